Background: an optimization exercise with open tools, aiming at a short achievable clock period and few clock cycles. Do not read the settings as production practice.
In this exercise RTL edits were held to simulation tests only and were not proved equivalent to the original.
The runs stand in the order in which they began. Some may have run side by side, so a run need not build on the results above it, and the first need not be the original design.
Not every run is shown, and edits may drop behaviour that the tests do not exercise.
Power and IR drop assume default switching activity.

==> design/flow/design.v <==
`default_nettype none
package cpuPkg;
	typedef logic [32-1:0] word_t;
	typedef logic [12-1:0] pcAddr_t;
	typedef logic [5-1:0] regAddr_t;
	typedef enum logic [8-1:0] {
		opNop = 8'h00,
		opAdd = 8'h01,
		opSub = 8'h02,
		opMul = 8'h03,
		opXor = 8'h04,
		opOr = 8'h05,
		opAnd = 8'h06,
		opSll = 8'h07,
		opSra = 8'h08,
		opSrl = 8'h09,
		opSle = 8'h0A,
		opAddi = 8'h10,
		opSlli = 8'h11,
		opLw = 8'h20,
		opSw = 8'h21
	} opcode_t;
	typedef enum logic [3:0] {
		aluAdd, aluSub, aluMul, aluXor, aluOr,
		aluAnd, aluSll, aluSra, aluSrl, aluSle
	} aluOp_t;
	typedef enum logic [1:0] {srcReg, srcImm, srcShamt} operandSrc_t;
endpackage
`default_nettype wire
`default_nettype none
module fetchStage (
	input wire logic clk,
	input wire logic reset,
	input wire logic icacheReady,
	input cpuPkg::word_t icacheInstr,
	input wire logic hold,
	input wire logic memBusy,
	output cpuPkg::pcAddr_t icacheAddress,
	output logic icacheRequest,
	output cpuPkg::word_t ifInstr
);
	cpuPkg::pcAddr_t pc;
	logic frozen;
	logic accept;
	assign frozen = hold || memBusy;
	assign accept = icacheReady && !frozen;  
	assign icacheAddress = pc;
	assign icacheRequest = !reset;  
	always_ff @(posedge clk) begin
		if (reset)
			pc <= cpuPkg::pcAddr_t'(0);
		else if (accept)
			pc <= pc + cpuPkg::pcAddr_t'(4);
	end
	always_ff @(posedge clk) begin
		if (reset) begin
			ifInstr <= cpuPkg::word_t'(cpuPkg::opNop);
		end else if (!frozen) begin
			if (icacheReady)
				ifInstr <= icacheInstr;
			else
				ifInstr <= cpuPkg::word_t'(cpuPkg::opNop);  
		end
	end
endmodule
`default_nettype wire
`default_nettype none
module decodeStage (
	input wire logic clk,
	input wire logic reset,
	input cpuPkg::word_t ifInstr,
	input wire logic memBusy,
	input wire logic wbEnable,
	input cpuPkg::regAddr_t wbAddr,
	input cpuPkg::word_t wbData,
	output logic hold,
	output cpuPkg::aluOp_t idAluOp,
	output cpuPkg::operandSrc_t idSrc,
	output logic idRegWrite,
	output logic idMemRead,
	output logic idMemWrite,
	output cpuPkg::regAddr_t idRd,
	output cpuPkg::regAddr_t idRa,
	output cpuPkg::regAddr_t idRb,
	output cpuPkg::word_t idA,
	output cpuPkg::word_t idB,
	output cpuPkg::word_t idImm,
	output cpuPkg::regAddr_t idShamt
);
	cpuPkg::word_t regFile [2**5];
	cpuPkg::opcode_t opcode;
	cpuPkg::regAddr_t rdField;
	cpuPkg::regAddr_t raField;
	cpuPkg::regAddr_t rbField;
	cpuPkg::regAddr_t rbSel;
	logic [14-1:0] immField;
	cpuPkg::aluOp_t aluOp;
	cpuPkg::operandSrc_t src;
	logic regWrite;
	logic memRead;
	logic memWrite;
	cpuPkg::word_t aData;
	cpuPkg::word_t bData;
	function automatic cpuPkg::word_t readReg(cpuPkg::regAddr_t addr);
		if (addr == '0)
			readReg = '0;
		else if (wbEnable && addr == wbAddr)
			readReg = wbData;
		else
			readReg = regFile[addr];
	endfunction
	assign opcode = cpuPkg::opcode_t'(ifInstr[8-1:0]);
	assign rdField = ifInstr[27 +: 5];
	assign raField = ifInstr[22 +: 5];
	assign rbField = ifInstr[17 +: 5];
	assign immField = ifInstr[8 +: 14];
	assign rbSel = memWrite ? rdField : rbField;  
	always_comb begin
		src = cpuPkg::srcReg;
		regWrite = 1'b0;
		memRead = 1'b0;
		memWrite = 1'b0;
		case (opcode)
			cpuPkg::opAdd, cpuPkg::opSub, cpuPkg::opMul, cpuPkg::opXor, cpuPkg::opOr, cpuPkg::opAnd, cpuPkg::opSll, cpuPkg::opSra, cpuPkg::opSrl, cpuPkg::opSle:
				regWrite = 1'b1;
			cpuPkg::opAddi: begin
				regWrite = 1'b1;
				src = cpuPkg::srcImm;
			end
			cpuPkg::opSlli: begin
				regWrite = 1'b1;
				src = cpuPkg::srcShamt;
			end
			cpuPkg::opLw: begin
				regWrite = 1'b1;
				memRead = 1'b1;
				src = cpuPkg::srcImm;
			end
			cpuPkg::opSw: begin
				memWrite = 1'b1;
				src = cpuPkg::srcImm;  
			end
			default: ;
		endcase
	end
	always_comb begin
		case (opcode)
			cpuPkg::opSub: aluOp = cpuPkg::aluSub;
			cpuPkg::opMul: aluOp = cpuPkg::aluMul;
			cpuPkg::opXor: aluOp = cpuPkg::aluXor;
			cpuPkg::opOr: aluOp = cpuPkg::aluOr;
			cpuPkg::opAnd: aluOp = cpuPkg::aluAnd;
			cpuPkg::opSll, cpuPkg::opSlli: aluOp = cpuPkg::aluSll;
			cpuPkg::opSra: aluOp = cpuPkg::aluSra;
			cpuPkg::opSrl: aluOp = cpuPkg::aluSrl;
			cpuPkg::opSle: aluOp = cpuPkg::aluSle;
			default: aluOp = cpuPkg::aluAdd;
		endcase
	end
	always_comb begin
		aData = readReg(raField);
		bData = readReg(rbSel);
	end
	always_ff @(posedge clk) begin
		if (wbEnable && wbAddr != '0)
			regFile[wbAddr] <= wbData;
	end
	assign hold = idMemRead && (idRd == raField || idRd == rbSel);
	always_ff @(posedge clk) begin
		if (reset) begin
			idRegWrite <= 1'b0;
			idMemRead <= 1'b0;
			idMemWrite <= 1'b0;
		end else if (!memBusy) begin
			idRegWrite <= regWrite && !hold;
			idMemRead <= memRead && !hold;
			idMemWrite <= memWrite && !hold;
		end
	end
	always_ff @(posedge clk) begin
		if (!memBusy) begin
			idAluOp <= aluOp;
			idSrc <= src;
			idRd <= rdField;
			idRa <= raField;
			idRb <= rbSel;
			idA <= aData;
			idB <= bData;
			idImm <= {{(32 - 14){immField[14-1]}}, immField};
			idShamt <= ifInstr[12 +: 5];
		end
	end
endmodule
`default_nettype wire
`default_nettype none
module executeStage (
	input wire logic clk,
	input wire logic reset,
	input wire logic memBusy,
	input cpuPkg::aluOp_t idAluOp,
	input cpuPkg::operandSrc_t idSrc,
	input wire logic idRegWrite,
	input wire logic idMemRead,
	input wire logic idMemWrite,
	input cpuPkg::regAddr_t idRd,
	input cpuPkg::regAddr_t idRa,
	input cpuPkg::regAddr_t idRb,
	input cpuPkg::word_t idA,
	input cpuPkg::word_t idB,
	input cpuPkg::word_t idImm,
	input cpuPkg::regAddr_t idShamt,
	input wire logic wbEnable,
	input cpuPkg::regAddr_t wbAddr,
	input cpuPkg::word_t wbData,
	output logic exRegWrite,
	output logic exMemRead,
	output logic exMemWrite,
	output cpuPkg::regAddr_t exRd,
	output cpuPkg::word_t exResult,
	output cpuPkg::word_t exStoreData
);
	cpuPkg::word_t opA;
	cpuPkg::word_t regB;
	cpuPkg::word_t opB;
	cpuPkg::word_t aluResult;
	cpuPkg::regAddr_t shiftAmount;
	function automatic cpuPkg::word_t forwardValue(cpuPkg::regAddr_t addr, cpuPkg::word_t decoded);
		if (exRegWrite && exRd != '0 && exRd == addr)
			forwardValue = exResult;
		else if (wbEnable && wbAddr != '0 && wbAddr == addr)
			forwardValue = wbData;
		else
			forwardValue = decoded;
	endfunction
	always_comb begin
		opA = forwardValue(idRa, idA);
		regB = forwardValue(idRb, idB);  
		case (idSrc)
			cpuPkg::srcImm: opB = idImm;
			cpuPkg::srcShamt: opB = cpuPkg::word_t'(idShamt);
			default: opB = regB;
		endcase
	end
	assign shiftAmount = cpuPkg::regAddr_t'(opB);
	always_comb begin
		case (idAluOp)
			cpuPkg::aluSub: aluResult = opA - opB;
			cpuPkg::aluMul: aluResult = opA * opB;
			cpuPkg::aluXor: aluResult = opA ^ opB;
			cpuPkg::aluOr: aluResult = opA | opB;
			cpuPkg::aluAnd: aluResult = opA & opB;
			cpuPkg::aluSll: aluResult = opA << shiftAmount;
			cpuPkg::aluSra: aluResult = cpuPkg::word_t'($signed(opA) >>> shiftAmount);
			cpuPkg::aluSrl: aluResult = opA >> shiftAmount;
			cpuPkg::aluSle: aluResult = cpuPkg::word_t'(opA <= opB);  
			default: aluResult = opA + opB;
		endcase
	end
	always_ff @(posedge clk) begin
		if (reset) begin
			exRegWrite <= 1'b0;
			exMemRead <= 1'b0;
			exMemWrite <= 1'b0;
		end else if (!memBusy) begin
			exRegWrite <= idRegWrite;
			exMemRead <= idMemRead;
			exMemWrite <= idMemWrite;
		end
	end
	always_ff @(posedge clk) begin
		if (!memBusy) begin
			exRd <= idRd;
			exResult <= aluResult;
			exStoreData <= regB;
		end
	end
endmodule
`default_nettype wire
`default_nettype none
module memoryStage (
	input wire logic clk,
	input wire logic reset,
	input wire logic exRegWrite,
	input wire logic exMemRead,
	input wire logic exMemWrite,
	input cpuPkg::regAddr_t exRd,
	input cpuPkg::word_t exResult,
	input cpuPkg::word_t exStoreData,
	input wire logic dcacheReady,
	input cpuPkg::word_t dcacheReadData,
	output cpuPkg::pcAddr_t dcacheAddress,
	output logic dcacheRead,
	output logic dcacheWrite,
	output logic memBusy,
	output cpuPkg::word_t dcacheWriteData,
	output logic wbEnable,
	output cpuPkg::regAddr_t wbAddr,
	output cpuPkg::word_t wbData
);
	assign dcacheAddress = exResult[12-1:0];
	assign dcacheRead = exMemRead;  
	assign dcacheWrite = exMemWrite;
	assign dcacheWriteData = exStoreData;
	assign memBusy = dcacheRead && !dcacheReady;
	always_ff @(posedge clk) begin
		if (reset)
			wbEnable <= 1'b0;
		else if (!memBusy)
			wbEnable <= exRegWrite;
	end
	always_ff @(posedge clk) begin
		if (!memBusy) begin
			wbAddr <= exRd;
			wbData <= exMemRead ? dcacheReadData : exResult;
		end
	end
endmodule
`default_nettype wire
`default_nettype none
module cpuCore (
	input wire logic clk,
	input wire logic reset,
	input wire logic icacheReady,
	input cpuPkg::word_t icacheInstr,
	output cpuPkg::pcAddr_t icacheAddress,
	output logic icacheRequest,
	input wire logic dcacheReady,
	input cpuPkg::word_t dcacheReadData,
	output cpuPkg::pcAddr_t dcacheAddress,
	output logic dcacheRead,
	output logic dcacheWrite,
	output cpuPkg::word_t dcacheWriteData
);
	logic hold;
	logic memBusy;
	cpuPkg::word_t ifInstr;  
	cpuPkg::aluOp_t idAluOp;
	cpuPkg::operandSrc_t idSrc;
	logic idRegWrite;
	logic idMemRead;
	logic idMemWrite;
	cpuPkg::regAddr_t idRd;
	cpuPkg::regAddr_t idRa;
	cpuPkg::regAddr_t idRb;
	cpuPkg::word_t idA;
	cpuPkg::word_t idB;
	cpuPkg::word_t idImm;
	cpuPkg::regAddr_t idShamt;
	logic exRegWrite;
	logic exMemRead;
	logic exMemWrite;
	cpuPkg::regAddr_t exRd;
	cpuPkg::word_t exResult;
	cpuPkg::word_t exStoreData;
	logic wbEnable;
	cpuPkg::regAddr_t wbAddr;
	cpuPkg::word_t wbData;
	fetchStage fetch (.*);
	decodeStage decode (.*);
	executeStage execute (.*);
	memoryStage memory (.*);
endmodule
`default_nettype wire
==> design/flow/run.sh <==
#!/bin/bash
# synth_recipe.tcl (not shown) runs the flow's synth.tcl, then flattens the netlist and writes it again
# the make line also repeats each setting of config.mk as NAME=value (left out here)
make -C /OpenROAD-flow-scripts/flow DESIGN_CONFIG=/design/flow/config.mk WORK_HOME=/design/flow/orfs CLKGATE_MAP_FILE= SYNTH_SCRIPT=/design/flow/synth_recipe.tcl finish
==> design/flow/config.mk <==
export PLATFORM = sky130hd
export DESIGN_NAME = cpuCore
export DESIGN_NICKNAME = cpuCore
export VERILOG_FILES = /design/flow/design.v
export SDC_FILE = /design/flow/constraint.sdc
export NUM_CORES = 4
export LEC_CHECK = 0
export CAP_MARGIN = 20
export CORE_MARGIN = 2
export CORE_UTILIZATION = 40
export SLEW_MARGIN = 20
export SYNTH_MEMORY_MAX_BITS = 65536
==> design/flow/constraint.sdc <==
create_clock -name core_clock -period 12.5 [get_ports {clk}]
set_input_delay 2.5000 -clock core_clock [delete_from_list [all_inputs] [get_ports {clk}]]
set_output_delay 2.5000 -clock core_clock [all_outputs]
set_load 0.01 [all_outputs]
==> impl_metrics.env, run 1 <==
export IMPL_p_leak_nw=34.62
export IMPL_rr_worst_depth=30
export IMPL_crit_arrival_ns=11.97
export IMPL_pwr_share_seq_pct=29.3
export IMPL_synth_enable_flop_cells=1229
export IMPL_clkSinkCount=1283
export IMPL_setup_ws_ns=1.030
export IMPL_r2r_end="execute.exResult[28]"
export IMPL_start_util_pct=40.13
export IMPL_synth_common_cells="nand2_1 (1417), edfxtp_1 (1229), nand3_1 (595)"
export IMPL_crit_type="reg2reg"
export IMPL_min_from="fetch.ifInstr[16]"
export IMPL_synthCells=7654
export IMPL_max_cap_violations=0
export IMPL_core_area_sq_mm=0.2092
export IMPL_die_x_microns=462.0
export IMPL_power_per_cell_area_mw_per_mm2=213.5
export IMPL_min_to="decode.idImm[8]"
export IMPL_drive_above_1_share_pct=11.81
export IMPL_combPwrFrac_pct=50.7
export IMPL_met2_usage_pct=49.49
export IMPL_cp_max_fo=28
export IMPL_end_kind="register"
export IMPL_ir_worst_vdd_mv=0.3724
export IMPL_drtIter0Drc=7752
export IMPL_synthArstFlopShare_pct=0
export IMPL_clock_fmax_mhz=87.18
export IMPL_holdBufCountCts=0
export IMPL_dp_cells=10275
export IMPL_post_route_period_util_pct=91.76
export IMPL_slew_limit_headroom_pct=22.22
export IMPL_num_io_pins=127
export IMPL_wl_microns=328100
export IMPL_grt_max_degree=158
export IMPL_drtPass1Iterations=6
export IMPL_grt_usage_pct=30.48
export IMPL_rrSetupSlack_ns=1.03
export IMPL_cts_buffers_inserted=132
export IMPL_setup_viol=0
export IMPL_intPower_mw=11.25
export IMPL_syn_cell_area_sq_mm=0.08392
export IMPL_syn_to_final_growth_pct=10.93
export IMPL_grt_setup_unrepaired="false"
export IMPL_ant_nets=0
export IMPL_start_kind="register"
export IMPL_yosysTopAreaCellShare_pct=43.98
export IMPL_tns_ns=0
export IMPL_pre_cts_slack_ns=1.249
export IMPL_power_mw=19.87
export IMPL_use_met3_pct=5.997
export IMPL_route_detailed_drc=0
export IMPL_timing_worst_slew_pin_value_ns=1.160
export IMPL_overflow=0
export IMPL_wl_per_cell_microns=31.18
export IMPL_cts_htree_levels=4
export IMPL_path_clk_slew_ns=0.06
export IMPL_p_clk_share_pct=20.1
export IMPL_vias=64188
export IMPL_clk_latency_ns=0.78
export IMPL_cts_setup_buffers=0
export IMPL_synth_cell_type_count=101
export IMPL_p_sw_share_pct=43.42
export IMPL_met1_usage_pct=36.61
export IMPL_skew_ns=0.03247
export IMPL_cts_path_max_buffers=3
export IMPL_dieArea_sq_mm=0.2135
export IMPL_r2r_start="execute.exRd[3]"
export IMPL_num_rows=168
export IMPL_die_y_microns=462.0
export IMPL_via_per_inst=6.101
export IMPL_worstPathRequired_ns=13.00
export IMPL_synth_ff_type="edfxtp_1"
export IMPL_final_hold_viol_count=0
export IMPL_status="complete, no violations"
export IMPL_yosys_warnings=4
export IMPL_cts_root_buffer_cell="clkbuf_16"
export IMPL_synth_avg_cell_area_sq_um=10.96
export IMPL_yosysMostFrequentCell="nand2_1"
export IMPL_yosysSeqAreaShare_pct=45.26
export IMPL_cp_slowest_cell="a311oi_1"
export IMPL_p_sw_mw=8.629
export IMPL_hold_class="reg2reg"
export IMPL_synthTopCellsByArea="edfxtp_1 (44%), fa_1 (9.8%), mux4_2 (8.7%)"
export IMPL_place_hpwl_microns=219100
export IMPL_cts_tree="built"
export IMPL_grt_first_pass_wirelength_microns=465100
export IMPL_cts_repair_resized=0
export IMPL_drv_slew=0
export IMPL_antenna_found_initial=12
export IMPL_final_cells=10521
export IMPL_grt_pass1_vias=63759
export IMPL_io_buffers=124
export IMPL_cp_common_cell="fa_1"
export IMPL_top_usage_layer="met2"
export IMPL_period_needed_ns=11.47
export IMPL_place_gp_congestion=1.016
export IMPL_synth_top_cell_by_area="edfxtp_1"
export IMPL_whs_path_depth=0
export IMPL_ys_ff_latch=1283
export IMPL_slowest_delay_ns=0.71
export IMPL_fin_nets=8314
==> power by group through the flow <==
stage	logic, mW	registers [mW]	clock network [mW]
2_1_floorplan	5.77	5.93	0
3_3_place_gp	9.69	5.97	0
3_5_place_dp	9.74	5.94	0
4_1_cts	9.80	5.85	4.04
5_1_grt	10.7	5.82	4.20
6_report	10.1	5.82	3.99
==> cell type report <==
cell class	count	area [sq um]
repair buffers	356	3156
multi-input cells	5325	42200
well taps	2805	3510
flip-flops and latches	1283	38010
inverters	510	1939
clock inverters	65	664.4
clock buffers	169	3600
diodes	8	20.02
fillers	19241	116100
==> critical path: cells and delay by family, from the launching register on <==
| family | cells | cell delay (ns) |
|---|---|---|
| flip-flops | 1 | 0.47 |
| AND/OR/NAND/NOR | 9 | 2.63 |
| buffers and inverters | 5 | 1.19 |
| adder cells (fa/ha/maj) | 9 | 4.36 |
| AO/OA/AOI/OAI | 7 | 2.52 |
==> flip-flops by register name (all words and copies together) (netlist names), 4 cells and up, named ones only <==
signal	cells
fetch.pc	10
decode.idRa	5
decode.idB	32
execute.exStoreData	32
decode.idAluOp	4
execute.exResult	32
execute.exRd	5
decode.idRb	5
decode.idA	32
decode.regFile	1024
fetch.ifInstr	32
decode.idShamt	4
decode.idImm	10
memory.wbAddr	5
decode.idRd	5
memory.wbData	32
==> worst max path at each step <==
stage,slack [ns],endpoint,depth (start not counted),start
after CTS,1.21,execute.exResult[28],30,execute.exRd[3]
after floorplan,2.83,execute.exResult[26],39,execute.exRd[3]
after detailed placement,1.25,execute.exResult[28],30,execute.exRd[3]
after global placement,1.44,execute.exResult[28],30,execute.exRd[3]
after global routing,0.62,execute.exResult[28],30,execute.exRd[3]
final,1.03,execute.exResult[28],30,execute.exRd[3]
==> per-stage QoR <==
step                      instance area (sq um)  hold WS (ns)  utilization, %
final                                     93100        0.4323           44.51
after floorplan                           84050        0.4064               -
after detailed placement                  88750        0.4175           42.43
after global placement                    88710        0.4161           42.41
after global routing                      93080        0.4366           44.51
after CTS                                 93020        0.4317           44.47
==> cell usage in the layout, fill, tap and decap left out, types with 52 or more instances in the layout <==
master           count
and3_1              88
o21ai_0            126
ha_1               228
mux4_2             325
a21o_1              52
nor3_1              54
a311oi_1           165
fa_1               410
nand2_1           1415
buf_4              215
xnor2_1            119
inv_1              475
a31oi_1             77
a211oi_1           118
nand3_1            594
mux2i_1            163
clkbuf_16          138
edfxtp_1          1229
a21oi_1            251
nor2_1             556
clkdlybuf4s50_1    123
==> cells by family (layout without fill, tap and decap cells) <==
| kind of cell | count (synthesis) | in the layout | synth area share [%] |
|---|---|---|---|
| simple gates | 2884 | 2884 | 14.64 |
| flops | 1283 | 1283 | 45.26 |
| compound gates | 1085 | 1085 | 8.904 |
| buf+inv | 1079 | 1100 | 5.090 |
| fa+ha+maj | 638 | 638 | 13.18 |
| mux | 519 | 519 | 11.07 |
| xor+xnor | 165 | 165 | 1.847 |
| other cells | 1 | 42 | 0.004468 |
==> layer usage <==
metal  share of wire, %  vias to the layer above
li1                   -                    27388
met1                 36                    32187
met2                 47                     3628
met3                9.0                      975
met4                8.2                       10
met5              0.020                        -
Testbench counts, summed over its fixed seeds: cycles 10,327.
==> inputs of run 2 (changes only) <==
==> design/flow/design.v (replaced) <==
`default_nettype none
package cpuPkg;
	typedef logic [32-1:0] word_t;
	typedef logic [12-1:0] pcAddr_t;
	typedef logic [5-1:0] regAddr_t;
	typedef enum logic [8-1:0] {
		opNop = 8'h00,
		opAdd = 8'h01,
		opSub = 8'h02,
		opMul = 8'h03,
		opXor = 8'h04,
		opOr = 8'h05,
		opAnd = 8'h06,
		opSll = 8'h07,
		opSra = 8'h08,
		opSrl = 8'h09,
		opSle = 8'h0A,
		opAddi = 8'h10,
		opSlli = 8'h11,
		opLw = 8'h20,
		opSw = 8'h21
	} opcode_t;
	typedef enum logic [3:0] {
		aluAdd, aluSub, aluMul, aluXor, aluOr,
		aluAnd, aluSll, aluSra, aluSrl, aluSle
	} aluOp_t;
	typedef enum logic [1:0] {srcReg, srcImm, srcShamt} operandSrc_t;
endpackage
`default_nettype wire
`default_nettype none
module mulUnit (
	input wire logic clk,
	input wire logic en,
	input wire logic [31:0] a,
	input wire logic [31:0] b,
	output logic [31:0] p
);
	logic [15:0] bOne, bTwo, bNeg;
	logic [32:0] bx;
	assign bx = {b, 1'b0};
	genvar gj;
	generate for (gj = 0; gj < 16; gj++) begin : g_booth
		assign bOne[gj] = bx[2*gj+1] ^ bx[2*gj];
		assign bTwo[gj] = (bx[2*gj+2] & ~bx[2*gj+1] & ~bx[2*gj]) | (~bx[2*gj+2] & bx[2*gj+1] & bx[2*gj]);
		assign bNeg[gj] = bx[2*gj+2];
	end endgenerate
	logic pp_0_0;
	logic pp_0_1;
	logic pp_0_2;
	logic pp_0_3;
	logic pp_0_4;
	logic pp_0_5;
	logic pp_0_6;
	logic pp_0_7;
	logic pp_0_8;
	logic pp_0_9;
	logic pp_0_10;
	logic pp_0_11;
	logic pp_0_12;
	logic pp_0_13;
	logic pp_0_14;
	logic pp_0_15;
	logic pp_0_16;
	logic pp_0_17;
	logic pp_0_18;
	logic pp_0_19;
	logic pp_0_20;
	logic pp_0_21;
	logic pp_0_22;
	logic pp_0_23;
	logic pp_0_24;
	logic pp_0_25;
	logic pp_0_26;
	logic pp_0_27;
	logic pp_0_28;
	logic pp_0_29;
	logic pp_0_30;
	logic pp_0_31;
	logic pp_1_0;
	logic pp_1_1;
	logic pp_1_2;
	logic pp_1_3;
	logic pp_1_4;
	logic pp_1_5;
	logic pp_1_6;
	logic pp_1_7;
	logic pp_1_8;
	logic pp_1_9;
	logic pp_1_10;
	logic pp_1_11;
	logic pp_1_12;
	logic pp_1_13;
	logic pp_1_14;
	logic pp_1_15;
	logic pp_1_16;
	logic pp_1_17;
	logic pp_1_18;
	logic pp_1_19;
	logic pp_1_20;
	logic pp_1_21;
	logic pp_1_22;
	logic pp_1_23;
	logic pp_1_24;
	logic pp_1_25;
	logic pp_1_26;
	logic pp_1_27;
	logic pp_1_28;
	logic pp_1_29;
	logic pp_2_0;
	logic pp_2_1;
	logic pp_2_2;
	logic pp_2_3;
	logic pp_2_4;
	logic pp_2_5;
	logic pp_2_6;
	logic pp_2_7;
	logic pp_2_8;
	logic pp_2_9;
	logic pp_2_10;
	logic pp_2_11;
	logic pp_2_12;
	logic pp_2_13;
	logic pp_2_14;
	logic pp_2_15;
	logic pp_2_16;
	logic pp_2_17;
	logic pp_2_18;
	logic pp_2_19;
	logic pp_2_20;
	logic pp_2_21;
	logic pp_2_22;
	logic pp_2_23;
	logic pp_2_24;
	logic pp_2_25;
	logic pp_2_26;
	logic pp_2_27;
	logic pp_3_0;
	logic pp_3_1;
	logic pp_3_2;
	logic pp_3_3;
	logic pp_3_4;
	logic pp_3_5;
	logic pp_3_6;
	logic pp_3_7;
	logic pp_3_8;
	logic pp_3_9;
	logic pp_3_10;
	logic pp_3_11;
	logic pp_3_12;
	logic pp_3_13;
	logic pp_3_14;
	logic pp_3_15;
	logic pp_3_16;
	logic pp_3_17;
	logic pp_3_18;
	logic pp_3_19;
	logic pp_3_20;
	logic pp_3_21;
	logic pp_3_22;
	logic pp_3_23;
	logic pp_3_24;
	logic pp_3_25;
	logic pp_4_0;
	logic pp_4_1;
	logic pp_4_2;
	logic pp_4_3;
	logic pp_4_4;
	logic pp_4_5;
	logic pp_4_6;
	logic pp_4_7;
	logic pp_4_8;
	logic pp_4_9;
	logic pp_4_10;
	logic pp_4_11;
	logic pp_4_12;
	logic pp_4_13;
	logic pp_4_14;
	logic pp_4_15;
	logic pp_4_16;
	logic pp_4_17;
	logic pp_4_18;
	logic pp_4_19;
	logic pp_4_20;
	logic pp_4_21;
	logic pp_4_22;
	logic pp_4_23;
	logic pp_5_0;
	logic pp_5_1;
	logic pp_5_2;
	logic pp_5_3;
	logic pp_5_4;
	logic pp_5_5;
	logic pp_5_6;
	logic pp_5_7;
	logic pp_5_8;
	logic pp_5_9;
	logic pp_5_10;
	logic pp_5_11;
	logic pp_5_12;
	logic pp_5_13;
	logic pp_5_14;
	logic pp_5_15;
	logic pp_5_16;
	logic pp_5_17;
	logic pp_5_18;
	logic pp_5_19;
	logic pp_5_20;
	logic pp_5_21;
	logic pp_6_0;
	logic pp_6_1;
	logic pp_6_2;
	logic pp_6_3;
	logic pp_6_4;
	logic pp_6_5;
	logic pp_6_6;
	logic pp_6_7;
	logic pp_6_8;
	logic pp_6_9;
	logic pp_6_10;
	logic pp_6_11;
	logic pp_6_12;
	logic pp_6_13;
	logic pp_6_14;
	logic pp_6_15;
	logic pp_6_16;
	logic pp_6_17;
	logic pp_6_18;
	logic pp_6_19;
	logic pp_7_0;
	logic pp_7_1;
	logic pp_7_2;
	logic pp_7_3;
	logic pp_7_4;
	logic pp_7_5;
	logic pp_7_6;
	logic pp_7_7;
	logic pp_7_8;
	logic pp_7_9;
	logic pp_7_10;
	logic pp_7_11;
	logic pp_7_12;
	logic pp_7_13;
	logic pp_7_14;
	logic pp_7_15;
	logic pp_7_16;
	logic pp_7_17;
	logic pp_8_0;
	logic pp_8_1;
	logic pp_8_2;
	logic pp_8_3;
	logic pp_8_4;
	logic pp_8_5;
	logic pp_8_6;
	logic pp_8_7;
	logic pp_8_8;
	logic pp_8_9;
	logic pp_8_10;
	logic pp_8_11;
	logic pp_8_12;
	logic pp_8_13;
	logic pp_8_14;
	logic pp_8_15;
	logic pp_9_0;
	logic pp_9_1;
	logic pp_9_2;
	logic pp_9_3;
	logic pp_9_4;
	logic pp_9_5;
	logic pp_9_6;
	logic pp_9_7;
	logic pp_9_8;
	logic pp_9_9;
	logic pp_9_10;
	logic pp_9_11;
	logic pp_9_12;
	logic pp_9_13;
	logic pp_10_0;
	logic pp_10_1;
	logic pp_10_2;
	logic pp_10_3;
	logic pp_10_4;
	logic pp_10_5;
	logic pp_10_6;
	logic pp_10_7;
	logic pp_10_8;
	logic pp_10_9;
	logic pp_10_10;
	logic pp_10_11;
	logic pp_11_0;
	logic pp_11_1;
	logic pp_11_2;
	logic pp_11_3;
	logic pp_11_4;
	logic pp_11_5;
	logic pp_11_6;
	logic pp_11_7;
	logic pp_11_8;
	logic pp_11_9;
	logic pp_12_0;
	logic pp_12_1;
	logic pp_12_2;
	logic pp_12_3;
	logic pp_12_4;
	logic pp_12_5;
	logic pp_12_6;
	logic pp_12_7;
	logic pp_13_0;
	logic pp_13_1;
	logic pp_13_2;
	logic pp_13_3;
	logic pp_13_4;
	logic pp_13_5;
	logic pp_14_0;
	logic pp_14_1;
	logic pp_14_2;
	logic pp_14_3;
	logic pp_15_0;
	logic pp_15_1;
	logic hs1;
	logic hc2;
	logic hs3;
	logic hc4;
	logic fs5;
	logic fc6;
	logic hs7;
	logic hc8;
	logic fs9;
	logic fc10;
	logic hs11;
	logic hc12;
	logic fs13;
	logic fc14;
	logic fs15;
	logic fc16;
	logic hs17;
	logic hc18;
	logic fs19;
	logic fc20;
	logic fs21;
	logic fc22;
	logic hs23;
	logic hc24;
	logic fs25;
	logic fc26;
	logic fs27;
	logic fc28;
	logic fs29;
	logic fc30;
	logic hs31;
	logic hc32;
	logic fs33;
	logic fs34;
	logic fs35;
	logic hs36;
	logic hs37;
	logic hc38;
	logic hs39;
	logic hc40;
	logic fs41;
	logic fc42;
	logic hs43;
	logic hc44;
	logic fs45;
	logic fc46;
	logic hs47;
	logic hc48;
	logic fs49;
	logic fc50;
	logic fs51;
	logic fc52;
	logic hs53;
	logic hc54;
	logic fs55;
	logic fc56;
	logic fs57;
	logic fc58;
	logic hs59;
	logic hc60;
	logic fs61;
	logic fc62;
	logic fs63;
	logic fc64;
	logic fs65;
	logic fc66;
	logic hs67;
	logic hc68;
	logic fs69;
	logic fc70;
	logic fs71;
	logic fc72;
	logic fs73;
	logic fc74;
	logic hs75;
	logic hc76;
	logic fs77;
	logic fc78;
	logic fs79;
	logic fc80;
	logic fs81;
	logic fc82;
	logic fs83;
	logic fc84;
	logic fs85;
	logic fc86;
	logic fs87;
	logic fc88;
	logic fs89;
	logic fc90;
	logic fs91;
	logic fc92;
	logic fs93;
	logic fc94;
	logic fs95;
	logic fc96;
	logic fs97;
	logic fc98;
	logic fs99;
	logic fc100;
	logic fs101;
	logic fc102;
	logic fs103;
	logic fc104;
	logic fs105;
	logic fc106;
	logic fs107;
	logic fc108;
	logic fs109;
	logic fc110;
	logic fs111;
	logic fc112;
	logic fs113;
	logic fc114;
	logic fs115;
	logic fc116;
	logic fs117;
	logic fc118;
	logic fs119;
	logic fc120;
	logic fs121;
	logic fc122;
	logic fs123;
	logic fc124;
	logic fs125;
	logic fc126;
	logic fs127;
	logic fc128;
	logic fs129;
	logic fc130;
	logic fs131;
	logic fc132;
	logic fs133;
	logic fs134;
	logic fs135;
	logic fs136;
	logic hs137;
	logic hc138;
	logic hs139;
	logic hc140;
	logic fs141;
	logic fc142;
	logic hs143;
	logic hc144;
	logic fs145;
	logic fc146;
	logic hs147;
	logic hc148;
	logic fs149;
	logic fc150;
	logic fs151;
	logic fc152;
	logic hs153;
	logic hc154;
	logic fs155;
	logic fc156;
	logic fs157;
	logic fc158;
	logic hs159;
	logic hc160;
	logic fs161;
	logic fc162;
	logic fs163;
	logic fc164;
	logic fs165;
	logic fc166;
	logic fs167;
	logic fc168;
	logic fs169;
	logic fc170;
	logic fs171;
	logic fc172;
	logic fs173;
	logic fc174;
	logic fs175;
	logic fc176;
	logic fs177;
	logic fc178;
	logic fs179;
	logic fc180;
	logic fs181;
	logic fc182;
	logic fs183;
	logic fc184;
	logic fs185;
	logic fc186;
	logic fs187;
	logic fc188;
	logic fs189;
	logic fc190;
	logic fs191;
	logic fc192;
	logic fs193;
	logic fc194;
	logic fs195;
	logic fc196;
	logic fs197;
	logic fc198;
	logic fs199;
	logic fc200;
	logic fs201;
	logic fc202;
	logic fs203;
	logic fc204;
	logic fs205;
	logic fc206;
	logic fs207;
	logic fc208;
	logic fs209;
	logic fc210;
	logic fs211;
	logic fc212;
	logic fs213;
	logic fc214;
	logic fs215;
	logic fc216;
	logic fs217;
	logic fc218;
	logic fs219;
	logic fc220;
	logic fs221;
	logic fc222;
	logic fs223;
	logic fc224;
	logic fs225;
	logic fc226;
	logic fs227;
	logic fc228;
	logic fs229;
	logic fc230;
	logic fs231;
	logic fc232;
	logic fs233;
	logic fc234;
	logic fs235;
	logic fc236;
	logic fs237;
	logic fc238;
	logic fs239;
	logic fc240;
	logic fs241;
	logic fc242;
	logic fs243;
	logic fc244;
	logic fs245;
	logic fc246;
	logic fs247;
	logic fc248;
	logic fs249;
	logic fc250;
	logic fs251;
	logic fs252;
	logic fs253;
	logic hs254;
	logic hc255;
	logic hs256;
	logic hc257;
	logic fs258;
	logic fc259;
	logic hs260;
	logic hc261;
	logic fs262;
	logic fc263;
	logic hs264;
	logic hc265;
	logic fs266;
	logic fc267;
	logic fs268;
	logic fc269;
	logic fs270;
	logic fc271;
	logic fs272;
	logic fc273;
	logic fs274;
	logic fc275;
	logic fs276;
	logic fc277;
	logic fs278;
	logic fc279;
	logic fs280;
	logic fc281;
	logic fs282;
	logic fc283;
	logic fs284;
	logic fc285;
	logic fs286;
	logic fc287;
	logic fs288;
	logic fc289;
	logic fs290;
	logic fc291;
	logic fs292;
	logic fc293;
	logic fs294;
	logic fc295;
	logic fs296;
	logic fc297;
	logic fs298;
	logic fc299;
	logic fs300;
	logic fc301;
	logic fs302;
	logic fc303;
	logic fs304;
	logic fc305;
	logic fs306;
	logic fc307;
	logic fs308;
	logic fc309;
	logic fs310;
	logic fc311;
	logic fs312;
	logic fc313;
	logic fs314;
	logic fc315;
	logic fs316;
	logic fc317;
	logic fs318;
	logic fc319;
	logic fs320;
	logic fc321;
	logic fs322;
	logic fc323;
	logic fs324;
	logic fc325;
	logic fs326;
	logic fc327;
	logic fs328;
	logic fc329;
	logic fs330;
	logic fc331;
	logic fs332;
	logic fc333;
	logic fs334;
	logic fc335;
	logic fs336;
	logic fc337;
	logic fs338;
	logic fc339;
	logic fs340;
	logic fc341;
	logic fs342;
	logic fc343;
	logic fs344;
	logic fc345;
	logic fs346;
	logic fc347;
	logic fs348;
	logic fc349;
	logic fs350;
	logic fs351;
	logic hs352;
	logic hc353;
	logic hs354;
	logic hc355;
	logic fs356;
	logic fc357;
	logic fs358;
	logic fc359;
	logic fs360;
	logic fc361;
	logic fs362;
	logic fc363;
	logic fs364;
	logic fc365;
	logic fs366;
	logic fc367;
	logic fs368;
	logic fc369;
	logic fs370;
	logic fc371;
	logic fs372;
	logic fc373;
	logic fs374;
	logic fc375;
	logic fs376;
	logic fc377;
	logic fs378;
	logic fc379;
	logic fs380;
	logic fc381;
	logic fs382;
	logic fc383;
	logic fs384;
	logic fc385;
	logic fs386;
	logic fc387;
	logic fs388;
	logic fc389;
	logic fs390;
	logic fc391;
	logic fs392;
	logic fc393;
	logic fs394;
	logic fc395;
	logic fs396;
	logic fc397;
	logic fs398;
	logic fc399;
	logic fs400;
	logic fc401;
	logic fs402;
	logic fc403;
	logic fs404;
	logic fc405;
	logic fs406;
	logic hs407;
	logic hc408;
	logic hs409;
	logic hc410;
	logic fs411;
	logic fc412;
	logic fs413;
	logic fc414;
	logic fs415;
	logic fc416;
	logic fs417;
	logic fc418;
	logic fs419;
	logic fc420;
	logic fs421;
	logic fc422;
	logic fs423;
	logic fc424;
	logic fs425;
	logic fc426;
	logic fs427;
	logic fc428;
	logic fs429;
	logic fc430;
	logic fs431;
	logic fc432;
	logic fs433;
	logic fc434;
	logic fs435;
	logic fc436;
	logic fs437;
	logic fc438;
	logic fs439;
	logic fc440;
	logic fs441;
	logic fc442;
	logic fs443;
	logic fc444;
	logic fs445;
	logic fc446;
	logic fs447;
	logic fc448;
	logic fs449;
	logic fc450;
	logic fs451;
	logic fc452;
	logic fs453;
	logic fc454;
	logic fs455;
	logic fc456;
	logic fs457;
	logic fc458;
	logic fs459;
	logic fc460;
	logic fs461;
	logic fc462;
	logic fs463;
	logic fc464;
	logic fs465;
	logic [166:0] s1q;
	logic [31:0] rowA, rowB;
	assign pp_0_0 = ((bOne[0] & a[0]) | (bTwo[0] & 1'b0)) ^ bNeg[0];
	assign pp_0_1 = ((bOne[0] & a[1]) | (bTwo[0] & a[0])) ^ bNeg[0];
	assign pp_0_2 = ((bOne[0] & a[2]) | (bTwo[0] & a[1])) ^ bNeg[0];
	assign pp_0_3 = ((bOne[0] & a[3]) | (bTwo[0] & a[2])) ^ bNeg[0];
	assign pp_0_4 = ((bOne[0] & a[4]) | (bTwo[0] & a[3])) ^ bNeg[0];
	assign pp_0_5 = ((bOne[0] & a[5]) | (bTwo[0] & a[4])) ^ bNeg[0];
	assign pp_0_6 = ((bOne[0] & a[6]) | (bTwo[0] & a[5])) ^ bNeg[0];
	assign pp_0_7 = ((bOne[0] & a[7]) | (bTwo[0] & a[6])) ^ bNeg[0];
	assign pp_0_8 = ((bOne[0] & a[8]) | (bTwo[0] & a[7])) ^ bNeg[0];
	assign pp_0_9 = ((bOne[0] & a[9]) | (bTwo[0] & a[8])) ^ bNeg[0];
	assign pp_0_10 = ((bOne[0] & a[10]) | (bTwo[0] & a[9])) ^ bNeg[0];
	assign pp_0_11 = ((bOne[0] & a[11]) | (bTwo[0] & a[10])) ^ bNeg[0];
	assign pp_0_12 = ((bOne[0] & a[12]) | (bTwo[0] & a[11])) ^ bNeg[0];
	assign pp_0_13 = ((bOne[0] & a[13]) | (bTwo[0] & a[12])) ^ bNeg[0];
	assign pp_0_14 = ((bOne[0] & a[14]) | (bTwo[0] & a[13])) ^ bNeg[0];
	assign pp_0_15 = ((bOne[0] & a[15]) | (bTwo[0] & a[14])) ^ bNeg[0];
	assign pp_0_16 = ((bOne[0] & a[16]) | (bTwo[0] & a[15])) ^ bNeg[0];
	assign pp_0_17 = ((bOne[0] & a[17]) | (bTwo[0] & a[16])) ^ bNeg[0];
	assign pp_0_18 = ((bOne[0] & a[18]) | (bTwo[0] & a[17])) ^ bNeg[0];
	assign pp_0_19 = ((bOne[0] & a[19]) | (bTwo[0] & a[18])) ^ bNeg[0];
	assign pp_0_20 = ((bOne[0] & a[20]) | (bTwo[0] & a[19])) ^ bNeg[0];
	assign pp_0_21 = ((bOne[0] & a[21]) | (bTwo[0] & a[20])) ^ bNeg[0];
	assign pp_0_22 = ((bOne[0] & a[22]) | (bTwo[0] & a[21])) ^ bNeg[0];
	assign pp_0_23 = ((bOne[0] & a[23]) | (bTwo[0] & a[22])) ^ bNeg[0];
	assign pp_0_24 = ((bOne[0] & a[24]) | (bTwo[0] & a[23])) ^ bNeg[0];
	assign pp_0_25 = ((bOne[0] & a[25]) | (bTwo[0] & a[24])) ^ bNeg[0];
	assign pp_0_26 = ((bOne[0] & a[26]) | (bTwo[0] & a[25])) ^ bNeg[0];
	assign pp_0_27 = ((bOne[0] & a[27]) | (bTwo[0] & a[26])) ^ bNeg[0];
	assign pp_0_28 = ((bOne[0] & a[28]) | (bTwo[0] & a[27])) ^ bNeg[0];
	assign pp_0_29 = ((bOne[0] & a[29]) | (bTwo[0] & a[28])) ^ bNeg[0];
	assign pp_0_30 = ((bOne[0] & a[30]) | (bTwo[0] & a[29])) ^ bNeg[0];
	assign pp_0_31 = ((bOne[0] & a[31]) | (bTwo[0] & a[30])) ^ bNeg[0];
	assign pp_1_0 = ((bOne[1] & a[0]) | (bTwo[1] & 1'b0)) ^ bNeg[1];
	assign pp_1_1 = ((bOne[1] & a[1]) | (bTwo[1] & a[0])) ^ bNeg[1];
	assign pp_1_2 = ((bOne[1] & a[2]) | (bTwo[1] & a[1])) ^ bNeg[1];
	assign pp_1_3 = ((bOne[1] & a[3]) | (bTwo[1] & a[2])) ^ bNeg[1];
	assign pp_1_4 = ((bOne[1] & a[4]) | (bTwo[1] & a[3])) ^ bNeg[1];
	assign pp_1_5 = ((bOne[1] & a[5]) | (bTwo[1] & a[4])) ^ bNeg[1];
	assign pp_1_6 = ((bOne[1] & a[6]) | (bTwo[1] & a[5])) ^ bNeg[1];
	assign pp_1_7 = ((bOne[1] & a[7]) | (bTwo[1] & a[6])) ^ bNeg[1];
	assign pp_1_8 = ((bOne[1] & a[8]) | (bTwo[1] & a[7])) ^ bNeg[1];
	assign pp_1_9 = ((bOne[1] & a[9]) | (bTwo[1] & a[8])) ^ bNeg[1];
	assign pp_1_10 = ((bOne[1] & a[10]) | (bTwo[1] & a[9])) ^ bNeg[1];
	assign pp_1_11 = ((bOne[1] & a[11]) | (bTwo[1] & a[10])) ^ bNeg[1];
	assign pp_1_12 = ((bOne[1] & a[12]) | (bTwo[1] & a[11])) ^ bNeg[1];
	assign pp_1_13 = ((bOne[1] & a[13]) | (bTwo[1] & a[12])) ^ bNeg[1];
	assign pp_1_14 = ((bOne[1] & a[14]) | (bTwo[1] & a[13])) ^ bNeg[1];
	assign pp_1_15 = ((bOne[1] & a[15]) | (bTwo[1] & a[14])) ^ bNeg[1];
	assign pp_1_16 = ((bOne[1] & a[16]) | (bTwo[1] & a[15])) ^ bNeg[1];
	assign pp_1_17 = ((bOne[1] & a[17]) | (bTwo[1] & a[16])) ^ bNeg[1];
	assign pp_1_18 = ((bOne[1] & a[18]) | (bTwo[1] & a[17])) ^ bNeg[1];
	assign pp_1_19 = ((bOne[1] & a[19]) | (bTwo[1] & a[18])) ^ bNeg[1];
	assign pp_1_20 = ((bOne[1] & a[20]) | (bTwo[1] & a[19])) ^ bNeg[1];
	assign pp_1_21 = ((bOne[1] & a[21]) | (bTwo[1] & a[20])) ^ bNeg[1];
	assign pp_1_22 = ((bOne[1] & a[22]) | (bTwo[1] & a[21])) ^ bNeg[1];
	assign pp_1_23 = ((bOne[1] & a[23]) | (bTwo[1] & a[22])) ^ bNeg[1];
	assign pp_1_24 = ((bOne[1] & a[24]) | (bTwo[1] & a[23])) ^ bNeg[1];
	assign pp_1_25 = ((bOne[1] & a[25]) | (bTwo[1] & a[24])) ^ bNeg[1];
	assign pp_1_26 = ((bOne[1] & a[26]) | (bTwo[1] & a[25])) ^ bNeg[1];
	assign pp_1_27 = ((bOne[1] & a[27]) | (bTwo[1] & a[26])) ^ bNeg[1];
	assign pp_1_28 = ((bOne[1] & a[28]) | (bTwo[1] & a[27])) ^ bNeg[1];
	assign pp_1_29 = ((bOne[1] & a[29]) | (bTwo[1] & a[28])) ^ bNeg[1];
	assign pp_2_0 = ((bOne[2] & a[0]) | (bTwo[2] & 1'b0)) ^ bNeg[2];
	assign pp_2_1 = ((bOne[2] & a[1]) | (bTwo[2] & a[0])) ^ bNeg[2];
	assign pp_2_2 = ((bOne[2] & a[2]) | (bTwo[2] & a[1])) ^ bNeg[2];
	assign pp_2_3 = ((bOne[2] & a[3]) | (bTwo[2] & a[2])) ^ bNeg[2];
	assign pp_2_4 = ((bOne[2] & a[4]) | (bTwo[2] & a[3])) ^ bNeg[2];
	assign pp_2_5 = ((bOne[2] & a[5]) | (bTwo[2] & a[4])) ^ bNeg[2];
	assign pp_2_6 = ((bOne[2] & a[6]) | (bTwo[2] & a[5])) ^ bNeg[2];
	assign pp_2_7 = ((bOne[2] & a[7]) | (bTwo[2] & a[6])) ^ bNeg[2];
	assign pp_2_8 = ((bOne[2] & a[8]) | (bTwo[2] & a[7])) ^ bNeg[2];
	assign pp_2_9 = ((bOne[2] & a[9]) | (bTwo[2] & a[8])) ^ bNeg[2];
	assign pp_2_10 = ((bOne[2] & a[10]) | (bTwo[2] & a[9])) ^ bNeg[2];
	assign pp_2_11 = ((bOne[2] & a[11]) | (bTwo[2] & a[10])) ^ bNeg[2];
	assign pp_2_12 = ((bOne[2] & a[12]) | (bTwo[2] & a[11])) ^ bNeg[2];
	assign pp_2_13 = ((bOne[2] & a[13]) | (bTwo[2] & a[12])) ^ bNeg[2];
	assign pp_2_14 = ((bOne[2] & a[14]) | (bTwo[2] & a[13])) ^ bNeg[2];
	assign pp_2_15 = ((bOne[2] & a[15]) | (bTwo[2] & a[14])) ^ bNeg[2];
	assign pp_2_16 = ((bOne[2] & a[16]) | (bTwo[2] & a[15])) ^ bNeg[2];
	assign pp_2_17 = ((bOne[2] & a[17]) | (bTwo[2] & a[16])) ^ bNeg[2];
	assign pp_2_18 = ((bOne[2] & a[18]) | (bTwo[2] & a[17])) ^ bNeg[2];
	assign pp_2_19 = ((bOne[2] & a[19]) | (bTwo[2] & a[18])) ^ bNeg[2];
	assign pp_2_20 = ((bOne[2] & a[20]) | (bTwo[2] & a[19])) ^ bNeg[2];
	assign pp_2_21 = ((bOne[2] & a[21]) | (bTwo[2] & a[20])) ^ bNeg[2];
	assign pp_2_22 = ((bOne[2] & a[22]) | (bTwo[2] & a[21])) ^ bNeg[2];
	assign pp_2_23 = ((bOne[2] & a[23]) | (bTwo[2] & a[22])) ^ bNeg[2];
	assign pp_2_24 = ((bOne[2] & a[24]) | (bTwo[2] & a[23])) ^ bNeg[2];
	assign pp_2_25 = ((bOne[2] & a[25]) | (bTwo[2] & a[24])) ^ bNeg[2];
	assign pp_2_26 = ((bOne[2] & a[26]) | (bTwo[2] & a[25])) ^ bNeg[2];
	assign pp_2_27 = ((bOne[2] & a[27]) | (bTwo[2] & a[26])) ^ bNeg[2];
	assign pp_3_0 = ((bOne[3] & a[0]) | (bTwo[3] & 1'b0)) ^ bNeg[3];
	assign pp_3_1 = ((bOne[3] & a[1]) | (bTwo[3] & a[0])) ^ bNeg[3];
	assign pp_3_2 = ((bOne[3] & a[2]) | (bTwo[3] & a[1])) ^ bNeg[3];
	assign pp_3_3 = ((bOne[3] & a[3]) | (bTwo[3] & a[2])) ^ bNeg[3];
	assign pp_3_4 = ((bOne[3] & a[4]) | (bTwo[3] & a[3])) ^ bNeg[3];
	assign pp_3_5 = ((bOne[3] & a[5]) | (bTwo[3] & a[4])) ^ bNeg[3];
	assign pp_3_6 = ((bOne[3] & a[6]) | (bTwo[3] & a[5])) ^ bNeg[3];
	assign pp_3_7 = ((bOne[3] & a[7]) | (bTwo[3] & a[6])) ^ bNeg[3];
	assign pp_3_8 = ((bOne[3] & a[8]) | (bTwo[3] & a[7])) ^ bNeg[3];
	assign pp_3_9 = ((bOne[3] & a[9]) | (bTwo[3] & a[8])) ^ bNeg[3];
	assign pp_3_10 = ((bOne[3] & a[10]) | (bTwo[3] & a[9])) ^ bNeg[3];
	assign pp_3_11 = ((bOne[3] & a[11]) | (bTwo[3] & a[10])) ^ bNeg[3];
	assign pp_3_12 = ((bOne[3] & a[12]) | (bTwo[3] & a[11])) ^ bNeg[3];
	assign pp_3_13 = ((bOne[3] & a[13]) | (bTwo[3] & a[12])) ^ bNeg[3];
	assign pp_3_14 = ((bOne[3] & a[14]) | (bTwo[3] & a[13])) ^ bNeg[3];
	assign pp_3_15 = ((bOne[3] & a[15]) | (bTwo[3] & a[14])) ^ bNeg[3];
	assign pp_3_16 = ((bOne[3] & a[16]) | (bTwo[3] & a[15])) ^ bNeg[3];
	assign pp_3_17 = ((bOne[3] & a[17]) | (bTwo[3] & a[16])) ^ bNeg[3];
	assign pp_3_18 = ((bOne[3] & a[18]) | (bTwo[3] & a[17])) ^ bNeg[3];
	assign pp_3_19 = ((bOne[3] & a[19]) | (bTwo[3] & a[18])) ^ bNeg[3];
	assign pp_3_20 = ((bOne[3] & a[20]) | (bTwo[3] & a[19])) ^ bNeg[3];
	assign pp_3_21 = ((bOne[3] & a[21]) | (bTwo[3] & a[20])) ^ bNeg[3];
	assign pp_3_22 = ((bOne[3] & a[22]) | (bTwo[3] & a[21])) ^ bNeg[3];
	assign pp_3_23 = ((bOne[3] & a[23]) | (bTwo[3] & a[22])) ^ bNeg[3];
	assign pp_3_24 = ((bOne[3] & a[24]) | (bTwo[3] & a[23])) ^ bNeg[3];
	assign pp_3_25 = ((bOne[3] & a[25]) | (bTwo[3] & a[24])) ^ bNeg[3];
	assign pp_4_0 = ((bOne[4] & a[0]) | (bTwo[4] & 1'b0)) ^ bNeg[4];
	assign pp_4_1 = ((bOne[4] & a[1]) | (bTwo[4] & a[0])) ^ bNeg[4];
	assign pp_4_2 = ((bOne[4] & a[2]) | (bTwo[4] & a[1])) ^ bNeg[4];
	assign pp_4_3 = ((bOne[4] & a[3]) | (bTwo[4] & a[2])) ^ bNeg[4];
	assign pp_4_4 = ((bOne[4] & a[4]) | (bTwo[4] & a[3])) ^ bNeg[4];
	assign pp_4_5 = ((bOne[4] & a[5]) | (bTwo[4] & a[4])) ^ bNeg[4];
	assign pp_4_6 = ((bOne[4] & a[6]) | (bTwo[4] & a[5])) ^ bNeg[4];
	assign pp_4_7 = ((bOne[4] & a[7]) | (bTwo[4] & a[6])) ^ bNeg[4];
	assign pp_4_8 = ((bOne[4] & a[8]) | (bTwo[4] & a[7])) ^ bNeg[4];
	assign pp_4_9 = ((bOne[4] & a[9]) | (bTwo[4] & a[8])) ^ bNeg[4];
	assign pp_4_10 = ((bOne[4] & a[10]) | (bTwo[4] & a[9])) ^ bNeg[4];
	assign pp_4_11 = ((bOne[4] & a[11]) | (bTwo[4] & a[10])) ^ bNeg[4];
	assign pp_4_12 = ((bOne[4] & a[12]) | (bTwo[4] & a[11])) ^ bNeg[4];
	assign pp_4_13 = ((bOne[4] & a[13]) | (bTwo[4] & a[12])) ^ bNeg[4];
	assign pp_4_14 = ((bOne[4] & a[14]) | (bTwo[4] & a[13])) ^ bNeg[4];
	assign pp_4_15 = ((bOne[4] & a[15]) | (bTwo[4] & a[14])) ^ bNeg[4];
	assign pp_4_16 = ((bOne[4] & a[16]) | (bTwo[4] & a[15])) ^ bNeg[4];
	assign pp_4_17 = ((bOne[4] & a[17]) | (bTwo[4] & a[16])) ^ bNeg[4];
	assign pp_4_18 = ((bOne[4] & a[18]) | (bTwo[4] & a[17])) ^ bNeg[4];
	assign pp_4_19 = ((bOne[4] & a[19]) | (bTwo[4] & a[18])) ^ bNeg[4];
	assign pp_4_20 = ((bOne[4] & a[20]) | (bTwo[4] & a[19])) ^ bNeg[4];
	assign pp_4_21 = ((bOne[4] & a[21]) | (bTwo[4] & a[20])) ^ bNeg[4];
	assign pp_4_22 = ((bOne[4] & a[22]) | (bTwo[4] & a[21])) ^ bNeg[4];
	assign pp_4_23 = ((bOne[4] & a[23]) | (bTwo[4] & a[22])) ^ bNeg[4];
	assign pp_5_0 = ((bOne[5] & a[0]) | (bTwo[5] & 1'b0)) ^ bNeg[5];
	assign pp_5_1 = ((bOne[5] & a[1]) | (bTwo[5] & a[0])) ^ bNeg[5];
	assign pp_5_2 = ((bOne[5] & a[2]) | (bTwo[5] & a[1])) ^ bNeg[5];
	assign pp_5_3 = ((bOne[5] & a[3]) | (bTwo[5] & a[2])) ^ bNeg[5];
	assign pp_5_4 = ((bOne[5] & a[4]) | (bTwo[5] & a[3])) ^ bNeg[5];
	assign pp_5_5 = ((bOne[5] & a[5]) | (bTwo[5] & a[4])) ^ bNeg[5];
	assign pp_5_6 = ((bOne[5] & a[6]) | (bTwo[5] & a[5])) ^ bNeg[5];
	assign pp_5_7 = ((bOne[5] & a[7]) | (bTwo[5] & a[6])) ^ bNeg[5];
	assign pp_5_8 = ((bOne[5] & a[8]) | (bTwo[5] & a[7])) ^ bNeg[5];
	assign pp_5_9 = ((bOne[5] & a[9]) | (bTwo[5] & a[8])) ^ bNeg[5];
	assign pp_5_10 = ((bOne[5] & a[10]) | (bTwo[5] & a[9])) ^ bNeg[5];
	assign pp_5_11 = ((bOne[5] & a[11]) | (bTwo[5] & a[10])) ^ bNeg[5];
	assign pp_5_12 = ((bOne[5] & a[12]) | (bTwo[5] & a[11])) ^ bNeg[5];
	assign pp_5_13 = ((bOne[5] & a[13]) | (bTwo[5] & a[12])) ^ bNeg[5];
	assign pp_5_14 = ((bOne[5] & a[14]) | (bTwo[5] & a[13])) ^ bNeg[5];
	assign pp_5_15 = ((bOne[5] & a[15]) | (bTwo[5] & a[14])) ^ bNeg[5];
	assign pp_5_16 = ((bOne[5] & a[16]) | (bTwo[5] & a[15])) ^ bNeg[5];
	assign pp_5_17 = ((bOne[5] & a[17]) | (bTwo[5] & a[16])) ^ bNeg[5];
	assign pp_5_18 = ((bOne[5] & a[18]) | (bTwo[5] & a[17])) ^ bNeg[5];
	assign pp_5_19 = ((bOne[5] & a[19]) | (bTwo[5] & a[18])) ^ bNeg[5];
	assign pp_5_20 = ((bOne[5] & a[20]) | (bTwo[5] & a[19])) ^ bNeg[5];
	assign pp_5_21 = ((bOne[5] & a[21]) | (bTwo[5] & a[20])) ^ bNeg[5];
	assign pp_6_0 = ((bOne[6] & a[0]) | (bTwo[6] & 1'b0)) ^ bNeg[6];
	assign pp_6_1 = ((bOne[6] & a[1]) | (bTwo[6] & a[0])) ^ bNeg[6];
	assign pp_6_2 = ((bOne[6] & a[2]) | (bTwo[6] & a[1])) ^ bNeg[6];
	assign pp_6_3 = ((bOne[6] & a[3]) | (bTwo[6] & a[2])) ^ bNeg[6];
	assign pp_6_4 = ((bOne[6] & a[4]) | (bTwo[6] & a[3])) ^ bNeg[6];
	assign pp_6_5 = ((bOne[6] & a[5]) | (bTwo[6] & a[4])) ^ bNeg[6];
	assign pp_6_6 = ((bOne[6] & a[6]) | (bTwo[6] & a[5])) ^ bNeg[6];
	assign pp_6_7 = ((bOne[6] & a[7]) | (bTwo[6] & a[6])) ^ bNeg[6];
	assign pp_6_8 = ((bOne[6] & a[8]) | (bTwo[6] & a[7])) ^ bNeg[6];
	assign pp_6_9 = ((bOne[6] & a[9]) | (bTwo[6] & a[8])) ^ bNeg[6];
	assign pp_6_10 = ((bOne[6] & a[10]) | (bTwo[6] & a[9])) ^ bNeg[6];
	assign pp_6_11 = ((bOne[6] & a[11]) | (bTwo[6] & a[10])) ^ bNeg[6];
	assign pp_6_12 = ((bOne[6] & a[12]) | (bTwo[6] & a[11])) ^ bNeg[6];
	assign pp_6_13 = ((bOne[6] & a[13]) | (bTwo[6] & a[12])) ^ bNeg[6];
	assign pp_6_14 = ((bOne[6] & a[14]) | (bTwo[6] & a[13])) ^ bNeg[6];
	assign pp_6_15 = ((bOne[6] & a[15]) | (bTwo[6] & a[14])) ^ bNeg[6];
	assign pp_6_16 = ((bOne[6] & a[16]) | (bTwo[6] & a[15])) ^ bNeg[6];
	assign pp_6_17 = ((bOne[6] & a[17]) | (bTwo[6] & a[16])) ^ bNeg[6];
	assign pp_6_18 = ((bOne[6] & a[18]) | (bTwo[6] & a[17])) ^ bNeg[6];
	assign pp_6_19 = ((bOne[6] & a[19]) | (bTwo[6] & a[18])) ^ bNeg[6];
	assign pp_7_0 = ((bOne[7] & a[0]) | (bTwo[7] & 1'b0)) ^ bNeg[7];
	assign pp_7_1 = ((bOne[7] & a[1]) | (bTwo[7] & a[0])) ^ bNeg[7];
	assign pp_7_2 = ((bOne[7] & a[2]) | (bTwo[7] & a[1])) ^ bNeg[7];
	assign pp_7_3 = ((bOne[7] & a[3]) | (bTwo[7] & a[2])) ^ bNeg[7];
	assign pp_7_4 = ((bOne[7] & a[4]) | (bTwo[7] & a[3])) ^ bNeg[7];
	assign pp_7_5 = ((bOne[7] & a[5]) | (bTwo[7] & a[4])) ^ bNeg[7];
	assign pp_7_6 = ((bOne[7] & a[6]) | (bTwo[7] & a[5])) ^ bNeg[7];
	assign pp_7_7 = ((bOne[7] & a[7]) | (bTwo[7] & a[6])) ^ bNeg[7];
	assign pp_7_8 = ((bOne[7] & a[8]) | (bTwo[7] & a[7])) ^ bNeg[7];
	assign pp_7_9 = ((bOne[7] & a[9]) | (bTwo[7] & a[8])) ^ bNeg[7];
	assign pp_7_10 = ((bOne[7] & a[10]) | (bTwo[7] & a[9])) ^ bNeg[7];
	assign pp_7_11 = ((bOne[7] & a[11]) | (bTwo[7] & a[10])) ^ bNeg[7];
	assign pp_7_12 = ((bOne[7] & a[12]) | (bTwo[7] & a[11])) ^ bNeg[7];
	assign pp_7_13 = ((bOne[7] & a[13]) | (bTwo[7] & a[12])) ^ bNeg[7];
	assign pp_7_14 = ((bOne[7] & a[14]) | (bTwo[7] & a[13])) ^ bNeg[7];
	assign pp_7_15 = ((bOne[7] & a[15]) | (bTwo[7] & a[14])) ^ bNeg[7];
	assign pp_7_16 = ((bOne[7] & a[16]) | (bTwo[7] & a[15])) ^ bNeg[7];
	assign pp_7_17 = ((bOne[7] & a[17]) | (bTwo[7] & a[16])) ^ bNeg[7];
	assign pp_8_0 = ((bOne[8] & a[0]) | (bTwo[8] & 1'b0)) ^ bNeg[8];
	assign pp_8_1 = ((bOne[8] & a[1]) | (bTwo[8] & a[0])) ^ bNeg[8];
	assign pp_8_2 = ((bOne[8] & a[2]) | (bTwo[8] & a[1])) ^ bNeg[8];
	assign pp_8_3 = ((bOne[8] & a[3]) | (bTwo[8] & a[2])) ^ bNeg[8];
	assign pp_8_4 = ((bOne[8] & a[4]) | (bTwo[8] & a[3])) ^ bNeg[8];
	assign pp_8_5 = ((bOne[8] & a[5]) | (bTwo[8] & a[4])) ^ bNeg[8];
	assign pp_8_6 = ((bOne[8] & a[6]) | (bTwo[8] & a[5])) ^ bNeg[8];
	assign pp_8_7 = ((bOne[8] & a[7]) | (bTwo[8] & a[6])) ^ bNeg[8];
	assign pp_8_8 = ((bOne[8] & a[8]) | (bTwo[8] & a[7])) ^ bNeg[8];
	assign pp_8_9 = ((bOne[8] & a[9]) | (bTwo[8] & a[8])) ^ bNeg[8];
	assign pp_8_10 = ((bOne[8] & a[10]) | (bTwo[8] & a[9])) ^ bNeg[8];
	assign pp_8_11 = ((bOne[8] & a[11]) | (bTwo[8] & a[10])) ^ bNeg[8];
	assign pp_8_12 = ((bOne[8] & a[12]) | (bTwo[8] & a[11])) ^ bNeg[8];
	assign pp_8_13 = ((bOne[8] & a[13]) | (bTwo[8] & a[12])) ^ bNeg[8];
	assign pp_8_14 = ((bOne[8] & a[14]) | (bTwo[8] & a[13])) ^ bNeg[8];
	assign pp_8_15 = ((bOne[8] & a[15]) | (bTwo[8] & a[14])) ^ bNeg[8];
	assign pp_9_0 = ((bOne[9] & a[0]) | (bTwo[9] & 1'b0)) ^ bNeg[9];
	assign pp_9_1 = ((bOne[9] & a[1]) | (bTwo[9] & a[0])) ^ bNeg[9];
	assign pp_9_2 = ((bOne[9] & a[2]) | (bTwo[9] & a[1])) ^ bNeg[9];
	assign pp_9_3 = ((bOne[9] & a[3]) | (bTwo[9] & a[2])) ^ bNeg[9];
	assign pp_9_4 = ((bOne[9] & a[4]) | (bTwo[9] & a[3])) ^ bNeg[9];
	assign pp_9_5 = ((bOne[9] & a[5]) | (bTwo[9] & a[4])) ^ bNeg[9];
	assign pp_9_6 = ((bOne[9] & a[6]) | (bTwo[9] & a[5])) ^ bNeg[9];
	assign pp_9_7 = ((bOne[9] & a[7]) | (bTwo[9] & a[6])) ^ bNeg[9];
	assign pp_9_8 = ((bOne[9] & a[8]) | (bTwo[9] & a[7])) ^ bNeg[9];
	assign pp_9_9 = ((bOne[9] & a[9]) | (bTwo[9] & a[8])) ^ bNeg[9];
	assign pp_9_10 = ((bOne[9] & a[10]) | (bTwo[9] & a[9])) ^ bNeg[9];
	assign pp_9_11 = ((bOne[9] & a[11]) | (bTwo[9] & a[10])) ^ bNeg[9];
	assign pp_9_12 = ((bOne[9] & a[12]) | (bTwo[9] & a[11])) ^ bNeg[9];
	assign pp_9_13 = ((bOne[9] & a[13]) | (bTwo[9] & a[12])) ^ bNeg[9];
	assign pp_10_0 = ((bOne[10] & a[0]) | (bTwo[10] & 1'b0)) ^ bNeg[10];
	assign pp_10_1 = ((bOne[10] & a[1]) | (bTwo[10] & a[0])) ^ bNeg[10];
	assign pp_10_2 = ((bOne[10] & a[2]) | (bTwo[10] & a[1])) ^ bNeg[10];
	assign pp_10_3 = ((bOne[10] & a[3]) | (bTwo[10] & a[2])) ^ bNeg[10];
	assign pp_10_4 = ((bOne[10] & a[4]) | (bTwo[10] & a[3])) ^ bNeg[10];
	assign pp_10_5 = ((bOne[10] & a[5]) | (bTwo[10] & a[4])) ^ bNeg[10];
	assign pp_10_6 = ((bOne[10] & a[6]) | (bTwo[10] & a[5])) ^ bNeg[10];
	assign pp_10_7 = ((bOne[10] & a[7]) | (bTwo[10] & a[6])) ^ bNeg[10];
	assign pp_10_8 = ((bOne[10] & a[8]) | (bTwo[10] & a[7])) ^ bNeg[10];
	assign pp_10_9 = ((bOne[10] & a[9]) | (bTwo[10] & a[8])) ^ bNeg[10];
	assign pp_10_10 = ((bOne[10] & a[10]) | (bTwo[10] & a[9])) ^ bNeg[10];
	assign pp_10_11 = ((bOne[10] & a[11]) | (bTwo[10] & a[10])) ^ bNeg[10];
	assign pp_11_0 = ((bOne[11] & a[0]) | (bTwo[11] & 1'b0)) ^ bNeg[11];
	assign pp_11_1 = ((bOne[11] & a[1]) | (bTwo[11] & a[0])) ^ bNeg[11];
	assign pp_11_2 = ((bOne[11] & a[2]) | (bTwo[11] & a[1])) ^ bNeg[11];
	assign pp_11_3 = ((bOne[11] & a[3]) | (bTwo[11] & a[2])) ^ bNeg[11];
	assign pp_11_4 = ((bOne[11] & a[4]) | (bTwo[11] & a[3])) ^ bNeg[11];
	assign pp_11_5 = ((bOne[11] & a[5]) | (bTwo[11] & a[4])) ^ bNeg[11];
	assign pp_11_6 = ((bOne[11] & a[6]) | (bTwo[11] & a[5])) ^ bNeg[11];
	assign pp_11_7 = ((bOne[11] & a[7]) | (bTwo[11] & a[6])) ^ bNeg[11];
	assign pp_11_8 = ((bOne[11] & a[8]) | (bTwo[11] & a[7])) ^ bNeg[11];
	assign pp_11_9 = ((bOne[11] & a[9]) | (bTwo[11] & a[8])) ^ bNeg[11];
	assign pp_12_0 = ((bOne[12] & a[0]) | (bTwo[12] & 1'b0)) ^ bNeg[12];
	assign pp_12_1 = ((bOne[12] & a[1]) | (bTwo[12] & a[0])) ^ bNeg[12];
	assign pp_12_2 = ((bOne[12] & a[2]) | (bTwo[12] & a[1])) ^ bNeg[12];
	assign pp_12_3 = ((bOne[12] & a[3]) | (bTwo[12] & a[2])) ^ bNeg[12];
	assign pp_12_4 = ((bOne[12] & a[4]) | (bTwo[12] & a[3])) ^ bNeg[12];
	assign pp_12_5 = ((bOne[12] & a[5]) | (bTwo[12] & a[4])) ^ bNeg[12];
	assign pp_12_6 = ((bOne[12] & a[6]) | (bTwo[12] & a[5])) ^ bNeg[12];
	assign pp_12_7 = ((bOne[12] & a[7]) | (bTwo[12] & a[6])) ^ bNeg[12];
	assign pp_13_0 = ((bOne[13] & a[0]) | (bTwo[13] & 1'b0)) ^ bNeg[13];
	assign pp_13_1 = ((bOne[13] & a[1]) | (bTwo[13] & a[0])) ^ bNeg[13];
	assign pp_13_2 = ((bOne[13] & a[2]) | (bTwo[13] & a[1])) ^ bNeg[13];
	assign pp_13_3 = ((bOne[13] & a[3]) | (bTwo[13] & a[2])) ^ bNeg[13];
	assign pp_13_4 = ((bOne[13] & a[4]) | (bTwo[13] & a[3])) ^ bNeg[13];
	assign pp_13_5 = ((bOne[13] & a[5]) | (bTwo[13] & a[4])) ^ bNeg[13];
	assign pp_14_0 = ((bOne[14] & a[0]) | (bTwo[14] & 1'b0)) ^ bNeg[14];
	assign pp_14_1 = ((bOne[14] & a[1]) | (bTwo[14] & a[0])) ^ bNeg[14];
	assign pp_14_2 = ((bOne[14] & a[2]) | (bTwo[14] & a[1])) ^ bNeg[14];
	assign pp_14_3 = ((bOne[14] & a[3]) | (bTwo[14] & a[2])) ^ bNeg[14];
	assign pp_15_0 = ((bOne[15] & a[0]) | (bTwo[15] & 1'b0)) ^ bNeg[15];
	assign pp_15_1 = ((bOne[15] & a[1]) | (bTwo[15] & a[0])) ^ bNeg[15];
	assign hs1 = pp_0_24 ^ pp_1_22;
	assign hc2 = pp_0_24 & pp_1_22;
	assign hs3 = pp_0_25 ^ pp_1_23;
	assign hc4 = pp_0_25 & pp_1_23;
	assign fs5 = pp_0_26 ^ pp_1_24 ^ pp_2_22;
	assign fc6 = (pp_0_26 & pp_1_24) | (pp_2_22 & (pp_0_26 ^ pp_1_24));
	assign hs7 = pp_3_20 ^ pp_4_18;
	assign hc8 = pp_3_20 & pp_4_18;
	assign fs9 = pp_0_27 ^ pp_1_25 ^ pp_2_23;
	assign fc10 = (pp_0_27 & pp_1_25) | (pp_2_23 & (pp_0_27 ^ pp_1_25));
	assign hs11 = pp_3_21 ^ pp_4_19;
	assign hc12 = pp_3_21 & pp_4_19;
	assign fs13 = pp_0_28 ^ pp_1_26 ^ pp_2_24;
	assign fc14 = (pp_0_28 & pp_1_26) | (pp_2_24 & (pp_0_28 ^ pp_1_26));
	assign fs15 = pp_3_22 ^ pp_4_20 ^ pp_5_18;
	assign fc16 = (pp_3_22 & pp_4_20) | (pp_5_18 & (pp_3_22 ^ pp_4_20));
	assign hs17 = pp_6_16 ^ pp_7_14;
	assign hc18 = pp_6_16 & pp_7_14;
	assign fs19 = pp_0_29 ^ pp_1_27 ^ pp_2_25;
	assign fc20 = (pp_0_29 & pp_1_27) | (pp_2_25 & (pp_0_29 ^ pp_1_27));
	assign fs21 = pp_3_23 ^ pp_4_21 ^ pp_5_19;
	assign fc22 = (pp_3_23 & pp_4_21) | (pp_5_19 & (pp_3_23 ^ pp_4_21));
	assign hs23 = pp_6_17 ^ pp_7_15;
	assign hc24 = pp_6_17 & pp_7_15;
	assign fs25 = pp_0_30 ^ pp_1_28 ^ pp_2_26;
	assign fc26 = (pp_0_30 & pp_1_28) | (pp_2_26 & (pp_0_30 ^ pp_1_28));
	assign fs27 = pp_3_24 ^ pp_4_22 ^ pp_5_20;
	assign fc28 = (pp_3_24 & pp_4_22) | (pp_5_20 & (pp_3_24 ^ pp_4_22));
	assign fs29 = pp_6_18 ^ pp_7_16 ^ pp_8_14;
	assign fc30 = (pp_6_18 & pp_7_16) | (pp_8_14 & (pp_6_18 ^ pp_7_16));
	assign hs31 = pp_9_12 ^ pp_10_10;
	assign hc32 = pp_9_12 & pp_10_10;
	assign fs33 = pp_0_31 ^ pp_1_29 ^ pp_2_27;
	assign fs34 = pp_3_25 ^ pp_4_23 ^ pp_5_21;
	assign fs35 = pp_6_19 ^ pp_7_17 ^ pp_8_15;
	assign hs36 = pp_9_13 ^ pp_10_11;
	assign hs37 = pp_0_16 ^ pp_1_14;
	assign hc38 = pp_0_16 & pp_1_14;
	assign hs39 = pp_0_17 ^ pp_1_15;
	assign hc40 = pp_0_17 & pp_1_15;
	assign fs41 = pp_0_18 ^ pp_1_16 ^ pp_2_14;
	assign fc42 = (pp_0_18 & pp_1_16) | (pp_2_14 & (pp_0_18 ^ pp_1_16));
	assign hs43 = pp_3_12 ^ pp_4_10;
	assign hc44 = pp_3_12 & pp_4_10;
	assign fs45 = pp_0_19 ^ pp_1_17 ^ pp_2_15;
	assign fc46 = (pp_0_19 & pp_1_17) | (pp_2_15 & (pp_0_19 ^ pp_1_17));
	assign hs47 = pp_3_13 ^ pp_4_11;
	assign hc48 = pp_3_13 & pp_4_11;
	assign fs49 = pp_0_20 ^ pp_1_18 ^ pp_2_16;
	assign fc50 = (pp_0_20 & pp_1_18) | (pp_2_16 & (pp_0_20 ^ pp_1_18));
	assign fs51 = pp_3_14 ^ pp_4_12 ^ pp_5_10;
	assign fc52 = (pp_3_14 & pp_4_12) | (pp_5_10 & (pp_3_14 ^ pp_4_12));
	assign hs53 = pp_6_8 ^ pp_7_6;
	assign hc54 = pp_6_8 & pp_7_6;
	assign fs55 = pp_0_21 ^ pp_1_19 ^ pp_2_17;
	assign fc56 = (pp_0_21 & pp_1_19) | (pp_2_17 & (pp_0_21 ^ pp_1_19));
	assign fs57 = pp_3_15 ^ pp_4_13 ^ pp_5_11;
	assign fc58 = (pp_3_15 & pp_4_13) | (pp_5_11 & (pp_3_15 ^ pp_4_13));
	assign hs59 = pp_6_9 ^ pp_7_7;
	assign hc60 = pp_6_9 & pp_7_7;
	assign fs61 = pp_0_22 ^ pp_1_20 ^ pp_2_18;
	assign fc62 = (pp_0_22 & pp_1_20) | (pp_2_18 & (pp_0_22 ^ pp_1_20));
	assign fs63 = pp_3_16 ^ pp_4_14 ^ pp_5_12;
	assign fc64 = (pp_3_16 & pp_4_14) | (pp_5_12 & (pp_3_16 ^ pp_4_14));
	assign fs65 = pp_6_10 ^ pp_7_8 ^ pp_8_6;
	assign fc66 = (pp_6_10 & pp_7_8) | (pp_8_6 & (pp_6_10 ^ pp_7_8));
	assign hs67 = pp_9_4 ^ pp_10_2;
	assign hc68 = pp_9_4 & pp_10_2;
	assign fs69 = pp_0_23 ^ pp_1_21 ^ pp_2_19;
	assign fc70 = (pp_0_23 & pp_1_21) | (pp_2_19 & (pp_0_23 ^ pp_1_21));
	assign fs71 = pp_3_17 ^ pp_4_15 ^ pp_5_13;
	assign fc72 = (pp_3_17 & pp_4_15) | (pp_5_13 & (pp_3_17 ^ pp_4_15));
	assign fs73 = pp_6_11 ^ pp_7_9 ^ pp_8_7;
	assign fc74 = (pp_6_11 & pp_7_9) | (pp_8_7 & (pp_6_11 ^ pp_7_9));
	assign hs75 = pp_9_5 ^ pp_10_3;
	assign hc76 = pp_9_5 & pp_10_3;
	assign fs77 = hs1 ^ pp_2_20 ^ pp_3_18;
	assign fc78 = (hs1 & pp_2_20) | (pp_3_18 & (hs1 ^ pp_2_20));
	assign fs79 = pp_4_16 ^ pp_5_14 ^ pp_6_12;
	assign fc80 = (pp_4_16 & pp_5_14) | (pp_6_12 & (pp_4_16 ^ pp_5_14));
	assign fs81 = pp_7_10 ^ pp_8_8 ^ pp_9_6;
	assign fc82 = (pp_7_10 & pp_8_8) | (pp_9_6 & (pp_7_10 ^ pp_8_8));
	assign fs83 = pp_10_4 ^ pp_11_2 ^ pp_12_0;
	assign fc84 = (pp_10_4 & pp_11_2) | (pp_12_0 & (pp_10_4 ^ pp_11_2));
	assign fs85 = hc2 ^ hs3 ^ pp_2_21;
	assign fc86 = (hc2 & hs3) | (pp_2_21 & (hc2 ^ hs3));
	assign fs87 = pp_3_19 ^ pp_4_17 ^ pp_5_15;
	assign fc88 = (pp_3_19 & pp_4_17) | (pp_5_15 & (pp_3_19 ^ pp_4_17));
	assign fs89 = pp_6_13 ^ pp_7_11 ^ pp_8_9;
	assign fc90 = (pp_6_13 & pp_7_11) | (pp_8_9 & (pp_6_13 ^ pp_7_11));
	assign fs91 = pp_9_7 ^ pp_10_5 ^ pp_11_3;
	assign fc92 = (pp_9_7 & pp_10_5) | (pp_11_3 & (pp_9_7 ^ pp_10_5));
	assign fs93 = hc4 ^ fs5 ^ hs7;
	assign fc94 = (hc4 & fs5) | (hs7 & (hc4 ^ fs5));
	assign fs95 = pp_5_16 ^ pp_6_14 ^ pp_7_12;
	assign fc96 = (pp_5_16 & pp_6_14) | (pp_7_12 & (pp_5_16 ^ pp_6_14));
	assign fs97 = pp_8_10 ^ pp_9_8 ^ pp_10_6;
	assign fc98 = (pp_8_10 & pp_9_8) | (pp_10_6 & (pp_8_10 ^ pp_9_8));
	assign fs99 = pp_11_4 ^ pp_12_2 ^ pp_13_0;
	assign fc100 = (pp_11_4 & pp_12_2) | (pp_13_0 & (pp_11_4 ^ pp_12_2));
	assign fs101 = fc6 ^ hc8 ^ fs9;
	assign fc102 = (fc6 & hc8) | (fs9 & (fc6 ^ hc8));
	assign fs103 = hs11 ^ pp_5_17 ^ pp_6_15;
	assign fc104 = (hs11 & pp_5_17) | (pp_6_15 & (hs11 ^ pp_5_17));
	assign fs105 = pp_7_13 ^ pp_8_11 ^ pp_9_9;
	assign fc106 = (pp_7_13 & pp_8_11) | (pp_9_9 & (pp_7_13 ^ pp_8_11));
	assign fs107 = pp_10_7 ^ pp_11_5 ^ pp_12_3;
	assign fc108 = (pp_10_7 & pp_11_5) | (pp_12_3 & (pp_10_7 ^ pp_11_5));
	assign fs109 = fc10 ^ hc12 ^ fs13;
	assign fc110 = (fc10 & hc12) | (fs13 & (fc10 ^ hc12));
	assign fs111 = fs15 ^ hs17 ^ pp_8_12;
	assign fc112 = (fs15 & hs17) | (pp_8_12 & (fs15 ^ hs17));
	assign fs113 = pp_9_10 ^ pp_10_8 ^ pp_11_6;
	assign fc114 = (pp_9_10 & pp_10_8) | (pp_11_6 & (pp_9_10 ^ pp_10_8));
	assign fs115 = pp_12_4 ^ pp_13_2 ^ pp_14_0;
	assign fc116 = (pp_12_4 & pp_13_2) | (pp_14_0 & (pp_12_4 ^ pp_13_2));
	assign fs117 = fc14 ^ fc16 ^ hc18;
	assign fc118 = (fc14 & fc16) | (hc18 & (fc14 ^ fc16));
	assign fs119 = fs19 ^ fs21 ^ hs23;
	assign fc120 = (fs19 & fs21) | (hs23 & (fs19 ^ fs21));
	assign fs121 = pp_8_13 ^ pp_9_11 ^ pp_10_9;
	assign fc122 = (pp_8_13 & pp_9_11) | (pp_10_9 & (pp_8_13 ^ pp_9_11));
	assign fs123 = pp_11_7 ^ pp_12_5 ^ pp_13_3;
	assign fc124 = (pp_11_7 & pp_12_5) | (pp_13_3 & (pp_11_7 ^ pp_12_5));
	assign fs125 = fc20 ^ fc22 ^ hc24;
	assign fc126 = (fc20 & fc22) | (hc24 & (fc20 ^ fc22));
	assign fs127 = fs25 ^ fs27 ^ fs29;
	assign fc128 = (fs25 & fs27) | (fs29 & (fs25 ^ fs27));
	assign fs129 = hs31 ^ pp_11_8 ^ pp_12_6;
	assign fc130 = (hs31 & pp_11_8) | (pp_12_6 & (hs31 ^ pp_11_8));
	assign fs131 = pp_13_4 ^ pp_14_2 ^ pp_15_0;
	assign fc132 = (pp_13_4 & pp_14_2) | (pp_15_0 & (pp_13_4 ^ pp_14_2));
	assign fs133 = fc26 ^ fc28 ^ fc30;
	assign fs134 = hc32 ^ fs33 ^ fs34;
	assign fs135 = fs35 ^ hs36 ^ pp_11_9;
	assign fs136 = pp_12_7 ^ pp_13_5 ^ pp_14_3;
	assign hs137 = pp_0_10 ^ pp_1_8;
	assign hc138 = pp_0_10 & pp_1_8;
	assign hs139 = pp_0_11 ^ pp_1_9;
	assign hc140 = pp_0_11 & pp_1_9;
	assign fs141 = pp_0_12 ^ pp_1_10 ^ pp_2_8;
	assign fc142 = (pp_0_12 & pp_1_10) | (pp_2_8 & (pp_0_12 ^ pp_1_10));
	assign hs143 = pp_3_6 ^ pp_4_4;
	assign hc144 = pp_3_6 & pp_4_4;
	assign fs145 = pp_0_13 ^ pp_1_11 ^ pp_2_9;
	assign fc146 = (pp_0_13 & pp_1_11) | (pp_2_9 & (pp_0_13 ^ pp_1_11));
	assign hs147 = pp_3_7 ^ pp_4_5;
	assign hc148 = pp_3_7 & pp_4_5;
	assign fs149 = pp_0_14 ^ pp_1_12 ^ pp_2_10;
	assign fc150 = (pp_0_14 & pp_1_12) | (pp_2_10 & (pp_0_14 ^ pp_1_12));
	assign fs151 = pp_3_8 ^ pp_4_6 ^ pp_5_4;
	assign fc152 = (pp_3_8 & pp_4_6) | (pp_5_4 & (pp_3_8 ^ pp_4_6));
	assign hs153 = pp_6_2 ^ pp_7_0;
	assign hc154 = pp_6_2 & pp_7_0;
	assign fs155 = pp_0_15 ^ pp_1_13 ^ pp_2_11;
	assign fc156 = (pp_0_15 & pp_1_13) | (pp_2_11 & (pp_0_15 ^ pp_1_13));
	assign fs157 = pp_3_9 ^ pp_4_7 ^ pp_5_5;
	assign fc158 = (pp_3_9 & pp_4_7) | (pp_5_5 & (pp_3_9 ^ pp_4_7));
	assign hs159 = pp_6_3 ^ pp_7_1;
	assign hc160 = pp_6_3 & pp_7_1;
	assign fs161 = hs37 ^ pp_2_12 ^ pp_3_10;
	assign fc162 = (hs37 & pp_2_12) | (pp_3_10 & (hs37 ^ pp_2_12));
	assign fs163 = pp_4_8 ^ pp_5_6 ^ pp_6_4;
	assign fc164 = (pp_4_8 & pp_5_6) | (pp_6_4 & (pp_4_8 ^ pp_5_6));
	assign fs165 = pp_7_2 ^ pp_8_0 ^ bNeg[8];
	assign fc166 = (pp_7_2 & pp_8_0) | (bNeg[8] & (pp_7_2 ^ pp_8_0));
	assign fs167 = hc38 ^ hs39 ^ pp_2_13;
	assign fc168 = (hc38 & hs39) | (pp_2_13 & (hc38 ^ hs39));
	assign fs169 = pp_3_11 ^ pp_4_9 ^ pp_5_7;
	assign fc170 = (pp_3_11 & pp_4_9) | (pp_5_7 & (pp_3_11 ^ pp_4_9));
	assign fs171 = pp_6_5 ^ pp_7_3 ^ pp_8_1;
	assign fc172 = (pp_6_5 & pp_7_3) | (pp_8_1 & (pp_6_5 ^ pp_7_3));
	assign fs173 = hc40 ^ fs41 ^ hs43;
	assign fc174 = (hc40 & fs41) | (hs43 & (hc40 ^ fs41));
	assign fs175 = pp_5_8 ^ pp_6_6 ^ pp_7_4;
	assign fc176 = (pp_5_8 & pp_6_6) | (pp_7_4 & (pp_5_8 ^ pp_6_6));
	assign fs177 = pp_8_2 ^ pp_9_0 ^ bNeg[9];
	assign fc178 = (pp_8_2 & pp_9_0) | (bNeg[9] & (pp_8_2 ^ pp_9_0));
	assign fs179 = fc42 ^ hc44 ^ fs45;
	assign fc180 = (fc42 & hc44) | (fs45 & (fc42 ^ hc44));
	assign fs181 = hs47 ^ pp_5_9 ^ pp_6_7;
	assign fc182 = (hs47 & pp_5_9) | (pp_6_7 & (hs47 ^ pp_5_9));
	assign fs183 = pp_7_5 ^ pp_8_3 ^ pp_9_1;
	assign fc184 = (pp_7_5 & pp_8_3) | (pp_9_1 & (pp_7_5 ^ pp_8_3));
	assign fs185 = fc46 ^ hc48 ^ fs49;
	assign fc186 = (fc46 & hc48) | (fs49 & (fc46 ^ hc48));
	assign fs187 = fs51 ^ hs53 ^ pp_8_4;
	assign fc188 = (fs51 & hs53) | (pp_8_4 & (fs51 ^ hs53));
	assign fs189 = pp_9_2 ^ pp_10_0 ^ bNeg[10];
	assign fc190 = (pp_9_2 & pp_10_0) | (bNeg[10] & (pp_9_2 ^ pp_10_0));
	assign fs191 = fc50 ^ fc52 ^ hc54;
	assign fc192 = (fc50 & fc52) | (hc54 & (fc50 ^ fc52));
	assign fs193 = fs55 ^ fs57 ^ hs59;
	assign fc194 = (fs55 & fs57) | (hs59 & (fs55 ^ fs57));
	assign fs195 = pp_8_5 ^ pp_9_3 ^ pp_10_1;
	assign fc196 = (pp_8_5 & pp_9_3) | (pp_10_1 & (pp_8_5 ^ pp_9_3));
	assign fs197 = fc56 ^ fc58 ^ hc60;
	assign fc198 = (fc56 & fc58) | (hc60 & (fc56 ^ fc58));
	assign fs199 = fs61 ^ fs63 ^ fs65;
	assign fc200 = (fs61 & fs63) | (fs65 & (fs61 ^ fs63));
	assign fs201 = hs67 ^ pp_11_0 ^ bNeg[11];
	assign fc202 = (hs67 & pp_11_0) | (bNeg[11] & (hs67 ^ pp_11_0));
	assign fs203 = fc62 ^ fc64 ^ fc66;
	assign fc204 = (fc62 & fc64) | (fc66 & (fc62 ^ fc64));
	assign fs205 = hc68 ^ fs69 ^ fs71;
	assign fc206 = (hc68 & fs69) | (fs71 & (hc68 ^ fs69));
	assign fs207 = fs73 ^ hs75 ^ pp_11_1;
	assign fc208 = (fs73 & hs75) | (pp_11_1 & (fs73 ^ hs75));
	assign fs209 = fc70 ^ fc72 ^ fc74;
	assign fc210 = (fc70 & fc72) | (fc74 & (fc70 ^ fc72));
	assign fs211 = hc76 ^ fs77 ^ fs79;
	assign fc212 = (hc76 & fs77) | (fs79 & (hc76 ^ fs77));
	assign fs213 = fs81 ^ fs83 ^ bNeg[12];
	assign fc214 = (fs81 & fs83) | (bNeg[12] & (fs81 ^ fs83));
	assign fs215 = fc78 ^ fc80 ^ fc82;
	assign fc216 = (fc78 & fc80) | (fc82 & (fc78 ^ fc80));
	assign fs217 = fc84 ^ fs85 ^ fs87;
	assign fc218 = (fc84 & fs85) | (fs87 & (fc84 ^ fs85));
	assign fs219 = fs89 ^ fs91 ^ pp_12_1;
	assign fc220 = (fs89 & fs91) | (pp_12_1 & (fs89 ^ fs91));
	assign fs221 = fc86 ^ fc88 ^ fc90;
	assign fc222 = (fc86 & fc88) | (fc90 & (fc86 ^ fc88));
	assign fs223 = fc92 ^ fs93 ^ fs95;
	assign fc224 = (fc92 & fs93) | (fs95 & (fc92 ^ fs93));
	assign fs225 = fs97 ^ fs99 ^ bNeg[13];
	assign fc226 = (fs97 & fs99) | (bNeg[13] & (fs97 ^ fs99));
	assign fs227 = fc94 ^ fc96 ^ fc98;
	assign fc228 = (fc94 & fc96) | (fc98 & (fc94 ^ fc96));
	assign fs229 = fc100 ^ fs101 ^ fs103;
	assign fc230 = (fc100 & fs101) | (fs103 & (fc100 ^ fs101));
	assign fs231 = fs105 ^ fs107 ^ pp_13_1;
	assign fc232 = (fs105 & fs107) | (pp_13_1 & (fs105 ^ fs107));
	assign fs233 = fc102 ^ fc104 ^ fc106;
	assign fc234 = (fc102 & fc104) | (fc106 & (fc102 ^ fc104));
	assign fs235 = fc108 ^ fs109 ^ fs111;
	assign fc236 = (fc108 & fs109) | (fs111 & (fc108 ^ fs109));
	assign fs237 = fs113 ^ fs115 ^ bNeg[14];
	assign fc238 = (fs113 & fs115) | (bNeg[14] & (fs113 ^ fs115));
	assign fs239 = fc110 ^ fc112 ^ fc114;
	assign fc240 = (fc110 & fc112) | (fc114 & (fc110 ^ fc112));
	assign fs241 = fc116 ^ fs117 ^ fs119;
	assign fc242 = (fc116 & fs117) | (fs119 & (fc116 ^ fs117));
	assign fs243 = fs121 ^ fs123 ^ pp_14_1;
	assign fc244 = (fs121 & fs123) | (pp_14_1 & (fs121 ^ fs123));
	assign fs245 = fc118 ^ fc120 ^ fc122;
	assign fc246 = (fc118 & fc120) | (fc122 & (fc118 ^ fc120));
	assign fs247 = fc124 ^ fs125 ^ fs127;
	assign fc248 = (fc124 & fs125) | (fs127 & (fc124 ^ fs125));
	assign fs249 = fs129 ^ fs131 ^ bNeg[15];
	assign fc250 = (fs129 & fs131) | (bNeg[15] & (fs129 ^ fs131));
	assign fs251 = fc126 ^ fc128 ^ fc130;
	assign fs252 = fc132 ^ fs133 ^ fs134;
	assign fs253 = fs135 ^ fs136 ^ pp_15_1;
	always_ff @(posedge clk)
		if (en)
			s1q <= {fs253, fs252, fs251, fc250, fc248, fc246, fs249, fs247, fs245, fc244, fc242, fc240, fs243, fs241, fs239, fc238, fc236, fc234, fs237, fs235, fs233, fc232, fc230, fc228, fs231, fs229, fs227, fc226, fc224, fc222, fs225, fs223, fs221, fc220, fc218, fc216, fs219, fs217, fs215, fc214, fc212, fc210, fs213, fs211, fs209, fc208, fc206, fc204, fs207, fs205, fs203, fc202, fc200, fc198, fs201, fs199, fs197, fc196, fc194, fc192, fs195, fs193, fs191, fc190, fc188, fc186, fs189, fs187, fs185, fc184, fc182, fc180, fs183, fs181, fs179, fc178, fc176, fc174, fs177, fs175, fs173, fc172, fc170, fc168, fs171, fs169, fs167, fc166, fc164, fc162, fs165, fs163, fs161, hc160, fc158, fc156, hs159, fs157, fs155, hc154, fc152, fc150, bNeg[7], hs153, fs151, fs149, hc148, fc146, pp_6_1, pp_5_3, hs147, fs145, hc144, fc142, bNeg[6], pp_6_0, pp_5_2, hs143, fs141, hc140, pp_5_1, pp_4_3, pp_3_5, pp_2_7, hs139, hc138, bNeg[5], pp_5_0, pp_4_2, pp_3_4, pp_2_6, hs137, pp_4_1, pp_3_3, pp_2_5, pp_1_7, pp_0_9, bNeg[4], pp_4_0, pp_3_2, pp_2_4, pp_1_6, pp_0_8, pp_3_1, pp_2_3, pp_1_5, pp_0_7, bNeg[3], pp_3_0, pp_2_2, pp_1_4, pp_0_6, pp_2_1, pp_1_3, pp_0_5, bNeg[2], pp_2_0, pp_1_2, pp_0_4, pp_1_1, pp_0_3, bNeg[1], pp_1_0, pp_0_2, pp_0_1, bNeg[0], pp_0_0};
	assign hs254 = s1q[15] ^ s1q[16];
	assign hc255 = s1q[15] & s1q[16];
	assign hs256 = s1q[20] ^ s1q[21];
	assign hc257 = s1q[20] & s1q[21];
	assign fs258 = s1q[24] ^ s1q[25] ^ s1q[26];
	assign fc259 = (s1q[24] & s1q[25]) | (s1q[26] & (s1q[24] ^ s1q[25]));
	assign hs260 = s1q[27] ^ s1q[28];
	assign hc261 = s1q[27] & s1q[28];
	assign fs262 = s1q[30] ^ s1q[31] ^ s1q[32];
	assign fc263 = (s1q[30] & s1q[31]) | (s1q[32] & (s1q[30] ^ s1q[31]));
	assign hs264 = s1q[33] ^ s1q[34];
	assign hc265 = s1q[33] & s1q[34];
	assign fs266 = s1q[35] ^ s1q[36] ^ s1q[37];
	assign fc267 = (s1q[35] & s1q[36]) | (s1q[37] & (s1q[35] ^ s1q[36]));
	assign fs268 = s1q[38] ^ s1q[39] ^ s1q[40];
	assign fc269 = (s1q[38] & s1q[39]) | (s1q[40] & (s1q[38] ^ s1q[39]));
	assign fs270 = s1q[41] ^ s1q[42] ^ s1q[43];
	assign fc271 = (s1q[41] & s1q[42]) | (s1q[43] & (s1q[41] ^ s1q[42]));
	assign fs272 = s1q[44] ^ s1q[45] ^ s1q[46];
	assign fc273 = (s1q[44] & s1q[45]) | (s1q[46] & (s1q[44] ^ s1q[45]));
	assign fs274 = s1q[47] ^ s1q[48] ^ s1q[49];
	assign fc275 = (s1q[47] & s1q[48]) | (s1q[49] & (s1q[47] ^ s1q[48]));
	assign fs276 = s1q[50] ^ s1q[51] ^ s1q[52];
	assign fc277 = (s1q[50] & s1q[51]) | (s1q[52] & (s1q[50] ^ s1q[51]));
	assign fs278 = s1q[53] ^ s1q[54] ^ s1q[55];
	assign fc279 = (s1q[53] & s1q[54]) | (s1q[55] & (s1q[53] ^ s1q[54]));
	assign fs280 = s1q[56] ^ s1q[57] ^ s1q[58];
	assign fc281 = (s1q[56] & s1q[57]) | (s1q[58] & (s1q[56] ^ s1q[57]));
	assign fs282 = s1q[59] ^ s1q[60] ^ s1q[61];
	assign fc283 = (s1q[59] & s1q[60]) | (s1q[61] & (s1q[59] ^ s1q[60]));
	assign fs284 = s1q[62] ^ s1q[63] ^ s1q[64];
	assign fc285 = (s1q[62] & s1q[63]) | (s1q[64] & (s1q[62] ^ s1q[63]));
	assign fs286 = s1q[65] ^ s1q[66] ^ s1q[67];
	assign fc287 = (s1q[65] & s1q[66]) | (s1q[67] & (s1q[65] ^ s1q[66]));
	assign fs288 = s1q[68] ^ s1q[69] ^ s1q[70];
	assign fc289 = (s1q[68] & s1q[69]) | (s1q[70] & (s1q[68] ^ s1q[69]));
	assign fs290 = s1q[71] ^ s1q[72] ^ s1q[73];
	assign fc291 = (s1q[71] & s1q[72]) | (s1q[73] & (s1q[71] ^ s1q[72]));
	assign fs292 = s1q[74] ^ s1q[75] ^ s1q[76];
	assign fc293 = (s1q[74] & s1q[75]) | (s1q[76] & (s1q[74] ^ s1q[75]));
	assign fs294 = s1q[77] ^ s1q[78] ^ s1q[79];
	assign fc295 = (s1q[77] & s1q[78]) | (s1q[79] & (s1q[77] ^ s1q[78]));
	assign fs296 = s1q[80] ^ s1q[81] ^ s1q[82];
	assign fc297 = (s1q[80] & s1q[81]) | (s1q[82] & (s1q[80] ^ s1q[81]));
	assign fs298 = s1q[83] ^ s1q[84] ^ s1q[85];
	assign fc299 = (s1q[83] & s1q[84]) | (s1q[85] & (s1q[83] ^ s1q[84]));
	assign fs300 = s1q[86] ^ s1q[87] ^ s1q[88];
	assign fc301 = (s1q[86] & s1q[87]) | (s1q[88] & (s1q[86] ^ s1q[87]));
	assign fs302 = s1q[89] ^ s1q[90] ^ s1q[91];
	assign fc303 = (s1q[89] & s1q[90]) | (s1q[91] & (s1q[89] ^ s1q[90]));
	assign fs304 = s1q[92] ^ s1q[93] ^ s1q[94];
	assign fc305 = (s1q[92] & s1q[93]) | (s1q[94] & (s1q[92] ^ s1q[93]));
	assign fs306 = s1q[95] ^ s1q[96] ^ s1q[97];
	assign fc307 = (s1q[95] & s1q[96]) | (s1q[97] & (s1q[95] ^ s1q[96]));
	assign fs308 = s1q[98] ^ s1q[99] ^ s1q[100];
	assign fc309 = (s1q[98] & s1q[99]) | (s1q[100] & (s1q[98] ^ s1q[99]));
	assign fs310 = s1q[101] ^ s1q[102] ^ s1q[103];
	assign fc311 = (s1q[101] & s1q[102]) | (s1q[103] & (s1q[101] ^ s1q[102]));
	assign fs312 = s1q[104] ^ s1q[105] ^ s1q[106];
	assign fc313 = (s1q[104] & s1q[105]) | (s1q[106] & (s1q[104] ^ s1q[105]));
	assign fs314 = s1q[107] ^ s1q[108] ^ s1q[109];
	assign fc315 = (s1q[107] & s1q[108]) | (s1q[109] & (s1q[107] ^ s1q[108]));
	assign fs316 = s1q[110] ^ s1q[111] ^ s1q[112];
	assign fc317 = (s1q[110] & s1q[111]) | (s1q[112] & (s1q[110] ^ s1q[111]));
	assign fs318 = s1q[113] ^ s1q[114] ^ s1q[115];
	assign fc319 = (s1q[113] & s1q[114]) | (s1q[115] & (s1q[113] ^ s1q[114]));
	assign fs320 = s1q[116] ^ s1q[117] ^ s1q[118];
	assign fc321 = (s1q[116] & s1q[117]) | (s1q[118] & (s1q[116] ^ s1q[117]));
	assign fs322 = s1q[119] ^ s1q[120] ^ s1q[121];
	assign fc323 = (s1q[119] & s1q[120]) | (s1q[121] & (s1q[119] ^ s1q[120]));
	assign fs324 = s1q[122] ^ s1q[123] ^ s1q[124];
	assign fc325 = (s1q[122] & s1q[123]) | (s1q[124] & (s1q[122] ^ s1q[123]));
	assign fs326 = s1q[125] ^ s1q[126] ^ s1q[127];
	assign fc327 = (s1q[125] & s1q[126]) | (s1q[127] & (s1q[125] ^ s1q[126]));
	assign fs328 = s1q[128] ^ s1q[129] ^ s1q[130];
	assign fc329 = (s1q[128] & s1q[129]) | (s1q[130] & (s1q[128] ^ s1q[129]));
	assign fs330 = s1q[131] ^ s1q[132] ^ s1q[133];
	assign fc331 = (s1q[131] & s1q[132]) | (s1q[133] & (s1q[131] ^ s1q[132]));
	assign fs332 = s1q[134] ^ s1q[135] ^ s1q[136];
	assign fc333 = (s1q[134] & s1q[135]) | (s1q[136] & (s1q[134] ^ s1q[135]));
	assign fs334 = s1q[137] ^ s1q[138] ^ s1q[139];
	assign fc335 = (s1q[137] & s1q[138]) | (s1q[139] & (s1q[137] ^ s1q[138]));
	assign fs336 = s1q[140] ^ s1q[141] ^ s1q[142];
	assign fc337 = (s1q[140] & s1q[141]) | (s1q[142] & (s1q[140] ^ s1q[141]));
	assign fs338 = s1q[143] ^ s1q[144] ^ s1q[145];
	assign fc339 = (s1q[143] & s1q[144]) | (s1q[145] & (s1q[143] ^ s1q[144]));
	assign fs340 = s1q[146] ^ s1q[147] ^ s1q[148];
	assign fc341 = (s1q[146] & s1q[147]) | (s1q[148] & (s1q[146] ^ s1q[147]));
	assign fs342 = s1q[149] ^ s1q[150] ^ s1q[151];
	assign fc343 = (s1q[149] & s1q[150]) | (s1q[151] & (s1q[149] ^ s1q[150]));
	assign fs344 = s1q[152] ^ s1q[153] ^ s1q[154];
	assign fc345 = (s1q[152] & s1q[153]) | (s1q[154] & (s1q[152] ^ s1q[153]));
	assign fs346 = s1q[155] ^ s1q[156] ^ s1q[157];
	assign fc347 = (s1q[155] & s1q[156]) | (s1q[157] & (s1q[155] ^ s1q[156]));
	assign fs348 = s1q[158] ^ s1q[159] ^ s1q[160];
	assign fc349 = (s1q[158] & s1q[159]) | (s1q[160] & (s1q[158] ^ s1q[159]));
	assign fs350 = s1q[161] ^ s1q[162] ^ s1q[163];
	assign fs351 = s1q[164] ^ s1q[165] ^ s1q[166];
	assign hs352 = s1q[8] ^ s1q[9];
	assign hc353 = s1q[8] & s1q[9];
	assign hs354 = s1q[12] ^ s1q[13];
	assign hc355 = s1q[12] & s1q[13];
	assign fs356 = hs254 ^ s1q[17] ^ s1q[18];
	assign fc357 = (hs254 & s1q[17]) | (s1q[18] & (hs254 ^ s1q[17]));
	assign fs358 = hc255 ^ hs256 ^ s1q[22];
	assign fc359 = (hc255 & hs256) | (s1q[22] & (hc255 ^ hs256));
	assign fs360 = hc257 ^ fs258 ^ hs260;
	assign fc361 = (hc257 & fs258) | (hs260 & (hc257 ^ fs258));
	assign fs362 = fc259 ^ hc261 ^ fs262;
	assign fc363 = (fc259 & hc261) | (fs262 & (fc259 ^ hc261));
	assign fs364 = fc263 ^ hc265 ^ fs266;
	assign fc365 = (fc263 & hc265) | (fs266 & (fc263 ^ hc265));
	assign fs366 = fc267 ^ fc269 ^ fs270;
	assign fc367 = (fc267 & fc269) | (fs270 & (fc267 ^ fc269));
	assign fs368 = fc271 ^ fc273 ^ fs274;
	assign fc369 = (fc271 & fc273) | (fs274 & (fc271 ^ fc273));
	assign fs370 = fc275 ^ fc277 ^ fs278;
	assign fc371 = (fc275 & fc277) | (fs278 & (fc275 ^ fc277));
	assign fs372 = fc279 ^ fc281 ^ fs282;
	assign fc373 = (fc279 & fc281) | (fs282 & (fc279 ^ fc281));
	assign fs374 = fc283 ^ fc285 ^ fs286;
	assign fc375 = (fc283 & fc285) | (fs286 & (fc283 ^ fc285));
	assign fs376 = fc287 ^ fc289 ^ fs290;
	assign fc377 = (fc287 & fc289) | (fs290 & (fc287 ^ fc289));
	assign fs378 = fc291 ^ fc293 ^ fs294;
	assign fc379 = (fc291 & fc293) | (fs294 & (fc291 ^ fc293));
	assign fs380 = fc295 ^ fc297 ^ fs298;
	assign fc381 = (fc295 & fc297) | (fs298 & (fc295 ^ fc297));
	assign fs382 = fc299 ^ fc301 ^ fs302;
	assign fc383 = (fc299 & fc301) | (fs302 & (fc299 ^ fc301));
	assign fs384 = fc303 ^ fc305 ^ fs306;
	assign fc385 = (fc303 & fc305) | (fs306 & (fc303 ^ fc305));
	assign fs386 = fc307 ^ fc309 ^ fs310;
	assign fc387 = (fc307 & fc309) | (fs310 & (fc307 ^ fc309));
	assign fs388 = fc311 ^ fc313 ^ fs314;
	assign fc389 = (fc311 & fc313) | (fs314 & (fc311 ^ fc313));
	assign fs390 = fc315 ^ fc317 ^ fs318;
	assign fc391 = (fc315 & fc317) | (fs318 & (fc315 ^ fc317));
	assign fs392 = fc319 ^ fc321 ^ fs322;
	assign fc393 = (fc319 & fc321) | (fs322 & (fc319 ^ fc321));
	assign fs394 = fc323 ^ fc325 ^ fs326;
	assign fc395 = (fc323 & fc325) | (fs326 & (fc323 ^ fc325));
	assign fs396 = fc327 ^ fc329 ^ fs330;
	assign fc397 = (fc327 & fc329) | (fs330 & (fc327 ^ fc329));
	assign fs398 = fc331 ^ fc333 ^ fs334;
	assign fc399 = (fc331 & fc333) | (fs334 & (fc331 ^ fc333));
	assign fs400 = fc335 ^ fc337 ^ fs338;
	assign fc401 = (fc335 & fc337) | (fs338 & (fc335 ^ fc337));
	assign fs402 = fc339 ^ fc341 ^ fs342;
	assign fc403 = (fc339 & fc341) | (fs342 & (fc339 ^ fc341));
	assign fs404 = fc343 ^ fc345 ^ fs346;
	assign fc405 = (fc343 & fc345) | (fs346 & (fc343 ^ fc345));
	assign fs406 = fc347 ^ fc349 ^ fs350;
	assign hs407 = s1q[3] ^ s1q[4];
	assign hc408 = s1q[3] & s1q[4];
	assign hs409 = s1q[6] ^ s1q[7];
	assign hc410 = s1q[6] & s1q[7];
	assign fs411 = hs352 ^ s1q[10] ^ s1q[11];
	assign fc412 = (hs352 & s1q[10]) | (s1q[11] & (hs352 ^ s1q[10]));
	assign fs413 = hc353 ^ hs354 ^ s1q[14];
	assign fc414 = (hc353 & hs354) | (s1q[14] & (hc353 ^ hs354));
	assign fs415 = hc355 ^ fs356 ^ s1q[19];
	assign fc416 = (hc355 & fs356) | (s1q[19] & (hc355 ^ fs356));
	assign fs417 = fc357 ^ fs358 ^ s1q[23];
	assign fc418 = (fc357 & fs358) | (s1q[23] & (fc357 ^ fs358));
	assign fs419 = fc359 ^ fs360 ^ s1q[29];
	assign fc420 = (fc359 & fs360) | (s1q[29] & (fc359 ^ fs360));
	assign fs421 = fc361 ^ fs362 ^ hs264;
	assign fc422 = (fc361 & fs362) | (hs264 & (fc361 ^ fs362));
	assign fs423 = fc363 ^ fs364 ^ fs268;
	assign fc424 = (fc363 & fs364) | (fs268 & (fc363 ^ fs364));
	assign fs425 = fc365 ^ fs366 ^ fs272;
	assign fc426 = (fc365 & fs366) | (fs272 & (fc365 ^ fs366));
	assign fs427 = fc367 ^ fs368 ^ fs276;
	assign fc428 = (fc367 & fs368) | (fs276 & (fc367 ^ fs368));
	assign fs429 = fc369 ^ fs370 ^ fs280;
	assign fc430 = (fc369 & fs370) | (fs280 & (fc369 ^ fs370));
	assign fs431 = fc371 ^ fs372 ^ fs284;
	assign fc432 = (fc371 & fs372) | (fs284 & (fc371 ^ fs372));
	assign fs433 = fc373 ^ fs374 ^ fs288;
	assign fc434 = (fc373 & fs374) | (fs288 & (fc373 ^ fs374));
	assign fs435 = fc375 ^ fs376 ^ fs292;
	assign fc436 = (fc375 & fs376) | (fs292 & (fc375 ^ fs376));
	assign fs437 = fc377 ^ fs378 ^ fs296;
	assign fc438 = (fc377 & fs378) | (fs296 & (fc377 ^ fs378));
	assign fs439 = fc379 ^ fs380 ^ fs300;
	assign fc440 = (fc379 & fs380) | (fs300 & (fc379 ^ fs380));
	assign fs441 = fc381 ^ fs382 ^ fs304;
	assign fc442 = (fc381 & fs382) | (fs304 & (fc381 ^ fs382));
	assign fs443 = fc383 ^ fs384 ^ fs308;
	assign fc444 = (fc383 & fs384) | (fs308 & (fc383 ^ fs384));
	assign fs445 = fc385 ^ fs386 ^ fs312;
	assign fc446 = (fc385 & fs386) | (fs312 & (fc385 ^ fs386));
	assign fs447 = fc387 ^ fs388 ^ fs316;
	assign fc448 = (fc387 & fs388) | (fs316 & (fc387 ^ fs388));
	assign fs449 = fc389 ^ fs390 ^ fs320;
	assign fc450 = (fc389 & fs390) | (fs320 & (fc389 ^ fs390));
	assign fs451 = fc391 ^ fs392 ^ fs324;
	assign fc452 = (fc391 & fs392) | (fs324 & (fc391 ^ fs392));
	assign fs453 = fc393 ^ fs394 ^ fs328;
	assign fc454 = (fc393 & fs394) | (fs328 & (fc393 ^ fs394));
	assign fs455 = fc395 ^ fs396 ^ fs332;
	assign fc456 = (fc395 & fs396) | (fs332 & (fc395 ^ fs396));
	assign fs457 = fc397 ^ fs398 ^ fs336;
	assign fc458 = (fc397 & fs398) | (fs336 & (fc397 ^ fs398));
	assign fs459 = fc399 ^ fs400 ^ fs340;
	assign fc460 = (fc399 & fs400) | (fs340 & (fc399 ^ fs400));
	assign fs461 = fc401 ^ fs402 ^ fs344;
	assign fc462 = (fc401 & fs402) | (fs344 & (fc401 ^ fs402));
	assign fs463 = fc403 ^ fs404 ^ fs348;
	assign fc464 = (fc403 & fs404) | (fs348 & (fc403 ^ fs404));
	assign fs465 = fc405 ^ fs406 ^ fs351;
	assign rowA = {fc464, fc462, fc460, fc458, fc456, fc454, fc452, fc450, fc448, fc446, fc444, fc442, fc440, fc438, fc436, fc434, fc432, fc430, fc428, fc426, fc424, fc422, fc420, fc418, fc416, fc414, fc412, hc410, hc408, hs407, s1q[2], s1q[0]};
	assign rowB = {fs465, fs463, fs461, fs459, fs457, fs455, fs453, fs451, fs449, fs447, fs445, fs443, fs441, fs439, fs437, fs435, fs433, fs431, fs429, fs427, fs425, fs423, fs421, fs419, fs417, fs415, fs413, fs411, hs409, s1q[5], 1'b0, s1q[1]};
	logic [31:0] ksG0, ksP0;
	assign ksG0 = rowA & rowB;
	assign ksP0 = rowA ^ rowB;
	logic [31:0] ksG1, ksP1;
	assign ksG1 = ksG0 | (ksP0 & {ksG0[30:0], 1'd0});
	assign ksP1 = ksP0 & {ksP0[30:0], {1{1'b1}}};
	logic [31:0] ksG2, ksP2;
	assign ksG2 = ksG1 | (ksP1 & {ksG1[29:0], 2'd0});
	assign ksP2 = ksP1 & {ksP1[29:0], {2{1'b1}}};
	logic [31:0] ksG3, ksP3;
	assign ksG3 = ksG2 | (ksP2 & {ksG2[27:0], 4'd0});
	assign ksP3 = ksP2 & {ksP2[27:0], {4{1'b1}}};
	logic [31:0] ksG4, ksP4;
	assign ksG4 = ksG3 | (ksP3 & {ksG3[23:0], 8'd0});
	assign ksP4 = ksP3 & {ksP3[23:0], {8{1'b1}}};
	logic [31:0] ksG5, ksP5;
	assign ksG5 = ksG4 | (ksP4 & {ksG4[15:0], 16'd0});
	assign ksP5 = ksP4 & {ksP4[15:0], {16{1'b1}}};
	assign p = ksP0 ^ {ksG5[30:0], 1'b0};
endmodule
`default_nettype wire
`default_nettype none
module cpuCore (
	input wire logic clk,
	input wire logic reset,
	input wire logic icacheReady,
	input wire logic [31:0] icacheInstr,
	output logic [11:0] icacheAddress,
	output logic icacheRequest,
	input wire logic dcacheReady,
	input wire logic [31:0] dcacheReadData,
	output logic [11:0] dcacheAddress,
	output logic dcacheRead,
	output logic dcacheWrite,
	output logic [31:0] dcacheWriteData
);
	localparam int QD = 32;  
	localparam int QW = 5;
	logic rstQ;
	always_ff @(posedge clk)
		rstQ <= reset;
	logic [11:0] pcQ;
	logic fetchEnQ;
	wire [11:0] pc = rstQ ? 12'd0 : pcQ;
	wire fetchEn = rstQ || fetchEnQ;
	assign icacheAddress = pc;
	assign icacheRequest = !reset;
	wire fetchNow = icacheReady && fetchEn;
	always_ff @(posedge clk)
		pcQ <= fetchNow ? pc + 12'd4 : pc;
	logic [QD-1:0][31:0] qMem;
	logic [QW-1:0] qWpQ, qRpQ;
	logic [QW:0] qCntQ;
	wire [QW-1:0] qWp = rstQ ? '0 : qWpQ;
	wire [QW-1:0] qRp = rstQ ? '0 : qRpQ;
	wire [QW:0] qCnt = rstQ ? '0 : qCntQ;
	logic dValidQ;
	wire dValid = dValidQ && !rstQ;
	logic [31:0] dInstr;
	logic dIssue;
	wire qEmpty = qCnt == '0;
	wire dTake = !dValid || dIssue;
	wire qPop = dTake && (!qEmpty || fetchNow);
	wire [QW:0] qCntNext = qCnt + (fetchNow ? 1'b1 : 1'b0) - (qPop ? 1'b1 : 1'b0);
	always_ff @(posedge clk) begin
		qWpQ <= qWp + (fetchNow ? 1'b1 : 1'b0);
		qRpQ <= qRp + (qPop ? 1'b1 : 1'b0);
		qCntQ <= qCntNext;
		fetchEnQ <= qCntNext <= (QD - 1);
		if (fetchNow)
			qMem[qWp] <= icacheInstr;
	end
	always_ff @(posedge clk) begin
		dValidQ <= dTake ? qPop : dValid;
		if (dTake)
			dInstr <= qEmpty ? icacheInstr : qMem[qRp];
	end
	logic [31:1][31:0] rf;
	logic xValidQ;
	wire xValid = xValidQ && !rstQ;
	logic [4:0] xRd;
	logic xAluWr;  
	logic xIsMul;  
	logic xIsLd;
	logic xIsSt;
	logic xSub, xAdd, xXor, xOr, xAnd, xSll, xSrl, xSra, xSle;
	logic [31:0] xA, xB, xS;
	logic xARx, xARm, xALd;
	logic xBRx, xBRm, xBLd;
	logic xSRx, xSRm, xSLd;
	logic rxValidQ;
	wire rxValid = rxValidQ && !rstQ;
	logic [4:0] rxRd;
	logic [31:0] rxVal;
	logic s2ValidQ;
	wire s2Valid = s2ValidQ && !rstQ;
	logic [4:0] s2Rd;
	logic [31:0] mulP;
	logic rmValidQ;
	wire rmValid = rmValidQ && !rstQ;
	logic [4:0] rmRd;
	logic [31:0] rmVal;
	logic ldPendQ;
	wire ldPend = ldPendQ && !rstQ;
	logic [4:0] ldRd;
	logic ldKill;
	logic xStall;
	logic xDone;
	wire ldWe = ldPend && dcacheReady && !ldKill;
	wire [7:0] dOp = dInstr[7:0];
	wire [4:0] dRd = dInstr[31:27];
	wire [4:0] dRa = dInstr[26:22];
	wire [4:0] dRbF = dInstr[21:17];
	wire [4:0] dSh = dInstr[16:12];
	wire [31:0] dImm = {{18{dInstr[21]}}, dInstr[21:8]};
	wire dIsRR = dOp >= 8'h01 && dOp <= 8'h0A;
	wire dIsMulOp = dOp == 8'h03;
	wire dIsAddi = dOp == 8'h10;
	wire dIsSlli = dOp == 8'h11;
	wire dIsLd = dOp == 8'h20;
	wire dIsSt = dOp == 8'h21;
	wire dRdNz = dRd != 5'd0;
	wire dIsAluW = (dIsRR && !dIsMulOp || dIsAddi || dIsSlli) && dRdNz;
	wire dIsMul = dIsMulOp && dRdNz;
	wire dNop = !(dIsAluW || dIsMul || dIsLd || dIsSt);
	wire dWr = (dIsAluW || dIsMul || dIsLd) && dRdNz;
	wire dUseA = !dNop;
	wire dUseB = dIsRR && dRdNz;
	wire dUseS = dIsSt;
	wire [4:0] dRb = dIsSt ? dRd : dRbF;  
	function automatic logic [31:0] readReg(input logic [4:0] r);
		logic [31:0] v;
		v = '0;
		if (r != 5'd0) begin
			if (rxValid && rxRd == r)
				v = rxVal;
			else if (rmValid && rmRd == r)
				v = rmVal;
			else if (ldWe && ldRd == r)
				v = dcacheReadData;
			else
				v = rf[r];
		end
		readReg = v;
	endfunction
	wire [31:0] dAv = readReg(dRa);
	wire [31:0] dBv = readReg(dRb);
	function automatic logic matchRx(input logic [4:0] r);
		matchRx = r != 5'd0 && xValid && xAluWr && xRd == r;
	endfunction
	function automatic logic matchRm(input logic [4:0] r);
		matchRm = r != 5'd0 && s2Valid && s2Rd == r;
	endfunction
	function automatic logic matchLd(input logic [4:0] r);
		matchLd = r != 5'd0 && ((xValid && xIsLd && xRd == r) ||
			(ldPend && !dcacheReady && !ldKill && ldRd == r));
	endfunction
	function automatic logic matchMulX(input logic [4:0] r);
		matchMulX = r != 5'd0 && xValid && xIsMul && xRd == r;
	endfunction
	wire mulHaz = (dUseA && matchMulX(dRa)) || (dUseB && matchMulX(dRb)) ||
		(dUseS && matchMulX(dRb)) || (dWr && matchMulX(dRd));
	wire dStall = xStall || mulHaz;
	assign dIssue = dValid && (dNop || !dStall);
	wire dToX = dIssue && !dNop;
	wire [31:0] opA = xARx ? rxVal : xARm ? rmVal : xALd ? dcacheReadData : xA;
	wire [31:0] opB = xBRx ? rxVal : xBRm ? rmVal : xBLd ? dcacheReadData : xB;
	wire [31:0] opS = xSRx ? rxVal : xSRm ? rmVal : xSLd ? dcacheReadData : xS;
	wire xWait = ((xIsLd || xIsSt) && ldPend) || xALd || xBLd || xSLd;
	assign xStall = xValid && xWait && !dcacheReady;
	assign xDone = xValid && !xStall;
	wire [31:0] sum = opA + (xSub ? ~opB : opB) + {31'd0, xSub};
	wire [4:0] shamt = opB[4:0];
	wire [31:0] aluRes =
		({32{xAdd | xSub}} & sum) |
		({32{xXor}} & (opA ^ opB)) |
		({32{xOr}} & (opA | opB)) |
		({32{xAnd}} & (opA & opB)) |
		({32{xSll}} & (opA << shamt)) |
		({32{xSrl}} & (opA >> shamt)) |
		({32{xSra}} & 32'($signed(opA) >>> shamt)) |
		({32{xSle}} & {31'd0, opA <= opB});
	always_ff @(posedge clk) begin
		xValidQ <= dToX || (xValid && !xDone);
		if (dToX) begin
			xRd <= dRd;
			xAluWr <= dIsAluW;
			xIsMul <= dIsMul;
			xIsLd <= dIsLd;
			xIsSt <= dIsSt;
			xSub <= dOp == 8'h02;
			xAdd <= dOp == 8'h01 || dIsAddi || dIsLd || dIsSt;
			xXor <= dOp == 8'h04;
			xOr <= dOp == 8'h05;
			xAnd <= dOp == 8'h06;
			xSll <= dOp == 8'h07 || dIsSlli;
			xSra <= dOp == 8'h08;
			xSrl <= dOp == 8'h09;
			xSle <= dOp == 8'h0A;
			xA <= dAv;
			xARx <= matchRx(dRa);
			xARm <= matchRm(dRa);
			xALd <= matchLd(dRa);
			if (dUseB) begin
				xB <= dBv;
				xBRx <= matchRx(dRb);
				xBRm <= matchRm(dRb);
				xBLd <= matchLd(dRb);
			end else begin
				xB <= dIsSlli ? {27'd0, dSh} : dImm;
				xBRx <= 1'b0;
				xBRm <= 1'b0;
				xBLd <= 1'b0;
			end
			xS <= dBv;
			xSRx <= dUseS && matchRx(dRb);
			xSRm <= dUseS && matchRm(dRb);
			xSLd <= dUseS && matchLd(dRb);
		end else if (xStall) begin
			if (!xALd) begin
				xA <= opA;
				xARx <= 1'b0;
				xARm <= 1'b0;
			end
			if (!xBLd) begin
				xB <= opB;
				xBRx <= 1'b0;
				xBRm <= 1'b0;
			end
			if (!xSLd) begin
				xS <= opS;
				xSRx <= 1'b0;
				xSRm <= 1'b0;
			end
		end
	end
	always_ff @(posedge clk) begin
		rxValidQ <= xDone && xAluWr;
		rxRd <= xRd;
		rxVal <= aluRes;
	end
	always_ff @(posedge clk) begin
		s2ValidQ <= xDone && xIsMul;
		rmValidQ <= s2Valid;
		s2Rd <= xRd;
		rmRd <= s2Rd;
		rmVal <= mulP;
	end
	mulUnit mul (.clk(clk), .en(1'b1), .a(opA), .b(opB), .p(mulP));
	logic dcacheWriteQ;
	assign dcacheRead = ldPend;
	assign dcacheWrite = dcacheWriteQ && !rstQ;
	always_ff @(posedge clk) begin
		ldPendQ <= (xDone && xIsLd) || (ldPend && !dcacheReady);
		dcacheWriteQ <= xDone && xIsSt;
		if (!(ldPend && !dcacheReady))
			dcacheAddress <= sum[11:0];
		dcacheWriteData <= opS;
		if (xDone && xIsLd) begin
			ldRd <= xRd;
			ldKill <= xRd == 5'd0 || (dToX && dWr && dRd == xRd);
		end else if (dToX && dWr && dRd == ldRd) begin
			ldKill <= 1'b1;
		end
	end
	always_ff @(posedge clk) begin
		for (int r = 1; r < 32; r++) begin
			if (rxValid && rxRd == r[4:0])
				rf[r] <= rxVal;
			else if (rmValid && rmRd == r[4:0])
				rf[r] <= rmVal;
			else if (ldWe && ldRd == r[4:0])
				rf[r] <= dcacheReadData;
		end
	end
endmodule
`default_nettype wire
==> design/flow/flow/run.sh (new file) <==
#!/bin/bash
# Standard synthesis and layout. Timing repair aims at a 5.2 ns path instead
# of the 12.5 ns clock: the design's floor is the reset to icacheRequest path
# (2.5 ns input delay + 2.5 ns output delay + its buffers).
set -euo pipefail
bash standard.sh synth > synth.log 2>&1
bash standard.sh finish SETUP_SLACK_MARGIN=7.3 > layout.log 2>&1
==> design/flow/standard.sh (new file) <==
#!/bin/bash
# synth_recipe.tcl (not shown) runs the flow's synth.tcl, then flattens the netlist and writes it again
# the make line also repeats each setting of config.mk as NAME=value (left out here)
make -C /OpenROAD-flow-scripts/flow DESIGN_CONFIG=/design/flow/config.mk WORK_HOME=/design/flow/orfs CLKGATE_MAP_FILE= SYNTH_SCRIPT=/design/flow/synth_recipe.tcl "${@:-finish}"
--- a/design/flow/config.mk
+++ b/design/flow/config.mk
@@ -7,6 +7,10 @@
 export LEC_CHECK = 0
+export ABC_CLOCK_PERIOD_IN_PS = 3000
 export CAP_MARGIN = 20
 export CORE_MARGIN = 2
-export CORE_UTILIZATION = 40
+export CORE_UTILIZATION = 30
+export PLACE_DENSITY = 0.45
+export SETUP_SLACK_MARGIN = 5
 export SLEW_MARGIN = 20
 export SYNTH_MEMORY_MAX_BITS = 65536
+export TNS_END_PERCENT = 100
removed: design/flow/run.sh
==> run 2 against run 1 <==
Still clean. Fmax increased by 110%. Utilization decreased by 9.3 points. Clock-buffer cell count rose by 245. Clock power is 130% higher. Critical path type is now in2reg. Largest cell class unchanged. Largest power group unchanged. Highest routed layer unchanged.
==> impl_metrics.env, run 2 <==
export IMPL_drtIter0Drc=20382
export IMPL_io_buffers=126
export IMPL_hold_class="reg2reg"
export IMPL_wl_microns=796000
export IMPL_crit_arrival_ns=6.30
export IMPL_crit_buf_inv=5
export IMPL_start_kind="input port"
export IMPL_synth_enable_flop_cells=2189
export IMPL_fillers=53174
export IMPL_synth_top_cell_by_area="edfxtp_1"
export IMPL_slew_limit_headroom_pct=9.968
export IMPL_final_cell_area_sq_mm=0.1887
export IMPL_crit_family="compound AO/OA/AOI/OAI gates"
export IMPL_dieArea_sq_mm=0.5444
export IMPL_synthArstFlopShare_pct=0
export IMPL_ff_latch_area_sq_mm=0.07196
export IMPL_top_usage_layer="met2"
export IMPL_wl_per_cell_microns=35.57
export IMPL_cts_path_max_buffers=4
export IMPL_overflow=0
export IMPL_largestRegisters="qMem (1024), rf (992), mul.s1q (167)"
export IMPL_synthTopCellsByArea="edfxtp_1 (41%), mux4_2 (9.1%), mux2_2 (7.3%)"
export IMPL_place_gp_congestion=0.9490
export IMPL_cts_root_buffer_cell="clkbuf_16"
export IMPL_p_leak_nw=66.53
export IMPL_num_rows=269
export IMPL_largest_reg_flops=1024
export IMPL_end_kind="register"
export IMPL_placed_cell_area_sq_mm=0.1710
export IMPL_timing_worst_slew_pin_value_ns=1.341
export IMPL_grt_first_pass_wirelength_microns=1069000
export IMPL_final_hold_viol_count=0
export IMPL_ant_nets=0
export IMPL_cts_buffers_inserted=322
export IMPL_clkSinkCount=2499
export IMPL_final_cell_mix="edfxtp_1 (2189), a21oi_1 (1568), nand2_1 (1441)"
export IMPL_route_detailed_drc=0
export IMPL_grt_pass1_vias=125437
export IMPL_max_cap_violations=0
export IMPL_setup_viol=0
export IMPL_synth_avg_cell_area_sq_um=10.58
export IMPL_core_area_sq_mm=0.5365
export IMPL_worstPathRequired_ns=13.42
export IMPL_met2_usage_pct=42.13
export IMPL_final_common_cell="edfxtp_1"
export IMPL_grt_usage_pct=27.83
export IMPL_crit_type="in2reg"
export IMPL_place_hpwl_microns=453400
export IMPL_post_route_period_util_pct=43.02
export IMPL_cts_htree_levels=5
export IMPL_via_per_inst=6.064
export IMPL_use_met3_pct=7.399
export IMPL_yosys_warnings=2
export IMPL_regMostFlops="qMem"
export IMPL_synthCells=15268
export IMPL_drtPass1Iterations=7
export IMPL_ys_ff_latch=2499
export IMPL_syn_cell_area_sq_mm=0.1615
export IMPL_fin_nets=15372
export IMPL_power_per_cell_area_mw_per_mm2=248.1
export IMPL_yosysTopAreaCellShare_pct=40.69
export IMPL_multi_input_area_sq_mm=0.08411
export IMPL_status="complete, no violations"
export IMPL_clk_latency_ns=1.01
export IMPL_skew_ns=0.05621
export IMPL_die_y_microns=737.8
export IMPL_hold_slack_ns=0.4531
export IMPL_path_clk_slew_ns=0.06
export IMPL_drive_above_1_share_pct=23.59
export IMPL_synth_common_cells="edfxtp_1 (2189), a21oi_1 (1589), nand2_1 (1489)"
export IMPL_synth_ff_type="edfxtp_1"
export IMPL_drv_slew=0
export IMPL_yosysMostFrequentCell="edfxtp_1"
export IMPL_antenna_found_initial=49
export IMPL_slowest_delay_ns=0.49
export IMPL_cp_max_fo=4
export IMPL_vias=135703
export IMPL_clock_fmax_mhz=185.9
export IMPL_syn_to_final_growth_pct=16.78
export IMPL_synth_cell_type_count=100
export IMPL_period_needed_ns=5.378
export IMPL_rrSetupSlack_ns=7.26
export IMPL_grt_setup_unrepaired="true"
export IMPL_cts_tree="built"
export IMPL_grt_max_degree=167
export IMPL_yosysSeqAreaShare_pct=44.53
export IMPL_holdBufCountCts=0
export IMPL_ir_worst_vdd_mv=0.2917
export IMPL_die_x_microns=737.8
export IMPL_cp_slowest_cell="or4b_4"
export IMPL_start_util_pct=30.11
export IMPL_cp_cell_sequence="buf_16 > mux2_4 > mux2i_4 > o21a_4 > buf_6 > buf_12 > buf_16 > xnor2_4 > ha_4 > o21a_1 > a211oi_2 > o21a_1 > o21ai_4 > buf_6 > a311oi_4 > o32a_1 > a21oi_2 > a21oi_1 > or4b_4 > nand3_2"
export IMPL_met1_usage_pct=36.13
export IMPL_num_io_pins=127
[run 2: cell types whose count changed after synthesis, moves of 151 or more]
cell      previous run  this run
clkbuf_1           429      1427
dfxtp_1             54       310
mux4_2             325       655
nand3_1            595       171
a311oi_1           165        14
edfxtp_1          1229      2189
nor2_1             591      1462
fa_1               410       194
o21ai_0            127      1036
o22ai_1             12       283
a21oi_1            253      1589
mux2i_1            168       982
mux2_2              26      1049
[run 2: repair_timing]
action | in CTS | in global routing
gates cloned | 55 | 23
pin swaps | 80 | 71
gates resized for setup | 647 | 204
setup buffers | 165 | 106
endpoints found under the setup margin | 1166 | 199
[run 2: kinds of logic (layout without fill, tap and decap cells)]
kind of cell	after synthesis	in the layout	share of synthesized area, %
compound gates	3770	3774	13.68
mux	2687	2687	22.54
buf+inv	2209	2094	5.239
fa+ha+maj	400	400	3.997
flops	2499	2499	44.53
xor+xnor	225	225	1.228
simple gates	3478	3484	8.783
other cells	0	33	0
[run 2: power by group]
group / leakage, nW / switching, mW / internal, mW
clock network: 4.98 / 4.07 / 5.28
registers: 23.0 / 0.595 / 10.5
logic: 38.6 / 16.5 / 9.86
[run 2: layout make-up]
| type | instances | area share [%] |
|---|---|---|
| multi-input cells | 10570 | 44.58 |
| flip-flops and latches | 2499 | 38.14 |
| repair buffers | 1017 | 5.966 |
| well taps | 7181 | 4.763 |
| clock buffers | 414 | 4.631 |
| inverters | 492 | 1.094 |
| clock inverters | 167 | 0.7581 |
| diodes | 33 | 0.04377 |
| repair inverters | 4 | 0.01592 |
[run 2: stage by stage]
| stage | setup TNS (ns) | util, % | setup WS [ns] | power, mW | cells |
|---|---|---|---|---|---|
| after global placement | 0 | 31.87 | 3.489 | 35.20 | 21408 |
| after global routing | 0 | 35.15 | 7.102 | 48.53 | 22350 |
| after detailed placement | 0 | 31.88 | 3.413 | 35.30 | 21411 |
| final | 0 | 35.16 | 7.122 | 46.81 | 22377 |
| after floorplan | -6252.72 | - | -6.750 | 26.51 | 15268 |
| after CTS | 0 | 34.73 | 7.032 | 45.88 | 22212 |
[run 2: layer usage]
| layer | vias up | routed length (microns) |
|---|---|---|
| met3 | 2160 | 91620 |
| met2 | 9256 | 344500 |
| li1 | 55771 | - |
| met1 | 68476 | 306100 |
| met4 | 40 | 53450 |
| met5 | - | 316 |
[run 2: worst paths after layout]
kind                     startpoint        end  depth (start not counted)
setup / recovery  dcacheReadData[3]  rxVal[30]                         20
setup reg to reg          rmVal[23]  rxVal[30]                         13
hold reg to reg          mul.s1q[0]   rmVal[0]                          1
hold / removal           mul.s1q[0]   rmVal[0]                          1
Testbench counts for the RTL of run 2, summed over its fixed seeds: cycles 8,907.
==> inputs of run 3 (changes only) <==
--- a/design/flow/design.v
+++ b/design/flow/design.v
@@ -1692,5 +1692,8 @@
 	wire dToX = dIssue && !dNop;
-	wire [31:0] opA = xARx ? rxVal : xARm ? rmVal : xALd ? dcacheReadData : xA;
-	wire [31:0] opB = xBRx ? rxVal : xBRm ? rmVal : xBLd ? dcacheReadData : xB;
-	wire [31:0] opS = xSRx ? rxVal : xSRm ? rmVal : xSLd ? dcacheReadData : xS;
+	wire [31:0] earlyA = xARx ? rxVal : xARm ? rmVal : xA;
+	wire [31:0] earlyB = xBRx ? rxVal : xBRm ? rmVal : xB;
+	wire [31:0] earlyS = xSRx ? rxVal : xSRm ? rmVal : xS;
+	wire [31:0] opA = xALd ? dcacheReadData : earlyA;
+	wire [31:0] opB = xBLd ? dcacheReadData : earlyB;
+	wire [31:0] opS = xSLd ? dcacheReadData : earlyS;
 	wire xWait = ((xIsLd || xIsSt) && ldPend) || xALd || xBLd || xSLd;
==> run 3 against run 2 <==
Sequential share of layout area up 0.59 points. Worst setup slack improved by 0.051 ns. Non-clock buffer count fell by 194. Still clean. Worst hold slack better by 0.012 ns. Total power fell by 4.8%. Critical path depth down 3. Clock-buffer cell count down 6.
==> impl_metrics.env, run 3 <==
export IMPL_pwr_share_seq_pct=24.5
export IMPL_grt_max_degree=128
export IMPL_final_cells=21467
export IMPL_synth_common_cells="edfxtp_1 (2189), clkbuf_1 (1399), nand2_1 (1384)"
export IMPL_synthArstFlopShare_pct=0
export IMPL_clkSinkCount=2499
export IMPL_met2_usage_pct=38.18
export IMPL_multi_input_area_sq_mm=0.08415
export IMPL_wl_per_cell_microns=34.79
export IMPL_ant_nets=0
export IMPL_ff_latch_area_sq_mm=0.07197
export IMPL_yosysTopAreaCellShare_pct=40.59
export IMPL_fillers=53592
export IMPL_crit_type="in2reg"
export IMPL_start_util_pct=30.15
export IMPL_synth_top_cell_by_area="edfxtp_1"
export IMPL_intPower_mw=24.31
export IMPL_p_sw_share_pct=45.41
export IMPL_setup_viol=0
export IMPL_cts_tree="built"
export IMPL_syn_cell_area_sq_mm=0.1619
export IMPL_crit_arrival_ns=6.25
export IMPL_synth_enable_flop_cells=2189
export IMPL_dp_cells=20672
export IMPL_period_needed_ns=5.327
export IMPL_wl_microns=746800
export IMPL_tns_ns=0
export IMPL_skew_ns=0.1196
export IMPL_io_buffers=126
export IMPL_core_area_sq_mm=0.5372
export IMPL_drive_above_1_share_pct=23.81
export IMPL_post_route_period_util_pct=42.62
export IMPL_syn_to_final_growth_pct=14.73
export IMPL_start_kind="input port"
export IMPL_use_met3_pct=6.958
export IMPL_grt_setup_unrepaired="true"
export IMPL_slew_limit_headroom_pct=11.75
export IMPL_hold_slack_ns=0.4647
export IMPL_cts_path_max_buffers=4
export IMPL_num_rows=269
export IMPL_grt_first_pass_wirelength_microns=1017000
export IMPL_yosysSeqAreaShare_pct=44.43
export IMPL_place_gp_congestion=0.9265
export IMPL_timing_worst_slew_pin_value_ns=1.310
export IMPL_clock_fmax_mhz=187.7
export IMPL_drtPass1Iterations=10
export IMPL_synth_ff_type="edfxtp_1"
export IMPL_yosys_warnings=2
export IMPL_fin_nets=14460
export IMPL_p_sw_mw=20.23
export IMPL_via_per_inst=5.999
export IMPL_hold_class="reg2reg"
export IMPL_cts_root_buffer_cell="clkbuf_16"
export IMPL_die_x_microns=738.7
export IMPL_cts_htree_levels=5
export IMPL_ir_worst_vdd_mv=0.7931
export IMPL_power_mw=44.54
export IMPL_final_util_pct=34.59
export IMPL_final_cell_mix="edfxtp_1 (2189), nand2_1 (1339), mux2i_1 (1292)"
export IMPL_yosysMostFrequentCell="edfxtp_1"
export IMPL_drtIter0Drc=18388
export IMPL_cts_buffers_inserted=315
export IMPL_route_detailed_drc=0
export IMPL_overflow=0
export IMPL_p_leak_nw=64.97
export IMPL_die_y_microns=738.7
export IMPL_synth_cell_type_count=93
export IMPL_met1_usage_pct=35.78
export IMPL_synthCells=14530
export IMPL_grt_pass1_vias=120962
export IMPL_cp_max_fo=20
export IMPL_num_io_pins=127
export IMPL_synth_avg_cell_area_sq_um=11.14
export IMPL_holdBufCountCts=0
export IMPL_final_common_cell="edfxtp_1"
export IMPL_final_hold_viol_count=0
export IMPL_top_usage_layer="met2"
export IMPL_status="complete, no violations"
export IMPL_ys_ff_latch=2499
export IMPL_end_kind="register"
export IMPL_vias=128781
export IMPL_grt_usage_pct=26.05
export IMPL_regMostFlops="qMem"
export IMPL_path_clk_slew_ns=0.07
export IMPL_largestRegisters="qMem (1024), rf (992), mul.s1q (167)"
export IMPL_largest_reg_flops=1024
export IMPL_combPwrFrac_pct=55.1
export IMPL_place_hpwl_microns=451000
export IMPL_drv_slew=0
export IMPL_power_per_cell_area_mw_per_mm2=239.7
export IMPL_max_cap_violations=0
export IMPL_dieArea_sq_mm=0.5457
export IMPL_antenna_found_initial=55
export IMPL_p_clk_share_pct=20.4
export IMPL_synthTopCellsByArea="edfxtp_1 (41%), mux4_2 (10%), mux2i_1 (8.0%)"
export IMPL_clk_latency_ns=1.00
export IMPL_worstPathRequired_ns=13.42
## run 3: changes by cell type after synthesis, sizes merged, moves of 36 or more
cell	previous run	this run
a21oi	1589	1079
o21ai	1041	873
mux4	655	735
o221ai	109	146
mux2i	983	1294
nor2	1464	984
a22o	53	5
inv	466	430
a32oi	43	4
mux2	1049	1089
a221oi	77	113
nand2	1490	1386
## run 3: worst paths after layout
path,start,to,slack [ns],cells past startpoint
max,dcacheReadData[9],rxVal[28],7.17,17
min,pcQ[0],pcQ[0],0.46,1
max reg2reg,dInstr[5],xB[31],7.29,11
min reg2reg,pcQ[0],pcQ[0],0.46,1
## run 3: per-stage QoR
step / area, sq um / setup WS (ns)
final: 185800 / 7.173
after global routing: 185700 / 7.143
after CTS: 184300 / 7.078
after detailed placement: 171200 / 4.572
after global placement: 171100 / 4.425
after floorplan: 162000 / -6.739
## run 3: final cells by class
class	count	area share (%)
Timing Repair Buffer	823	4.756
Timing Repair inverter	5	0.01751
Inverter	449	0.9981
Multi-Input combinational cell	9901	45.29
Clock buffer	408	4.611
Antenna cell	40	0.05388
Tap cell	7181	4.836
Clock inverter	161	0.6984
Sequential cell	2499	38.74
## run 3: metal layers
| layer | routed length [microns] | vias to the layer above |
|---|---|---|
| li1 | - | 53313 |
| met1 | 309300 | 66022 |
| met2 | 316500 | 7799 |
| met3 | 79380 | 1619 |
| met4 | 41440 | 28 |
| met5 | 170 | - |
## run 3: what timing repair did
action	in CTS	in global routing
cloned	44	13
endpoints found under the setup margin	255	460
pin swaps	32	20
setup buffers	83	40
gates resized for setup	424	184
## run 3: power groups by stage
stage / combinational [mW] / clock [mW] / sequential, mW
CTS: 23.6 / 9.23 / 10.9
global placement: 22.5 / 0 / 11.1
detailed placement: 22.7 / 0 / 11.1
global route: 25.4 / 9.50 / 11.0
floorplan: 13.5 / 0 / 11.0
finish: 24.5 / 9.10 / 10.9
## run 3: kinds of logic (layout without fill, tap and decap cells)
logic type,after synthesis,in the layout,share of synthesized area (%)
simple gates,3045,3053,7.990
compound gates,3105,3105,11.49
flops,2499,2499,44.43
mux,3118,3118,25.79
fa+ha+maj,398,398,3.975
other cells,0,40,0
buf+inv,2138,1846,5.083
xor+xnor,227,227,1.239
## run 3: worst max-delay path: stages
cell	delay, ns
clkdlybuf4s18_2	0.30
buf_12	0.21
nand2_1	0.10
o31a_4	0.26
buf_12	0.21
xnor2_1	0.18
ha_1	0.31
a21oi_1	0.16
o211ai_1	0.15
a21oi_2	0.19
o211a_1	0.25
o31ai_4	0.13
a221o_1	0.39
or4b_2	0.64
o21ai_2	0.07
nand2_1	0.06
nand3_1	0.10
Testbench counts for the RTL of run 3, summed over its fixed seeds: cycles 8,907.
==> inputs of run 4 (changes only) <==
--- a/design/flow/design.v
+++ b/design/flow/design.v
@@ -1614,5 +1614,5 @@
 	logic [31:0] xA, xB, xS;
-	logic xARx, xARm, xALd;
-	logic xBRx, xBRm, xBLd;
-	logic xSRx, xSRm, xSLd;
+	logic xARx, xARm;
+	logic xBRx, xBRm;
+	logic xSRx, xSRm;
 	logic rxValidQ;
@@ -1689,12 +1689,11 @@
 		(dUseS && matchMulX(dRb)) || (dWr && matchMulX(dRd));
-	wire dStall = xStall || mulHaz;
+	wire ldHaz = (dUseA && matchLd(dRa)) || (dUseB && matchLd(dRb)) ||
+		(dUseS && matchLd(dRb));
+	wire dStall = xStall || mulHaz || ldHaz;
 	assign dIssue = dValid && (dNop || !dStall);
 	wire dToX = dIssue && !dNop;
-	wire [31:0] earlyA = xARx ? rxVal : xARm ? rmVal : xA;
-	wire [31:0] earlyB = xBRx ? rxVal : xBRm ? rmVal : xB;
-	wire [31:0] earlyS = xSRx ? rxVal : xSRm ? rmVal : xS;
-	wire [31:0] opA = xALd ? dcacheReadData : earlyA;
-	wire [31:0] opB = xBLd ? dcacheReadData : earlyB;
-	wire [31:0] opS = xSLd ? dcacheReadData : earlyS;
-	wire xWait = ((xIsLd || xIsSt) && ldPend) || xALd || xBLd || xSLd;
+	wire [31:0] opA = xARx ? rxVal : xARm ? rmVal : xA;
+	wire [31:0] opB = xBRx ? rxVal : xBRm ? rmVal : xB;
+	wire [31:0] opS = xSRx ? rxVal : xSRm ? rmVal : xS;
+	wire xWait = (xIsLd || xIsSt) && ldPend;
 	assign xStall = xValid && xWait && !dcacheReady;
@@ -1732,3 +1731,2 @@
 			xARm <= matchRm(dRa);
-			xALd <= matchLd(dRa);
 			if (dUseB) begin
@@ -1737,3 +1735,2 @@
 				xBRm <= matchRm(dRb);
-				xBLd <= matchLd(dRb);
 			end else begin
@@ -1742,3 +1739,2 @@
 				xBRm <= 1'b0;
-				xBLd <= 1'b0;
 			end
@@ -1747,19 +1743,12 @@
 			xSRm <= dUseS && matchRm(dRb);
-			xSLd <= dUseS && matchLd(dRb);
 		end else if (xStall) begin
-			if (!xALd) begin
-				xA <= opA;
-				xARx <= 1'b0;
-				xARm <= 1'b0;
-			end
-			if (!xBLd) begin
-				xB <= opB;
-				xBRx <= 1'b0;
-				xBRm <= 1'b0;
-			end
-			if (!xSLd) begin
-				xS <= opS;
-				xSRx <= 1'b0;
-				xSRm <= 1'b0;
-			end
+			xA <= opA;
+			xARx <= 1'b0;
+			xARm <= 1'b0;
+			xB <= opB;
+			xBRx <= 1'b0;
+			xBRm <= 1'b0;
+			xS <= opS;
+			xSRx <= 1'b0;
+			xSRm <= 1'b0;
 		end
==> run 4 against run 3 <==
Clock-buffer cell count rose by 17. Synthesized area fell by 0.34%. Worst hold slack is essentially flat.
==> impl_metrics.env, run 4 <==
export IMPL_regMostFlops="qMem"
export IMPL_period_needed_ns=5.229
export IMPL_path_clk_slew_ns=0.06
export IMPL_status="complete, no violations"
export IMPL_hold_class="reg2reg"
export IMPL_cts_path_max_buffers=4
export IMPL_grt_setup_unrepaired="true"
export IMPL_ys_ff_latch=2496
export IMPL_final_cells=21832
export IMPL_synthTopCellsByArea="edfxtp_1 (41%), mux2i_1 (8.0%), mux2_2 (7.7%)"
export IMPL_cts_htree_levels=5
export IMPL_final_common_cell="edfxtp_1"
export IMPL_power_per_cell_area_mw_per_mm2=231.0
export IMPL_crit_buf_inv=5
export IMPL_syn_to_final_growth_pct=13.10
export IMPL_drtPass1Iterations=7
export IMPL_antenna_found_initial=52
export IMPL_place_hpwl_microns=444800
export IMPL_p_leak_nw=65.44
export IMPL_drtIter0Drc=19419
export IMPL_grt_first_pass_wirelength_microns=1019000
export IMPL_drv_slew=0
export IMPL_cts_buffers_inserted=316
export IMPL_crit_arrival_ns=5.98
export IMPL_post_route_period_util_pct=41.83
export IMPL_ir_worst_vdd_mv=0.5585
export IMPL_cp_cell_sequence="buf_4 > nor4_4 > buf_6 > buf_4 > nand2_4 > inv_4 > mux2_4 > buf_6 > nand2_2 > a21oi_2 > nor4_1 > a311oi_4 > nor3_2 > a221o_1"
export IMPL_p_sw_share_pct=44.65
export IMPL_num_io_pins=127
export IMPL_timing_worst_slew_pin_value_ns=1.339
export IMPL_max_cap_violations=0
export IMPL_final_cell_mix="edfxtp_1 (2186), nand2_1 (1372), mux2i_1 (1279)"
export IMPL_clk_latency_ns=1.02
export IMPL_skew_ns=0.1178
export IMPL_fin_nets=14850
export IMPL_end_kind="register"
export IMPL_clock_fmax_mhz=191.2
export IMPL_synth_top_cell_by_area="edfxtp_1"
export IMPL_grt_pass1_vias=121870
export IMPL_slew_limit_headroom_pct=9.778
export IMPL_final_cell_area_sq_mm=0.1825
export IMPL_r2r_start="dInstr[2]"
export IMPL_num_rows=269
export IMPL_tns_ns=0
export IMPL_slowest_delay_ns=0.71
export IMPL_largest_reg_flops=1024
export IMPL_grt_usage_pct=26.21
export IMPL_synth_common_cells="edfxtp_1 (2186), clkbuf_1 (1406), nand2_1 (1403)"
export IMPL_ff_latch_area_sq_mm=0.07190
export IMPL_fillers=53313
export IMPL_route_detailed_drc=0
export IMPL_synth_cell_type_count=95
export IMPL_critPathLaunch="dInstr[2]"
export IMPL_cts_tree="built"
export IMPL_start_kind="register"
export IMPL_p_clk_share_pct=21.8
export IMPL_grt_max_degree=146
export IMPL_crit_type="reg2reg"
export IMPL_clkSinkCount=2496
export IMPL_p_sw_mw=18.82
export IMPL_dieArea_sq_mm=0.5438
export IMPL_die_x_microns=737.4
export IMPL_cts_root_buffer_cell="clkbuf_16"
export IMPL_synth_enable_flop_cells=2186
export IMPL_vias=131069
export IMPL_start_util_pct=30.10
export IMPL_ant_nets=0
export IMPL_yosys_warnings=2
export IMPL_worstPathRequired_ns=13.26
export IMPL_setup_viol=0
export IMPL_placed_cell_area_sq_mm=0.1706
export IMPL_pwr_share_seq_pct=26.1
export IMPL_wl_microns=745000
export IMPL_die_y_microns=737.4
export IMPL_wl_per_cell_microns=34.12
export IMPL_yosysTopAreaCellShare_pct=40.68
export IMPL_yosysSeqAreaShare_pct=44.52
export IMPL_multi_input_area_sq_mm=0.08316
export IMPL_via_per_inst=6.004
export IMPL_dp_cells=21169
export IMPL_largestRegisters="qMem (1024), rf (992), mul.s1q (167)"
export IMPL_cp_slowest_cell="a311oi_4"
export IMPL_intPower_mw=23.33
export IMPL_synthCells=15075
export IMPL_place_gp_congestion=0.9580
export IMPL_syn_cell_area_sq_mm=0.1614
export IMPL_overflow=0
export IMPL_crit_family="compound AO/OA/AOI/OAI gates"
export IMPL_io_buffers=126
export IMPL_drive_above_1_share_pct=20.77
export IMPL_cp_max_fo=35
export IMPL_min_from="pcQ[1]"
export IMPL_synth_ff_type="edfxtp_1"
export IMPL_core_area_sq_mm=0.5362
export IMPL_yosysMostFrequentCell="edfxtp_1"
export IMPL_combPwrFrac_pct=52.1
export IMPL_synthArstFlopShare_pct=0
export IMPL_final_hold_viol_count=0
export IMPL_synth_avg_cell_area_sq_um=10.71
-- run 4: layout make-up --
cell class / count / area share, %
multi-input cells: 10391 / 45.56
well taps: 7181 / 4.923
diodes: 17 / 0.02331
repair buffers: 737 / 3.678
flip-flops and latches: 2496 / 39.39
clock buffers: 425 / 4.702
inverters: 439 / 0.9350
repair inverters: 3 / 0.02262
clock inverters: 143 / 0.7602
-- run 4: power by group through the flow --
| stage | clock network [mW] | registers [mW] | logic [mW] |
|---|---|---|---|
| after floorplan | 0 | 11.0 | 12.4 |
| after global placement | 0 | 11.2 | 20.3 |
| after detailed placement | 0 | 11.2 | 20.3 |
| after CTS | 9.33 | 11.0 | 21.3 |
| after global routing | 9.62 | 11.1 | 22.8 |
| final | 9.19 | 11.0 | 22.0 |
-- run 4: timing repair --
action | CTS | global route
pin swaps | 13 | 19
hold buffers | 0 | 0
resized for setup | 150 | 84
endpoints found under the setup margin | 661 | 312
gates cloned | 15 | 6
setup buffers | 30 | 26
-- run 4: cells by family after synthesis --
kind of cell / Yosys count / share of synthesized area, %
mux: 2931 / 23.29
compound gates: 3632 / 13.48
fa+ha+maj: 398 / 3.988
simple gates: 3206 / 8.320
buf+inv: 2192 / 5.214
xor+xnor: 220 / 1.194
flops: 2496 / 44.52
-- run 4: worst reg2reg max path, stage by stage (launching register included) --
cell,delay [ns]
edfxtp_1,0.40
buf_4,0.16
nor4_4,0.27
buf_6,0.17
buf_4,0.13
nand2_4,0.28
inv_4,0.38
mux2_4,0.51
buf_6,0.54
nand2_2,0.58
a21oi_2,0.36
nor4_1,0.12
a311oi_4,0.71
nor3_2,0.13
a221o_1,0.31
-- run 4: routing by layer --
layer / up-vias / wire length [microns] / global-route usage [%]
li1: 54628 / - / -
met1: 66392 / 306600 / 35.98
met2: 8242 / 318400 / 38.89
met3: 1781 / 80130 / 6.599
met4: 26 / 39730 / 11.62
met5: - / 173 / 0
-- run 4: worst paths after layout --
kind	endpoint	slack [ns]	cells past startpoint
setup / recovery	xB[8]	7.27	14
setup reg to reg	xB[8]	7.27	14
hold reg to reg	pcQ[1]	0.46	1
hold / removal	pcQ[1]	0.46	1
-- run 4: per-stage QoR --
step / setup slack [ns] / hold WS [ns] / util [%] / power [mW]
floorplan: -6.952 / 0.3290 / - / 23.45
global placement: 4.754 / 0.4569 / 31.80 / 31.41
detailed placement: 5.076 / 0.4572 / 31.82 / 31.44
CTS: 7.277 / 0.4663 / 33.91 / 41.60
global route: 7.119 / 0.4739 / 34.04 / 43.49
finish: 7.271 / 0.4650 / 34.04 / 42.15
Testbench counts for the RTL of run 4, summed over its fixed seeds: cycles 9,094.

[what the ideal ports hide]
Ports are ideal in the flow. The routed layouts listed here were re-timed in OpenROAD.
Step 1 sets driving cells, clkbuf_16 on the clock port and buf_2 on the other inputs (assumed; they add their load-dependent delay and slew).
Step 2 adds t to the input delays and takes it off the output delays; t is the mean of the earliest and latest rising clock arrival at the registers after step 1. Input paths then give back, and output paths get back, about the clock's delay inside the block.
Three values: ideal ports, drivers, drivers and shift; two values: the first two.
run | shift t [ns] | setup WS [ns] | worst setup path after step 2
run 1 | 0.842 | 1.030 / 1.030 / 1.030 | register to register
run 2 | 1.099 | 7.122 / 7.050 / 5.951 | input to register
run 3 | 1.055 | 7.173 / 7.113 / 6.058 | input to register
run 4 | 1.075 | 7.271 / 7.247 / 6.371 | input to register
After both steps every run listed still meets setup and hold. The setup slack of run 2, which loses most, moves by -0.072 ns with the drivers and by -1.171 ns with both steps.
